This is an optimization exercise on Yosys and OpenROAD, whose aim is small area, not a production implementation. RTL that was checked went through simulation tests only; none was proved equivalent to the original. Order is by start time. A run may have started before the one above it ended, and the first run may already hold edits. Not every run is shown, and edits may drop behaviour that the tests do not exercise. The RTL of runs 2 to 5 and 7 was laid out without a check of its function. Power is estimated from default activity; no workload was simulated.

$ cat flow/config.mk
export PLATFORM = sky130hd
export DESIGN_NAME = efpga_test_top
export DESIGN_NICKNAME = efpga_test_top
export VERILOG_FILES = /design/flow/design.v
export SDC_FILE = /design/flow/constraint.sdc
export NUM_CORES = 4
export LEC_CHECK = 0
export CAP_MARGIN = 20
export CORE_MARGIN = 2
export CORE_UTILIZATION = 40
export SLEW_MARGIN = 20
$ cat flow/constraint.sdc
create_clock -name core_clock -period 5.0 [get_ports {CLK}]
set_input_delay 1.0000 -clock core_clock [delete_from_list [all_inputs] [get_ports {CLK}]]
set_output_delay 1.0000 -clock core_clock [all_outputs]
set_load 0.01 [all_outputs]
$ cat flow/design.v
package efpga_lint_pkg;
  typedef logic [31:0] word_t;        
  typedef logic [3:0]  be_t;          
  typedef logic [19:0] bus_addr_t;    
  typedef logic [11:0] ram_addr_t;    
  typedef logic [19:0] tcdm_addr_t;   
  typedef logic [1:0]  width_mode_t;  
  localparam width_mode_t wm_word  = 2'd0;
  localparam width_mode_t wm_half  = 2'd1;
  localparam width_mode_t wm_byte  = 2'd2;
  localparam width_mode_t wm_word3 = 2'd3;
  localparam bus_addr_t reg_tcdm_cfg    = 20'h00000;
  localparam bus_addr_t reg_math_ctrl   = 20'h00010;
  localparam bus_addr_t reg_ram_ctrl    = 20'h00020;
  localparam bus_addr_t reg_math_clken  = 20'h00030;  
  localparam bus_addr_t reg_gpio_out    = 20'h00040;
  localparam bus_addr_t reg_gpio_oe     = 20'h00050;
  localparam bus_addr_t reg_gpio_in     = 20'h00060;
  localparam bus_addr_t reg_tcdm_data   = 20'h00080;  
  localparam bus_addr_t reg_math_result = 20'h00100;
  localparam bus_addr_t reg_id          = 20'h00800;
  localparam word_t      id_word  = 32'hCA11EF3A;
  localparam logic [7:0] ram_page = 8'h01;          
  typedef enum logic [1:0] {
    st_idle,
    st_write,
    st_read,
    st_read_wait
  } lint_state_t;
  typedef struct packed {
    logic        math_reset;  
    logic [11:0] rsvd_hi;
    logic        sat;         
    logic        clr;
    logic        rnd;
    logic        csel;
    logic        osel;        
    logic [1:0]  mode;        
    logic [4:0]  rsvd_lo;
    logic        tc;          
    logic [5:0]  outsel;
  } math_ctrl_t;
  typedef struct packed {
    logic [18:0] rsvd_hi;
    logic        wdsel;       
    logic [7:0]  rsvd_lo;
    width_mode_t wmode;       
    width_mode_t rmode;       
  } ram_ctrl_t;
  typedef struct packed {
    logic      is_ram;
    logic      is_write;
    bus_addr_t offset;
    ram_addr_t ram_addr;
    logic [1:0] byte_ofs;
    word_t     wdata;
    be_t       be;
  } access_t;
  typedef struct packed {
    tcdm_addr_t addr;
    be_t        be;
    logic       wen;          
    word_t      wdata;
  } tcdm_req_t;
endpackage
module lint_decode (
  input  logic      CLK,
  input  logic      rst,
  input  logic      lint_req,
  input  logic      lint_wen,
  input  efpga_lint_pkg::bus_addr_t lint_addr,
  input  efpga_lint_pkg::word_t     lint_wdata,
  input  efpga_lint_pkg::be_t       lint_be,
  output logic      lint_gnt,
  output logic      lint_valid,
  output efpga_lint_pkg::access_t   access,
  output logic      exec_wr,
  output logic      read_sel
);
  efpga_lint_pkg::lint_state_t state;
  logic        accept;
  assign accept = (state == efpga_lint_pkg::st_idle) && lint_req && !lint_gnt;
  assign exec_wr  = (state == efpga_lint_pkg::st_write) && access.is_write;  
  assign read_sel = (state == efpga_lint_pkg::st_read);                      
  always_ff @(posedge CLK) begin
    if (rst) begin
      state      <= efpga_lint_pkg::st_idle;
      lint_gnt   <= 1'b0;
      lint_valid <= 1'b0;
    end else begin
      lint_valid <= lint_gnt;  
      lint_gnt   <= 1'b0;
      case (state)
        efpga_lint_pkg::st_idle: begin
          if (accept) begin
            if (!lint_wen) begin
              lint_gnt <= 1'b1;
              state    <= efpga_lint_pkg::st_write;
            end else begin
              state <= efpga_lint_pkg::st_read;
            end
          end
        end
        efpga_lint_pkg::st_write: state <= efpga_lint_pkg::st_idle;
        efpga_lint_pkg::st_read: state <= efpga_lint_pkg::st_read_wait;
        efpga_lint_pkg::st_read_wait: begin
          lint_gnt <= 1'b1;  
          state    <= efpga_lint_pkg::st_idle;
        end
        default: state <= efpga_lint_pkg::st_idle;
      endcase
    end
  end
  always_ff @(posedge CLK) begin
    if (accept) begin
      access.is_ram   <= (lint_addr[19:12] == efpga_lint_pkg::ram_page);
      access.is_write <= !lint_wen;
      access.offset   <= lint_addr;
      access.ram_addr <= lint_addr[11:0];
      access.byte_ofs <= lint_addr[1:0];
      access.wdata    <= lint_wdata;
      access.be       <= lint_be;
    end
  end
endmodule
module ctrl_regs (
  input  logic       CLK,
  input  logic       rst,
  input  efpga_lint_pkg::access_t    access,
  input  logic       exec_wr,
  input  logic       tcdm_gnt,
  input  logic       tcdm_fmo,
  input  logic       tcdm_valid,
  input  efpga_lint_pkg::word_t      tcdm_rdata,
  output efpga_lint_pkg::math_ctrl_t math_ctrl,
  output logic       math_clken,
  output efpga_lint_pkg::ram_ctrl_t  ram_ctrl,
  output efpga_lint_pkg::word_t      gpio_out,
  output efpga_lint_pkg::word_t      gpio_oe,
  output efpga_lint_pkg::tcdm_req_t  tcdm,
  output logic       tcdm_req,
  output efpga_lint_pkg::word_t      tcdm_result
);
  efpga_lint_pkg::word_t math_word;  
  efpga_lint_pkg::word_t ram_word;
  assign math_ctrl = efpga_lint_pkg::math_ctrl_t'(math_word);
  assign ram_ctrl  = efpga_lint_pkg::ram_ctrl_t'(ram_word);
  always_ff @(posedge CLK) begin
    if (rst) begin
      math_word   <= '0;
      ram_word    <= '0;
      math_clken  <= 1'b0;
      gpio_out    <= '0;
      gpio_oe     <= '0;
      tcdm        <= '0;
      tcdm_req    <= 1'b0;
      tcdm_result <= '0;
    end else begin
      math_clken <= 1'b0;
      if (tcdm_gnt && !tcdm_fmo) begin
        tcdm_req <= 1'b0;
      end
      if (tcdm_valid) begin
        tcdm_result <= tcdm_rdata;  
      end
      if (exec_wr) begin
        case (access.offset)
          efpga_lint_pkg::reg_tcdm_cfg: begin
            tcdm.addr <= access.wdata[19:0];
            tcdm.be   <= ~access.wdata[23:20];  
            tcdm.wen  <= access.wdata[31];
          end
          efpga_lint_pkg::reg_math_ctrl: begin
            for (int i = 0; i < 4; i++) begin
              if (access.be[i]) begin
                math_word[8*i +: 8] <= access.wdata[8*i +: 8];
              end
            end
          end
          efpga_lint_pkg::reg_ram_ctrl:   ram_word   <= access.wdata;
          efpga_lint_pkg::reg_math_clken: math_clken <= 1'b1;  
          efpga_lint_pkg::reg_gpio_out:   gpio_out   <= access.wdata;
          efpga_lint_pkg::reg_gpio_oe:    gpio_oe    <= access.wdata;
          efpga_lint_pkg::reg_tcdm_data: begin
            tcdm.wdata <= access.wdata;
            tcdm_req   <= 1'b1;  
          end
          default: ;
        endcase
      end
    end
  end
endmodule
module ram_port (
  input  logic      CLK,
  input  logic      rst,
  input  efpga_lint_pkg::access_t   access,
  input  logic      exec_wr,
  input  logic      read_sel,
  input  efpga_lint_pkg::ram_ctrl_t ram_ctrl,
  output efpga_lint_pkg::ram_addr_t ram_raddr,
  output efpga_lint_pkg::ram_addr_t ram_waddr,
  output efpga_lint_pkg::word_t     ram_wdata,
  output logic      ram_we
);
  efpga_lint_pkg::ram_addr_t raddr_q;
  logic      ram_rd;
  logic      ram_wr;
  efpga_lint_pkg::word_t     packed_wdata;
  assign ram_rd = read_sel && access.is_ram;
  assign ram_wr = exec_wr && access.is_ram;
  assign ram_raddr = ram_rd ? access.ram_addr : raddr_q;
  always_comb begin
    case (ram_ctrl.wmode)
      efpga_lint_pkg::wm_word, efpga_lint_pkg::wm_word3: packed_wdata = access.wdata;
      efpga_lint_pkg::wm_half: begin
        packed_wdata = access.byte_ofs[1] ? {16'b0, access.wdata[31:16]} : access.wdata;
      end
      efpga_lint_pkg::wm_byte: packed_wdata = {24'b0, access.wdata[8*access.byte_ofs +: 8]};
    endcase
  end
  always_ff @(posedge CLK) begin
    if (rst) begin
      raddr_q <= '0;
      ram_we  <= 1'b0;
    end else begin
      ram_we <= ram_wr;  
      if (ram_rd) begin
        raddr_q <= access.ram_addr;  
      end
    end
  end
  always_ff @(posedge CLK) begin
    if (ram_wr) begin
      ram_waddr <= access.ram_addr;
      ram_wdata <= packed_wdata;
    end
  end
endmodule
module read_mux (
  input  logic       CLK,
  input  logic       rst,
  input  efpga_lint_pkg::access_t    access,
  input  logic       read_sel,
  input  efpga_lint_pkg::ram_ctrl_t  ram_ctrl,
  input  efpga_lint_pkg::word_t      ram_rdata,
  input  efpga_lint_pkg::math_ctrl_t math_ctrl,
  input  efpga_lint_pkg::word_t      gpio_out,
  input  efpga_lint_pkg::word_t      gpio_oe,
  input  efpga_lint_pkg::word_t      gpio_in,
  input  efpga_lint_pkg::tcdm_req_t  tcdm,
  input  efpga_lint_pkg::word_t      tcdm_result,
  input  efpga_lint_pkg::word_t      math_result,
  output efpga_lint_pkg::word_t      lint_rdata
);
  logic  rd_wait;  
  efpga_lint_pkg::word_t reg_value;
  efpga_lint_pkg::word_t ram_aligned;
  always_comb begin
    case (access.offset)
      efpga_lint_pkg::reg_tcdm_cfg:    reg_value = {tcdm.wen, 7'b0, ~tcdm.be, tcdm.addr};
      efpga_lint_pkg::reg_math_ctrl:   reg_value = efpga_lint_pkg::word_t'(math_ctrl);
      efpga_lint_pkg::reg_ram_ctrl:    reg_value = efpga_lint_pkg::word_t'(ram_ctrl);
      efpga_lint_pkg::reg_gpio_out:    reg_value = gpio_out;
      efpga_lint_pkg::reg_gpio_oe:     reg_value = gpio_oe;
      efpga_lint_pkg::reg_gpio_in:     reg_value = gpio_in;
      efpga_lint_pkg::reg_tcdm_data:   reg_value = tcdm_result;
      efpga_lint_pkg::reg_math_result: reg_value = math_result;
      efpga_lint_pkg::reg_id:          reg_value = efpga_lint_pkg::id_word;
      default:         reg_value = '0;  
    endcase
  end
  always_comb begin
    case (ram_ctrl.rmode)
      efpga_lint_pkg::wm_word, efpga_lint_pkg::wm_word3: ram_aligned = ram_rdata;
      efpga_lint_pkg::wm_half: ram_aligned = access.byte_ofs[1] ? {ram_rdata[15:0], 16'b0} : ram_rdata;
      efpga_lint_pkg::wm_byte: ram_aligned = ram_rdata << (8 * access.byte_ofs);
    endcase
  end
  always_ff @(posedge CLK) begin
    if (rst) begin
      rd_wait    <= 1'b0;
      lint_rdata <= '1;
    end else begin
      rd_wait <= read_sel;
      if (read_sel && !access.is_ram) begin
        lint_rdata <= reg_value;
      end else if (rd_wait && access.is_ram) begin
        lint_rdata <= ram_aligned;
      end
    end
  end
endmodule
module efpga_test_top (
  input  logic       CLK,
  input  logic       rst,
  input  logic       lint_req,
  input  logic       lint_wen,
  input  logic [19:0] lint_addr,
  input  logic [31:0] lint_wdata,
  input  logic [3:0]  lint_be,
  output logic       lint_gnt,
  output logic       lint_valid,
  output logic [31:0] lint_rdata,
  output logic [31:0] math_ctrl,
  output logic       math_clken,
  input  logic [31:0] math_result,
  output logic [31:0] gpio_out,
  output logic [31:0] gpio_oe,
  input  logic [31:0] gpio_in,
  output logic [11:0] ram_raddr,
  output logic [11:0] ram_waddr,
  output logic [31:0] ram_wdata,
  output logic       ram_we,
  output logic [31:0] ram_ctrl,
  input  logic [31:0] ram_rdata,
  output logic [56:0] tcdm,      
  output logic       tcdm_req,
  input  logic       tcdm_gnt,
  input  logic       tcdm_fmo,
  input  logic       tcdm_valid,
  input  logic [31:0] tcdm_rdata
);
  efpga_lint_pkg::access_t    access;
  efpga_lint_pkg::math_ctrl_t math_ctrl_s;
  efpga_lint_pkg::ram_ctrl_t  ram_ctrl_s;
  efpga_lint_pkg::tcdm_req_t  tcdm_s;
  logic    exec_wr;
  logic    read_sel;
  logic [31:0] tcdm_result;
  assign math_ctrl = math_ctrl_s;
  assign ram_ctrl  = ram_ctrl_s;
  assign tcdm      = tcdm_s;
  lint_decode i_lint_decode (
    .CLK(CLK), .rst(rst),
    .lint_req(lint_req), .lint_wen(lint_wen), .lint_addr(lint_addr),
    .lint_wdata(lint_wdata), .lint_be(lint_be),
    .lint_gnt(lint_gnt), .lint_valid(lint_valid),
    .access(access), .exec_wr(exec_wr), .read_sel(read_sel)
  );
  ctrl_regs i_ctrl_regs (
    .CLK(CLK), .rst(rst), .access(access), .exec_wr(exec_wr),
    .tcdm_gnt(tcdm_gnt), .tcdm_fmo(tcdm_fmo), .tcdm_valid(tcdm_valid),
    .tcdm_rdata(tcdm_rdata), .math_ctrl(math_ctrl_s), .math_clken(math_clken),
    .ram_ctrl(ram_ctrl_s), .gpio_out(gpio_out), .gpio_oe(gpio_oe),
    .tcdm(tcdm_s), .tcdm_req(tcdm_req), .tcdm_result(tcdm_result)
  );
  ram_port i_ram_port (
    .CLK(CLK), .rst(rst), .access(access), .exec_wr(exec_wr),
    .read_sel(read_sel), .ram_ctrl(ram_ctrl_s),
    .ram_raddr(ram_raddr), .ram_waddr(ram_waddr),
    .ram_wdata(ram_wdata), .ram_we(ram_we)
  );
  read_mux i_read_mux (
    .CLK(CLK), .rst(rst), .access(access), .read_sel(read_sel),
    .ram_ctrl(ram_ctrl_s), .ram_rdata(ram_rdata), .math_ctrl(math_ctrl_s),
    .gpio_out(gpio_out), .gpio_oe(gpio_oe), .gpio_in(gpio_in),
    .tcdm(tcdm_s), .tcdm_result(tcdm_result), .math_result(math_result),
    .lint_rdata(lint_rdata)
  );
endmodule
$ cat flow/run.sh
#!/bin/bash
# synth_recipe.tcl (not shown) runs the flow's synth.tcl, then flattens the netlist and writes it again
# the make line also repeats each setting of config.mk as NAME=value (left out here)
make -C /OpenROAD-flow-scripts/flow DESIGN_CONFIG=/design/flow/config.mk WORK_HOME=/design/flow/orfs CLKGATE_MAP_FILE= SYNTH_SCRIPT=/design/flow/synth_recipe.tcl finish
==> impl_metrics.csv, run 1 <==
group,metric,value,unit
routing,dr.pass1.iters,9,
clock_network,cts_hold_buf,0,
power_and_ir_drop,p_per_area,368,nW/um2
grt,grt_pass1_vias,14800,
die,coreArea,38800,um2
routing,drc,0,
timing,max_slew_margin,21.1,%
timing,finalSetupTns,0,ps
die,die_h,203,um
run_status,status,"no timing/DRC/antenna violations",
logic_synthesis,syn_inst,1717,
grt,grt_pass1_wl,105,mm
worst_setup_path,end_kind,"output pin",
grt,grt_max_degree,85,
power_and_ir_drop,report.power.total,8130,uW
clock_network,cts_tree,"done",
die,dieArea,41100,um2
routing,avgViaCountPerCell,5.74,
timing,rsz0062_at_grt,"false",
clock_network,root_buffer,"clkbuf_16",
power_and_ir_drop,p_seq_share,46.4,%
grt,overflow,0,
routing,drt_wl_total,74.1,mm
grt,track_usage,34.9,%
worst_setup_path,cp_data_arrival_time,2770,ps
timing,setup_viol,0,
logic_synthesis,seq_area_frac_synth,53.4,%
cells_and_area,stdcell_count,2660,
place,dpl-instance-area,20700,um2
clock_network,cts_resized,0,
cells_and_area,final_area,22100,um2
place,dp_cells,2583,
timing,period_share,75.5,%
flow_run,maxCapViolCount,0,
cells_and_area,drive_above_1_share,6.26,%
clock_network,post_cts_buffers,0,
timing,clock_skew,21.8,ps
cells_and_area,syn_to_final_growth,39.6,%
routing,ant_nets,0,
clock_network,clk_path_buf_depth,3,
grt,grt.busiest_layer,"met2",
power_and_ir_drop,clkPwrFrac,37.0,%
worst_setup_path,worstSetupStartpointType,"flip-flop",
logic_synthesis,synth-seq-cells,371,
routing,vias,15300,
logic_synthesis,synth_area,15800,um2
timing,fin_crit,3770,ps
grt,antenna_found_initial,3,
place,place_congestion,0.978,
die,initial_core_util,40.7,%
place,hpwlAfterDp,55.0,mm
clock_network,cts_made_buffers,41,
timing,final_hold_viol_count,0,
clock_network,insertion_delay,590,ps
min_path,hp-class,"flip-flop to flip-flop",
grt,grtUsageMet2,53.5,%
cells_and_area,nNetsFinal,2310,
clock_network,numClockSinks,371,
power_and_ir_drop,cellLeakagePower,0.00756,uW
timing,worst_pin_slew,1180,ps
grt,grt_use_met3,10.3,%
clock_network,cts_max_level,2,
power_and_ir_drop,p_sw_share,29.5,%
power_and_ir_drop,p_int,5730,uW
clock_network,clkTransAtPathRegs,60,ps
logic_synthesis,ys.flop_type,"dfxtp_1",
die,die_w,203,um
logic_synthesis,ys_types,65,
power_and_ir_drop,p_comb_share,16.6,%
die,rows,72,
routing,wl_per_cell,27.9,um
worst_setup_path,path_max_fanout,14,
power_and_ir_drop,vdd_drop_max,0.308,mV
place,portBuffers,468,
logic_synthesis,synth_edf_count,102,
logic_synthesis,synth.avg_cell_area,9.21,um2
cells_and_area,fin_util,56.9,%
grt,use_met1,46.2,%
routing,drt_iter0_drc,1499,
logic_synthesis,synth_warnings,4,
worst_setup_path,required,4000,ps
die,ios,469,
cells_and_area,fillers,3538,
logic_synthesis,async_reset_ff_share,0,%
timing,fmax,265,MHz
worst_setup_path,path_class,"flip-flop to output pin",
power_and_ir_drop,p_sw,2400,uW
timing,drv_slew,0,
-- worst paths after layout --
| check | from | to | slack (ps) | cells past startpoint |
|---|---|---|---|---|
| worst min register to register | i_ctrl_regs.tcdm[19] | i_ctrl_regs.tcdm[19] | 450 | 2 |
| worst min-delay path | i_ctrl_regs.tcdm[19] | i_ctrl_regs.tcdm[19] | 450 | 2 |
| worst max-delay path | i_lint_decode.state[0] | ram_raddr[3] | 1230 | 5 |
| worst max register to register | i_lint_decode.access[50] | i_read_mux.lint_rdata[31] | 1360 | 8 |
-- layout make-up --
class                      instances  area [um2]  share of cell area, %
antenna                            1        2.50                 0.0113
clock buffer                      54        1160                   5.24
clock inverter                    20         149                  0.674
inverter                          14        52.6                  0.238
multi-input combinational       1185        6720                   30.4
sequential                       371        8450                   38.3
tap                              518         648                   2.94
timing repair buffer             497        4900                   22.2
-- metrics by stage --
step                hold slack [ps]  setup slack [ps]
global placement                437              1520
global route                    475              1070
detailed placement              444              1490
finish                          452              1230
CTS                             458              1180
floorplan                       424               980
-- cells by family (layout without fill, tap and decap cells) --
group	after synthesis	after routing	share of synthesized area (%)
and+or+nand+nor	641	641	17.6
AOI/OAI and AO/OA	464	464	19.3
DFF	371	371	53.4
buffers and inverters	161	585	4.32
muxes	71	71	4.64
adders and majority gates	9	9	0.712
other	0	1	0
-- power groups by stage --
stage,logic [uW],clock network [uW],registers (uW)
6_report,1350,3010,3770
5_1_grt,1430,3140,3790
4_1_cts,1340,3030,3770
3_5_place_dp,1330,0,3830
3_3_place_gp,1320,0,3830
2_1_floorplan,644,0,3650
-- routing by layer --
| metal | part of all wire [%] | vias up | routed length (um) |
|---|---|---|---|
| met4 | 4.0 | 2 | 2990 |
| li1 | - | 6885 | - |
| met5 | 0.018 | - | 13 |
| met2 | 44 | 900 | 32800 |
| met3 | 11 | 149 | 8020 |
| met1 | 41 | 7335 | 30300 |
-- synthesized netlist by cell type, types with 14 or more instances --
cell type    n  area [um2]
nor2_1      77         289
nor3_1      22         110
a221oi_1    36         315
dfxtp_1    269        5390
and2_1      42         263
buf_2       33         165
a21oi_1    216        1080
nand2_1    430        1610
mux2_2      19         214
inv_1       14        52.6
edfxtp_1   102        3060
a221o_1     16         160
clkbuf_1   102         383
a22oi_1     40         300
and3_1      14        87.6
o21ai_0     35         175
mux2i_1     52         521
a22o_1      41         359
-- critical path: stages (launching register included) --
cell and delay [ps]:
dfxtp_1 380, inv_1 100, ha_1 320, nand2_1 490, mux2_2 420, clkdlybuf4s50_1 500
-- sequential cells by signal (all words and copies together), names as in the netlist, 32 cells and up --
| name | flops |
|---|---|
| i_lint_decode.access | 58 |
| i_ctrl_regs.tcdm | 57 |
| i_ctrl_regs.gpio_oe | 32 |
| i_ctrl_regs.gpio_out | 32 |
| i_ctrl_regs.math_word | 32 |
| i_ctrl_regs.ram_word | 32 |
| i_ctrl_regs.tcdm_result | 32 |
| i_ram_port.ram_wdata | 32 |
| i_read_mux.lint_rdata | 32 |
-- layout by cell type, fill, tap and decap left out, drive strengths merged, types with 7 or more instances in the layout --
cell type      Yosys  final
nor4               8      8
a21o               7      7
dfxtp            269    269
a21oi            216    216
inv               14     16
nor2              79     79
o21ai             36     36
a31oi             12     12
a222oi             7      7
nor2b             10     10
and2              45     45
buf               45     30
a22o              41     41
o22ai             11     11
ha                 9      9
a221oi            39     39
nand2            430    430
mux2i             52     52
clkdlybuf4s50      0    466
a22oi             40     40
edfxtp           102    102
a211oi             7      7
clkinv             0     16
mux2              19     19
a221o             16     16
nor3              27     27
and3              14     14
clkbuf           102     55
==> run 2: changes to the inputs <==
==> flow/design.v (replaced) <==
module ctrl_word #(
  parameter int W = 32
) (
  input  logic         CLK,
  input  logic [W-1:0] d,
  input  logic         e,
  input  logic         h,
  output logic [W-1:0] q
);
  always_ff @(posedge CLK) begin
    q <= (d & {W{e}}) | (q & {W{h}});
  end
endmodule
module read_mux (
  input  logic        CLK,
  input  logic [31:0] wd,       
  input  logic [31:0] rd,       
  input  logic [31:0] v_cfg, v_math, v_ramc, v_gout, v_goe, v_gin, v_tres, v_mres,
  input  logic        s_w0a,    
  input  logic        s_w0b,    
  input  logic        s_w8,     
  input  logic        s_w16a,   
  input  logic        s_w16b,   
  input  logic        s_w24,    
  input  logic        s_r0a,    
  input  logic        s_r0b,    
  input  logic        s_r8,     
  input  logic        s_r16,    
  input  logic        s_r24,    
  input  logic        s_cfg, s_math, s_ramc, s_gout, s_goe, s_gin, s_tres, s_mres, s_id,
  input  logic        s_hold,
  output logic [31:0] q
);
  localparam logic [31:0] ID_WORD = 32'hCA11EF3A;
  logic [31:0] nx;
  always_comb begin
    nx = (v_cfg  & {32{s_cfg}})  | (v_math & {32{s_math}}) | (v_ramc & {32{s_ramc}}) |
         (v_gout & {32{s_gout}}) | (v_goe  & {32{s_goe}})  | (v_gin  & {32{s_gin}})  |
         (v_tres & {32{s_tres}}) | (v_mres & {32{s_mres}}) | (ID_WORD & {32{s_id}}) |
         (q & {32{s_hold}});
    nx[7:0]   = nx[7:0]   | (wd[7:0] & {8{s_w0a}}) | (wd[15:8] & {8{s_w8}}) |
                (wd[23:16] & {8{s_w16a}}) | (wd[31:24] & {8{s_w24}}) | (rd[7:0] & {8{s_r0a}});
    nx[15:8]  = nx[15:8]  | (wd[31:24] & {8{s_w16b}});
    nx[31:8]  = nx[31:8]  | (wd[31:8] & {24{s_w0b}}) | (rd[31:8] & {24{s_r0b}}) |
                (rd[23:0] & {24{s_r8}});
    nx[31:16] = nx[31:16] | (rd[15:0] & {16{s_r16}});
    nx[31:24] = nx[31:24] | (rd[7:0] & {8{s_r24}});
  end
  always_ff @(posedge CLK) begin
    q <= nx;
  end
endmodule
module efpga_test_top (
  input  logic       CLK,
  input  logic       rst,
  input  logic       lint_req,
  input  logic       lint_wen,
  input  logic [19:0] lint_addr,
  input  logic [31:0] lint_wdata,
  input  logic [3:0]  lint_be,
  output logic       lint_gnt,
  output logic       lint_valid,
  output logic [31:0] lint_rdata,
  output logic [31:0] math_ctrl,
  output logic       math_clken,
  input  logic [31:0] math_result,
  output logic [31:0] gpio_out,
  output logic [31:0] gpio_oe,
  input  logic [31:0] gpio_in,
  output logic [11:0] ram_raddr,
  output logic [11:0] ram_waddr,
  output logic [31:0] ram_wdata,
  output logic       ram_we,
  output logic [31:0] ram_ctrl,
  input  logic [31:0] ram_rdata,
  output logic [56:0] tcdm,      
  output logic       tcdm_req,
  input  logic       tcdm_gnt,
  input  logic       tcdm_fmo,
  input  logic       tcdm_valid,
  input  logic [31:0] tcdm_rdata
);
  logic gnt_q, valid_q, rd1_q, rd2_q;
  logic accept, exec_wr;
  assign lint_gnt   = gnt_q;
  assign lint_valid = valid_q;
  assign accept  = lint_req && !gnt_q && !rd1_q && !rd2_q;
  assign exec_wr = gnt_q && !lint_wen;  
  always_ff @(posedge CLK) begin
    if (rst) begin
      gnt_q   <= 1'b0;
      valid_q <= 1'b0;
      rd1_q   <= 1'b0;
      rd2_q   <= 1'b0;
    end else begin
      gnt_q   <= (accept && !lint_wen) || rd2_q;
      rd1_q   <= accept && lint_wen;
      rd2_q   <= rd1_q;
      valid_q <= gnt_q;
    end
  end
  logic is_ram;
  logic a_cfg, a_math, a_ramc, a_clken, a_gout, a_goe, a_gin, a_tdata, a_mres, a_id;
  assign is_ram  = (lint_addr[19:12] == 8'h01);
  assign a_cfg   = (lint_addr == 20'h00000);
  assign a_math  = (lint_addr == 20'h00010);
  assign a_ramc  = (lint_addr == 20'h00020);
  assign a_clken = (lint_addr == 20'h00030);
  assign a_gout  = (lint_addr == 20'h00040);
  assign a_goe   = (lint_addr == 20'h00050);
  assign a_gin   = (lint_addr == 20'h00060);
  assign a_tdata = (lint_addr == 20'h00080);
  assign a_mres  = (lint_addr == 20'h00100);
  assign a_id    = (lint_addr == 20'h00800);
  logic        w_cfg, w_ramc, w_gout, w_goe, w_tdata;
  logic [3:0]  w_math;
  logic [24:0] cfg_q;        
  logic [31:0] tcdm_wdata_q;
  logic [31:0] tcdm_result;
  assign w_cfg   = exec_wr && a_cfg;
  assign w_ramc  = exec_wr && a_ramc;
  assign w_gout  = exec_wr && a_gout;
  assign w_goe   = exec_wr && a_goe;
  assign w_tdata = exec_wr && a_tdata;
  assign w_math  = {4{exec_wr && a_math}} & lint_be;
  assign tcdm = {cfg_q, tcdm_wdata_q};
  ctrl_word #(.W(25)) i_cfg (
    .CLK(CLK), .d({lint_wdata[19:0], ~lint_wdata[23:20], lint_wdata[31]}),
    .e(w_cfg && !rst), .h(!w_cfg && !rst), .q(cfg_q)
  );
  for (genvar i = 0; i < 4; i++) begin : g_math
    ctrl_word #(.W(8)) i_math (
      .CLK(CLK), .d(lint_wdata[8*i +: 8]),
      .e(w_math[i] && !rst), .h(!w_math[i] && !rst), .q(math_ctrl[8*i +: 8])
    );
  end
  ctrl_word #(.W(32)) i_ramc (
    .CLK(CLK), .d(lint_wdata), .e(w_ramc && !rst), .h(!w_ramc && !rst), .q(ram_ctrl)
  );
  ctrl_word #(.W(32)) i_gout (
    .CLK(CLK), .d(lint_wdata), .e(w_gout && !rst), .h(!w_gout && !rst), .q(gpio_out)
  );
  ctrl_word #(.W(32)) i_goe (
    .CLK(CLK), .d(lint_wdata), .e(w_goe && !rst), .h(!w_goe && !rst), .q(gpio_oe)
  );
  ctrl_word #(.W(32)) i_tdata (
    .CLK(CLK), .d(lint_wdata), .e(w_tdata && !rst), .h(!w_tdata && !rst), .q(tcdm_wdata_q)
  );
  ctrl_word #(.W(32)) i_tres (
    .CLK(CLK), .d(tcdm_rdata), .e(tcdm_valid && !rst), .h(!tcdm_valid && !rst), .q(tcdm_result)
  );
  always_ff @(posedge CLK) begin
    if (rst) begin
      math_clken <= 1'b0;
      tcdm_req   <= 1'b0;
    end else begin
      math_clken <= exec_wr && a_clken;
      if (w_tdata) tcdm_req <= 1'b1;
      else if (tcdm_gnt && !tcdm_fmo) tcdm_req <= 1'b0;
    end
  end
  logic [11:0] ram_addr_q;
  logic        ram_we_q;
  assign ram_raddr = ram_addr_q;  
  assign ram_waddr = ram_addr_q;  
  assign ram_we    = ram_we_q;
  always_ff @(posedge CLK) begin
    ram_addr_q <= lint_addr[11:0];
    if (rst) ram_we_q <= 1'b0;
    else     ram_we_q <= exec_wr && is_ram;
  end
  logic [1:0] ofs, wm, rm;
  logic       w_word, w_half, w_byte, r_word, r_half, r_byte, ram_ld, hold;
  assign ofs = lint_addr[1:0];
  assign wm  = ram_ctrl[3:2];
  assign rm  = ram_ctrl[1:0];
  assign w_half = exec_wr && (wm == 2'd1);
  assign w_byte = exec_wr && (wm == 2'd2);
  assign w_word = exec_wr && (wm[1] == wm[0]);
  assign ram_ld = rd2_q && is_ram;
  assign r_half = ram_ld && (rm == 2'd1);
  assign r_byte = ram_ld && (rm == 2'd2);
  assign r_word = ram_ld && (rm[1] == rm[0]);
  assign hold   = !exec_wr && !rd1_q && !ram_ld;
  read_mux i_read_mux (
    .CLK(CLK), .wd(lint_wdata), .rd(ram_rdata),
    .v_cfg({cfg_q[0], 7'b0, ~cfg_q[4:1], cfg_q[24:5]}),
    .v_math(math_ctrl), .v_ramc(ram_ctrl), .v_gout(gpio_out), .v_goe(gpio_oe),
    .v_gin(gpio_in), .v_tres(tcdm_result), .v_mres(math_result),
    .s_w0a (w_word || (w_half && !ofs[1]) || (w_byte && ofs == 2'd0)),
    .s_w0b (w_word || (w_half && !ofs[1])),
    .s_w8  (w_byte && ofs == 2'd1),
    .s_w16a((w_half && ofs[1]) || (w_byte && ofs == 2'd2)),
    .s_w16b(w_half && ofs[1]),
    .s_w24 (w_byte && ofs == 2'd3),
    .s_r0a (r_word || (r_half && !ofs[1]) || (r_byte && ofs == 2'd0)),
    .s_r0b (r_word || (r_half && !ofs[1]) || (r_byte && ofs == 2'd0)),
    .s_r8  (r_byte && ofs == 2'd1),
    .s_r16 ((r_half && ofs[1]) || (r_byte && ofs == 2'd2)),
    .s_r24 (r_byte && ofs == 2'd3),
    .s_cfg (rd1_q && a_cfg),  .s_math(rd1_q && a_math), .s_ramc(rd1_q && a_ramc),
    .s_gout(rd1_q && a_gout), .s_goe (rd1_q && a_goe),  .s_gin (rd1_q && a_gin),
    .s_tres(rd1_q && a_tdata), .s_mres(rd1_q && a_mres), .s_id (rd1_q && a_id),
    .s_hold(hold),
    .q(lint_rdata)
  );
  assign ram_wdata = lint_rdata;
endmodule
--- a/flow/config.mk
+++ b/flow/config.mk
@@ -11 +11,3 @@
 export SLEW_MARGIN = 20
+export SYNTH_HIERARCHICAL = 1
+export SYNTH_MINIMUM_KEEP_SIZE = 0
==> run 2 against run 1 <==
  * Still clean
  * Via count decreased by 23%
  * Fmax increased by 8.4%
  * Critical endpoint is now i_read_mux.q[18]
  * Core utilization increased by 4.1 points
  * Largest cell class unchanged
  * Synthesized cell count decreased by 40%
  * Final area decreased by 23%
  * Sequential share of layout area decreased by 6.7 points
==> impl_metrics.csv, run 2 <==
group,metric,value,unit
cells_and_area,syn_to_final_growth,49.9,%
worst_setup_path,rrSetupSlack,2390,ps
clock_network,cts_max_level,1,
cells_and_area,layout_commonest_cell,"clkdlybuf4s50_1",
timing,period_share,69.6,%
logic_synthesis,synth_area,11300,um2
logic_synthesis,synth_warnings,11,
logic_synthesis,synthTopCellsByArea,"dfxtp_1 (47%), a22o_1 (18%), a22oi_1 (9.1%)",
clock_network,numClockSinks,268,
timing,final_hold_viol_count,0,
die,die_h,172,um
flow_run,maxCapViolCount,0,
routing,wl_per_cell,31.2,um
timing,fin_crit,3480,ps
power_and_ir_drop,clkPwrFrac,44.6,%
timing,clock_skew,9.55,ps
worst_setup_path,cp_data_arrival_time,3930,ps
logic_synthesis,post-synth-top-count-cell,"dfxtp_1",
grt,overflow,0,
power_and_ir_drop,p_sw_share,25.1,%
timing,fmax,287,MHz
die,ios,469,
clock_network,cts_hold_buf,0,
logic_synthesis,synth.avg_cell_area,11.0,um2
cells_and_area,nNetsFinal,1634,
grt,track_usage,37.4,%
clock_network,clkTransAtPathRegs,60,ps
clock_network,root_buffer,"clkbuf_16",
cells_and_area,fillers,2394,
cells_and_area,mostFrequentLayoutCells,"clkdlybuf4s50_1 (468), dfxtp_1 (268), a22o_1 (227), a22oi_1 (137), buf_4 (43)",
power_and_ir_drop,p_comb_share,12.3,%
grt,grt_pass1_vias,11100,
logic_synthesis,synth_common_cells,"dfxtp_1 (268), a22o_1 (227), a22oi_1 (137)",
logic_synthesis,ys_types,45,
routing,ant_nets,0,
routing,avgViaCountPerCell,6.38,
logic_synthesis,synth-seq-cells,268,
timing,max_slew_margin,23.7,%
power_and_ir_drop,report.power.total,5250,uW
die,dieArea,29700,um2
clock_network,insertion_delay,570,ps
power_and_ir_drop,cellLeakagePower,0.00610,uW
timing,rsz0062_at_grt,"false",
logic_synthesis,synth_top_cell_area_share,47.3,%
logic_synthesis,synth_edf_count,0,
place,place_congestion,0.894,
timing,worst_pin_slew,1130,ps
clock_network,cts_resized,0,
routing,vias,11800,
logic_synthesis,seq_area_frac_synth,47.3,%
routing,drc,0,
grt,grt_max_degree,33,
routing,drt_iter0_drc,1532,
power_and_ir_drop,p_int,3930,uW
clock_network,clk_path_buf_depth,3,
timing,finalSetupTns,0,ps
worst_setup_path,path_max_fanout,18,
power_and_ir_drop,p_seq_share,43.2,%
clock_network,cts_tree,"done",
logic_synthesis,syn_inst,1028,
die,rows,61,
power_and_ir_drop,vdd_drop_max,0.213,mV
power_and_ir_drop,p_sw,1320,uW
routing,drt_wl_total,57.6,mm
logic_synthesis,synth_top_cell_by_area,"dfxtp_1",
worst_setup_path,end_kind,"flip-flop",
die,initial_core_util,40.7,%
routing,dr.pass1.iters,6,
die,die_w,172,um
run_status,status,"no timing/DRC/antenna violations",
clock_network,cts_made_buffers,30,
worst_setup_path,worstSetupStartpointType,"primary input",
timing,drv_slew,0,
die,coreArea,27900,um2
worst_setup_path,path_class,"primary input to flip-flop",
min_path,hp-class,"flip-flop to flip-flop",
place,portBuffers,468,
grt,antenna_found_initial,3,
worst_setup_path,required,5450,ps
logic_synthesis,ys.flop_type,"dfxtp_1",
timing,setup_viol,0,
place,hpwlAfterDp,41.8,mm
logic_synthesis,async_reset_ff_share,0,%
cells_and_area,drive_above_1_share,11.4,%
grt,grt_pass1_wl,80.5,mm
clock_network,post_cts_buffers,0,
power_and_ir_drop,p_per_area,309,nW/um2
-- run 2: cell types whose count changed after synthesis, sizes merged, moves of 85 or more --
cell / change
a22oi: +97
edfxtp: -102
a22o: +200
clkbuf: -93
buf: +85
nand2: -421
a21oi: -195
-- run 2: power groups by stage --
stage	clock, uW	sequential [uW]	combinational (uW)
2_1_floorplan	0	2300	226
3_3_place_gp	0	2310	631
3_5_place_dp	0	2310	634
4_1_cts	2340	2260	638
5_1_grt	2450	2270	673
6_report	2340	2270	644
-- run 2: layer usage --
layer / vias up / global-route usage (%) / routed length (um)
met5: - / 0 / 13
met4: 2 / 12.5 / 2000
met3: 120 / 7.03 / 6380
met2: 907 / 61.2 / 26900
met1: 5808 / 49.7 / 22300
li1: 4941 / - / -
-- run 2: final cells by class --
cell class	count	area, um2	share of cell area (%)
timing repair buffer	512	5030	29.6
clock buffer	39	876	5.15
sequential	268	5370	31.6
clock inverter	17	175	1.03
tap	378	473	2.78
inverter	21	78.8	0.464
antenna	4	10.0	0.0589
multi-input combinational	606	4990	29.4
-- run 2: worst paths after layout --
check | start | to | cells after the start
hold reg to reg | i_tdata.q[12] | i_tdata.q[12] | 1
setup reg to reg | gnt_q | i_gout.q[29] | 5
hold / removal | i_tdata.q[12] | i_tdata.q[12] | 1
setup / recovery | lint_addr[17] | i_read_mux.q[18] | 8
-- run 2: kinds of logic after synthesis --
logic type	share of synthesized area [%]
adder cells (fa/ha/maj)	0.442
other	0.0331
buffers and inverters	10.1
flip-flops	47.3
AO/OA/AOI/OAI	34.2
AND/OR/NAND/NOR	7.83
-- run 2: stage by stage --
stage               util [%]  area, um2  instances  setup slack (ps)  hold slack (ps)
global placement        57.2      15900       1785              1070              453
floorplan                  -      11400       1034              2100              440
detailed placement      57.2      15900       1785              1010              452
CTS                     61.0      17000       1841              1560              471
finish                  61.0      17000       1845              1520              467
global route            61.0      17000       1842              1370              487
-- run 2: Yosys stat by module (local to each module, per instance), excerpt --
| module | flops+latches | times used |
|---|---|---|
| efpga_test_top | 19 | 1 |
| read_mux | 32 | 1 |
-- run 2: worst max-delay path, stage by stage --
cell	delay [ps]
clkdlybuf4s50_1	440
nor4_4	350
nand4_1	440
and3_1	700
buf_4	390
a222oi_1	310
and3_1	210
nand3_1	60
==> run 3: changes to the inputs <==
==> flow/flow/run.sh (new file) <==
#!/bin/bash
set -euo pipefail
cat standard.sh > standard_sh_copy.log
bash standard.sh \
  "BUFFER_PORTS_ARGS=-buffer_cell sky130_fd_sc_hd__buf_1" \
  finish > orfs_flow.log 2>&1
==> flow/standard.sh (new file) <==
#!/bin/bash
# synth_recipe.tcl (not shown) runs the flow's synth.tcl, then flattens the netlist and writes it again
# the make line also repeats each setting of config.mk as NAME=value (left out here)
make -C /OpenROAD-flow-scripts/flow DESIGN_CONFIG=/design/flow/config.mk WORK_HOME=/design/flow/orfs CLKGATE_MAP_FILE= SYNTH_SCRIPT=/design/flow/synth_recipe.tcl "${@:-finish}"
removed: flow/run.sh
==> run 3 against run 2 <==
  * Still clean
  * Core utilization is 11 points lower
  * Register-to-register slack worse by 80 ps
  * Worst hold slack barely moved
  * Power fell by 4.3%
  * Final area down 17%
  * Highest routed layer unchanged
==> impl_metrics.csv, run 3 <==
group,metric,value,unit
die,die_h,172,um
worst_setup_path,r2r_cells,5,
timing,max_slew_margin,26.8,%
logic_synthesis,synth-simple-area-share,7.83,%
die,die_w,172,um
place,place_congestion,0.989,
routing,avgViaCountPerCell,6.29,
worst_setup_path,end_kind,"flip-flop",
cells_and_area,mostFrequentLayoutCells,"buf_1 (468), dfxtp_1 (268), a22o_1 (227), a22oi_1 (137), buf_4 (45)",
timing,period_share,64.8,%
routing,drc,0,
power_and_ir_drop,p_comb_share,8.7,%
routing,drt_wl_total,55.9,mm
min_path,whs_path_depth,1,
die,initial_core_util,40.7,%
flow_run,maxCapViolCount,0,
logic_synthesis,synth.avg_cell_area,11.0,um2
clock_network,cts_resized,0,
place,portBuffers,468,
power_and_ir_drop,p_sw,1270,uW
power_and_ir_drop,p_int,3750,uW
grt,antenna_found_initial,6,
timing,setup_viol,0,
clock_network,cts_hold_buf,0,
cells_and_area,multi_input_area,4990,um2
power_and_ir_drop,p_seq_share,45.0,%
logic_synthesis,syn_inst,1028,
logic_synthesis,synth-seq-cells,268,
clock_network,cts_max_level,1,
place,hpwlAfterDp,40.0,mm
logic_synthesis,synth_compound_area_share,34.2,%
min_path,hp-class,"flip-flop to flip-flop",
logic_synthesis,synth_area,11300,um2
grt,grt_pass1_wl,77.3,mm
grt,track_usage,36.0,%
timing,drv_slew,0,
logic_synthesis,synth_top_cell_area_share,47.3,%
clock_network,numClockSinks,268,
clock_network,cts_tree,"done",
routing,ant_nets,0,
logic_synthesis,ys_types,45,
timing,clock_skew,9.20,ps
timing,layout_setup_ws,1760,ps
power_and_ir_drop,cellLeakagePower,0.00492,uW
routing,wl_per_cell,30.3,um
die,ios,469,
logic_synthesis,post-synth-top-count-cell,"dfxtp_1",
cells_and_area,final_area,14000,um2
worst_setup_path,path_max_fanout,15,
power_and_ir_drop,p_sw_share,25.2,%
logic_synthesis,seq_area_frac_synth,47.3,%
timing,fmax,309,MHz
routing,drt_iter0_drc,1495,
logic_synthesis,synthAdderAreaFrac,0.442,%
grt,grt_pass1_vias,10800,
clock_network,post_cts_buffers,0,
grt,grt_max_degree,33,
cells_and_area,nNetsFinal,1634,
worst_setup_path,cp_data_arrival_time,3730,ps
timing,fin_crit,3240,ps
power_and_ir_drop,vdd_drop_max,0.211,mV
logic_synthesis,ys.flop_type,"dfxtp_1",
worst_setup_path,required,5480,ps
cells_and_area,drive_above_1_share,11.2,%
worst_setup_path,worstSetupStartpointType,"primary input",
logic_synthesis,synth_top_cell_by_area,"dfxtp_1",
logic_synthesis,synth_edf_count,0,
die,coreArea,27900,um2
power_and_ir_drop,p_per_area,358,nW/um2
routing,dr.pass1.iters,7,
logic_synthesis,synth_warnings,11,
timing,rsz0062_at_grt,"false",
place,dpl-instance-area,13000,um2
timing,final_hold_viol_count,0,
logic_synthesis,synth_comb_area_leader,"compound AO/OA/AOI/OAI gates",
grt,overflow,0,
power_and_ir_drop,clkPwrFrac,46.2,%
clock_network,clkTransAtPathRegs,60,ps
die,rows,61,
run_status,status,"no timing/DRC/antenna violations",
logic_synthesis,muxShareOfSynthArea,0,%
die,dieArea,29700,um2
cells_and_area,layout_commonest_cell,"buf_1",
logic_synthesis,synth_common_cells,"dfxtp_1 (268), a22o_1 (227), a22oi_1 (137)",
clock_network,cts_made_buffers,29,
logic_synthesis,synthTopCellsByArea,"dfxtp_1 (47%), a22o_1 (18%), a22oi_1 (9.1%)",
logic_synthesis,async_reset_ff_share,0,%
place,pre_cts_ws,1270,ps
logic_synthesis,synth_xor_area_share,0,%
cells_and_area,fillers,2715,
worst_setup_path,path_class,"primary input to flip-flop",
clock_network,clk_path_buf_depth,3,
cells_and_area,syn_to_final_growth,23.8,%
clock_network,root_buffer,"clkbuf_16",
routing,vias,11600,
timing,finalSetupTns,0,ps
clock_network,insertion_delay,550,ps
cells_and_area,seqCellArea,5370,um2
timing,worst_pin_slew,1080,ps
==> run 3: cell families (layout without fill, tap and decap cells) <==
family,after synthesis,count (layout)
AOI/OAI and AO/OA,451,451
adders and majority gates,4,4
buffers and inverters,160,586
DFF,268,268
other,1,10
and+or+nand+nor,144,144
==> run 3: critical path: stages <==
cell and delay [ps]:
buf_1 190, nor4_4 430, nand3_1 540, nor4_2 720
buf_4 370, a22oi_1 150, and4_1 230, nand4_1 60
==> run 3: through the flow <==
| stage | total power (uW) | utilization [%] | hold WS [ps] | std cells |
|---|---|---|---|---|
| final | 5020 | 50.4 | 467 | 1841 |
| after detailed placement | 2740 | 46.7 | 451 | 1786 |
| after global routing | 5150 | 50.4 | 482 | 1840 |
| after global placement | 2740 | 46.6 | 451 | 1786 |
| after CTS | 5020 | 50.3 | 470 | 1838 |
| after floorplan | 2530 | - | 440 | 1034 |
==> run 3: final timing paths <==
path | startpoint | endpoint | slack, ps
worst max-delay path | lint_addr[1] | i_read_mux.q[31] | 1760
worst min-delay path | i_tdata.q[11] | i_tdata.q[11] | 470
worst max register to register | gnt_q | i_gout.q[29] | 2310
worst min register to register | i_tdata.q[11] | i_tdata.q[11] | 470
==> run 3: layout make-up <==
class	instances	area share, %
diodes	3	0.0535
flip-flops and latches	268	38.2
inverters	21	0.562
clock inverters	16	1.69
clock buffers	36	5.57
well taps	378	3.37
multi-input cells	606	35.6
repair buffers	513	14.9
==> run 3: power by group through the flow <==
stage          clock, uW  sequential (uW)  combinational [uW]
2_1_floorplan          0             2300                 226
3_3_place_gp           0             2310                 431
3_5_place_dp           0             2310                 431
4_1_cts             2330             2260                 433
5_1_grt             2420             2270                 468
6_report            2320             2260                 439
==> run 3: per-module statistics from Yosys, one instance, submodules excluded, a selection <==
module	times used	flip-flops and latches
read_mux	1	32
efpga_test_top	1	19
==> run 3: routing by layer <==
layer / global-route usage, % / wire [um] / up-vias
met2: 58.3 / 25800 / 786
met1: 47.8 / 22800 / 5777
met5: 0 / 40 / -
met4: 11.1 / 1710 / 6
li1: - / - / 4913
met3: 8.40 / 5560 / 102
==> run 4: changes to the inputs <==
--- a/flow/design.v
+++ b/flow/design.v
@@ -13,2 +13,23 @@
 endmodule
+module aoi222 (input logic a1, a2, b1, b2, c1, c2, output logic y);
+  assign y = ~((a1 & a2) | (b1 & b2) | (c1 & c2));
+endmodule
+module aoi221 (input logic a1, a2, b1, b2, c1, output logic y);
+  assign y = ~((a1 & a2) | (b1 & b2) | c1);
+endmodule
+module aoi22 (input logic a1, a2, b1, b2, output logic y);
+  assign y = ~((a1 & a2) | (b1 & b2));
+endmodule
+module aoi21 (input logic a1, a2, b1, output logic y);
+  assign y = ~((a1 & a2) | b1);
+endmodule
+module nand2g (input logic a, b, output logic y);
+  assign y = ~(a & b);
+endmodule
+module invg (input logic a, output logic y);
+  assign y = ~a;
+endmodule
+module nandn #(parameter int N = 4) (input logic [N-1:0] a, output logic y);
+  assign y = ~(&a);
+endmodule
 module read_mux (
@@ -33,17 +54,227 @@
 );
-  localparam logic [31:0] ID_WORD = 32'hCA11EF3A;
   logic [31:0] nx;
-  always_comb begin
-    nx = (v_cfg  & {32{s_cfg}})  | (v_math & {32{s_math}}) | (v_ramc & {32{s_ramc}}) |
-         (v_gout & {32{s_gout}}) | (v_goe  & {32{s_goe}})  | (v_gin  & {32{s_gin}})  |
-         (v_tres & {32{s_tres}}) | (v_mres & {32{s_mres}}) | (ID_WORD & {32{s_id}}) |
-         (q & {32{s_hold}});
-    nx[7:0]   = nx[7:0]   | (wd[7:0] & {8{s_w0a}}) | (wd[15:8] & {8{s_w8}}) |
-                (wd[23:16] & {8{s_w16a}}) | (wd[31:24] & {8{s_w24}}) | (rd[7:0] & {8{s_r0a}});
-    nx[15:8]  = nx[15:8]  | (wd[31:24] & {8{s_w16b}});
-    nx[31:8]  = nx[31:8]  | (wd[31:8] & {24{s_w0b}}) | (rd[31:8] & {24{s_r0b}}) |
-                (rd[23:0] & {24{s_r8}});
-    nx[31:16] = nx[31:16] | (rd[15:0] & {16{s_r16}});
-    nx[31:24] = nx[31:24] | (rd[7:0] & {8{s_r24}});
-  end
+  logic [4:0] g0;
+  aoi222 u0_0 (.a1(s_cfg), .a2(v_cfg[0]), .b1(s_math), .b2(v_math[0]), .c1(s_ramc), .c2(v_ramc[0]), .y(g0[0]));
+  aoi222 u0_1 (.a1(s_gout), .a2(v_gout[0]), .b1(s_goe), .b2(v_goe[0]), .c1(s_gin), .c2(v_gin[0]), .y(g0[1]));
+  aoi222 u0_2 (.a1(s_tres), .a2(v_tres[0]), .b1(s_mres), .b2(v_mres[0]), .c1(s_hold), .c2(q[0]), .y(g0[2]));
+  aoi222 u0_3 (.a1(s_w0a), .a2(wd[0]), .b1(s_w8), .b2(wd[8]), .c1(s_w16a), .c2(wd[16]), .y(g0[3]));
+  aoi22 u0_4 (.a1(s_w24), .a2(wd[24]), .b1(s_r0a), .b2(rd[0]), .y(g0[4]));
+  nandn #(.N(5)) u0_o (.a(g0), .y(nx[0]));
+  logic [4:0] g1;
+  aoi222 u1_0 (.a1(s_cfg), .a2(v_cfg[1]), .b1(s_math), .b2(v_math[1]), .c1(s_ramc), .c2(v_ramc[1]), .y(g1[0]));
+  aoi222 u1_1 (.a1(s_gout), .a2(v_gout[1]), .b1(s_goe), .b2(v_goe[1]), .c1(s_gin), .c2(v_gin[1]), .y(g1[1]));
+  aoi222 u1_2 (.a1(s_tres), .a2(v_tres[1]), .b1(s_mres), .b2(v_mres[1]), .c1(s_hold), .c2(q[1]), .y(g1[2]));
+  aoi222 u1_3 (.a1(s_w0a), .a2(wd[1]), .b1(s_w8), .b2(wd[9]), .c1(s_w16a), .c2(wd[17]), .y(g1[3]));
+  aoi221 u1_4 (.a1(s_w24), .a2(wd[25]), .b1(s_r0a), .b2(rd[1]), .c1(s_id), .y(g1[4]));
+  nandn #(.N(5)) u1_o (.a(g1), .y(nx[1]));
+  logic [4:0] g2;
+  aoi222 u2_0 (.a1(s_cfg), .a2(v_cfg[2]), .b1(s_math), .b2(v_math[2]), .c1(s_ramc), .c2(v_ramc[2]), .y(g2[0]));
+  aoi222 u2_1 (.a1(s_gout), .a2(v_gout[2]), .b1(s_goe), .b2(v_goe[2]), .c1(s_gin), .c2(v_gin[2]), .y(g2[1]));
+  aoi222 u2_2 (.a1(s_tres), .a2(v_tres[2]), .b1(s_mres), .b2(v_mres[2]), .c1(s_hold), .c2(q[2]), .y(g2[2]));
+  aoi222 u2_3 (.a1(s_w0a), .a2(wd[2]), .b1(s_w8), .b2(wd[10]), .c1(s_w16a), .c2(wd[18]), .y(g2[3]));
+  aoi22 u2_4 (.a1(s_w24), .a2(wd[26]), .b1(s_r0a), .b2(rd[2]), .y(g2[4]));
+  nandn #(.N(5)) u2_o (.a(g2), .y(nx[2]));
+  logic [4:0] g3;
+  aoi222 u3_0 (.a1(s_cfg), .a2(v_cfg[3]), .b1(s_math), .b2(v_math[3]), .c1(s_ramc), .c2(v_ramc[3]), .y(g3[0]));
+  aoi222 u3_1 (.a1(s_gout), .a2(v_gout[3]), .b1(s_goe), .b2(v_goe[3]), .c1(s_gin), .c2(v_gin[3]), .y(g3[1]));
+  aoi222 u3_2 (.a1(s_tres), .a2(v_tres[3]), .b1(s_mres), .b2(v_mres[3]), .c1(s_hold), .c2(q[3]), .y(g3[2]));
+  aoi222 u3_3 (.a1(s_w0a), .a2(wd[3]), .b1(s_w8), .b2(wd[11]), .c1(s_w16a), .c2(wd[19]), .y(g3[3]));
+  aoi221 u3_4 (.a1(s_w24), .a2(wd[27]), .b1(s_r0a), .b2(rd[3]), .c1(s_id), .y(g3[4]));
+  nandn #(.N(5)) u3_o (.a(g3), .y(nx[3]));
+  logic [4:0] g4;
+  aoi222 u4_0 (.a1(s_cfg), .a2(v_cfg[4]), .b1(s_math), .b2(v_math[4]), .c1(s_ramc), .c2(v_ramc[4]), .y(g4[0]));
+  aoi222 u4_1 (.a1(s_gout), .a2(v_gout[4]), .b1(s_goe), .b2(v_goe[4]), .c1(s_gin), .c2(v_gin[4]), .y(g4[1]));
+  aoi222 u4_2 (.a1(s_tres), .a2(v_tres[4]), .b1(s_mres), .b2(v_mres[4]), .c1(s_hold), .c2(q[4]), .y(g4[2]));
+  aoi222 u4_3 (.a1(s_w0a), .a2(wd[4]), .b1(s_w8), .b2(wd[12]), .c1(s_w16a), .c2(wd[20]), .y(g4[3]));
+  aoi221 u4_4 (.a1(s_w24), .a2(wd[28]), .b1(s_r0a), .b2(rd[4]), .c1(s_id), .y(g4[4]));
+  nandn #(.N(5)) u4_o (.a(g4), .y(nx[4]));
+  logic [4:0] g5;
+  aoi222 u5_0 (.a1(s_cfg), .a2(v_cfg[5]), .b1(s_math), .b2(v_math[5]), .c1(s_ramc), .c2(v_ramc[5]), .y(g5[0]));
+  aoi222 u5_1 (.a1(s_gout), .a2(v_gout[5]), .b1(s_goe), .b2(v_goe[5]), .c1(s_gin), .c2(v_gin[5]), .y(g5[1]));
+  aoi222 u5_2 (.a1(s_tres), .a2(v_tres[5]), .b1(s_mres), .b2(v_mres[5]), .c1(s_hold), .c2(q[5]), .y(g5[2]));
+  aoi222 u5_3 (.a1(s_w0a), .a2(wd[5]), .b1(s_w8), .b2(wd[13]), .c1(s_w16a), .c2(wd[21]), .y(g5[3]));
+  aoi221 u5_4 (.a1(s_w24), .a2(wd[29]), .b1(s_r0a), .b2(rd[5]), .c1(s_id), .y(g5[4]));
+  nandn #(.N(5)) u5_o (.a(g5), .y(nx[5]));
+  logic [4:0] g6;
+  aoi222 u6_0 (.a1(s_cfg), .a2(v_cfg[6]), .b1(s_math), .b2(v_math[6]), .c1(s_ramc), .c2(v_ramc[6]), .y(g6[0]));
+  aoi222 u6_1 (.a1(s_gout), .a2(v_gout[6]), .b1(s_goe), .b2(v_goe[6]), .c1(s_gin), .c2(v_gin[6]), .y(g6[1]));
+  aoi222 u6_2 (.a1(s_tres), .a2(v_tres[6]), .b1(s_mres), .b2(v_mres[6]), .c1(s_hold), .c2(q[6]), .y(g6[2]));
+  aoi222 u6_3 (.a1(s_w0a), .a2(wd[6]), .b1(s_w8), .b2(wd[14]), .c1(s_w16a), .c2(wd[22]), .y(g6[3]));
+  aoi22 u6_4 (.a1(s_w24), .a2(wd[30]), .b1(s_r0a), .b2(rd[6]), .y(g6[4]));
+  nandn #(.N(5)) u6_o (.a(g6), .y(nx[6]));
+  logic [4:0] g7;
+  aoi222 u7_0 (.a1(s_cfg), .a2(v_cfg[7]), .b1(s_math), .b2(v_math[7]), .c1(s_ramc), .c2(v_ramc[7]), .y(g7[0]));
+  aoi222 u7_1 (.a1(s_gout), .a2(v_gout[7]), .b1(s_goe), .b2(v_goe[7]), .c1(s_gin), .c2(v_gin[7]), .y(g7[1]));
+  aoi222 u7_2 (.a1(s_tres), .a2(v_tres[7]), .b1(s_mres), .b2(v_mres[7]), .c1(s_hold), .c2(q[7]), .y(g7[2]));
+  aoi222 u7_3 (.a1(s_w0a), .a2(wd[7]), .b1(s_w8), .b2(wd[15]), .c1(s_w16a), .c2(wd[23]), .y(g7[3]));
+  aoi22 u7_4 (.a1(s_w24), .a2(wd[31]), .b1(s_r0a), .b2(rd[7]), .y(g7[4]));
+  nandn #(.N(5)) u7_o (.a(g7), .y(nx[7]));
+  logic [4:0] g8;
+  aoi222 u8_0 (.a1(s_cfg), .a2(v_cfg[8]), .b1(s_math), .b2(v_math[8]), .c1(s_ramc), .c2(v_ramc[8]), .y(g8[0]));
+  aoi222 u8_1 (.a1(s_gout), .a2(v_gout[8]), .b1(s_goe), .b2(v_goe[8]), .c1(s_gin), .c2(v_gin[8]), .y(g8[1]));
+  aoi222 u8_2 (.a1(s_tres), .a2(v_tres[8]), .b1(s_mres), .b2(v_mres[8]), .c1(s_hold), .c2(q[8]), .y(g8[2]));
+  aoi22 u8_3 (.a1(s_w0b), .a2(wd[8]), .b1(s_r0b), .b2(rd[8]), .y(g8[3]));
+  aoi221 u8_4 (.a1(s_r8), .a2(rd[0]), .b1(s_w16b), .b2(wd[24]), .c1(s_id), .y(g8[4]));
+  nandn #(.N(5)) u8_o (.a(g8), .y(nx[8]));
+  logic [4:0] g9;
+  aoi222 u9_0 (.a1(s_cfg), .a2(v_cfg[9]), .b1(s_math), .b2(v_math[9]), .c1(s_ramc), .c2(v_ramc[9]), .y(g9[0]));
+  aoi222 u9_1 (.a1(s_gout), .a2(v_gout[9]), .b1(s_goe), .b2(v_goe[9]), .c1(s_gin), .c2(v_gin[9]), .y(g9[1]));
+  aoi222 u9_2 (.a1(s_tres), .a2(v_tres[9]), .b1(s_mres), .b2(v_mres[9]), .c1(s_hold), .c2(q[9]), .y(g9[2]));
+  aoi22 u9_3 (.a1(s_w0b), .a2(wd[9]), .b1(s_r0b), .b2(rd[9]), .y(g9[3]));
+  aoi221 u9_4 (.a1(s_r8), .a2(rd[1]), .b1(s_w16b), .b2(wd[25]), .c1(s_id), .y(g9[4]));
+  nandn #(.N(5)) u9_o (.a(g9), .y(nx[9]));
+  logic [4:0] g10;
+  aoi222 u10_0 (.a1(s_cfg), .a2(v_cfg[10]), .b1(s_math), .b2(v_math[10]), .c1(s_ramc), .c2(v_ramc[10]), .y(g10[0]));
+  aoi222 u10_1 (.a1(s_gout), .a2(v_gout[10]), .b1(s_goe), .b2(v_goe[10]), .c1(s_gin), .c2(v_gin[10]), .y(g10[1]));
+  aoi222 u10_2 (.a1(s_tres), .a2(v_tres[10]), .b1(s_mres), .b2(v_mres[10]), .c1(s_hold), .c2(q[10]), .y(g10[2]));
+  aoi22 u10_3 (.a1(s_w0b), .a2(wd[10]), .b1(s_r0b), .b2(rd[10]), .y(g10[3]));
+  aoi221 u10_4 (.a1(s_r8), .a2(rd[2]), .b1(s_w16b), .b2(wd[26]), .c1(s_id), .y(g10[4]));
+  nandn #(.N(5)) u10_o (.a(g10), .y(nx[10]));
+  logic [4:0] g11;
+  aoi222 u11_0 (.a1(s_cfg), .a2(v_cfg[11]), .b1(s_math), .b2(v_math[11]), .c1(s_ramc), .c2(v_ramc[11]), .y(g11[0]));
+  aoi222 u11_1 (.a1(s_gout), .a2(v_gout[11]), .b1(s_goe), .b2(v_goe[11]), .c1(s_gin), .c2(v_gin[11]), .y(g11[1]));
+  aoi222 u11_2 (.a1(s_tres), .a2(v_tres[11]), .b1(s_mres), .b2(v_mres[11]), .c1(s_hold), .c2(q[11]), .y(g11[2]));
+  aoi22 u11_3 (.a1(s_w0b), .a2(wd[11]), .b1(s_r0b), .b2(rd[11]), .y(g11[3]));
+  aoi221 u11_4 (.a1(s_r8), .a2(rd[3]), .b1(s_w16b), .b2(wd[27]), .c1(s_id), .y(g11[4]));
+  nandn #(.N(5)) u11_o (.a(g11), .y(nx[11]));
+  logic [4:0] g12;
+  aoi222 u12_0 (.a1(s_cfg), .a2(v_cfg[12]), .b1(s_math), .b2(v_math[12]), .c1(s_ramc), .c2(v_ramc[12]), .y(g12[0]));
+  aoi222 u12_1 (.a1(s_gout), .a2(v_gout[12]), .b1(s_goe), .b2(v_goe[12]), .c1(s_gin), .c2(v_gin[12]), .y(g12[1]));
+  aoi222 u12_2 (.a1(s_tres), .a2(v_tres[12]), .b1(s_mres), .b2(v_mres[12]), .c1(s_hold), .c2(q[12]), .y(g12[2]));
+  aoi22 u12_3 (.a1(s_w0b), .a2(wd[12]), .b1(s_r0b), .b2(rd[12]), .y(g12[3]));
+  aoi22 u12_4 (.a1(s_r8), .a2(rd[4]), .b1(s_w16b), .b2(wd[28]), .y(g12[4]));
+  nandn #(.N(5)) u12_o (.a(g12), .y(nx[12]));
+  logic [4:0] g13;
+  aoi222 u13_0 (.a1(s_cfg), .a2(v_cfg[13]), .b1(s_math), .b2(v_math[13]), .c1(s_ramc), .c2(v_ramc[13]), .y(g13[0]));
+  aoi222 u13_1 (.a1(s_gout), .a2(v_gout[13]), .b1(s_goe), .b2(v_goe[13]), .c1(s_gin), .c2(v_gin[13]), .y(g13[1]));
+  aoi222 u13_2 (.a1(s_tres), .a2(v_tres[13]), .b1(s_mres), .b2(v_mres[13]), .c1(s_hold), .c2(q[13]), .y(g13[2]));
+  aoi22 u13_3 (.a1(s_w0b), .a2(wd[13]), .b1(s_r0b), .b2(rd[13]), .y(g13[3]));
+  aoi221 u13_4 (.a1(s_r8), .a2(rd[5]), .b1(s_w16b), .b2(wd[29]), .c1(s_id), .y(g13[4]));
+  nandn #(.N(5)) u13_o (.a(g13), .y(nx[13]));
+  logic [4:0] g14;
+  aoi222 u14_0 (.a1(s_cfg), .a2(v_cfg[14]), .b1(s_math), .b2(v_math[14]), .c1(s_ramc), .c2(v_ramc[14]), .y(g14[0]));
+  aoi222 u14_1 (.a1(s_gout), .a2(v_gout[14]), .b1(s_goe), .b2(v_goe[14]), .c1(s_gin), .c2(v_gin[14]), .y(g14[1]));
+  aoi222 u14_2 (.a1(s_tres), .a2(v_tres[14]), .b1(s_mres), .b2(v_mres[14]), .c1(s_hold), .c2(q[14]), .y(g14[2]));
+  aoi22 u14_3 (.a1(s_w0b), .a2(wd[14]), .b1(s_r0b), .b2(rd[14]), .y(g14[3]));
+  aoi221 u14_4 (.a1(s_r8), .a2(rd[6]), .b1(s_w16b), .b2(wd[30]), .c1(s_id), .y(g14[4]));
+  nandn #(.N(5)) u14_o (.a(g14), .y(nx[14]));
+  logic [4:0] g15;
+  aoi222 u15_0 (.a1(s_cfg), .a2(v_cfg[15]), .b1(s_math), .b2(v_math[15]), .c1(s_ramc), .c2(v_ramc[15]), .y(g15[0]));
+  aoi222 u15_1 (.a1(s_gout), .a2(v_gout[15]), .b1(s_goe), .b2(v_goe[15]), .c1(s_gin), .c2(v_gin[15]), .y(g15[1]));
+  aoi222 u15_2 (.a1(s_tres), .a2(v_tres[15]), .b1(s_mres), .b2(v_mres[15]), .c1(s_hold), .c2(q[15]), .y(g15[2]));
+  aoi22 u15_3 (.a1(s_w0b), .a2(wd[15]), .b1(s_r0b), .b2(rd[15]), .y(g15[3]));
+  aoi221 u15_4 (.a1(s_r8), .a2(rd[7]), .b1(s_w16b), .b2(wd[31]), .c1(s_id), .y(g15[4]));
+  nandn #(.N(5)) u15_o (.a(g15), .y(nx[15]));
+  logic [4:0] g16;
+  aoi222 u16_0 (.a1(s_cfg), .a2(v_cfg[16]), .b1(s_math), .b2(v_math[16]), .c1(s_ramc), .c2(v_ramc[16]), .y(g16[0]));
+  aoi222 u16_1 (.a1(s_gout), .a2(v_gout[16]), .b1(s_goe), .b2(v_goe[16]), .c1(s_gin), .c2(v_gin[16]), .y(g16[1]));
+  aoi222 u16_2 (.a1(s_tres), .a2(v_tres[16]), .b1(s_mres), .b2(v_mres[16]), .c1(s_hold), .c2(q[16]), .y(g16[2]));
+  aoi22 u16_3 (.a1(s_w0b), .a2(wd[16]), .b1(s_r0b), .b2(rd[16]), .y(g16[3]));
+  aoi221 u16_4 (.a1(s_r8), .a2(rd[8]), .b1(s_r16), .b2(rd[0]), .c1(s_id), .y(g16[4]));
+  nandn #(.N(5)) u16_o (.a(g16), .y(nx[16]));
+  logic [4:0] g17;
+  aoi222 u17_0 (.a1(s_cfg), .a2(v_cfg[17]), .b1(s_math), .b2(v_math[17]), .c1(s_ramc), .c2(v_ramc[17]), .y(g17[0]));
+  aoi222 u17_1 (.a1(s_gout), .a2(v_gout[17]), .b1(s_goe), .b2(v_goe[17]), .c1(s_gin), .c2(v_gin[17]), .y(g17[1]));
+  aoi222 u17_2 (.a1(s_tres), .a2(v_tres[17]), .b1(s_mres), .b2(v_mres[17]), .c1(s_hold), .c2(q[17]), .y(g17[2]));
+  aoi22 u17_3 (.a1(s_w0b), .a2(wd[17]), .b1(s_r0b), .b2(rd[17]), .y(g17[3]));
+  aoi22 u17_4 (.a1(s_r8), .a2(rd[9]), .b1(s_r16), .b2(rd[1]), .y(g17[4]));
+  nandn #(.N(5)) u17_o (.a(g17), .y(nx[17]));
+  logic [4:0] g18;
+  aoi222 u18_0 (.a1(s_cfg), .a2(v_cfg[18]), .b1(s_math), .b2(v_math[18]), .c1(s_ramc), .c2(v_ramc[18]), .y(g18[0]));
+  aoi222 u18_1 (.a1(s_gout), .a2(v_gout[18]), .b1(s_goe), .b2(v_goe[18]), .c1(s_gin), .c2(v_gin[18]), .y(g18[1]));
+  aoi222 u18_2 (.a1(s_tres), .a2(v_tres[18]), .b1(s_mres), .b2(v_mres[18]), .c1(s_hold), .c2(q[18]), .y(g18[2]));
+  aoi22 u18_3 (.a1(s_w0b), .a2(wd[18]), .b1(s_r0b), .b2(rd[18]), .y(g18[3]));
+  aoi22 u18_4 (.a1(s_r8), .a2(rd[10]), .b1(s_r16), .b2(rd[2]), .y(g18[4]));
+  nandn #(.N(5)) u18_o (.a(g18), .y(nx[18]));
+  logic [4:0] g19;
+  aoi222 u19_0 (.a1(s_cfg), .a2(v_cfg[19]), .b1(s_math), .b2(v_math[19]), .c1(s_ramc), .c2(v_ramc[19]), .y(g19[0]));
+  aoi222 u19_1 (.a1(s_gout), .a2(v_gout[19]), .b1(s_goe), .b2(v_goe[19]), .c1(s_gin), .c2(v_gin[19]), .y(g19[1]));
+  aoi222 u19_2 (.a1(s_tres), .a2(v_tres[19]), .b1(s_mres), .b2(v_mres[19]), .c1(s_hold), .c2(q[19]), .y(g19[2]));
+  aoi22 u19_3 (.a1(s_w0b), .a2(wd[19]), .b1(s_r0b), .b2(rd[19]), .y(g19[3]));
+  aoi22 u19_4 (.a1(s_r8), .a2(rd[11]), .b1(s_r16), .b2(rd[3]), .y(g19[4]));
+  nandn #(.N(5)) u19_o (.a(g19), .y(nx[19]));
+  logic [4:0] g20;
+  aoi222 u20_0 (.a1(s_cfg), .a2(v_cfg[20]), .b1(s_math), .b2(v_math[20]), .c1(s_ramc), .c2(v_ramc[20]), .y(g20[0]));
+  aoi222 u20_1 (.a1(s_gout), .a2(v_gout[20]), .b1(s_goe), .b2(v_goe[20]), .c1(s_gin), .c2(v_gin[20]), .y(g20[1]));
+  aoi222 u20_2 (.a1(s_tres), .a2(v_tres[20]), .b1(s_mres), .b2(v_mres[20]), .c1(s_hold), .c2(q[20]), .y(g20[2]));
+  aoi22 u20_3 (.a1(s_w0b), .a2(wd[20]), .b1(s_r0b), .b2(rd[20]), .y(g20[3]));
+  aoi221 u20_4 (.a1(s_r8), .a2(rd[12]), .b1(s_r16), .b2(rd[4]), .c1(s_id), .y(g20[4]));
+  nandn #(.N(5)) u20_o (.a(g20), .y(nx[20]));
+  logic [4:0] g21;
+  aoi222 u21_0 (.a1(s_cfg), .a2(v_cfg[21]), .b1(s_math), .b2(v_math[21]), .c1(s_ramc), .c2(v_ramc[21]), .y(g21[0]));
+  aoi222 u21_1 (.a1(s_gout), .a2(v_gout[21]), .b1(s_goe), .b2(v_goe[21]), .c1(s_gin), .c2(v_gin[21]), .y(g21[1]));
+  aoi222 u21_2 (.a1(s_tres), .a2(v_tres[21]), .b1(s_mres), .b2(v_mres[21]), .c1(s_hold), .c2(q[21]), .y(g21[2]));
+  aoi22 u21_3 (.a1(s_w0b), .a2(wd[21]), .b1(s_r0b), .b2(rd[21]), .y(g21[3]));
+  aoi22 u21_4 (.a1(s_r8), .a2(rd[13]), .b1(s_r16), .b2(rd[5]), .y(g21[4]));
+  nandn #(.N(5)) u21_o (.a(g21), .y(nx[21]));
+  logic [4:0] g22;
+  aoi222 u22_0 (.a1(s_cfg), .a2(v_cfg[22]), .b1(s_math), .b2(v_math[22]), .c1(s_ramc), .c2(v_ramc[22]), .y(g22[0]));
+  aoi222 u22_1 (.a1(s_gout), .a2(v_gout[22]), .b1(s_goe), .b2(v_goe[22]), .c1(s_gin), .c2(v_gin[22]), .y(g22[1]));
+  aoi222 u22_2 (.a1(s_tres), .a2(v_tres[22]), .b1(s_mres), .b2(v_mres[22]), .c1(s_hold), .c2(q[22]), .y(g22[2]));
+  aoi22 u22_3 (.a1(s_w0b), .a2(wd[22]), .b1(s_r0b), .b2(rd[22]), .y(g22[3]));
+  aoi22 u22_4 (.a1(s_r8), .a2(rd[14]), .b1(s_r16), .b2(rd[6]), .y(g22[4]));
+  nandn #(.N(5)) u22_o (.a(g22), .y(nx[22]));
+  logic [4:0] g23;
+  aoi222 u23_0 (.a1(s_cfg), .a2(v_cfg[23]), .b1(s_math), .b2(v_math[23]), .c1(s_ramc), .c2(v_ramc[23]), .y(g23[0]));
+  aoi222 u23_1 (.a1(s_gout), .a2(v_gout[23]), .b1(s_goe), .b2(v_goe[23]), .c1(s_gin), .c2(v_gin[23]), .y(g23[1]));
+  aoi222 u23_2 (.a1(s_tres), .a2(v_tres[23]), .b1(s_mres), .b2(v_mres[23]), .c1(s_hold), .c2(q[23]), .y(g23[2]));
+  aoi22 u23_3 (.a1(s_w0b), .a2(wd[23]), .b1(s_r0b), .b2(rd[23]), .y(g23[3]));
+  aoi22 u23_4 (.a1(s_r8), .a2(rd[15]), .b1(s_r16), .b2(rd[7]), .y(g23[4]));
+  nandn #(.N(5)) u23_o (.a(g23), .y(nx[23]));
+  logic [4:0] g24;
+  aoi222 u24_0 (.a1(s_math), .a2(v_math[24]), .b1(s_ramc), .b2(v_ramc[24]), .c1(s_gout), .c2(v_gout[24]), .y(g24[0]));
+  aoi222 u24_1 (.a1(s_goe), .a2(v_goe[24]), .b1(s_gin), .b2(v_gin[24]), .c1(s_tres), .c2(v_tres[24]), .y(g24[1]));
+  aoi222 u24_2 (.a1(s_mres), .a2(v_mres[24]), .b1(s_hold), .b2(q[24]), .c1(s_w0b), .c2(wd[24]), .y(g24[2]));
+  aoi22 u24_3 (.a1(s_r0b), .a2(rd[24]), .b1(s_r8), .b2(rd[16]), .y(g24[3]));
+  aoi22 u24_4 (.a1(s_r16), .a2(rd[8]), .b1(s_r24), .b2(rd[0]), .y(g24[4]));
+  nandn #(.N(5)) u24_o (.a(g24), .y(nx[24]));
+  logic [4:0] g25;
+  aoi222 u25_0 (.a1(s_math), .a2(v_math[25]), .b1(s_ramc), .b2(v_ramc[25]), .c1(s_gout), .c2(v_gout[25]), .y(g25[0]));
+  aoi222 u25_1 (.a1(s_goe), .a2(v_goe[25]), .b1(s_gin), .b2(v_gin[25]), .c1(s_tres), .c2(v_tres[25]), .y(g25[1]));
+  aoi222 u25_2 (.a1(s_mres), .a2(v_mres[25]), .b1(s_hold), .b2(q[25]), .c1(s_w0b), .c2(wd[25]), .y(g25[2]));
+  aoi22 u25_3 (.a1(s_r0b), .a2(rd[25]), .b1(s_r8), .b2(rd[17]), .y(g25[3]));
+  aoi221 u25_4 (.a1(s_r16), .a2(rd[9]), .b1(s_r24), .b2(rd[1]), .c1(s_id), .y(g25[4]));
+  nandn #(.N(5)) u25_o (.a(g25), .y(nx[25]));
+  logic [4:0] g26;
+  aoi222 u26_0 (.a1(s_math), .a2(v_math[26]), .b1(s_ramc), .b2(v_ramc[26]), .c1(s_gout), .c2(v_gout[26]), .y(g26[0]));
+  aoi222 u26_1 (.a1(s_goe), .a2(v_goe[26]), .b1(s_gin), .b2(v_gin[26]), .c1(s_tres), .c2(v_tres[26]), .y(g26[1]));
+  aoi222 u26_2 (.a1(s_mres), .a2(v_mres[26]), .b1(s_hold), .b2(q[26]), .c1(s_w0b), .c2(wd[26]), .y(g26[2]));
+  aoi22 u26_3 (.a1(s_r0b), .a2(rd[26]), .b1(s_r8), .b2(rd[18]), .y(g26[3]));
+  aoi22 u26_4 (.a1(s_r16), .a2(rd[10]), .b1(s_r24), .b2(rd[2]), .y(g26[4]));
+  nandn #(.N(5)) u26_o (.a(g26), .y(nx[26]));
+  logic [4:0] g27;
+  aoi222 u27_0 (.a1(s_math), .a2(v_math[27]), .b1(s_ramc), .b2(v_ramc[27]), .c1(s_gout), .c2(v_gout[27]), .y(g27[0]));
+  aoi222 u27_1 (.a1(s_goe), .a2(v_goe[27]), .b1(s_gin), .b2(v_gin[27]), .c1(s_tres), .c2(v_tres[27]), .y(g27[1]));
+  aoi222 u27_2 (.a1(s_mres), .a2(v_mres[27]), .b1(s_hold), .b2(q[27]), .c1(s_w0b), .c2(wd[27]), .y(g27[2]));
+  aoi22 u27_3 (.a1(s_r0b), .a2(rd[27]), .b1(s_r8), .b2(rd[19]), .y(g27[3]));
+  aoi221 u27_4 (.a1(s_r16), .a2(rd[11]), .b1(s_r24), .b2(rd[3]), .c1(s_id), .y(g27[4]));
+  nandn #(.N(5)) u27_o (.a(g27), .y(nx[27]));
+  logic [4:0] g28;
+  aoi222 u28_0 (.a1(s_math), .a2(v_math[28]), .b1(s_ramc), .b2(v_ramc[28]), .c1(s_gout), .c2(v_gout[28]), .y(g28[0]));
+  aoi222 u28_1 (.a1(s_goe), .a2(v_goe[28]), .b1(s_gin), .b2(v_gin[28]), .c1(s_tres), .c2(v_tres[28]), .y(g28[1]));
+  aoi222 u28_2 (.a1(s_mres), .a2(v_mres[28]), .b1(s_hold), .b2(q[28]), .c1(s_w0b), .c2(wd[28]), .y(g28[2]));
+  aoi22 u28_3 (.a1(s_r0b), .a2(rd[28]), .b1(s_r8), .b2(rd[20]), .y(g28[3]));
+  aoi22 u28_4 (.a1(s_r16), .a2(rd[12]), .b1(s_r24), .b2(rd[4]), .y(g28[4]));
+  nandn #(.N(5)) u28_o (.a(g28), .y(nx[28]));
+  logic [4:0] g29;
+  aoi222 u29_0 (.a1(s_math), .a2(v_math[29]), .b1(s_ramc), .b2(v_ramc[29]), .c1(s_gout), .c2(v_gout[29]), .y(g29[0]));
+  aoi222 u29_1 (.a1(s_goe), .a2(v_goe[29]), .b1(s_gin), .b2(v_gin[29]), .c1(s_tres), .c2(v_tres[29]), .y(g29[1]));
+  aoi222 u29_2 (.a1(s_mres), .a2(v_mres[29]), .b1(s_hold), .b2(q[29]), .c1(s_w0b), .c2(wd[29]), .y(g29[2]));
+  aoi22 u29_3 (.a1(s_r0b), .a2(rd[29]), .b1(s_r8), .b2(rd[21]), .y(g29[3]));
+  aoi22 u29_4 (.a1(s_r16), .a2(rd[13]), .b1(s_r24), .b2(rd[5]), .y(g29[4]));
+  nandn #(.N(5)) u29_o (.a(g29), .y(nx[29]));
+  logic [4:0] g30;
+  aoi222 u30_0 (.a1(s_math), .a2(v_math[30]), .b1(s_ramc), .b2(v_ramc[30]), .c1(s_gout), .c2(v_gout[30]), .y(g30[0]));
+  aoi222 u30_1 (.a1(s_goe), .a2(v_goe[30]), .b1(s_gin), .b2(v_gin[30]), .c1(s_tres), .c2(v_tres[30]), .y(g30[1]));
+  aoi222 u30_2 (.a1(s_mres), .a2(v_mres[30]), .b1(s_hold), .b2(q[30]), .c1(s_w0b), .c2(wd[30]), .y(g30[2]));
+  aoi22 u30_3 (.a1(s_r0b), .a2(rd[30]), .b1(s_r8), .b2(rd[22]), .y(g30[3]));
+  aoi221 u30_4 (.a1(s_r16), .a2(rd[14]), .b1(s_r24), .b2(rd[6]), .c1(s_id), .y(g30[4]));
+  nandn #(.N(5)) u30_o (.a(g30), .y(nx[30]));
+  logic [4:0] g31;
+  aoi222 u31_0 (.a1(s_cfg), .a2(v_cfg[31]), .b1(s_math), .b2(v_math[31]), .c1(s_ramc), .c2(v_ramc[31]), .y(g31[0]));
+  aoi222 u31_1 (.a1(s_gout), .a2(v_gout[31]), .b1(s_goe), .b2(v_goe[31]), .c1(s_gin), .c2(v_gin[31]), .y(g31[1]));
+  aoi222 u31_2 (.a1(s_tres), .a2(v_tres[31]), .b1(s_mres), .b2(v_mres[31]), .c1(s_hold), .c2(q[31]), .y(g31[2]));
+  aoi222 u31_3 (.a1(s_w0b), .a2(wd[31]), .b1(s_r0b), .b2(rd[31]), .c1(s_r8), .c2(rd[23]), .y(g31[3]));
+  aoi221 u31_4 (.a1(s_r16), .a2(rd[15]), .b1(s_r24), .b2(rd[7]), .c1(s_id), .y(g31[4]));
+  nandn #(.N(5)) u31_o (.a(g31), .y(nx[31]));
   always_ff @(posedge CLK) begin
==> flow/flow/run.sh (replaced) <==
#!/bin/bash
set -euo pipefail
bash standard.sh \
  "BUFFER_PORTS_ARGS=-buffer_cell sky130_fd_sc_hd__buf_1" \
  "CTS_ARGS=-sink_clustering_enable -repair_clock_nets -dont_use_dummy_load -buf_list {sky130_fd_sc_hd__clkbuf_4 sky130_fd_sc_hd__clkbuf_8}" \
  finish > orfs_flow.log 2>&1
--- a/flow/config.mk
+++ b/flow/config.mk
@@ -9,3 +9,3 @@
 export CORE_MARGIN = 2
-export CORE_UTILIZATION = 40
+export CORE_UTILIZATION = 60
 export SLEW_MARGIN = 20
==> run 4 against run 3 <==
  * Still clean
  * Global-route usage is 9.1 points higher
  * Worst hold slack got worse by 0.62 ps
  * Wire length decreased by 17%
  * Clock-buffer cell count increased by 8
  * Critical path depth is the same
  * Synthesized area down 3.0%
  * Via count fell by 2.1%
  * Critical endpoint is now i_read_mux.q[26]
  * Largest cell class unchanged
==> impl_metrics.csv, run 4 <==
group,metric,value,unit
worst_setup_path,cp_data_arrival_time,3440,ps
power_and_ir_drop,clkPwrFrac,37.1,%
timing,finalSetupTns,0,ps
place,hpwlAfterDp,33.0,mm
cells_and_area,layout_commonest_cell,"buf_1",
clock_network,root_buffer,"clkbuf_8",
power_and_ir_drop,p_sw_share,26.6,%
routing,ant_nets,0,
power_and_ir_drop,p_int,3110,uW
grt,overflow,0,
timing,drv_slew,0,
timing,final_hold_viol_count,0,
power_and_ir_drop,p_seq_share,53.2,%
routing,drc,0,
timing,fmax,337,MHz
timing,period_share,59.3,%
routing,drt_iter0_drc,1894,
logic_synthesis,synth_warnings,11,
cells_and_area,drive_above_1_share,13.0,%
clock_network,cts_resized,0,
clock_network,cts_max_level,2,
worst_setup_path,required,5480,ps
timing,rsz0062_at_grt,"false",
logic_synthesis,syn_inst,926,
worst_setup_path,worstSetupStartpointType,"primary input",
worst_setup_path,r2r_cells,5,
cells_and_area,fillers,1365,
routing,dr.pass1.iters,9,
clock_network,insertion_delay,550,ps
place,portBuffers,468,
grt,grt_pass1_vias,10600,
worst_setup_path,rrSetupSlack,2380,ps
run_status,status,"no timing/DRC/antenna violations",
cells_and_area,final_area,13300,um2
grt,antenna_found_initial,4,
cells_and_area,mostFrequentLayoutCells,"buf_1 (468), dfxtp_1 (268), a22o_1 (203), a222oi_1 (105), clkbuf_8 (44)",
place,place_congestion,0.919,
die,dieArea,19400,um2
cells_and_area,multi_input_area,4930,um2
die,die_h,139,um
logic_synthesis,synth_area,11000,um2
min_path,worstHoldStart,"i_tdata.q[10]",
clock_network,numClockSinks,268,
routing,vias,11300,
power_and_ir_drop,p_comb_share,9.7,%
timing,clock_skew,35.1,ps
die,die_w,139,um
min_path,min_to,"i_tdata.q[10]",
grt,grt_max_degree,33,
worst_setup_path,end_kind,"flip-flop",
timing,fin_crit,2960,ps
die,ios,469,
clock_network,cts_made_buffers,44,
clock_network,clkTransAtPathRegs,50,ps
clock_network,post_cts_buffers,0,
worst_setup_path,r2r_end,"i_tdata.q[1]",
power_and_ir_drop,cellLeakagePower,0.00458,uW
power_and_ir_drop,p_per_area,318,nW/um2
die,initial_core_util,61.2,%
min_path,whs_path_depth,1,
timing,setup_viol,0,
power_and_ir_drop,vdd_drop_max,0.292,mV
routing,wl_per_cell,29.0,um
power_and_ir_drop,p_sw,1130,uW
clock_network,cts_tree,"done",
flow_run,maxCapViolCount,0,
cells_and_area,seqCellArea,5370,um2
clock_network,clk_path_buf_depth,3,
worst_setup_path,path_class,"primary input to flip-flop",
worst_setup_path,path_max_fanout,14,
timing,max_slew_margin,26.0,%
routing,avgViaCountPerCell,7.06,
grt,grt_pass1_wl,67.1,mm
min_path,hp-class,"flip-flop to flip-flop",
place,dpl-instance-area,12700,um2
routing,drt_wl_total,46.6,mm
die,rows,49,
worst_setup_path,startpoint,"lint_addr[1]",
cells_and_area,syn_to_final_growth,20.9,%
grt,track_usage,45.1,%
logic_synthesis,synth.avg_cell_area,11.9,um2
cells_and_area,nNetsFinal,1572,
die,coreArea,18000,um2
clock_network,cts_hold_buf,0,
worst_setup_path,r2r-start,"gnt_q",
timing,worst_pin_slew,1090,ps
==> run 4: critical path, cell delays in order <==
cell	delay (ps)
buf_1	210
nor4_4	470
nand2_1	300
nor4_2	730
buf_4	380
a222oi_1	120
and3_1	160
nand3_1	70
==> run 4: metal layers <==
layer  global-route usage, %  wire, um
met5                       0        27
met4                    22.8      2580
met3                    9.81      5770
met2                    72.6     21500
met1                    57.4     16700
==> run 4: power groups by stage <==
stage / clock (uW) / combinational [uW] / sequential (uW)
2_1_floorplan: 0 / 209 / 2300
3_3_place_gp: 0 / 388 / 2290
3_5_place_dp: 0 / 397 / 2290
4_1_cts: 1560 / 399 / 2250
5_1_grt: 1650 / 427 / 2260
6_report: 1570 / 410 / 2250
==> run 4: how the worst max path moves through the flow <==
stage,to,cells after the start,slack [ps]
finish,i_read_mux.q[26],8,2040
global route,i_read_mux.q[30],8,1940
CTS,i_read_mux.q[26],8,2110
detailed placement,i_read_mux.q[30],8,1580
global placement,i_read_mux.q[28],8,1670
floorplan,i_read_mux.q[24],6,100
==> run 4: cell type report <==
class                      count  area share, %
sequential                   268           40.4
multi-input combinational    544           37.1
timing repair buffer         499           15.3
clock buffer                  44           4.55
tap                          229           2.16
inverter                      20          0.565
antenna                        3         0.0565
==> run 4: metrics by stage <==
stage / instances / hold WS, ps / power, uW / util (%) / worst slack [ps]
CTS: 1604 / 470 / 4210 / 73.9 / 2110
global route: 1605 / 484 / 4330 / 74.0 / 1940
detailed placement: 1560 / 453 / 2690 / 70.5 / 1580
finish: 1607 / 466 / 4230 / 74.0 / 2040
floorplan: 926 / 438 / 2510 / - / 95.0
global placement: 1558 / 450 / 2680 / 70.2 / 1670
==> run 5: changes to the inputs <==
==> flow/flow/run.sh (replaced) <==
#!/bin/bash
# Standard ORFS layout (standard.sh, standard synthesis unchanged) with
# the smallest buffer for the port buffers.
set -euo pipefail
bash standard.sh \
  "BUFFER_PORTS_ARGS=-buffer_cell sky130_fd_sc_hd__buf_1" \
  finish > orfs_flow.log 2>&1
--- a/flow/config.mk
+++ b/flow/config.mk
@@ -9,3 +9,3 @@
 export CORE_MARGIN = 2
-export CORE_UTILIZATION = 60
+export CORE_UTILIZATION = 40
 export SLEW_MARGIN = 20
==> run 5 against run 4 <==
  * Critical path depth increased by 1
  * Final area increased by 3.7%
  * Fmax is 0.21% lower
  * Via count fell by 2.1%
  * Register-to-register slack better by 100 ps
  * Clock-buffer cell count is 4 lower
  * First-iteration DRC count down 24%
  * Worst hold slack better by 0.81 ps
  * Critical endpoint is now i_read_mux.q[7]
  * Highest routed layer unchanged
==> impl_metrics.csv, run 5 <==
group,metric,value,unit
die,die_h,170,um
routing,drt_iter0_drc,1439,
min_path,hp-class,"flip-flop to flip-flop",
worst_setup_path,path_class,"primary input to flip-flop",
grt,track_usage,33.2,%
worst_setup_path,path_max_fanout,20,
die,rows,60,
grt,overflow,0,
worst_setup_path,slowest_delay,450,ps
logic_synthesis,synth_warnings,11,
worst_setup_path,r2r_end,"i_tdata.q[12]",
worst_setup_path,cp_data_arrival_time,3450,ps
place,hpwlAfterDp,36.3,mm
clock_network,clkTransAtPathRegs,60,ps
routing,wl_per_cell,29.2,um
timing,rsz0062_at_grt,"false",
run_status,status,"no timing/DRC/antenna violations",
logic_synthesis,synth_area,11000,um2
routing,dr.pass1.iters,9,
clock_network,cts_max_level,1,
routing,drc,0,
timing,period_share,59.4,%
timing,clock_skew,17.9,ps
clock_network,cts_resized,0,
grt,grt_max_degree,33,
die,ios,469,
timing,fin_crit,2970,ps
routing,avgViaCountPerCell,6.43,
die,initial_core_util,40.8,%
cells_and_area,final_area,13800,um2
power_and_ir_drop,vdd_drop_max,0.210,mV
min_path,whs_path_depth,1,
clock_network,cts_hold_buf,0,
power_and_ir_drop,cellLeakagePower,0.00475,uW
cells_and_area,mostFrequentLayoutCells,"buf_1 (468), dfxtp_1 (268), a22o_1 (203), a222oi_1 (105), nand3_1 (40)",
cells_and_area,drive_above_1_share,13.2,%
clock_network,insertion_delay,550,ps
min_path,min_to,"i_tdata.q[11]",
worst_setup_path,worstSetupStartpointType,"primary input",
clock_network,post_cts_buffers,0,
worst_setup_path,rrSetupSlack,2480,ps
worst_setup_path,crit_path_top_delay_cell,"nor3_2",
worst_setup_path,path_cells,"buf_1, nor3_1, nand3_1, buf_4, nor3_2, buf_4, a222oi_1, and3_1, nand3_1",
logic_synthesis,synth.avg_cell_area,11.9,um2
timing,worst_pin_slew,1180,ps
flow_run,maxCapViolCount,0,
clock_network,clk_path_buf_depth,3,
worst_setup_path,critPathTopFamily,"simple AND/OR/NAND/NOR gates",
cells_and_area,layout_commonest_cell,"buf_1",
cells_and_area,nNetsFinal,1560,
die,dieArea,28800,um2
worst_setup_path,end_kind,"flip-flop",
logic_synthesis,syn_inst,926,
grt,antenna_found_initial,2,
clock_network,root_buffer,"clkbuf_16",
routing,ant_nets,0,
grt,grt_pass1_wl,70.8,mm
worst_setup_path,required,5480,ps
place,place_congestion,0.859,
timing,fmax,337,MHz
timing,layout_setup_ws,2030,ps
die,coreArea,27000,um2
power_and_ir_drop,p_per_area,355,nW/um2
routing,vias,11100,
place,dpl-instance-area,12800,um2
cells_and_area,syn_to_final_growth,25.4,%
worst_setup_path,r2r_cells,5,
timing,final_hold_viol_count,0,
place,portBuffers,468,
die,die_w,170,um
grt,grt_pass1_vias,10300,
clock_network,cts_tree,"done",
place,pre_cts_ws,1500,ps
timing,setup_viol,0,
timing,drv_slew,0,
clock_network,cts_made_buffers,29,
worst_setup_path,cp_num_buf_inv,3,
routing,drt_wl_total,50.4,mm
timing,finalSetupTns,0,ps
timing,max_slew_margin,21.2,%
min_path,worstHoldStart,"i_tdata.q[11]",
clock_network,numClockSinks,268,
worst_setup_path,r2r-start,"gnt_q",
==> run 5: worst max-delay path by stage <==
stage                            end  cells past startpoint  slack, ps     startpoint
finish               i_read_mux.q[7]                      9       2030  lint_addr[13]
global route        i_read_mux.q[18]                      9       1660  lint_addr[13]
CTS                 i_read_mux.q[19]                      9       2070  lint_addr[13]
detailed placement  i_read_mux.q[19]                      9       1500  lint_addr[13]
global placement    i_read_mux.q[16]                      9       1580  lint_addr[13]
floorplan           i_read_mux.q[24]                      6        100  lint_addr[13]
==> run 5: final cells by class <==
type / count / area [um2]
repair buffers: 502 / 2030
well taps: 341 / 427
clock buffers: 40 / 817
inverters: 20 / 75.1
clock inverters: 10 / 159
diodes: 1 / 2.50
multi-input cells: 544 / 4910
fillers: 2587 / 13200
flip-flops and latches: 268 / 5370
==> run 5: through the flow <==
stage	utilization (%)	std cells	power, uW	hold slack, ps
2_1_floorplan	-	926	2510	438
3_3_place_gp	47.4	1674	2700	450
3_5_place_dp	47.4	1674	2710	451
4_1_cts	51.0	1724	4900	471
5_1_grt	51.1	1726	5020	482
6_report	51.1	1726	4890	467
==> run 5: report_power, final <==
group / total [uW] / leakage, uW / internal, uW / switching [uW]
Combinational: 414 / 0.00210 / 129 / 285
Sequential: 2250 / 0.00218 / 2200 / 57.3
Clock: 2220 / 0.000473 / 1340 / 884
Total: 4890 / 0.00475 / 3660 / 1230
==> run 5: per-layer routing <==
metal  vias to the layer above  global-route usage [%]  part of all wire, %
met5                         -                       0                0.026
met4                         2                    11.4                  3.5
met3                        93                    5.32                  9.2
met2                       794                    56.6                   48
met1                      5459                    42.8                   39
li1                       4758                       -                    -
==> run 6: changes to the inputs <==
--- a/flow/design.v
+++ b/flow/design.v
@@ -1 +1,23 @@
+module lint_decode (
+  input  logic [19:0] addr,
+  output logic        a_cfg, a_math, a_ramc, a_clken, a_gout, a_goe, a_gin,
+  output logic        a_tdata, a_mres, a_id,
+  output logic        is_ram
+);
+  logic page0, base, lowgrp;
+  assign page0  = (addr[19:12] == 8'h00);
+  assign is_ram = (addr[19:12] == 8'h01);
+  assign base   = page0 && (addr[10:9] == 2'b00) && (addr[3:0] == 4'h0);
+  assign lowgrp = base && !addr[11] && !addr[8] && !addr[7];
+  assign a_cfg   = lowgrp && (addr[6:4] == 3'd0);
+  assign a_math  = lowgrp && (addr[6:4] == 3'd1);
+  assign a_ramc  = lowgrp && (addr[6:4] == 3'd2);
+  assign a_clken = lowgrp && (addr[6:4] == 3'd3);
+  assign a_gout  = lowgrp && (addr[6:4] == 3'd4);
+  assign a_goe   = lowgrp && (addr[6:4] == 3'd5);
+  assign a_gin   = lowgrp && (addr[6:4] == 3'd6);
+  assign a_tdata = base && (addr[6:4] == 3'd0) && ({addr[11], addr[8], addr[7]} == 3'b001);
+  assign a_mres  = base && (addr[6:4] == 3'd0) && ({addr[11], addr[8], addr[7]} == 3'b010);
+  assign a_id    = base && (addr[6:4] == 3'd0) && ({addr[11], addr[8], addr[7]} == 3'b100);
+endmodule
 module ctrl_word #(
@@ -334,13 +356,8 @@
   logic a_cfg, a_math, a_ramc, a_clken, a_gout, a_goe, a_gin, a_tdata, a_mres, a_id;
-  assign is_ram  = (lint_addr[19:12] == 8'h01);
-  assign a_cfg   = (lint_addr == 20'h00000);
-  assign a_math  = (lint_addr == 20'h00010);
-  assign a_ramc  = (lint_addr == 20'h00020);
-  assign a_clken = (lint_addr == 20'h00030);
-  assign a_gout  = (lint_addr == 20'h00040);
-  assign a_goe   = (lint_addr == 20'h00050);
-  assign a_gin   = (lint_addr == 20'h00060);
-  assign a_tdata = (lint_addr == 20'h00080);
-  assign a_mres  = (lint_addr == 20'h00100);
-  assign a_id    = (lint_addr == 20'h00800);
+  lint_decode i_lint_decode (
+    .addr(lint_addr),
+    .a_cfg(a_cfg), .a_math(a_math), .a_ramc(a_ramc), .a_clken(a_clken), .a_gout(a_gout),
+    .a_goe(a_goe), .a_gin(a_gin), .a_tdata(a_tdata), .a_mres(a_mres), .a_id(a_id),
+    .is_ram(is_ram)
+  );
   logic        w_cfg, w_ramc, w_gout, w_goe, w_tdata;
==> flow/flow/run.sh (replaced) <==
#!/bin/bash
# The standard layout (standard.sh) with these changes:
#  - after the standard synthesis, every combinational cell is swapped for the
#    smallest-area drive strength of the same function (downsize.py); the
#    resizer later upsizes or buffers whatever timing, slew or load needs
#  - port buffers use the smallest buffer (buf_1)
#  - a clock tree of clkbuf_8 with sink clusters of up to 15, no dummy loads
# Each step's output goes to a log file of its own in this folder.
set -euo pipefail
R=orfs/results/sky130hd/efpga_test_top/base
LIB=$FLOW_HOME/platforms/sky130hd/lib/sky130_fd_sc_hd__tt_025C_1v80.lib
KNOBS=(
  "BUFFER_PORTS_ARGS=-buffer_cell sky130_fd_sc_hd__buf_1"
  "CTS_ARGS=-sink_clustering_enable -repair_clock_nets -dont_use_dummy_load -sink_clustering_size 15 -sink_clustering_max_diameter 60 -buf_list {sky130_fd_sc_hd__clkbuf_8}"
)
bash standard.sh "${KNOBS[@]}" synth > flow_synth.log 2>&1
cp $R/1_2_yosys.v yosys_standard.v
python3 flow/downsize.py "$LIB" yosys_standard.v $R/1_2_yosys.v > flow_downsize.log 2>&1
bash standard.sh "${KNOBS[@]}" finish > flow_layout.log 2>&1
==> flow/flow/downsize.py (new file) <==
#!/usr/bin/env python3
"""Rewrite a mapped netlist so every combinational cell uses the smallest-area
variant of its function family (same base name, same pins) in the liberty.
Flip-flops, latches, buffers, clock cells, tie cells and don't-use cells are
left alone. usage: downsize.py LIBERTY NETLIST_IN NETLIST_OUT [dont_use...]"""
import re, sys

lib, nin, nout = sys.argv[1:4]
dont = set(sys.argv[4:])
text = open(lib).read()
cells = {}
for m in re.finditer(r'\n\s*cell\s*\(\s*"?([\w]+)"?\s*\)\s*\{', text):
    name = m.group(1)
    start = m.end()
    nxt = text.find('\n    cell (', start)
    body = text[start:nxt if nxt > 0 else len(text)]
    am = re.search(r'\barea\s*:\s*([\d.]+)', body)
    pins = tuple(sorted(re.findall(r'\bpin\s*\(\s*"?(\w+)"?\s*\)', body)))
    seq = bool(re.search(r'\b(ff|latch|statetable)\s*\(', body))
    cells[name] = (float(am.group(1)) if am else 0.0, pins, seq)

def base(n):
    m = re.match(r'(sky130_fd_sc_hd__\w+?)_(\d+)$', n)
    return (m.group(1), int(m.group(2))) if m else (None, None)

skip = re.compile(r'__(buf|clkbuf|clkinv|clkdly|dly|bufinv|conb|tap|fill|decap|diode|probe|lpflow|ebuf|einv|dl|df|sdf|edf|sedf|dfb|dfr|dfs|mux2i?_?|clkinvlp)')
best = {}
for n, (a, p, seq) in cells.items():
    b, s = base(n)
    if b is None or seq or n in dont or skip.search(n):
        continue
    key = (b, p)
    if key not in best or a < cells[best[key]][0]:
        best[key] = n

def repl(m):
    n = m.group(1)
    if n not in cells or cells[n][2] or skip.search(n):
        return m.group(0)
    b, s = base(n)
    if b is None:
        return m.group(0)
    t = best.get((b, cells[n][1]))
    if t and cells[t][0] < cells[n][0]:
        repl.count[n + '->' + t] = repl.count.get(n + '->' + t, 0) + 1
        return t + m.group(2)
    return m.group(0)
repl.count = {}

net = open(nin).read()
net = re.sub(r'\b(sky130_fd_sc_hd__\w+)(\s+\S+\s*\()', repl, net)
open(nout, 'w').write(net)
for k, v in sorted(repl.count.items()):
    print(f'{v:5d} {k}')
--- a/flow/config.mk
+++ b/flow/config.mk
@@ -9,3 +9,3 @@
 export CORE_MARGIN = 2
-export CORE_UTILIZATION = 40
+export CORE_UTILIZATION = 50
 export SLEW_MARGIN = 20
==> run 6 against run 5 <==
  * First-iteration DRC count grew 11%
  * Setup slack got worse by 540 ps
  * Register-to-register slack got worse by 240 ps
  * Synthesized area fell by 3.8%
  * Final area shrank 9.3%
  * Combinational power is 6.3% lower
  * Sequential share of layout area up 4.0 points
  * Largest cell class unchanged
  * Synthesized cell count down 1.4%
  * Largest power group unchanged
==> impl_metrics.csv, run 6 <==
group,metric,value,unit
worst_setup_path,worstSetupStartpointType,"primary input",
timing,drv_slew,0,
run_status,status,"no timing/DRC/antenna violations",
cells_and_area,drive_above_1_share,4.71,%
worst_setup_path,path_max_fanout,18,
grt,grt_max_degree,33,
routing,vias,10900,
logic_synthesis,synth_area,10600,um2
power_and_ir_drop,vdd_drop_max,0.210,mV
min_path,hp-class,"flip-flop to flip-flop",
flow_run,maxCapViolCount,0,
routing,dr.pass1.iters,8,
timing,fin_crit,3510,ps
timing,hold_slack,470,ps
place,dp_cells,1589,
die,ios,469,
timing,worst_pin_slew,1210,ps
timing,clock_skew,76.4,ps
worst_setup_path,worstSetupEndpoint,"i_read_mux.q[18]",
die,die_w,149,um
grt,grt_pass1_vias,9879,
cells_and_area,multi_input_area,4430,um2
timing,rsz0062_at_grt,"false",
cells_and_area,fin_util,59.9,%
timing,period_share,70.3,%
grt,overflow,0,
worst_setup_path,r2r-start,"i_ramc.q[0]",
die,rows,53,
clock_network,insertion_delay,580,ps
clock_network,cts_resized,0,
routing,drt_wl_total,46.9,mm
timing,fmax,285,MHz
cells_and_area,nNetsFinal,1535,
die,die_h,149,um
cells_and_area,final_area,12500,um2
worst_setup_path,required,5520,ps
grt,antenna_found_initial,5,
routing,avgViaCountPerCell,6.72,
cells_and_area,seqCellArea,5370,um2
routing,drt_iter0_drc,1603,
worst_setup_path,path_class,"primary input to flip-flop",
worst_setup_path,r2r_end,"i_read_mux.q[4]",
timing,finalSetupTns,0,ps
power_and_ir_drop,cellLeakagePower,0.00439,uW
timing,final_hold_viol_count,0,
clock_network,clkTransAtPathRegs,90,ps
worst_setup_path,end_kind,"flip-flop",
timing,setup_viol,0,
die,dieArea,22300,um2
place,dpl-instance-area,12200,um2
clock_network,cts_made_buffers,24,
clock_network,cts_max_level,1,
grt,track_usage,39.5,%
clock_network,numClockSinks,268,
logic_synthesis,syn_inst,913,
min_path,worstHoldStart,"i_tdata.q[24]",
place,place_congestion,0.863,
worst_setup_path,cp_data_arrival_time,4030,ps
cells_and_area,fillers,1967,
clock_network,root_buffer,"clkbuf_8",
worst_setup_path,startpoint,"lint_addr[19]",
cells_and_area,mostFrequentLayoutCells,"buf_1 (468), dfxtp_1 (268), a22o_1 (217), a222oi_1 (105), and3_1 (42)",
die,initial_core_util,50.7,%
clock_network,cts_hold_buf,0,
cells_and_area,layout_commonest_cell,"buf_1",
clock_network,clk_path_buf_depth,3,
worst_setup_path,r2r_cells,8,
place,portBuffers,468,
place,hpwlAfterDp,33.5,mm
routing,drc,0,
routing,ant_nets,0,
die,coreArea,20900,um2
worst_setup_path,rrSetupSlack,2240,ps
logic_synthesis,synth.avg_cell_area,11.6,um2
cells_and_area,syn_to_final_growth,18.2,%
timing,max_slew_margin,18.8,%
routing,wl_per_cell,29.0,um
clock_network,post_cts_buffers,0,
clock_network,cts_tree,"done",
cells_and_area,stdcell_count,1617,
logic_synthesis,synth_warnings,11,
power_and_ir_drop,p_per_area,302,nW/um2
grt,grt_pass1_wl,65.3,mm
-- run 6: worst min path at each step --
stage / to / slack, ps / depth (start not counted)
after floorplan: rd1_q / 430 / 1
after global placement: i_tdata.q[23] / 450 / 1
after detailed placement: i_tdata.q[23] / 450 / 1
after CTS: i_tdata.q[23] / 470 / 1
after global routing: i_tres.q[6] / 490 / 1
final: i_tdata.q[24] / 470 / 1
-- run 6: routing by layer --
layer  vias up  part of all wire, %  wire length [um]  GRT usage [%]
met5         -                0.053                25              0
li1       4636                    -                 -              -
met2       861                   47             22200           65.1
met3       126                   11              5290           6.65
met1      5237                   37             17100           50.7
met4         4                  4.7              2230           18.1
-- run 6: worst max-delay path, stage by stage --
cell,delay (ps)
buf_1,90
nor4_1,420
nand4_1,320
nor4_1,640
and2_1,720
buf_4,390
a222oi_1,150
and3_1,200
nand3_1,80
-- run 6: through the flow --
stage	setup slack, ps	total power (uW)
floorplan	911	2510
global placement	1090	2670
detailed placement	975	2680
CTS	1560	3770
global route	1250	3890
finish	1490	3780
-- run 6: layout make-up --
| cell class | instances | area share [%] |
|---|---|---|
| flip-flops and latches | 268 | 42.9 |
| multi-input cells | 536 | 35.5 |
| repair buffers | 493 | 15.7 |
| well taps | 275 | 2.75 |
| clock buffers | 24 | 2.64 |
| inverters | 17 | 0.510 |
| diodes | 4 | 0.0801 |
-- run 6: power breakdown --
| part | leakage, uW | internal (uW) | switching, uW |
|---|---|---|---|
| sequential | 0.00218 | 2200 | 52.7 |
| combinational | 0.00204 | 123 | 266 |
| clock | 0.000173 | 428 | 714 |
==> run 7: changes to the inputs <==
--- a/flow/design.v
+++ b/flow/design.v
@@ -53,2 +53,11 @@
 endmodule
+module ao21 (input logic a1, a2, b1, output logic y);
+  assign y = (a1 & a2) | b1;
+endmodule
+module ao211 (input logic a1, a2, b1, c1, output logic y);
+  assign y = (a1 & a2) | b1 | c1;
+endmodule
+module ao221 (input logic a1, a2, b1, b2, c1, output logic y);
+  assign y = (a1 & a2) | (b1 & b2) | c1;
+endmodule
 module nandn #(parameter int N = 4) (input logic [N-1:0] a, output logic y);
@@ -77,3 +86,3 @@
   logic [31:0] nx;
-  logic [4:0] g0;
+  logic [3:0] g0;
   aoi222 u0_0 (.a1(s_cfg), .a2(v_cfg[0]), .b1(s_math), .b2(v_math[0]), .c1(s_ramc), .c2(v_ramc[0]), .y(g0[0]));
@@ -82,4 +91,5 @@
   aoi222 u0_3 (.a1(s_w0a), .a2(wd[0]), .b1(s_w8), .b2(wd[8]), .c1(s_w16a), .c2(wd[16]), .y(g0[3]));
-  aoi22 u0_4 (.a1(s_w24), .a2(wd[24]), .b1(s_r0a), .b2(rd[0]), .y(g0[4]));
-  nandn #(.N(5)) u0_o (.a(g0), .y(nx[0]));
+  logic x0;
+  nandn #(.N(4)) u0_o (.a(g0), .y(x0));
+  ao221 u0_f (.a1(s_w24), .a2(wd[24]), .b1(s_r0a), .b2(rd[0]), .c1(x0), .y(nx[0]));
   logic [4:0] g1;
@@ -91,3 +101,3 @@
   nandn #(.N(5)) u1_o (.a(g1), .y(nx[1]));
-  logic [4:0] g2;
+  logic [3:0] g2;
   aoi222 u2_0 (.a1(s_cfg), .a2(v_cfg[2]), .b1(s_math), .b2(v_math[2]), .c1(s_ramc), .c2(v_ramc[2]), .y(g2[0]));
@@ -96,4 +106,5 @@
   aoi222 u2_3 (.a1(s_w0a), .a2(wd[2]), .b1(s_w8), .b2(wd[10]), .c1(s_w16a), .c2(wd[18]), .y(g2[3]));
-  aoi22 u2_4 (.a1(s_w24), .a2(wd[26]), .b1(s_r0a), .b2(rd[2]), .y(g2[4]));
-  nandn #(.N(5)) u2_o (.a(g2), .y(nx[2]));
+  logic x2;
+  nandn #(.N(4)) u2_o (.a(g2), .y(x2));
+  ao221 u2_f (.a1(s_w24), .a2(wd[26]), .b1(s_r0a), .b2(rd[2]), .c1(x2), .y(nx[2]));
   logic [4:0] g3;
@@ -119,3 +130,3 @@
   nandn #(.N(5)) u5_o (.a(g5), .y(nx[5]));
-  logic [4:0] g6;
+  logic [3:0] g6;
   aoi222 u6_0 (.a1(s_cfg), .a2(v_cfg[6]), .b1(s_math), .b2(v_math[6]), .c1(s_ramc), .c2(v_ramc[6]), .y(g6[0]));
@@ -124,5 +135,6 @@
   aoi222 u6_3 (.a1(s_w0a), .a2(wd[6]), .b1(s_w8), .b2(wd[14]), .c1(s_w16a), .c2(wd[22]), .y(g6[3]));
-  aoi22 u6_4 (.a1(s_w24), .a2(wd[30]), .b1(s_r0a), .b2(rd[6]), .y(g6[4]));
-  nandn #(.N(5)) u6_o (.a(g6), .y(nx[6]));
-  logic [4:0] g7;
+  logic x6;
+  nandn #(.N(4)) u6_o (.a(g6), .y(x6));
+  ao221 u6_f (.a1(s_w24), .a2(wd[30]), .b1(s_r0a), .b2(rd[6]), .c1(x6), .y(nx[6]));
+  logic [3:0] g7;
   aoi222 u7_0 (.a1(s_cfg), .a2(v_cfg[7]), .b1(s_math), .b2(v_math[7]), .c1(s_ramc), .c2(v_ramc[7]), .y(g7[0]));
@@ -131,5 +143,6 @@
   aoi222 u7_3 (.a1(s_w0a), .a2(wd[7]), .b1(s_w8), .b2(wd[15]), .c1(s_w16a), .c2(wd[23]), .y(g7[3]));
-  aoi22 u7_4 (.a1(s_w24), .a2(wd[31]), .b1(s_r0a), .b2(rd[7]), .y(g7[4]));
-  nandn #(.N(5)) u7_o (.a(g7), .y(nx[7]));
-  logic [4:0] g8;
+  logic x7;
+  nandn #(.N(4)) u7_o (.a(g7), .y(x7));
+  ao221 u7_f (.a1(s_w24), .a2(wd[31]), .b1(s_r0a), .b2(rd[7]), .c1(x7), .y(nx[7]));
+  logic [3:0] g8;
   aoi222 u8_0 (.a1(s_cfg), .a2(v_cfg[8]), .b1(s_math), .b2(v_math[8]), .c1(s_ramc), .c2(v_ramc[8]), .y(g8[0]));
@@ -137,6 +150,7 @@
   aoi222 u8_2 (.a1(s_tres), .a2(v_tres[8]), .b1(s_mres), .b2(v_mres[8]), .c1(s_hold), .c2(q[8]), .y(g8[2]));
-  aoi22 u8_3 (.a1(s_w0b), .a2(wd[8]), .b1(s_r0b), .b2(rd[8]), .y(g8[3]));
-  aoi221 u8_4 (.a1(s_r8), .a2(rd[0]), .b1(s_w16b), .b2(wd[24]), .c1(s_id), .y(g8[4]));
-  nandn #(.N(5)) u8_o (.a(g8), .y(nx[8]));
-  logic [4:0] g9;
+  aoi222 u8_3 (.a1(s_w0b), .a2(wd[8]), .b1(s_r0b), .b2(rd[8]), .c1(s_r8), .c2(rd[0]), .y(g8[3]));
+  logic x8;
+  nandn #(.N(4)) u8_o (.a(g8), .y(x8));
+  ao211 u8_f (.a1(s_w16b), .a2(wd[24]), .b1(x8), .c1(s_id), .y(nx[8]));
+  logic [3:0] g9;
   aoi222 u9_0 (.a1(s_cfg), .a2(v_cfg[9]), .b1(s_math), .b2(v_math[9]), .c1(s_ramc), .c2(v_ramc[9]), .y(g9[0]));
@@ -144,6 +158,7 @@
   aoi222 u9_2 (.a1(s_tres), .a2(v_tres[9]), .b1(s_mres), .b2(v_mres[9]), .c1(s_hold), .c2(q[9]), .y(g9[2]));
-  aoi22 u9_3 (.a1(s_w0b), .a2(wd[9]), .b1(s_r0b), .b2(rd[9]), .y(g9[3]));
-  aoi221 u9_4 (.a1(s_r8), .a2(rd[1]), .b1(s_w16b), .b2(wd[25]), .c1(s_id), .y(g9[4]));
-  nandn #(.N(5)) u9_o (.a(g9), .y(nx[9]));
-  logic [4:0] g10;
+  aoi222 u9_3 (.a1(s_w0b), .a2(wd[9]), .b1(s_r0b), .b2(rd[9]), .c1(s_r8), .c2(rd[1]), .y(g9[3]));
+  logic x9;
+  nandn #(.N(4)) u9_o (.a(g9), .y(x9));
+  ao211 u9_f (.a1(s_w16b), .a2(wd[25]), .b1(x9), .c1(s_id), .y(nx[9]));
+  logic [3:0] g10;
   aoi222 u10_0 (.a1(s_cfg), .a2(v_cfg[10]), .b1(s_math), .b2(v_math[10]), .c1(s_ramc), .c2(v_ramc[10]), .y(g10[0]));
@@ -151,6 +166,7 @@
   aoi222 u10_2 (.a1(s_tres), .a2(v_tres[10]), .b1(s_mres), .b2(v_mres[10]), .c1(s_hold), .c2(q[10]), .y(g10[2]));
-  aoi22 u10_3 (.a1(s_w0b), .a2(wd[10]), .b1(s_r0b), .b2(rd[10]), .y(g10[3]));
-  aoi221 u10_4 (.a1(s_r8), .a2(rd[2]), .b1(s_w16b), .b2(wd[26]), .c1(s_id), .y(g10[4]));
-  nandn #(.N(5)) u10_o (.a(g10), .y(nx[10]));
-  logic [4:0] g11;
+  aoi222 u10_3 (.a1(s_w0b), .a2(wd[10]), .b1(s_r0b), .b2(rd[10]), .c1(s_r8), .c2(rd[2]), .y(g10[3]));
+  logic x10;
+  nandn #(.N(4)) u10_o (.a(g10), .y(x10));
+  ao211 u10_f (.a1(s_w16b), .a2(wd[26]), .b1(x10), .c1(s_id), .y(nx[10]));
+  logic [3:0] g11;
   aoi222 u11_0 (.a1(s_cfg), .a2(v_cfg[11]), .b1(s_math), .b2(v_math[11]), .c1(s_ramc), .c2(v_ramc[11]), .y(g11[0]));
@@ -158,6 +174,7 @@
   aoi222 u11_2 (.a1(s_tres), .a2(v_tres[11]), .b1(s_mres), .b2(v_mres[11]), .c1(s_hold), .c2(q[11]), .y(g11[2]));
-  aoi22 u11_3 (.a1(s_w0b), .a2(wd[11]), .b1(s_r0b), .b2(rd[11]), .y(g11[3]));
-  aoi221 u11_4 (.a1(s_r8), .a2(rd[3]), .b1(s_w16b), .b2(wd[27]), .c1(s_id), .y(g11[4]));
-  nandn #(.N(5)) u11_o (.a(g11), .y(nx[11]));
-  logic [4:0] g12;
+  aoi222 u11_3 (.a1(s_w0b), .a2(wd[11]), .b1(s_r0b), .b2(rd[11]), .c1(s_r8), .c2(rd[3]), .y(g11[3]));
+  logic x11;
+  nandn #(.N(4)) u11_o (.a(g11), .y(x11));
+  ao211 u11_f (.a1(s_w16b), .a2(wd[27]), .b1(x11), .c1(s_id), .y(nx[11]));
+  logic [3:0] g12;
   aoi222 u12_0 (.a1(s_cfg), .a2(v_cfg[12]), .b1(s_math), .b2(v_math[12]), .c1(s_ramc), .c2(v_ramc[12]), .y(g12[0]));
@@ -165,6 +182,7 @@
   aoi222 u12_2 (.a1(s_tres), .a2(v_tres[12]), .b1(s_mres), .b2(v_mres[12]), .c1(s_hold), .c2(q[12]), .y(g12[2]));
-  aoi22 u12_3 (.a1(s_w0b), .a2(wd[12]), .b1(s_r0b), .b2(rd[12]), .y(g12[3]));
-  aoi22 u12_4 (.a1(s_r8), .a2(rd[4]), .b1(s_w16b), .b2(wd[28]), .y(g12[4]));
-  nandn #(.N(5)) u12_o (.a(g12), .y(nx[12]));
-  logic [4:0] g13;
+  aoi222 u12_3 (.a1(s_w0b), .a2(wd[12]), .b1(s_r0b), .b2(rd[12]), .c1(s_r8), .c2(rd[4]), .y(g12[3]));
+  logic x12;
+  nandn #(.N(4)) u12_o (.a(g12), .y(x12));
+  ao21 u12_f (.a1(s_w16b), .a2(wd[28]), .b1(x12), .y(nx[12]));
+  logic [3:0] g13;
   aoi222 u13_0 (.a1(s_cfg), .a2(v_cfg[13]), .b1(s_math), .b2(v_math[13]), .c1(s_ramc), .c2(v_ramc[13]), .y(g13[0]));
@@ -172,6 +190,7 @@
   aoi222 u13_2 (.a1(s_tres), .a2(v_tres[13]), .b1(s_mres), .b2(v_mres[13]), .c1(s_hold), .c2(q[13]), .y(g13[2]));
-  aoi22 u13_3 (.a1(s_w0b), .a2(wd[13]), .b1(s_r0b), .b2(rd[13]), .y(g13[3]));
-  aoi221 u13_4 (.a1(s_r8), .a2(rd[5]), .b1(s_w16b), .b2(wd[29]), .c1(s_id), .y(g13[4]));
-  nandn #(.N(5)) u13_o (.a(g13), .y(nx[13]));
-  logic [4:0] g14;
+  aoi222 u13_3 (.a1(s_w0b), .a2(wd[13]), .b1(s_r0b), .b2(rd[13]), .c1(s_r8), .c2(rd[5]), .y(g13[3]));
+  logic x13;
+  nandn #(.N(4)) u13_o (.a(g13), .y(x13));
+  ao211 u13_f (.a1(s_w16b), .a2(wd[29]), .b1(x13), .c1(s_id), .y(nx[13]));
+  logic [3:0] g14;
   aoi222 u14_0 (.a1(s_cfg), .a2(v_cfg[14]), .b1(s_math), .b2(v_math[14]), .c1(s_ramc), .c2(v_ramc[14]), .y(g14[0]));
@@ -179,6 +198,7 @@
   aoi222 u14_2 (.a1(s_tres), .a2(v_tres[14]), .b1(s_mres), .b2(v_mres[14]), .c1(s_hold), .c2(q[14]), .y(g14[2]));
-  aoi22 u14_3 (.a1(s_w0b), .a2(wd[14]), .b1(s_r0b), .b2(rd[14]), .y(g14[3]));
-  aoi221 u14_4 (.a1(s_r8), .a2(rd[6]), .b1(s_w16b), .b2(wd[30]), .c1(s_id), .y(g14[4]));
-  nandn #(.N(5)) u14_o (.a(g14), .y(nx[14]));
-  logic [4:0] g15;
+  aoi222 u14_3 (.a1(s_w0b), .a2(wd[14]), .b1(s_r0b), .b2(rd[14]), .c1(s_r8), .c2(rd[6]), .y(g14[3]));
+  logic x14;
+  nandn #(.N(4)) u14_o (.a(g14), .y(x14));
+  ao211 u14_f (.a1(s_w16b), .a2(wd[30]), .b1(x14), .c1(s_id), .y(nx[14]));
+  logic [3:0] g15;
   aoi222 u15_0 (.a1(s_cfg), .a2(v_cfg[15]), .b1(s_math), .b2(v_math[15]), .c1(s_ramc), .c2(v_ramc[15]), .y(g15[0]));
@@ -186,6 +206,7 @@
   aoi222 u15_2 (.a1(s_tres), .a2(v_tres[15]), .b1(s_mres), .b2(v_mres[15]), .c1(s_hold), .c2(q[15]), .y(g15[2]));
-  aoi22 u15_3 (.a1(s_w0b), .a2(wd[15]), .b1(s_r0b), .b2(rd[15]), .y(g15[3]));
-  aoi221 u15_4 (.a1(s_r8), .a2(rd[7]), .b1(s_w16b), .b2(wd[31]), .c1(s_id), .y(g15[4]));
-  nandn #(.N(5)) u15_o (.a(g15), .y(nx[15]));
-  logic [4:0] g16;
+  aoi222 u15_3 (.a1(s_w0b), .a2(wd[15]), .b1(s_r0b), .b2(rd[15]), .c1(s_r8), .c2(rd[7]), .y(g15[3]));
+  logic x15;
+  nandn #(.N(4)) u15_o (.a(g15), .y(x15));
+  ao211 u15_f (.a1(s_w16b), .a2(wd[31]), .b1(x15), .c1(s_id), .y(nx[15]));
+  logic [3:0] g16;
   aoi222 u16_0 (.a1(s_cfg), .a2(v_cfg[16]), .b1(s_math), .b2(v_math[16]), .c1(s_ramc), .c2(v_ramc[16]), .y(g16[0]));
@@ -193,6 +214,7 @@
   aoi222 u16_2 (.a1(s_tres), .a2(v_tres[16]), .b1(s_mres), .b2(v_mres[16]), .c1(s_hold), .c2(q[16]), .y(g16[2]));
-  aoi22 u16_3 (.a1(s_w0b), .a2(wd[16]), .b1(s_r0b), .b2(rd[16]), .y(g16[3]));
-  aoi221 u16_4 (.a1(s_r8), .a2(rd[8]), .b1(s_r16), .b2(rd[0]), .c1(s_id), .y(g16[4]));
-  nandn #(.N(5)) u16_o (.a(g16), .y(nx[16]));
-  logic [4:0] g17;
+  aoi222 u16_3 (.a1(s_w0b), .a2(wd[16]), .b1(s_r0b), .b2(rd[16]), .c1(s_r8), .c2(rd[8]), .y(g16[3]));
+  logic x16;
+  nandn #(.N(4)) u16_o (.a(g16), .y(x16));
+  ao211 u16_f (.a1(s_r16), .a2(rd[0]), .b1(x16), .c1(s_id), .y(nx[16]));
+  logic [3:0] g17;
   aoi222 u17_0 (.a1(s_cfg), .a2(v_cfg[17]), .b1(s_math), .b2(v_math[17]), .c1(s_ramc), .c2(v_ramc[17]), .y(g17[0]));
@@ -200,6 +222,7 @@
   aoi222 u17_2 (.a1(s_tres), .a2(v_tres[17]), .b1(s_mres), .b2(v_mres[17]), .c1(s_hold), .c2(q[17]), .y(g17[2]));
-  aoi22 u17_3 (.a1(s_w0b), .a2(wd[17]), .b1(s_r0b), .b2(rd[17]), .y(g17[3]));
-  aoi22 u17_4 (.a1(s_r8), .a2(rd[9]), .b1(s_r16), .b2(rd[1]), .y(g17[4]));
-  nandn #(.N(5)) u17_o (.a(g17), .y(nx[17]));
-  logic [4:0] g18;
+  aoi222 u17_3 (.a1(s_w0b), .a2(wd[17]), .b1(s_r0b), .b2(rd[17]), .c1(s_r8), .c2(rd[9]), .y(g17[3]));
+  logic x17;
+  nandn #(.N(4)) u17_o (.a(g17), .y(x17));
+  ao21 u17_f (.a1(s_r16), .a2(rd[1]), .b1(x17), .y(nx[17]));
+  logic [3:0] g18;
   aoi222 u18_0 (.a1(s_cfg), .a2(v_cfg[18]), .b1(s_math), .b2(v_math[18]), .c1(s_ramc), .c2(v_ramc[18]), .y(g18[0]));
@@ -207,6 +230,7 @@
   aoi222 u18_2 (.a1(s_tres), .a2(v_tres[18]), .b1(s_mres), .b2(v_mres[18]), .c1(s_hold), .c2(q[18]), .y(g18[2]));
-  aoi22 u18_3 (.a1(s_w0b), .a2(wd[18]), .b1(s_r0b), .b2(rd[18]), .y(g18[3]));
-  aoi22 u18_4 (.a1(s_r8), .a2(rd[10]), .b1(s_r16), .b2(rd[2]), .y(g18[4]));
-  nandn #(.N(5)) u18_o (.a(g18), .y(nx[18]));
-  logic [4:0] g19;
+  aoi222 u18_3 (.a1(s_w0b), .a2(wd[18]), .b1(s_r0b), .b2(rd[18]), .c1(s_r8), .c2(rd[10]), .y(g18[3]));
+  logic x18;
+  nandn #(.N(4)) u18_o (.a(g18), .y(x18));
+  ao21 u18_f (.a1(s_r16), .a2(rd[2]), .b1(x18), .y(nx[18]));
+  logic [3:0] g19;
   aoi222 u19_0 (.a1(s_cfg), .a2(v_cfg[19]), .b1(s_math), .b2(v_math[19]), .c1(s_ramc), .c2(v_ramc[19]), .y(g19[0]));
@@ -214,6 +238,7 @@
   aoi222 u19_2 (.a1(s_tres), .a2(v_tres[19]), .b1(s_mres), .b2(v_mres[19]), .c1(s_hold), .c2(q[19]), .y(g19[2]));
-  aoi22 u19_3 (.a1(s_w0b), .a2(wd[19]), .b1(s_r0b), .b2(rd[19]), .y(g19[3]));
-  aoi22 u19_4 (.a1(s_r8), .a2(rd[11]), .b1(s_r16), .b2(rd[3]), .y(g19[4]));
-  nandn #(.N(5)) u19_o (.a(g19), .y(nx[19]));
-  logic [4:0] g20;
+  aoi222 u19_3 (.a1(s_w0b), .a2(wd[19]), .b1(s_r0b), .b2(rd[19]), .c1(s_r8), .c2(rd[11]), .y(g19[3]));
+  logic x19;
+  nandn #(.N(4)) u19_o (.a(g19), .y(x19));
+  ao21 u19_f (.a1(s_r16), .a2(rd[3]), .b1(x19), .y(nx[19]));
+  logic [3:0] g20;
   aoi222 u20_0 (.a1(s_cfg), .a2(v_cfg[20]), .b1(s_math), .b2(v_math[20]), .c1(s_ramc), .c2(v_ramc[20]), .y(g20[0]));
@@ -221,6 +246,7 @@
   aoi222 u20_2 (.a1(s_tres), .a2(v_tres[20]), .b1(s_mres), .b2(v_mres[20]), .c1(s_hold), .c2(q[20]), .y(g20[2]));
-  aoi22 u20_3 (.a1(s_w0b), .a2(wd[20]), .b1(s_r0b), .b2(rd[20]), .y(g20[3]));
-  aoi221 u20_4 (.a1(s_r8), .a2(rd[12]), .b1(s_r16), .b2(rd[4]), .c1(s_id), .y(g20[4]));
-  nandn #(.N(5)) u20_o (.a(g20), .y(nx[20]));
-  logic [4:0] g21;
+  aoi222 u20_3 (.a1(s_w0b), .a2(wd[20]), .b1(s_r0b), .b2(rd[20]), .c1(s_r8), .c2(rd[12]), .y(g20[3]));
+  logic x20;
+  nandn #(.N(4)) u20_o (.a(g20), .y(x20));
+  ao211 u20_f (.a1(s_r16), .a2(rd[4]), .b1(x20), .c1(s_id), .y(nx[20]));
+  logic [3:0] g21;
   aoi222 u21_0 (.a1(s_cfg), .a2(v_cfg[21]), .b1(s_math), .b2(v_math[21]), .c1(s_ramc), .c2(v_ramc[21]), .y(g21[0]));
@@ -228,6 +254,7 @@
   aoi222 u21_2 (.a1(s_tres), .a2(v_tres[21]), .b1(s_mres), .b2(v_mres[21]), .c1(s_hold), .c2(q[21]), .y(g21[2]));
-  aoi22 u21_3 (.a1(s_w0b), .a2(wd[21]), .b1(s_r0b), .b2(rd[21]), .y(g21[3]));
-  aoi22 u21_4 (.a1(s_r8), .a2(rd[13]), .b1(s_r16), .b2(rd[5]), .y(g21[4]));
-  nandn #(.N(5)) u21_o (.a(g21), .y(nx[21]));
-  logic [4:0] g22;
+  aoi222 u21_3 (.a1(s_w0b), .a2(wd[21]), .b1(s_r0b), .b2(rd[21]), .c1(s_r8), .c2(rd[13]), .y(g21[3]));
+  logic x21;
+  nandn #(.N(4)) u21_o (.a(g21), .y(x21));
+  ao21 u21_f (.a1(s_r16), .a2(rd[5]), .b1(x21), .y(nx[21]));
+  logic [3:0] g22;
   aoi222 u22_0 (.a1(s_cfg), .a2(v_cfg[22]), .b1(s_math), .b2(v_math[22]), .c1(s_ramc), .c2(v_ramc[22]), .y(g22[0]));
@@ -235,6 +262,7 @@
   aoi222 u22_2 (.a1(s_tres), .a2(v_tres[22]), .b1(s_mres), .b2(v_mres[22]), .c1(s_hold), .c2(q[22]), .y(g22[2]));
-  aoi22 u22_3 (.a1(s_w0b), .a2(wd[22]), .b1(s_r0b), .b2(rd[22]), .y(g22[3]));
-  aoi22 u22_4 (.a1(s_r8), .a2(rd[14]), .b1(s_r16), .b2(rd[6]), .y(g22[4]));
-  nandn #(.N(5)) u22_o (.a(g22), .y(nx[22]));
-  logic [4:0] g23;
+  aoi222 u22_3 (.a1(s_w0b), .a2(wd[22]), .b1(s_r0b), .b2(rd[22]), .c1(s_r8), .c2(rd[14]), .y(g22[3]));
+  logic x22;
+  nandn #(.N(4)) u22_o (.a(g22), .y(x22));
+  ao21 u22_f (.a1(s_r16), .a2(rd[6]), .b1(x22), .y(nx[22]));
+  logic [3:0] g23;
   aoi222 u23_0 (.a1(s_cfg), .a2(v_cfg[23]), .b1(s_math), .b2(v_math[23]), .c1(s_ramc), .c2(v_ramc[23]), .y(g23[0]));
@@ -242,6 +270,7 @@
   aoi222 u23_2 (.a1(s_tres), .a2(v_tres[23]), .b1(s_mres), .b2(v_mres[23]), .c1(s_hold), .c2(q[23]), .y(g23[2]));
-  aoi22 u23_3 (.a1(s_w0b), .a2(wd[23]), .b1(s_r0b), .b2(rd[23]), .y(g23[3]));
-  aoi22 u23_4 (.a1(s_r8), .a2(rd[15]), .b1(s_r16), .b2(rd[7]), .y(g23[4]));
-  nandn #(.N(5)) u23_o (.a(g23), .y(nx[23]));
-  logic [4:0] g24;
+  aoi222 u23_3 (.a1(s_w0b), .a2(wd[23]), .b1(s_r0b), .b2(rd[23]), .c1(s_r8), .c2(rd[15]), .y(g23[3]));
+  logic x23;
+  nandn #(.N(4)) u23_o (.a(g23), .y(x23));
+  ao21 u23_f (.a1(s_r16), .a2(rd[7]), .b1(x23), .y(nx[23]));
+  logic [3:0] g24;
   aoi222 u24_0 (.a1(s_math), .a2(v_math[24]), .b1(s_ramc), .b2(v_ramc[24]), .c1(s_gout), .c2(v_gout[24]), .y(g24[0]));
@@ -249,6 +278,7 @@
   aoi222 u24_2 (.a1(s_mres), .a2(v_mres[24]), .b1(s_hold), .b2(q[24]), .c1(s_w0b), .c2(wd[24]), .y(g24[2]));
-  aoi22 u24_3 (.a1(s_r0b), .a2(rd[24]), .b1(s_r8), .b2(rd[16]), .y(g24[3]));
-  aoi22 u24_4 (.a1(s_r16), .a2(rd[8]), .b1(s_r24), .b2(rd[0]), .y(g24[4]));
-  nandn #(.N(5)) u24_o (.a(g24), .y(nx[24]));
-  logic [4:0] g25;
+  aoi222 u24_3 (.a1(s_r0b), .a2(rd[24]), .b1(s_r8), .b2(rd[16]), .c1(s_r16), .c2(rd[8]), .y(g24[3]));
+  logic x24;
+  nandn #(.N(4)) u24_o (.a(g24), .y(x24));
+  ao21 u24_f (.a1(s_r24), .a2(rd[0]), .b1(x24), .y(nx[24]));
+  logic [3:0] g25;
   aoi222 u25_0 (.a1(s_math), .a2(v_math[25]), .b1(s_ramc), .b2(v_ramc[25]), .c1(s_gout), .c2(v_gout[25]), .y(g25[0]));
@@ -256,6 +286,7 @@
   aoi222 u25_2 (.a1(s_mres), .a2(v_mres[25]), .b1(s_hold), .b2(q[25]), .c1(s_w0b), .c2(wd[25]), .y(g25[2]));
-  aoi22 u25_3 (.a1(s_r0b), .a2(rd[25]), .b1(s_r8), .b2(rd[17]), .y(g25[3]));
-  aoi221 u25_4 (.a1(s_r16), .a2(rd[9]), .b1(s_r24), .b2(rd[1]), .c1(s_id), .y(g25[4]));
-  nandn #(.N(5)) u25_o (.a(g25), .y(nx[25]));
-  logic [4:0] g26;
+  aoi222 u25_3 (.a1(s_r0b), .a2(rd[25]), .b1(s_r8), .b2(rd[17]), .c1(s_r16), .c2(rd[9]), .y(g25[3]));
+  logic x25;
+  nandn #(.N(4)) u25_o (.a(g25), .y(x25));
+  ao211 u25_f (.a1(s_r24), .a2(rd[1]), .b1(x25), .c1(s_id), .y(nx[25]));
+  logic [3:0] g26;
   aoi222 u26_0 (.a1(s_math), .a2(v_math[26]), .b1(s_ramc), .b2(v_ramc[26]), .c1(s_gout), .c2(v_gout[26]), .y(g26[0]));
@@ -263,6 +294,7 @@
   aoi222 u26_2 (.a1(s_mres), .a2(v_mres[26]), .b1(s_hold), .b2(q[26]), .c1(s_w0b), .c2(wd[26]), .y(g26[2]));
-  aoi22 u26_3 (.a1(s_r0b), .a2(rd[26]), .b1(s_r8), .b2(rd[18]), .y(g26[3]));
-  aoi22 u26_4 (.a1(s_r16), .a2(rd[10]), .b1(s_r24), .b2(rd[2]), .y(g26[4]));
-  nandn #(.N(5)) u26_o (.a(g26), .y(nx[26]));
-  logic [4:0] g27;
+  aoi222 u26_3 (.a1(s_r0b), .a2(rd[26]), .b1(s_r8), .b2(rd[18]), .c1(s_r16), .c2(rd[10]), .y(g26[3]));
+  logic x26;
+  nandn #(.N(4)) u26_o (.a(g26), .y(x26));
+  ao21 u26_f (.a1(s_r24), .a2(rd[2]), .b1(x26), .y(nx[26]));
+  logic [3:0] g27;
   aoi222 u27_0 (.a1(s_math), .a2(v_math[27]), .b1(s_ramc), .b2(v_ramc[27]), .c1(s_gout), .c2(v_gout[27]), .y(g27[0]));
@@ -270,6 +302,7 @@
   aoi222 u27_2 (.a1(s_mres), .a2(v_mres[27]), .b1(s_hold), .b2(q[27]), .c1(s_w0b), .c2(wd[27]), .y(g27[2]));
-  aoi22 u27_3 (.a1(s_r0b), .a2(rd[27]), .b1(s_r8), .b2(rd[19]), .y(g27[3]));
-  aoi221 u27_4 (.a1(s_r16), .a2(rd[11]), .b1(s_r24), .b2(rd[3]), .c1(s_id), .y(g27[4]));
-  nandn #(.N(5)) u27_o (.a(g27), .y(nx[27]));
-  logic [4:0] g28;
+  aoi222 u27_3 (.a1(s_r0b), .a2(rd[27]), .b1(s_r8), .b2(rd[19]), .c1(s_r16), .c2(rd[11]), .y(g27[3]));
+  logic x27;
+  nandn #(.N(4)) u27_o (.a(g27), .y(x27));
+  ao211 u27_f (.a1(s_r24), .a2(rd[3]), .b1(x27), .c1(s_id), .y(nx[27]));
+  logic [3:0] g28;
   aoi222 u28_0 (.a1(s_math), .a2(v_math[28]), .b1(s_ramc), .b2(v_ramc[28]), .c1(s_gout), .c2(v_gout[28]), .y(g28[0]));
@@ -277,6 +310,7 @@
   aoi222 u28_2 (.a1(s_mres), .a2(v_mres[28]), .b1(s_hold), .b2(q[28]), .c1(s_w0b), .c2(wd[28]), .y(g28[2]));
-  aoi22 u28_3 (.a1(s_r0b), .a2(rd[28]), .b1(s_r8), .b2(rd[20]), .y(g28[3]));
-  aoi22 u28_4 (.a1(s_r16), .a2(rd[12]), .b1(s_r24), .b2(rd[4]), .y(g28[4]));
-  nandn #(.N(5)) u28_o (.a(g28), .y(nx[28]));
-  logic [4:0] g29;
+  aoi222 u28_3 (.a1(s_r0b), .a2(rd[28]), .b1(s_r8), .b2(rd[20]), .c1(s_r16), .c2(rd[12]), .y(g28[3]));
+  logic x28;
+  nandn #(.N(4)) u28_o (.a(g28), .y(x28));
+  ao21 u28_f (.a1(s_r24), .a2(rd[4]), .b1(x28), .y(nx[28]));
+  logic [3:0] g29;
   aoi222 u29_0 (.a1(s_math), .a2(v_math[29]), .b1(s_ramc), .b2(v_ramc[29]), .c1(s_gout), .c2(v_gout[29]), .y(g29[0]));
@@ -284,6 +318,7 @@
   aoi222 u29_2 (.a1(s_mres), .a2(v_mres[29]), .b1(s_hold), .b2(q[29]), .c1(s_w0b), .c2(wd[29]), .y(g29[2]));
-  aoi22 u29_3 (.a1(s_r0b), .a2(rd[29]), .b1(s_r8), .b2(rd[21]), .y(g29[3]));
-  aoi22 u29_4 (.a1(s_r16), .a2(rd[13]), .b1(s_r24), .b2(rd[5]), .y(g29[4]));
-  nandn #(.N(5)) u29_o (.a(g29), .y(nx[29]));
-  logic [4:0] g30;
+  aoi222 u29_3 (.a1(s_r0b), .a2(rd[29]), .b1(s_r8), .b2(rd[21]), .c1(s_r16), .c2(rd[13]), .y(g29[3]));
+  logic x29;
+  nandn #(.N(4)) u29_o (.a(g29), .y(x29));
+  ao21 u29_f (.a1(s_r24), .a2(rd[5]), .b1(x29), .y(nx[29]));
+  logic [3:0] g30;
   aoi222 u30_0 (.a1(s_math), .a2(v_math[30]), .b1(s_ramc), .b2(v_ramc[30]), .c1(s_gout), .c2(v_gout[30]), .y(g30[0]));
@@ -291,5 +326,6 @@
   aoi222 u30_2 (.a1(s_mres), .a2(v_mres[30]), .b1(s_hold), .b2(q[30]), .c1(s_w0b), .c2(wd[30]), .y(g30[2]));
-  aoi22 u30_3 (.a1(s_r0b), .a2(rd[30]), .b1(s_r8), .b2(rd[22]), .y(g30[3]));
-  aoi221 u30_4 (.a1(s_r16), .a2(rd[14]), .b1(s_r24), .b2(rd[6]), .c1(s_id), .y(g30[4]));
-  nandn #(.N(5)) u30_o (.a(g30), .y(nx[30]));
+  aoi222 u30_3 (.a1(s_r0b), .a2(rd[30]), .b1(s_r8), .b2(rd[22]), .c1(s_r16), .c2(rd[14]), .y(g30[3]));
+  logic x30;
+  nandn #(.N(4)) u30_o (.a(g30), .y(x30));
+  ao211 u30_f (.a1(s_r24), .a2(rd[6]), .b1(x30), .c1(s_id), .y(nx[30]));
   logic [4:0] g31;
--- a/flow/config.mk
+++ b/flow/config.mk
@@ -7,6 +7,6 @@
 export LEC_CHECK = 0
-export CAP_MARGIN = 20
+export CAP_MARGIN = 0
 export CORE_MARGIN = 2
 export CORE_UTILIZATION = 50
-export SLEW_MARGIN = 20
+export SLEW_MARGIN = 0
 export SYNTH_HIERARCHICAL = 1
==> run 7 against run 6 <==
  * Final area is 0.35% lower
  * Clock-buffer cell count is 1 lower
  * Clock skew is 31 ps lower
  * Fmax is 0.95% lower
  * Synthesized area is 0.64% lower
  * Via count is 0.97% higher
  * Sequential share of layout area is 0.15 points higher
  * Clock power hardly changed
  * Final cell count is 1.3% lower
  * Sequential power hardly changed
  * Wire length is 1.4% higher
  * Critical endpoint is now i_read_mux.q[1]
==> impl_metrics.csv, run 7 <==
group,metric,value,unit
routing,drc,0,
timing,period_share,70.9,%
power_and_ir_drop,cellLeakagePower,0.00459,uW
cells_and_area,final_area,12500,um2
die,coreArea,20800,um2
min_path,hp-class,"flip-flop to flip-flop",
timing,finalSetupTns,0,ps
worst_setup_path,cp_data_arrival_time,4020,ps
timing,drv_slew,0,
worst_setup_path,path_cells,"buf_1, nor4_1, nand4_1, nor4_1, and2_1, buf_4, a222oi_1, and3_1, nand3_1",
cells_and_area,syn_to_final_growth,18.5,%
timing,final_hold_viol_count,0,
die,rows,53,
place,pre_cts_ws,936,ps
clock_network,clk_path_buf_depth,3,
worst_setup_path,crit_top_cell,"nor4_1",
logic_synthesis,synth_area,10500,um2
clock_network,insertion_delay,570,ps
clock_network,cts_tree,"done",
cells_and_area,drive_above_1_share,5.46,%
place,portBuffers,468,
clock_network,numClockSinks,268,
worst_setup_path,required,5480,ps
grt,grt_pass1_wl,67.8,mm
timing,worst_pin_slew,1190,ps
worst_setup_path,path_max_fanout,20,
power_and_ir_drop,p_per_area,305,nW/um2
timing,clock_skew,45.4,ps
logic_synthesis,synth.avg_cell_area,11.9,um2
timing,rsz0062_at_grt,"false",
place,hpwlAfterDp,33.8,mm
timing,fin_crit,3550,ps
worst_setup_path,slowest_delay,730,ps
clock_network,post_cts_buffers,0,
cells_and_area,fillers,1902,
cells_and_area,nNetsFinal,1515,
worst_setup_path,critPathTopFamily,"simple AND/OR/NAND/NOR gates",
worst_setup_path,crit_path_top_delay_cell,"nor4_1",
worst_setup_path,worstSetupStartpointType,"primary input",
routing,drt_wl_total,47.6,mm
die,dieArea,22200,um2
clock_network,root_buffer,"clkbuf_8",
timing,max_slew_margin,20.1,%
place,dpl-instance-area,12100,um2
power_and_ir_drop,report.power.total,3800,uW
routing,wl_per_cell,29.8,um
flow_run,maxCapViolCount,0,
routing,dr.pass1.iters,10,
clock_network,clkTransAtPathRegs,90,ps
routing,avgViaCountPerCell,6.87,
grt,antenna_found_initial,1,
logic_synthesis,synth_warnings,11,
run_status,status,"no timing/DRC/antenna violations",
grt,grt_pass1_vias,10200,
worst_setup_path,cp_num_buf_inv,2,
cells_and_area,mostFrequentLayoutCells,"buf_1 (468), dfxtp_1 (268), a22o_1 (217), a222oi_1 (128), buf_4 (32)",
timing,fmax,282,MHz
die,die_h,149,um
clock_network,cts_hold_buf,0,
grt,overflow,0,
clock_network,cts_max_level,1,
die,die_w,149,um
timing,layout_setup_ws,1450,ps
die,ios,469,
timing,setup_viol,0,
worst_setup_path,path_class,"primary input to flip-flop",
worst_setup_path,end_kind,"flip-flop",
cells_and_area,layout_commonest_cell,"buf_1",
routing,ant_nets,0,
grt,track_usage,40.9,%
clock_network,cts_made_buffers,23,
timing,hold_slack,478,ps
logic_synthesis,syn_inst,886,
die,initial_core_util,50.5,%
power_and_ir_drop,vdd_drop_max,0.231,mV
grt,grt_max_degree,33,
routing,vias,11000,
routing,drt_iter0_drc,1958,
place,place_congestion,0.908,
clock_network,cts_resized,0,
-- run 7: cell type report --
| type | count | area, um2 | area share (%) |
|---|---|---|---|
| antenna | 3 | 7.51 | 0.0603 |
| clock buffer | 23 | 317 | 2.54 |
| inverter | 17 | 63.8 | 0.512 |
| multi-input combinational | 509 | 4350 | 34.9 |
| sequential | 268 | 5370 | 43.1 |
| tap | 275 | 344 | 2.76 |
| timing repair buffer | 501 | 2020 | 16.2 |
-- run 7: worst paths after layout --
| check | start | end | slack (ps) | cells past startpoint |
|---|---|---|---|---|
| max | lint_addr[19] | i_read_mux.q[1] | 1450 | 9 |
| min | i_tdata.q[21] | i_tdata.q[21] | 480 | 1 |
| max reg2reg | i_ramc.q[3] | i_read_mux.q[0] | 2490 | 6 |
| min reg2reg | i_tdata.q[21] | i_tdata.q[21] | 480 | 1 |
-- run 7: worst register-to-register path: stages (launching register included) --
cell and delay (ps):
dfxtp_1 520, ha_1 290, a21oi_1 100, o31ai_1 950
a222oi_1 320, nand4_1 170, a221o_1 110
-- run 7: metrics by stage --
step / util (%) / cells
after global placement: 58.3 / 1570
final: 59.8 / 1596
after CTS: 59.8 / 1593
after detailed placement: 58.3 / 1570
after floorplan: - / 886
after global routing: 59.8 / 1594
-- run 7: power by group --
part           switching (uW)  internal, uW  total, uW
Sequential               57.9          2200       2250
Combinational             276           149        425
Clock                     705           412       1120
Total                    1040          2760       3800
-- run 7: layer usage --
layer  GRT usage, %  part of all wire (%)  up-vias  wire length, um
met5              0                     0        -                0
met1           54.4                    37     5296            17400
met4           14.4                   3.2        0             1540
met3           8.90                    14      103             6540
li1               -                     -     4605                -
met2           65.8                    46      965            22100
==> run 8: changes to the inputs <==
--- a/flow/design.v
+++ b/flow/design.v
@@ -35,2 +35,9 @@
 endmodule
+module sel_and (
+  input  logic a,
+  input  logic b,
+  output logic y
+);
+  assign y = a & b;
+endmodule
 module aoi222 (input logic a1, a2, b1, b2, c1, c2, output logic y);
@@ -398,4 +405,5 @@
   );
+  logic        nrst, wr_ok;
   logic        w_cfg, w_ramc, w_gout, w_goe, w_tdata;
-  logic [3:0]  w_math;
+  logic [3:0]  am;
   logic [24:0] cfg_q;        
@@ -403,2 +411,7 @@
   logic [31:0] tcdm_result;
+  logic        e_cfg, h_cfg, e_ramc, h_ramc, e_gout, h_gout, e_goe, h_goe;
+  logic        e_tdata, h_tdata, e_tres, h_tres;
+  logic [3:0]  e_math, h_math;
+  assign nrst    = !rst;
+  assign wr_ok   = exec_wr && !rst;
   assign w_cfg   = exec_wr && a_cfg;
@@ -408,3 +421,15 @@
   assign w_tdata = exec_wr && a_tdata;
-  assign w_math  = {4{exec_wr && a_math}} & lint_be;
+  assign am      = {4{a_math}} & lint_be;
+  sel_and i_e_cfg   (.a(wr_ok), .b(a_cfg),   .y(e_cfg));
+  sel_and i_h_cfg   (.a(nrst),  .b(!w_cfg),  .y(h_cfg));
+  sel_and i_e_ramc  (.a(wr_ok), .b(a_ramc),  .y(e_ramc));
+  sel_and i_h_ramc  (.a(nrst),  .b(!w_ramc), .y(h_ramc));
+  sel_and i_e_gout  (.a(wr_ok), .b(a_gout),  .y(e_gout));
+  sel_and i_h_gout  (.a(nrst),  .b(!w_gout), .y(h_gout));
+  sel_and i_e_goe   (.a(wr_ok), .b(a_goe),   .y(e_goe));
+  sel_and i_h_goe   (.a(nrst),  .b(!w_goe),  .y(h_goe));
+  sel_and i_e_tdata (.a(wr_ok), .b(a_tdata), .y(e_tdata));
+  sel_and i_h_tdata (.a(nrst),  .b(!w_tdata), .y(h_tdata));
+  sel_and i_e_tres  (.a(nrst),  .b(tcdm_valid),  .y(e_tres));
+  sel_and i_h_tres  (.a(nrst),  .b(!tcdm_valid), .y(h_tres));
   assign tcdm = {cfg_q, tcdm_wdata_q};
@@ -412,8 +437,10 @@
     .CLK(CLK), .d({lint_wdata[19:0], ~lint_wdata[23:20], lint_wdata[31]}),
-    .e(w_cfg && !rst), .h(!w_cfg && !rst), .q(cfg_q)
+    .e(e_cfg), .h(h_cfg), .q(cfg_q)
   );
   for (genvar i = 0; i < 4; i++) begin : g_math
+    sel_and i_e_math (.a(wr_ok), .b(am[i]), .y(e_math[i]));
+    sel_and i_h_math (.a(nrst), .b(!(exec_wr && am[i])), .y(h_math[i]));
     ctrl_word #(.W(8)) i_math (
       .CLK(CLK), .d(lint_wdata[8*i +: 8]),
-      .e(w_math[i] && !rst), .h(!w_math[i] && !rst), .q(math_ctrl[8*i +: 8])
+      .e(e_math[i]), .h(h_math[i]), .q(math_ctrl[8*i +: 8])
     );
@@ -421,15 +448,15 @@
   ctrl_word #(.W(32)) i_ramc (
-    .CLK(CLK), .d(lint_wdata), .e(w_ramc && !rst), .h(!w_ramc && !rst), .q(ram_ctrl)
+    .CLK(CLK), .d(lint_wdata), .e(e_ramc), .h(h_ramc), .q(ram_ctrl)
   );
   ctrl_word #(.W(32)) i_gout (
-    .CLK(CLK), .d(lint_wdata), .e(w_gout && !rst), .h(!w_gout && !rst), .q(gpio_out)
+    .CLK(CLK), .d(lint_wdata), .e(e_gout), .h(h_gout), .q(gpio_out)
   );
   ctrl_word #(.W(32)) i_goe (
-    .CLK(CLK), .d(lint_wdata), .e(w_goe && !rst), .h(!w_goe && !rst), .q(gpio_oe)
+    .CLK(CLK), .d(lint_wdata), .e(e_goe), .h(h_goe), .q(gpio_oe)
   );
   ctrl_word #(.W(32)) i_tdata (
-    .CLK(CLK), .d(lint_wdata), .e(w_tdata && !rst), .h(!w_tdata && !rst), .q(tcdm_wdata_q)
+    .CLK(CLK), .d(lint_wdata), .e(e_tdata), .h(h_tdata), .q(tcdm_wdata_q)
   );
   ctrl_word #(.W(32)) i_tres (
-    .CLK(CLK), .d(tcdm_rdata), .e(tcdm_valid && !rst), .h(!tcdm_valid && !rst), .q(tcdm_result)
+    .CLK(CLK), .d(tcdm_rdata), .e(e_tres), .h(h_tres), .q(tcdm_result)
   );
@@ -456,3 +483,3 @@
   logic [1:0] ofs, wm, rm;
-  logic       w_word, w_half, w_byte, r_word, r_half, r_byte, ram_ld, hold;
+  logic       w_word, w_half, w_byte, r_word, r_half, r_byte, ram_ld;
   assign ofs = lint_addr[1:0];
@@ -460,10 +487,31 @@
   assign rm  = ram_ctrl[1:0];
-  assign w_half = exec_wr && (wm == 2'd1);
-  assign w_byte = exec_wr && (wm == 2'd2);
-  assign w_word = exec_wr && (wm[1] == wm[0]);
+  assign w_half = (wm == 2'd1);
+  assign w_byte = (wm == 2'd2);
+  assign w_word = (wm[1] == wm[0]);
   assign ram_ld = rd2_q && is_ram;
-  assign r_half = ram_ld && (rm == 2'd1);
-  assign r_byte = ram_ld && (rm == 2'd2);
-  assign r_word = ram_ld && (rm[1] == rm[0]);
-  assign hold   = !exec_wr && !rd1_q && !ram_ld;
+  assign r_half = (rm == 2'd1);
+  assign r_byte = (rm == 2'd2);
+  assign r_word = (rm[1] == rm[0]);
+  logic s_w0a, s_w0b, s_w8, s_w16a, s_w16b, s_w24, s_r0, s_r8, s_r16, s_r24;
+  logic s_cfg, s_math, s_ramc, s_gout, s_goe, s_gin, s_tres, s_mres, s_id, s_hold;
+  sel_and i_s_w0a (.a(exec_wr), .b(w_word || (w_half && !ofs[1]) || (w_byte && ofs == 2'd0)), .y(s_w0a));
+  sel_and i_s_w0b (.a(exec_wr), .b(w_word || (w_half && !ofs[1])), .y(s_w0b));
+  sel_and i_s_w8  (.a(exec_wr), .b(w_byte && ofs == 2'd1), .y(s_w8));
+  sel_and i_s_w16a(.a(exec_wr), .b((w_half && ofs[1]) || (w_byte && ofs == 2'd2)), .y(s_w16a));
+  sel_and i_s_w16b(.a(exec_wr), .b(w_half && ofs[1]), .y(s_w16b));
+  sel_and i_s_w24 (.a(exec_wr), .b(w_byte && ofs == 2'd3), .y(s_w24));
+  sel_and i_s_r0  (.a(ram_ld), .b(r_word || (r_half && !ofs[1]) || (r_byte && ofs == 2'd0)), .y(s_r0));
+  sel_and i_s_r8  (.a(ram_ld), .b(r_byte && ofs == 2'd1), .y(s_r8));
+  sel_and i_s_r16 (.a(ram_ld), .b((r_half && ofs[1]) || (r_byte && ofs == 2'd2)), .y(s_r16));
+  sel_and i_s_r24 (.a(ram_ld), .b(r_byte && ofs == 2'd3), .y(s_r24));
+  sel_and i_s_cfg (.a(rd1_q), .b(a_cfg),   .y(s_cfg));
+  sel_and i_s_math(.a(rd1_q), .b(a_math),  .y(s_math));
+  sel_and i_s_ramc(.a(rd1_q), .b(a_ramc),  .y(s_ramc));
+  sel_and i_s_gout(.a(rd1_q), .b(a_gout),  .y(s_gout));
+  sel_and i_s_goe (.a(rd1_q), .b(a_goe),   .y(s_goe));
+  sel_and i_s_gin (.a(rd1_q), .b(a_gin),   .y(s_gin));
+  sel_and i_s_tres(.a(rd1_q), .b(a_tdata), .y(s_tres));
+  sel_and i_s_mres(.a(rd1_q), .b(a_mres),  .y(s_mres));
+  sel_and i_s_id  (.a(rd1_q), .b(a_id),    .y(s_id));
+  sel_and i_s_hold(.a(!exec_wr && !rd1_q), .b(!ram_ld), .y(s_hold));
   read_mux i_read_mux (
@@ -473,17 +521,6 @@
     .v_gin(gpio_in), .v_tres(tcdm_result), .v_mres(math_result),
-    .s_w0a (w_word || (w_half && !ofs[1]) || (w_byte && ofs == 2'd0)),
-    .s_w0b (w_word || (w_half && !ofs[1])),
-    .s_w8  (w_byte && ofs == 2'd1),
-    .s_w16a((w_half && ofs[1]) || (w_byte && ofs == 2'd2)),
-    .s_w16b(w_half && ofs[1]),
-    .s_w24 (w_byte && ofs == 2'd3),
-    .s_r0a (r_word || (r_half && !ofs[1]) || (r_byte && ofs == 2'd0)),
-    .s_r0b (r_word || (r_half && !ofs[1]) || (r_byte && ofs == 2'd0)),
-    .s_r8  (r_byte && ofs == 2'd1),
-    .s_r16 ((r_half && ofs[1]) || (r_byte && ofs == 2'd2)),
-    .s_r24 (r_byte && ofs == 2'd3),
-    .s_cfg (rd1_q && a_cfg),  .s_math(rd1_q && a_math), .s_ramc(rd1_q && a_ramc),
-    .s_gout(rd1_q && a_gout), .s_goe (rd1_q && a_goe),  .s_gin (rd1_q && a_gin),
-    .s_tres(rd1_q && a_tdata), .s_mres(rd1_q && a_mres), .s_id (rd1_q && a_id),
-    .s_hold(hold),
+    .s_w0a(s_w0a), .s_w0b(s_w0b), .s_w8(s_w8), .s_w16a(s_w16a), .s_w16b(s_w16b), .s_w24(s_w24),
+    .s_r0a(s_r0), .s_r0b(s_r0), .s_r8(s_r8), .s_r16(s_r16), .s_r24(s_r24),
+    .s_cfg(s_cfg), .s_math(s_math), .s_ramc(s_ramc), .s_gout(s_gout), .s_goe(s_goe),
+    .s_gin(s_gin), .s_tres(s_tres), .s_mres(s_mres), .s_id(s_id), .s_hold(s_hold),
     .q(lint_rdata)
==> run 8 against run 7 <==
  * Critical endpoint is now i_read_mux.q[5]
  * Sequential share of layout area rose by 0.13 points
  * Sequential cell count did not move
  * Via count fell by 1.3%
==> impl_metrics.csv, run 8 <==
group,metric,value,unit
min_path,worstHoldStart,"rd2_q",
min_path,min_to,"rd1_q",
logic_synthesis,synth_area,10600,um2
power_and_ir_drop,p_per_area,305,nW/um2
die,die_w,149,um
die,initial_core_util,50.6,%
power_and_ir_drop,report.power.total,3790,uW
grt,track_usage,40.4,%
timing,max_slew_margin,33.0,%
cells_and_area,diodes,0,
logic_synthesis,syn_inst,900,
clock_network,clkTransAtPathRegs,100,ps
cells_and_area,nNetsFinal,1525,
clock_network,cts_tree,"done",
timing,clock_skew,52.1,ps
cells_and_area,drive_above_1_share,4.28,%
clock_network,numClockSinks,268,
worst_setup_path,worstSetupStartpointType,"primary input",
worst_setup_path,rrSetupSlack,2250,ps
grt,grt_use_met3,10.2,%
die,coreArea,20900,um2
die,rows,53,
timing,drv_slew,0,
grt,grt.busiest_layer,"met2",
clock_network,cts_max_level,1,
timing,fmax,297,MHz
place,hpwlAfterDp,33.5,mm
grt,grtUsageMet2,65.0,%
worst_setup_path,r2r-start,"i_ramc.q[1]",
clock_network,root_buffer,"clkbuf_8",
logic_synthesis,synth.avg_cell_area,11.7,um2
clock_network,cts_hold_buf,0,
grt,grt_max_degree,33,
clock_network,cts_resized,0,
worst_setup_path,path_max_fanout,16,
worst_setup_path,path_cells,"buf_1, nor4_1, nand4_1, nor4_1, and2_1, buf_4, a222oi_1, and3_1, nand3_1",
power_and_ir_drop,cellLeakagePower,0.00460,uW
worst_setup_path,slowest_delay,780,ps
routing,wl_per_cell,29.6,um
worst_setup_path,r2r_end,"i_read_mux.q[26]",
worst_setup_path,path_class,"primary input to flip-flop",
worst_setup_path,crit_path_top_delay_cell,"and2_1",
clock_network,cts_made_buffers,23,
grt,overflow,0,
worst_setup_path,cp_num_buf_inv,2,
place,portBuffers,468,
cells_and_area,mostFrequentLayoutCells,"buf_1 (468), dfxtp_1 (268), a22o_1 (217), a222oi_1 (128), and2_1 (43)",
routing,vias,10800,
clock_network,post_cts_buffers,0,
timing,worst_pin_slew,1010,ps
cells_and_area,layout_commonest_cell,"buf_1",
worst_setup_path,end_kind,"flip-flop",
timing,setup_viol,0,
clock_network,insertion_delay,550,ps
routing,drt_iter0_drc,1587,
die,dieArea,22300,um2
power_and_ir_drop,vdd_drop_max,0.179,mV
grt,use_met1,50.9,%
timing,period_share,67.3,%
timing,finalSetupTns,0,ps
timing,rsz0062_at_grt,"false",
worst_setup_path,cp_data_arrival_time,3860,ps
grt,antenna_found_initial,0,
grt,grt_pass1_vias,10100,
worst_setup_path,crit_top_cell,"nor4_1",
min_path,whs_path_depth,1,
worst_setup_path,required,5490,ps
flow_run,maxCapViolCount,0,
routing,drc,0,
timing,fin_crit,3360,ps
run_status,status,"no timing/DRC/antenna violations",
timing,final_hold_viol_count,0,
logic_synthesis,synth_warnings,11,
worst_setup_path,r2r_cells,8,
grt,grt_pass1_wl,67.0,mm
clock_network,clk_path_buf_depth,3,
min_path,hp-class,"flip-flop to flip-flop",
cells_and_area,syn_to_final_growth,17.6,%
routing,dr.pass1.iters,7,
routing,drt_wl_total,47.6,mm
worst_setup_path,critPathTopFamily,"simple AND/OR/NAND/NOR gates",
routing,ant_nets,0,
routing,avgViaCountPerCell,6.74,
die,die_h,149,um
place,place_congestion,0.875,
die,ios,469,
run 8: worst max path at each step:
stage                  start         endpoint  slack [ps]  cells after the start
2_1_floorplan  lint_addr[19]  i_read_mux.q[1]        1840                      7
3_3_place_gp    lint_addr[0]  i_read_mux.q[1]        1230                      9
3_5_place_dp    lint_addr[0]  i_read_mux.q[1]        1160                      9
4_1_cts         lint_addr[0]  i_read_mux.q[1]        1730                      9
5_1_grt         lint_addr[0]  i_read_mux.q[1]        1420                      9
6_report        lint_addr[0]  i_read_mux.q[5]        1640                      9
run 8: final cells by class:
type	count	area, um2
Multi-Input combinational cell	528	4340
Tap cell	275	344
Clock buffer	23	317
Timing Repair Buffer	499	2000
Sequential cell	268	5370
Fill cell	1942	8470
Inverter	14	52.6
run 8: per-layer routing:
metal  part of all wire, %  routed length, um  vias to the layer above
li1                      -                  -                     4615
met1                    36              17100                     5148
met2                    47              22300                      927
met3                    13               6130                      134
met4                   4.4               2090                        0
met5                     0                  0                        -
run 8: worst register-to-register path, cell delays in order (launching register included):
cell and delay (ps):
dfxtp_1 460, nor2b_1 270, nand2_1 100, a21boi_0 140
and2_1 430, buf_4 330, a222oi_1 600, nand4_1 160
a21o_1 180
run 8: stage by stage:
step / hold WS [ps] / instances / setup WS (ps) / area [um2] / utilization (%)
finish: 402 / 1607 / 1640 / 12400 / 59.5
global route: 430 / 1607 / 1420 / 12400 / 59.5
CTS: 411 / 1607 / 1730 / 12400 / 59.5
detailed placement: 454 / 1584 / 1160 / 12100 / 58.0
global placement: 450 / 1584 / 1230 / 12100 / 58.0
floorplan: 420 / 900 / 1840 / 10600 / -
run 8: report_power, final:
part / switching (uW) / internal [uW] / leakage (uW)
combinational: 273 / 149 / 0.00226
clock: 698 / 411 / 0.000165
sequential: 56.3 / 2200 / 0.00218
==> run 9: changes to the inputs <==
--- a/flow/flow/run.sh
+++ b/flow/flow/run.sh
@@ -13,2 +13,3 @@
   "BUFFER_PORTS_ARGS=-buffer_cell sky130_fd_sc_hd__buf_1"
+  "REMOVE_ABC_BUFFERS=1"
   "CTS_ARGS=-sink_clustering_enable -repair_clock_nets -dont_use_dummy_load -sink_clustering_size 15 -sink_clustering_max_diameter 60 -buf_list {sky130_fd_sc_hd__clkbuf_8}"
--- a/flow/config.mk
+++ b/flow/config.mk
@@ -10,2 +10,3 @@
 export CORE_UTILIZATION = 50
+export GPL_TIMING_DRIVEN = 0
 export SLEW_MARGIN = 0
==> run 9 against run 8 <==
  * Still clean
  * Sequential power hardly changed
  * Core utilization is 1.1 points lower
  * Worst hold slack better by 74 ps
  * First-iteration DRC count is 22% higher
  * Final cell count is 1.8% lower
  * Power is 0.95% lower
  * Critical path type unchanged
  * Critical endpoint is now i_read_mux.q[4]
==> impl_metrics.csv, run 9 <==
group,metric,value,unit
grt,track_usage,39.0,%
cells_and_area,stdcell_count,1578,
routing,drt_iter0_drc,1934,
routing,ant_nets,0,
power_and_ir_drop,p_seq_share,60.0,%
worst_setup_path,path_class,"primary input to flip-flop",
routing,dr.pass1.iters,10,
logic_synthesis,synth_warnings,11,
grt,antenna_found_initial,3,
timing,worst_pin_slew,1430,ps
die,coreArea,20900,um2
die,ios,469,
cells_and_area,syn_to_final_growth,15.4,%
grt,grt_pass1_vias,9790,
routing,wl_met3,5.52,mm
clock_network,insertion_delay,560,ps
power_and_ir_drop,p_comb_share,10.6,%
clock_network,cts_max_level,1,
grt,overflow,0,
worst_setup_path,cp_data_arrival_time,4370,ps
timing,fin_crit,3860,ps
timing,max_slew_margin,4.73,%
clock_network,clk_path_buf_depth,3,
die,initial_core_util,50.6,%
die,rows,53,
routing,maxUsedRoutingLayer,"met5",
timing,drv_slew,0,
routing,wl_met1,17.8,mm
worst_setup_path,required,5510,ps
timing,clock_skew,26.7,ps
worst_setup_path,end_kind,"flip-flop",
place,dp_cells,1553,
cells_and_area,nNetsFinal,1493,
grt,grt_max_degree,33,
timing,setup_viol,0,
power_and_ir_drop,p_int,2740,uW
cells_and_area,mostFrequentLayoutCells,"buf_1 (468), dfxtp_1 (268), a22o_1 (217), a222oi_1 (128), nand4_1 (29)",
power_and_ir_drop,clkPwrFrac,29.3,%
cells_and_area,drive_above_1_share,3.15,%
timing,finalSetupTns,0,ps
clock_network,cts_resized,0,
logic_synthesis,syn_inst,900,
power_and_ir_drop,p_sw_share,27.0,%
place,place_congestion,0.849,
routing,drt_wl_total,45.9,mm
routing,drc,0,
routing,wl_per_cell,29.1,um
clock_network,numClockSinks,268,
logic_synthesis,synth.avg_cell_area,11.7,um2
routing,vias,10800,
logic_synthesis,synth_area,10600,um2
min_path,hp-class,"flip-flop to flip-flop",
die,die_h,149,um
power_and_ir_drop,cellLeakagePower,0.00444,uW
worst_setup_path,worstSetupStartpointType,"primary input",
clock_network,cts_tree,"done",
timing,period_share,77.2,%
place,hpwlAfterDp,30.1,mm
cells_and_area,layout_commonest_cell,"buf_1",
routing,avgViaCountPerCell,6.83,
clock_network,post_cts_buffers,0,
flow_run,maxCapViolCount,0,
timing,rsz0062_at_grt,"false",
clock_network,cts_hold_buf,0,
clock_network,clkTransAtPathRegs,100,ps
die,die_w,149,um
die,dieArea,22300,um2
cells_and_area,fillers,1993,
timing,fmax,259,MHz
place,portBuffers,468,
run_status,status,"no timing/DRC/antenna violations",
timing,final_hold_viol_count,0,
power_and_ir_drop,vdd_drop_max,0.204,mV
routing,wl_met2,20.9,mm
grt,grt_pass1_wl,64.8,mm
clock_network,cts_made_buffers,22,
power_and_ir_drop,p_sw,1010,uW
power_and_ir_drop,p_per_area,308,nW/um2
clock_network,root_buffer,"clkbuf_8",
worst_setup_path,path_max_fanout,25,
-- run 9: cell count changes in the layout (fill, tap and decap cells not counted), sizes merged --
cell / before / now
buf: 499 / 468
clkbuf: 23 / 22
diode: 0 / 3
-- run 9: routing by layer --
layer | vias up | track usage, %
li1 | 4565 | -
met1 | 5285 | 52.7
met2 | 801 | 61.9
met3 | 127 | 7.80
met4 | 2 | 14.1
met5 | - | 0
-- run 9: path summary, 6_finish.rpt --
path	start	end	slack (ps)	cells after the start
min	i_tdata.q[24]	i_tdata.q[24]	480	1
max	lint_addr[0]	i_read_mux.q[4]	1140	8
min reg2reg	i_tdata.q[24]	i_tdata.q[24]	480	1
max reg2reg	gnt_q	i_read_mux.q[13]	1740	5
-- run 9: critical path, stage by stage --
cell and delay [ps]:
buf_1 220, nor4_1 500, nand4_1 230, nor4_1 450
and2_1 1160, a222oi_1 450, and3_1 280, nand3_1 70
-- run 9: area by class of cell --
class	count	area, um2	share of cell area, %
Antenna cell	3	7.51	0.0616
Clock buffer	22	303	2.48
Inverter	14	52.6	0.431
Multi-Input combinational cell	528	4360	35.8
Sequential cell	268	5370	44.0
Tap cell	275	344	2.82
Timing Repair Buffer	468	1760	14.4
-- run 9: stage by stage --
step                      cell area, um2  hold WS (ps)  setup WS (ps)  utilization (%)  total power [uW]
final                              12200           476           1140             58.4              3750
after global routing               12200           491            864             58.4              3870
after CTS                          12200           473           1260             58.3              3740
after detailed placement           11900           451            720             56.9              2690
after global placement             11900           450            433             56.8              2690
after floorplan                     9760           420           1840                -              2460
-- run 9: power by group through the flow --
stage                     registers [uW]  logic (uW)  clock network [uW]
after detailed placement            2300         390                   0
after floorplan                     2330         127                   0
final                               2250         399                1100
after global routing                2260         430                1180
after CTS                           2250         392                1100
after global placement              2300         388                   0
==> run 10: changes to the inputs <==
--- a/flow/flow/run.sh
+++ b/flow/flow/run.sh
@@ -6,3 +6,3 @@
 #  - port buffers use the smallest buffer (buf_1)
-#  - a clock tree of clkbuf_8 with sink clusters of up to 15, no dummy loads
+#  - a clock tree of clkbuf_4 with sink clusters of up to 9, no dummy loads
 # Each step's output goes to a log file of its own in this folder.
@@ -14,3 +14,3 @@
   "REMOVE_ABC_BUFFERS=1"
-  "CTS_ARGS=-sink_clustering_enable -repair_clock_nets -dont_use_dummy_load -sink_clustering_size 15 -sink_clustering_max_diameter 60 -buf_list {sky130_fd_sc_hd__clkbuf_8}"
+  "CTS_ARGS=-sink_clustering_enable -repair_clock_nets -dont_use_dummy_load -sink_clustering_size 9 -sink_clustering_max_diameter 40 -buf_list {sky130_fd_sc_hd__clkbuf_4}"
 )
==> run 10 against run 9 <==
  * Critical path depth is the same
  * Combinational power is essentially flat
  * Global-route usage grew 0.30 points
  * Sequential power is essentially flat
  * First-iteration DRC count shrank 10%
  * Clock skew grew 18 ps
  * Sequential share of layout area is essentially flat
  * Register-to-register slack is essentially flat
  * Final cell count grew 1.3%
  * Via count grew 0.55%
  * Setup slack gained 150 ps
==> impl_metrics.csv, run 10 <==
group,metric,value,unit
clock_network,insertion_delay,660,ps
worst_setup_path,path_class,"primary input to flip-flop",
clock_network,cts_hold_buf,0,
grt,grt_max_degree,33,
grt,grt_pass1_wl,65.0,mm
cells_and_area,multi_input_area,4360,um2
flow_run,maxCapViolCount,0,
cells_and_area,nNetsFinal,1510,
timing,fin_crit,3710,ps
place,portBuffers,468,
timing,worst_pin_slew,1420,ps
cells_and_area,layout_commonest_cell,"buf_1",
cells_and_area,fillers,1996,
routing,drc,0,
clock_network,cts_tree,"done",
timing,fmax,269,MHz
clock_network,numClockSinks,268,
clock_network,clk_path_buf_depth,3,
timing,drv_slew,0,
die,ios,469,
timing,clock_skew,44.8,ps
die,initial_core_util,50.6,%
logic_synthesis,synth.avg_cell_area,11.7,um2
run_status,status,"no timing/DRC/antenna violations",
routing,drt_wl_total,46.1,mm
routing,avgViaCountPerCell,6.78,
die,dieArea,22300,um2
clock_network,root_buffer,"clkbuf_4",
cells_and_area,seqCellArea,5370,um2
place,place_congestion,0.849,
clock_network,cts_max_level,2,
grt,overflow,0,
logic_synthesis,synth_area,10600,um2
power_and_ir_drop,vdd_drop_max,0.181,mV
timing,max_slew_margin,5.57,%
die,coreArea,20900,um2
die,rows,53,
power_and_ir_drop,cellLeakagePower,0.00446,uW
cells_and_area,drive_above_1_share,4.40,%
place,hpwlAfterDp,30.1,mm
clock_network,cts_made_buffers,39,
grt,track_usage,39.3,%
clock_network,cts_resized,0,
min_path,hp-class,"flip-flop to flip-flop",
timing,period_share,74.2,%
die,die_h,149,um
routing,ant_nets,0,
grt,grt_pass1_vias,9895,
routing,wl_per_cell,28.9,um
routing,drt_iter0_drc,1734,
die,die_w,149,um
timing,setup_viol,0,
cells_and_area,fin_util,58.4,%
timing,finalSetupTns,0,ps
worst_setup_path,cp_data_arrival_time,4320,ps
timing,final_hold_viol_count,0,
worst_setup_path,end_kind,"flip-flop",
timing,rsz0062_at_grt,"false",
worst_setup_path,required,5610,ps
grt,antenna_found_initial,6,
routing,dr.pass1.iters,7,
clock_network,post_cts_buffers,0,
clock_network,clkTransAtPathRegs,100,ps
cells_and_area,syn_to_final_growth,15.4,%
logic_synthesis,synth_warnings,11,
worst_setup_path,worstSetupStartpointType,"primary input",
worst_setup_path,path_max_fanout,25,
power_and_ir_drop,p_per_area,307,nW/um2
cells_and_area,mostFrequentLayoutCells,"buf_1 (468), dfxtp_1 (268), a22o_1 (217), a222oi_1 (128), clkbuf_4 (39)",
routing,vias,10800,
logic_synthesis,syn_inst,900,
run 10: area by class of cell:
class	count	share of cell area, %
clock buffer	39	2.40
tap	275	2.82
antenna	6	0.123
multi-input combinational	528	35.8
timing repair buffer	468	14.4
inverter	14	0.431
sequential	268	44.0
run 10: where the power goes:
group | switching (uW) | internal [uW]
Sequential | 54.3 | 2200
Combinational | 253 | 145
Clock | 733 | 360
Total | 1040 | 2700
run 10: worst max-delay path, stage by stage:
cell      delay (ps)
buf_1            230
nor4_1           480
nand4_1          230
nor4_1           430
and2_1          1150
a222oi_1         450
and3_1           280
nand3_1           70
run 10: metal layers:
layer	share of wire, %	global-route usage (%)	vias to the layer above
li1	-	-	4607
met1	39	52.3	5293
met2	46	62.5	839
met3	13	9.30	98
met4	2.9	13.6	2
met5	0.030	0	-
run 10: stage by stage:
step | std cells | hold slack, ps | area (um2) | setup WS, ps | power (uW)
floorplan | 810 | 420 | 9760 | 1840 | 2460
global placement | 1553 | 450 | 11900 | 433 | 2690
detailed placement | 1553 | 451 | 11900 | 720 | 2690
CTS | 1592 | 472 | 12200 | 1380 | 3730
global route | 1597 | 476 | 12200 | 986 | 3870
finish | 1598 | 474 | 12200 | 1290 | 3740
run 10: final timing paths:
check / cells past startpoint / endpoint / start / slack (ps)
max: 8 / i_read_mux.q[4] / lint_addr[0] / 1290
min: 1 / i_tdata.q[21] / i_tdata.q[21] / 470
max reg2reg: 5 / i_read_mux.q[13] / gnt_q / 1730
min reg2reg: 1 / i_tdata.q[21] / i_tdata.q[21] / 470

[port drivers added, routing unchanged]
How much do the figures lean on ideal ports? The routed layouts below were timed once more, with nothing changed but the port constraints.
Step 1, drivers: a clkbuf_16 drives CLK and a buf_2 each remaining input, both assumed.
Step 2, shift: input delay + t, output delay - t, t = (earliest + latest rising clock arrival at the registers) / 2. This alone moves slack from input paths to output paths.
Three values: ideal, step 1, step 2; two values: the first two.
run	t (ns)	slack for setup (ns)	clock arrival spread, ns
run 1	0.637	1.227 / 1.171 / 1.359	0.022 / 0.023
run 2	0.615	1.518 / 1.543 / 0.928	0.011 / 0.010
run 3	0.597	1.759 / 1.793 / 1.195	0.011 / 0.011
run 4	0.576	2.037 / 2.056 / 1.480	0.045 / 0.045
run 5	0.590	2.031 / 2.057 / 1.467	0.018 / 0.018
run 6	0.592	1.487 / 1.511 / 0.919	0.077 / 0.077
run 7	0.589	1.453 / 1.478 / 0.889	0.049 / 0.049
run 8	0.575	1.637 / 1.664 / 1.089	0.052 / 0.052
run 9	0.591	1.142 / 1.164 / 0.573	0.028 / 0.028
run 10	0.686	1.289 / 1.314 / 0.627	0.045 / 0.045
After both steps every run listed still meets setup and hold. The setup slack of run 10, which loses most, moves by +0.025 ns with the drivers and by -0.662 ns with both steps.
